This is an optimization exercise on Yosys and OpenROAD, whose aim is small area, a short achievable clock period and few clock cycles, not a production implementation.
RTL that was checked went through simulation tests only; none was proved equivalent to the original.
Runs are listed by start time; runs that overlapped did not see each other's results, and the first one shown may already differ from the original design.
Not every run is shown, and edits may drop behaviour that the tests do not exercise.
For runs 1 to 7, 11, 12, 14 and 18, only the layout was checked, not whether the RTL still works.
Power and IR drop assume default switching activity.

==> design.v <==
`timescale 1ns / 1ps
`default_nettype none
package dcpa_pkg;
    localparam int MassW      = 16;
    localparam int SumW       = 24;
    localparam int CountW     = 8;
    localparam int TimeW      = 32;
    localparam int MaxSamples = 255;
    localparam int DivRadixBits = 1;
    localparam int DivCycles    = MassW / DivRadixBits;
    localparam int StepW        = $clog2(DivCycles);
    localparam logic [1:0] RegWakeInterval = 2'd0;
    localparam logic [1:0] RegWarmupDelay  = 2'd1;
    localparam logic [1:0] RegReadWindow   = 2'd2;
    localparam logic [TimeW-1:0] WakeIntervalRst = 32'd300000;
    localparam logic [TimeW-1:0] WarmupDelayRst  = 32'd30000;
    localparam logic [TimeW-1:0] ReadWindowRst   = 32'd10000;
endpackage
`default_nettype wire
`timescale 1ns / 1ps
`default_nettype none
module dcpa_lane
(
    input  wire logic                        clk,
    input  wire logic                        rst_n,
    input  wire logic                        accum,
    input  wire logic                        div_step,
    input  wire logic                        div_last,
    input  wire logic [dcpa_pkg::MassW-1:0]  mass,
    input  wire logic [dcpa_pkg::CountW-1:0] divisor,
    output logic      [dcpa_pkg::MassW-1:0]  avg
);
    localparam int MW = dcpa_pkg::MassW;
    localparam int CW = dcpa_pkg::CountW;
    localparam int SW = dcpa_pkg::SumW;
    logic [SW-1:0] sum_reg;
    logic [SW-1:0] div_next;
    logic [MW-1:0] avg_reg;
    always_comb
    begin
        logic [SW-1:0] r;
        logic [CW:0]   sh;
        r = sum_reg;
        for (int i = 0; i < dcpa_pkg::DivRadixBits; i++)
        begin
            sh = {r[SW-1:MW], r[MW-1]};
            if (sh >= {1'b0, divisor})
            begin
                sh = sh - {1'b0, divisor};
                r  = {sh[CW-1:0], r[MW-2:0], 1'b1};
            end
            else
            begin
                r  = {sh[CW-1:0], r[MW-2:0], 1'b0};
            end
        end
        div_next = r;
    end
    always_ff @(posedge clk or negedge rst_n)
    begin
        if (!rst_n)
        begin
            sum_reg <= '0;
            avg_reg <= '0;
        end
        else if (div_step)
        begin
            sum_reg <= div_last ? '0 : div_next;
            if (div_last)
            begin
                avg_reg <= div_next[MW-1:0];
            end
        end
        else if (accum)
        begin
            sum_reg <= sum_reg + SW'(mass);
        end
    end
    assign avg = avg_reg;
endmodule
`default_nettype wire
`timescale 1ns / 1ps
`default_nettype none
module dcpa_ctrl
(
    input  wire logic                        clk,
    input  wire logic                        rst_n,
    input  wire logic                        in_valid,
    output logic                             in_ready,
    input  wire logic [dcpa_pkg::TimeW-1:0]  now_ms,
    input  wire logic                        first_tick,
    input  wire logic                        reading_valid,
    input  wire logic [dcpa_pkg::TimeW-1:0]  wake_interval_ms,
    input  wire logic [dcpa_pkg::TimeW-1:0]  warmup_delay_ms,
    input  wire logic [dcpa_pkg::TimeW-1:0]  read_window_ms,
    input  wire logic                        out_ready,
    output logic                             out_valid,
    output logic                             load,
    output logic                             accum,
    output logic                             div_step,
    output logic                             div_last,
    output logic                             enable,
    output logic                             published,
    output logic      [dcpa_pkg::CountW-1:0] count
);
    localparam int TW = dcpa_pkg::TimeW;
    localparam int CW = dcpa_pkg::CountW;
    logic              t_valid;
    logic [TW-1:0]     t_now;
    logic              t_first;
    logic              t_rv;
    logic [TW-1:0]     wake_time_reg;
    logic              enable_reg;
    logic              done_reg;
    logic              published_reg;
    logic [CW-1:0]     count_reg;
    logic              busy_reg;
    logic [dcpa_pkg::StepW-1:0] step_reg;
    logic              out_valid_reg;
    logic [TW-1:0]     elapsed;
    logic [TW:0]       window_end;
    logic              wake;
    logic              close;
    logic              publish;
    logic              in_window;
    logic              take;
    logic              fire;
    logic              last;
    assign fire     = t_valid && !busy_reg && (!out_valid_reg || out_ready);
    assign in_ready = !t_valid || fire;
    assign load     = in_ready;
    assign elapsed    = t_now - wake_time_reg;
    assign window_end = {1'b0, warmup_delay_ms} + {1'b0, read_window_ms};
    assign wake       = t_first || (elapsed >= wake_interval_ms);
    assign close      = !wake && ({1'b0, elapsed} >= window_end) && !done_reg;
    assign publish    = close && (count_reg != '0);
    assign in_window  = wake ? ((warmup_delay_ms == '0) && (window_end != '0))
                             : ((elapsed >= warmup_delay_ms) && ({1'b0, elapsed} < window_end));
    assign take       = t_rv && in_window && (count_reg != CW'(dcpa_pkg::MaxSamples));
    assign last       = (step_reg == dcpa_pkg::StepW'(dcpa_pkg::DivCycles - 1));
    assign accum    = fire && take;
    assign div_step = busy_reg;
    assign div_last = busy_reg && last;
    always_ff @(posedge clk or negedge rst_n)
    begin
        if (!rst_n)
        begin
            t_valid <= 1'b0;
        end
        else if (in_ready)
        begin
            t_valid <= in_valid;
        end
    end
    always_ff @(posedge clk)
    begin
        if (in_ready)
        begin
            t_now   <= now_ms;
            t_first <= first_tick;
            t_rv    <= reading_valid;
        end
    end
    always_ff @(posedge clk or negedge rst_n)
    begin
        if (!rst_n)
        begin
            wake_time_reg <= '0;
            enable_reg    <= 1'b0;
            done_reg      <= 1'b0;
            published_reg <= 1'b0;
            count_reg     <= '0;
            busy_reg      <= 1'b0;
            step_reg      <= '0;
            out_valid_reg <= 1'b0;
        end
        else
        begin
            if (fire)
            begin
                if (wake)
                begin
                    wake_time_reg <= t_now;
                    enable_reg    <= 1'b1;
                    done_reg      <= 1'b0;
                end
                else if (close)
                begin
                    enable_reg <= 1'b0;
                    done_reg   <= 1'b1;
                end
                published_reg <= publish;
                busy_reg      <= publish;
                out_valid_reg <= !publish;
                if (take)
                begin
                    count_reg <= count_reg + 1'b1;
                end
            end
            else if (busy_reg)
            begin
                step_reg <= step_reg + 1'b1;
                if (last)
                begin
                    busy_reg      <= 1'b0;
                    count_reg     <= '0;
                    out_valid_reg <= 1'b1;
                end
            end
            else if (out_ready)
            begin
                out_valid_reg <= 1'b0;
            end
        end
    end
    assign out_valid = out_valid_reg;
    assign enable    = enable_reg;
    assign published = published_reg;
    assign count     = count_reg;
endmodule
`default_nettype wire
`timescale 1ns / 1ps
`default_nettype none
module duty_cycled_particle_averager
(
    input  wire logic        clk,
    input  wire logic        rst_n,
    input  wire logic        s_tvalid,
    output logic             s_tready,
    input  wire logic [87:0] s_tdata,
    output logic             m_tvalid,
    input  wire logic        m_tready,
    output logic      [63:0] m_tdata,
    input  wire logic        psel,
    input  wire logic        penable,
    input  wire logic        pwrite,
    input  wire logic [3:0]  paddr,
    input  wire logic [31:0] pwdata,
    output logic      [31:0] prdata,
    output logic             pready
);
    localparam int MW = dcpa_pkg::MassW;
    logic [dcpa_pkg::TimeW-1:0] wake_interval_reg;
    logic [dcpa_pkg::TimeW-1:0] warmup_delay_reg;
    logic [dcpa_pkg::TimeW-1:0] read_window_reg;
    logic [31:0]      prdata_reg;
    logic             pready_reg;
    logic             cfg_write;
    logic [1:0]       cfg_sel;
    logic             load;
    logic             accum;
    logic             div_step;
    logic             div_last;
    logic             enable;
    logic             published;
    logic [dcpa_pkg::CountW-1:0] count;
    logic [MW-1:0]    mass_pm1;
    logic [MW-1:0]    mass_pm25;
    logic [MW-1:0]    mass_pm10;
    logic [MW-1:0]    avg_pm1;
    logic [MW-1:0]    avg_pm25;
    logic [MW-1:0]    avg_pm10;
    assign cfg_sel   = paddr[3:2];
    assign cfg_write = psel && penable && pwrite && pready_reg;
    always_ff @(posedge clk or negedge rst_n)
    begin
        if (!rst_n)
        begin
            wake_interval_reg <= dcpa_pkg::WakeIntervalRst;
            warmup_delay_reg  <= dcpa_pkg::WarmupDelayRst;
            read_window_reg   <= dcpa_pkg::ReadWindowRst;
            pready_reg        <= 1'b0;
        end
        else
        begin
            pready_reg <= psel && penable && !pready_reg;
            if (cfg_write)
            begin
                case (cfg_sel)
                    dcpa_pkg::RegWakeInterval: wake_interval_reg <= pwdata;
                    dcpa_pkg::RegWarmupDelay:  warmup_delay_reg  <= pwdata;
                    dcpa_pkg::RegReadWindow:   read_window_reg   <= pwdata;
                    default: ;
                endcase
            end
        end
    end
    always_ff @(posedge clk)
    begin
        case (cfg_sel)
            dcpa_pkg::RegWakeInterval: prdata_reg <= wake_interval_reg;
            dcpa_pkg::RegWarmupDelay:  prdata_reg <= warmup_delay_reg;
            dcpa_pkg::RegReadWindow:   prdata_reg <= read_window_reg;
            default:                   prdata_reg <= '0;
        endcase
    end
    assign prdata = prdata_reg;
    assign pready = pready_reg;
    dcpa_ctrl u_ctrl (
        .clk              (clk),
        .rst_n            (rst_n),
        .in_valid         (s_tvalid),
        .in_ready         (s_tready),
        .now_ms           (s_tdata[31:0]),
        .first_tick       (s_tdata[32]),
        .reading_valid    (s_tdata[33]),
        .wake_interval_ms (wake_interval_reg),
        .warmup_delay_ms  (warmup_delay_reg),
        .read_window_ms   (read_window_reg),
        .out_ready        (m_tready),
        .out_valid        (m_tvalid),
        .load             (load),
        .accum            (accum),
        .div_step         (div_step),
        .div_last         (div_last),
        .enable           (enable),
        .published        (published),
        .count            (count)
    );
    always_ff @(posedge clk)
    begin
        if (load)
        begin
            mass_pm1  <= s_tdata[49:34];
            mass_pm25 <= s_tdata[65:50];
            mass_pm10 <= s_tdata[81:66];
        end
    end
    dcpa_lane u_lane_pm1 (
        .clk      (clk),
        .rst_n    (rst_n),
        .accum    (accum),
        .div_step (div_step),
        .div_last (div_last),
        .mass     (mass_pm1),
        .divisor  (count),
        .avg      (avg_pm1)
    );
    dcpa_lane u_lane_pm25 (
        .clk      (clk),
        .rst_n    (rst_n),
        .accum    (accum),
        .div_step (div_step),
        .div_last (div_last),
        .mass     (mass_pm25),
        .divisor  (count),
        .avg      (avg_pm25)
    );
    dcpa_lane u_lane_pm10 (
        .clk      (clk),
        .rst_n    (rst_n),
        .accum    (accum),
        .div_step (div_step),
        .div_last (div_last),
        .mass     (mass_pm10),
        .divisor  (count),
        .avg      (avg_pm10)
    );
    assign m_tdata = {6'd0, count, avg_pm10, avg_pm25, avg_pm1, published, enable};
endmodule
`default_nettype wire
==> run.sh <==
#!/bin/bash
# synth_recipe.tcl (not shown) runs the flow's synth.tcl, then flattens the netlist and writes it again
# the make line also repeats each setting of config.mk as NAME=value (left out here)
make -C /OpenROAD-flow-scripts/flow DESIGN_CONFIG=/design/flow/config.mk WORK_HOME=/design/flow/orfs CLKGATE_MAP_FILE= SYNTH_SCRIPT=/design/flow/synth_recipe.tcl finish
==> config.mk <==
export PLATFORM = sky130hd
export DESIGN_NAME = duty_cycled_particle_averager
export DESIGN_NICKNAME = duty_cycled_particle_averager
export VERILOG_FILES = /design/flow/design.v
export SDC_FILE = /design/flow/constraint.sdc
export NUM_CORES = 4
export LEC_CHECK = 0
export CAP_MARGIN = 20
export CORE_MARGIN = 2
export CORE_UTILIZATION = 40
export SLEW_MARGIN = 20
==> constraint.sdc <==
create_clock -name core_clock -period 8.0 [get_ports {clk}]
set_input_delay 1.6000 -clock core_clock [delete_from_list [all_inputs] [get_ports {clk}]]
set_output_delay 1.6000 -clock core_clock [all_outputs]
set_load 0.01 [all_outputs]
==> results.txt, run 1 <==
* Result of the run: complete, no violations
* Final estimated routing congestion in global placement at 0.918
* Net count, final at 3194
* Finish-stage setup viols at 0
* Fraction of the yosys area taken by sequential cells at 40.1%
* Maximum fanout encountered on the critical timing path at 27
* Number of clock sinks at 381
* Total core area at 60400 µm²
* Hold bufs inserted after CTS at 0
* Number of standard cells in the final layout excluding fillers at 3641
* Hold violation count in the final report at 0
* Share of synthesized registers carrying an async set or reset at 70.1%
* FF-to-FF Start: u_ctrl.t_now[1]$_DFFE_PP_
* Kind of end point of the critical path: flip-flop
* Final Total Pwr at 13.0 mW
* Height of the die at 251 µm
* Die footprint at 63100 µm²
* CTS clk-pin slew, worst paths at 60 ps
* Via count of the first global-routing pass at 20356
* Minimum setup slack after placement at 789 ps
* Clk_skew at 31.4 ps
* Max-slew violation count at 0
* Static Leak at 13.4 nW
* Cell internal pwr at 7.20 mW
* Hold path start: pready_reg$_DFF_PN0_
* Peak supply drop at 0.233 mV
* Switching power at 5.78 mW
* Antenna violations before repair at 2
* Data arrival time of the critical path at 7760 ps
* Clock root buffer: sky130_fd_sc_hd__clkbuf_16
* Critical path required time at 8430 ps
* Max Clk Rate at 0.137 GHz
* Buffer count from post-CTS setup fixing at 0
* MaxCap Viol Count at 0
* Die Span X at 251 µm
* Synthesized cell area at 24500 µm²
* Distinct cells, synth at 86
* Count of flip-flops with a built-in enable after synthesis at 82
* Number of rows in the core area at 90
* Drt drc at 0
* Setup slack of the most critical reg-to-reg path at 680 ps
* Part of the cycle the worst path needs at 91.5%
* Cells after Synth at 2613
* Critical path class: flip-flop to flip-flop
* Slew at the pin closest to its max-slew limit at 967 ps
* TritonCTS clock tree: done
* Total congestion overflow at 0
* Power density of the placed cells at 446 nW/µm²
* Most common flop cell mapped by yosys: sky130_fd_sc_hd__dfrtp_1
* Number of instances resized during post-cts repair at 0
* Total routing resource utilization after global routing at 22.0%
* Area added between synthesis and finish at 19.0%
* Count of port buffers added during placement at 215
* TritonCTS Buffers at 46
* First DRT Iteration DRCs at 1057
* Post-Route WL at 70100 µm
* CTS max path bufs at 3
* Cell with the biggest individual delay on the critical path: sky130_fd_sc_hd__a41o_2
* DR vias/cell at 5.53
* Kind of launch point of the worst setup path: flip-flop
* Antenna diodes at 0
* Syn Area/Cell at 9.36 µm²
* Largest net degree at the start of global routing at 86
* Detailed-route via count at 20126
* PnR worst setup slack at 676 ps
* Fraction of final layout cells with drive strength greater than 1 at 8.32%
* Sw frac at 44.5%
* Normalized max-slew margin at 35.5%
* Most common cell after layout, fill and taps aside: sky130_fd_sc_hd__nand2_1
* Critical path's most frequent cell: sky130_fd_sc_hd__o21ai_0
* H-tree levels at 2
* Global-route wire length before repair at 111000 µm
* Seq pwr share at 24.3%
* Total Negative Setup Slacks at 0 ps
* Number of routed nets with antenna violations at 0
* Part of the power in the clock network at 17.1%
* Number of warnings issued by yosys at 3
* Post-detail-place hpwl at 52000 µm
* DP Cell Count at 3555
* Setup repair after global routing missed its margin: no
* Worst Hold Margin at 468 ps
* Combinational share of power at 58.6%
* Synthesis-stage register bit count at 381
* Final routed wire length divided by cell count at 19.2 µm
* Initial cell density of the core at 40.5%
* Commonest cells after routing, fill and taps aside: sky130_fd_sc_hd__nand2_1, sky130_fd_sc_hd__dfrtp_1, sky130_fd_sc_hd__ha_1
* CP peak stage delay at 740 ps
* Final critical-path required period at 7320 ps
* Beginning of the critical path: u_ctrl.t_now[1]$_DFFE_PP_
* Total iterations of the first detailed-routing run at 6
* Clock latency at the later pin of the worst-skew pair at 600 ps
* Type of the tightest min-delay check: flip-flop to flip-flop
* Io pins at 230
-- power by group through the flow --
| stage | registers, mW | clock network [mW] | logic, mW |
|---|---|---|---|
| after global routing | 3.23 | 2.36 | 8.51 |
| final | 3.15 | 2.22 | 7.60 |
| after global placement | 3.17 | 0 | 7.32 |
| after CTS | 3.16 | 2.28 | 7.57 |
| after detailed placement | 3.18 | 0 | 7.52 |
| after floorplan | 3.06 | 0 | 5.31 |
-- cell families after synthesis --
kind of cell | count (synthesis) | synth area share, %
xor gates and xnor gates | 101 | 3.62
other | 1 | 0.0153
DFF | 381 | 40.1
AOI/OAI and AO/OA | 670 | 17.2
muxes | 164 | 7.08
buffers and inverters | 269 | 4.49
adders and majority gates | 242 | 12.6
and+or+nand+nor | 785 | 14.8
-- layout make-up --
class / count / area [µm²]
Tap cell: 782 / 978
Sequential cell: 381 / 9810
Clock buffer: 61 / 1300
Multi-Input combinational cell: 1968 / 13600
Inverter: 173 / 649
Fill cell: 5685 / 31200
Clock inverter: 25 / 305
Timing Repair Buffer: 251 / 2430
-- critical path, delay by kind of cell (launching register included) --
family	cells	cell delay [ps]
AOI/OAI and AO/OA	14	4270
xor gates and xnor gates	1	270
adders and majority gates	2	630
buffers and inverters	2	510
DFF	1	440
muxes	1	210
and+or+nand+nor	6	810
-- synth_stat cells (53+ instances only) --
master | number | share of area, %
sky130_fd_sc_hd__a21o_1 | 77 | 2.4
sky130_fd_sc_hd__a21oi_1 | 147 | 3.0
sky130_fd_sc_hd__clkbuf_1 | 74 | 1.1
sky130_fd_sc_hd__dfrtp_1 | 247 | 25
sky130_fd_sc_hd__edfxtp_1 | 82 | 10
sky130_fd_sc_hd__ha_1 | 234 | 12
sky130_fd_sc_hd__inv_1 | 173 | 2.7
sky130_fd_sc_hd__mux2_2 | 72 | 3.3
sky130_fd_sc_hd__mux2i_1 | 92 | 3.8
sky130_fd_sc_hd__nand2_1 | 370 | 5.7
sky130_fd_sc_hd__nor2_1 | 132 | 2.0
sky130_fd_sc_hd__nor3_1 | 53 | 1.1
sky130_fd_sc_hd__o21ai_0 | 218 | 4.5
sky130_fd_sc_hd__xnor2_1 | 60 | 2.1
-- path summary, 6_finish.rpt --
check,to,cells past startpoint
max in group asynchronous,read_window_reg[27]$_DFFE_PN0P_,2
worst min register to register,pready_reg$_DFF_PN0_,1
worst max-delay path,u_lane_pm1.sum_reg[12]$_DFFE_PN0P_,26
min in group asynchronous,u_lane_pm10.sum_reg[9]$_DFFE_PN0P_,1
worst min-delay path,pready_reg$_DFF_PN0_,1
worst max register to register,u_lane_pm1.sum_reg[12]$_DFFE_PN0P_,26
-- stage by stage --
stage	cell area, µm²	util [%]
after floorplan	24500	-
after global placement	27500	45.6
after detailed placement	27500	45.6
after CTS	29100	48.2
after global routing	29100	48.2
final	29100	48.2
-- routing by layer --
layer	wire [µm]	GRT usage, %	vias up
met4	1890	6.89	4
met1	30600	27.7	9771
met2	34300	38.7	444
met3	3250	3.47	108
met5	24	0	-
li1	-	-	9799
==> run 2: changes to the inputs <==
--- a/design.v
+++ b/design.v
@@ -95,13 +95,13 @@
     input  wire logic [dcpa_pkg::TimeW-1:0]  read_window_ms,
     input  wire logic                        out_ready,
     output logic                             out_valid,
-    output logic                             load,
     output logic                             accum,
     output logic                             div_step,
     output logic                             div_last,
     output logic                             enable,
     output logic                             published,
-    output logic      [dcpa_pkg::CountW-1:0] count
+    output logic      [dcpa_pkg::CountW-1:0] count,
+    output logic      [dcpa_pkg::CountW-1:0] divisor
 );
     localparam int TW = dcpa_pkg::TimeW;
     localparam int CW = dcpa_pkg::CountW;
@@ -112,11 +112,14 @@
     logic [TW-1:0]     wake_time_reg;
     logic              enable_reg;
     logic              done_reg;
-    logic              published_reg;
     logic [CW-1:0]     count_reg;
     logic              busy_reg;
     logic [dcpa_pkg::StepW-1:0] step_reg;
+    logic              pend_reg;
     logic              out_valid_reg;
+    logic [CW-1:0]     out_count_reg;
+    logic              out_pub_reg;
+    logic              out_enable_reg;
     logic [TW-1:0]     elapsed;
     logic [TW:0]       window_end;
     logic              wake;
@@ -126,9 +129,14 @@
     logic              take;
     logic              fire;
     logic              last;
-    assign fire     = t_valid && !busy_reg && (!out_valid_reg || out_ready);
-    assign in_ready = !t_valid || fire;
-    assign load     = in_ready;
+    logic              taken;
+    logic              out_free;
+    logic              enable_next;
+    logic [CW-1:0]     count_next;
+    assign fire     = t_valid && !busy_reg && !pend_reg;
+    assign in_ready = !t_valid || (!busy_reg && !pend_reg);
+    assign taken    = out_valid_reg && out_ready;
+    assign out_free = !out_valid_reg || out_ready;
     assign elapsed    = t_now - wake_time_reg;
     assign window_end = {1'b0, warmup_delay_ms} + {1'b0, read_window_ms};
     assign wake       = t_first || (elapsed >= wake_interval_ms);
@@ -138,9 +146,11 @@
                              : ((elapsed >= warmup_delay_ms) && ({1'b0, elapsed} < window_end));
     assign take       = t_rv && in_window && (count_reg != CW'(dcpa_pkg::MaxSamples));
     assign last       = (step_reg == dcpa_pkg::StepW'(dcpa_pkg::DivCycles - 1));
+    assign enable_next = wake || (enable_reg && !close);
+    assign count_next  = count_reg + CW'(take);
     assign accum    = fire && take;
-    assign div_step = busy_reg;
-    assign div_last = busy_reg && last;
+    assign div_step = busy_reg && (!last || out_free);
+    assign div_last = last;
     always_ff @(posedge clk or negedge rst_n)
     begin
         if (!rst_n)
@@ -165,58 +175,77 @@
     begin
         if (!rst_n)
         begin
-            wake_time_reg <= '0;
-            enable_reg    <= 1'b0;
-            done_reg      <= 1'b0;
-            published_reg <= 1'b0;
-            count_reg     <= '0;
-            busy_reg      <= 1'b0;
-            step_reg      <= '0;
-            out_valid_reg <= 1'b0;
+            wake_time_reg  <= '0;
+            enable_reg     <= 1'b0;
+            done_reg       <= 1'b0;
+            count_reg      <= '0;
+            busy_reg       <= 1'b0;
+            step_reg       <= '0;
+            pend_reg       <= 1'b0;
+            out_valid_reg  <= 1'b0;
+            out_count_reg  <= '0;
+            out_pub_reg    <= 1'b0;
+            out_enable_reg <= 1'b0;
         end
         else
         begin
+            if (taken)
+            begin
+                out_valid_reg <= 1'b0;
+            end
             if (fire)
             begin
                 if (wake)
                 begin
                     wake_time_reg <= t_now;
-                    enable_reg    <= 1'b1;
-                    done_reg      <= 1'b0;
-                end
-                else if (close)
-                begin
-                    enable_reg <= 1'b0;
-                    done_reg   <= 1'b1;
                 end
-                published_reg <= publish;
-                busy_reg      <= publish;
-                out_valid_reg <= !publish;
-                if (take)
+                enable_reg <= enable_next;
+                done_reg   <= !wake && (done_reg || close);
+                count_reg  <= count_next;
+                busy_reg   <= publish;
+                if (!publish)
                 begin
-                    count_reg <= count_reg + 1'b1;
+                    if (out_free)
+                    begin
+                        out_valid_reg  <= 1'b1;
+                        out_count_reg  <= count_next;
+                        out_pub_reg    <= 1'b0;
+                        out_enable_reg <= enable_next;
+                    end
+                    else
+                    begin
+                        pend_reg <= 1'b1;
+                    end
                 end
             end
-            else if (busy_reg)
+            if (pend_reg && out_ready)
+            begin
+                pend_reg       <= 1'b0;
+                out_valid_reg  <= 1'b1;
+                out_count_reg  <= count_reg;
+                out_pub_reg    <= 1'b0;
+                out_enable_reg <= enable_reg;
+            end
+            if (div_step)
             begin
                 step_reg <= step_reg + 1'b1;
                 if (last)
                 begin
-                    busy_reg      <= 1'b0;
-                    count_reg     <= '0;
-                    out_valid_reg <= 1'b1;
+                    busy_reg       <= 1'b0;
+                    count_reg      <= '0;
+                    out_valid_reg  <= 1'b1;
+                    out_count_reg  <= '0;
+                    out_pub_reg    <= 1'b1;
+                    out_enable_reg <= enable_reg;
                 end
             end
-            else if (out_ready)
-            begin
-                out_valid_reg <= 1'b0;
-            end
         end
     end
     assign out_valid = out_valid_reg;
-    assign enable    = enable_reg;
-    assign published = published_reg;
-    assign count     = count_reg;
+    assign enable    = out_enable_reg;
+    assign published = out_pub_reg;
+    assign count     = out_count_reg;
+    assign divisor   = count_reg;
 endmodule
 `default_nettype wire
 `timescale 1ns / 1ps
@@ -245,23 +274,20 @@
     logic [dcpa_pkg::TimeW-1:0] read_window_reg;
     logic [31:0]      prdata_reg;
     logic             pready_reg;
-    logic             cfg_write;
-    logic [1:0]       cfg_sel;
-    logic             load;
+    logic [2:0]       wsel_reg;
     logic             accum;
     logic             div_step;
     logic             div_last;
     logic             enable;
     logic             published;
     logic [dcpa_pkg::CountW-1:0] count;
+    logic [dcpa_pkg::CountW-1:0] divisor;
     logic [MW-1:0]    mass_pm1;
     logic [MW-1:0]    mass_pm25;
     logic [MW-1:0]    mass_pm10;
     logic [MW-1:0]    avg_pm1;
     logic [MW-1:0]    avg_pm25;
     logic [MW-1:0]    avg_pm10;
-    assign cfg_sel   = paddr[3:2];
-    assign cfg_write = psel && penable && pwrite && pready_reg;
     always_ff @(posedge clk or negedge rst_n)
     begin
         if (!rst_n)
@@ -270,24 +296,38 @@
             warmup_delay_reg  <= dcpa_pkg::WarmupDelayRst;
             read_window_reg   <= dcpa_pkg::ReadWindowRst;
             pready_reg        <= 1'b0;
+            wsel_reg          <= '0;
         end
         else
         begin
             pready_reg <= psel && penable && !pready_reg;
-            if (cfg_write)
+            wsel_reg   <= '0;
+            if (psel && penable && pwrite && !pready_reg)
             begin
-                case (cfg_sel)
-                    dcpa_pkg::RegWakeInterval: wake_interval_reg <= pwdata;
-                    dcpa_pkg::RegWarmupDelay:  warmup_delay_reg  <= pwdata;
-                    dcpa_pkg::RegReadWindow:   read_window_reg   <= pwdata;
+                case (paddr[3:2])
+                    dcpa_pkg::RegWakeInterval: wsel_reg <= 3'b001;
+                    dcpa_pkg::RegWarmupDelay:  wsel_reg <= 3'b010;
+                    dcpa_pkg::RegReadWindow:   wsel_reg <= 3'b100;
                     default: ;
                 endcase
             end
+            if (wsel_reg[0])
+            begin
+                wake_interval_reg <= pwdata;
+            end
+            if (wsel_reg[1])
+            begin
+                warmup_delay_reg <= pwdata;
+            end
+            if (wsel_reg[2])
+            begin
+                read_window_reg <= pwdata;
+            end
         end
     end
     always_ff @(posedge clk)
     begin
-        case (cfg_sel)
+        case (paddr[3:2])
             dcpa_pkg::RegWakeInterval: prdata_reg <= wake_interval_reg;
             dcpa_pkg::RegWarmupDelay:  prdata_reg <= warmup_delay_reg;
             dcpa_pkg::RegReadWindow:   prdata_reg <= read_window_reg;
@@ -309,17 +349,17 @@
         .read_window_ms   (read_window_reg),
         .out_ready        (m_tready),
         .out_valid        (m_tvalid),
-        .load             (load),
         .accum            (accum),
         .div_step         (div_step),
         .div_last         (div_last),
         .enable           (enable),
         .published        (published),
-        .count            (count)
+        .count            (count),
+        .divisor          (divisor)
     );
     always_ff @(posedge clk)
     begin
-        if (load)
+        if (s_tready)
         begin
             mass_pm1  <= s_tdata[49:34];
             mass_pm25 <= s_tdata[65:50];
@@ -333,7 +373,7 @@
         .div_step (div_step),
         .div_last (div_last),
         .mass     (mass_pm1),
-        .divisor  (count),
+        .divisor  (divisor),
         .avg      (avg_pm1)
     );
     dcpa_lane u_lane_pm25 (
@@ -343,7 +383,7 @@
         .div_step (div_step),
         .div_last (div_last),
         .mass     (mass_pm25),
-        .divisor  (count),
+        .divisor  (divisor),
         .avg      (avg_pm25)
     );
     dcpa_lane u_lane_pm10 (
@@ -353,7 +393,7 @@
         .div_step (div_step),
         .div_last (div_last),
         .mass     (mass_pm10),
-        .divisor  (count),
+        .divisor  (divisor),
         .avg      (avg_pm10)
     );
     assign m_tdata = {6'd0, count, avg_pm10, avg_pm25, avg_pm1, published, enable};
--- a/config.mk
+++ b/config.mk
@@ -5,7 +5,9 @@
 export SDC_FILE = /design/flow/constraint.sdc
 export NUM_CORES = 4
 export LEC_CHECK = 0
+export ABC_CLOCK_PERIOD_IN_PS = 3500
 export CAP_MARGIN = 20
 export CORE_MARGIN = 2
-export CORE_UTILIZATION = 40
+export CORE_UTILIZATION = 60
+export SETUP_SLACK_MARGIN = 4.0
 export SLEW_MARGIN = 20
==> results.txt, run 2 <==
* Clock root buffer: sky130_fd_sc_hd__clkbuf_16
* Net count, final at 3232
* Global-route wire length before repair at 110000 µm
* Die footprint at 42200 µm²
* Minimum setup slack after placement at 916 ps
* Count of flip-flops with a built-in enable after synthesis at 82
* Synthesis-stage register bit count at 394
* Critical path class: flip-flop to flip-flop
* Via count of the first global-routing pass at 20641
* Share of synthesized registers carrying an async set or reset at 71.1%
* First DRT Iteration DRCs at 1817
* Power density of the placed cells at 491 nW/µm²
* CP peak stage delay at 450 ps
* Top area cells in the synthesized netlist: sky130_fd_sc_hd__dfrtp_1, sky130_fd_sc_hd__ha_1, sky130_fd_sc_hd__edfxtp_1, sky130_fd_sc_hd__o21ai_0, sky130_fd_sc_hd__nand2_1
* Switching power at 6.93 mW
* Max-slew violation count at 0
* Most repeated cell in the gate-level netlist after synthesis: sky130_fd_sc_hd__nand2_1
* Combinational share of power at 64.6%
* Kind of launch point of the worst setup path: flip-flop
* Number of standard cells in the final layout excluding fillers at 3423
* Type of the tightest min-delay check: flip-flop to flip-flop
* Beginning of the critical path: u_ctrl.t_now[0]$_DFFE_PP_
* H-tree levels at 2
* Io pins at 230
* FF-to-FF Start: u_ctrl.t_now[0]$_DFFE_PP_
* Data arrival time of the critical path at 7030 ps
* Final routed wire length divided by cell count at 21.4 µm
* Setup slack of the most critical reg-to-reg path at 1440 ps
* DR vias/cell at 6.23
* Part of the cycle the worst path needs at 82.0%
* Total core area at 39900 µm²
* Kind of end point of the critical path: flip-flop
* TritonCTS Buffers at 43
* Critical path required time at 8470 ps
* Hold violation count in the final report at 0
* Height of the die at 205 µm
* Total routing resource utilization after global routing at 33.4%
* Largest area contributor in the synthesized netlist: sky130_fd_sc_hd__dfrtp_1
* Syn Area/Cell at 9.36 µm²
* Total iterations of the first detailed-routing run at 5
* Cells after Synth at 2600
* Count of port buffers added during placement at 215
* CTS clk-pin slew, worst paths at 60 ps
* Total congestion overflow at 0
* Fillcell total at 2735
* Clock latency at the later pin of the worst-skew pair at 600 ps
* Hold bufs inserted after CTS at 0
* Synthesized cell area at 24300 µm²
* Final estimated routing congestion in global placement at 0.937
* Detailed-route via count at 21333
* Die Span X at 205 µm
* Final critical-path required period at 6560 ps
* Most common flop cell mapped by yosys: sky130_fd_sc_hd__dfrtp_1
* Number of routed nets with antenna violations at 0
* DP Cell Count at 3252
* Slew at the pin closest to its max-slew limit at 1320 ps
* Sw frac at 46.1%
* Post-detail-place hpwl at 48300 µm
* Result of the run: complete, no violations
* Drt drc at 0
* Cell with the biggest individual delay on the critical path: sky130_fd_sc_hd__a211oi_4
* Number of warnings issued by yosys at 3
* Fraction of the yosys area taken by sequential cells at 41.7%
* Setup repair after global routing missed its margin: yes
* Commonest cells after routing, fill and taps aside: sky130_fd_sc_hd__nand2_1, sky130_fd_sc_hd__dfrtp_1, sky130_fd_sc_hd__ha_1
* Fraction of final layout cells with drive strength greater than 1 at 14.8%
* Clk_skew at 31.1 ps
* Total Negative Setup Slacks at 0 ps
* Critical path's most frequent cell: sky130_fd_sc_hd__o21a_1
* CTS max path bufs at 3
* Antenna violations before repair at 5
* Max Clk Rate at 0.152 GHz
* Most instantiated cells after synthesis: sky130_fd_sc_hd__nand2_1, sky130_fd_sc_hd__dfrtp_1, sky130_fd_sc_hd__o21ai_0
* Most common cell after layout, fill and taps aside: sky130_fd_sc_hd__nand2_1
* Static Leak at 13.4 nW
* Hold path start: pready_reg$_DFF_PN0_
* Worst Hold Margin at 460 ps
* Peak supply drop at 0.332 mV
* Normalized max-slew margin at 12.3%
* Distinct cells, synth at 89
* Seq pwr share at 21.2%
* MaxCap Viol Count at 0
* Number of rows in the core area at 73
* Part of the power in the clock network at 14.2%
* Area added between synthesis and finish at 25.7%
* Number of clock sinks at 394
* Fraction of post-synthesis cell area in the top cell type by area at 26.7%
* Finish-stage setup viols at 0
* Largest net degree at the start of global routing at 150
* Cell internal pwr at 8.10 mW
* Post-Route WL at 73400 µm
* Maximum fanout encountered on the critical timing path at 8
* PnR worst setup slack at 1440 ps
* TritonCTS clock tree: done
* Initial cell density of the core at 60.9%
-- run 2: cell count changes in the layout (fill, tap and decap cells not counted), sizes merged, moves of 28 or more --
cell	delta
a221oi	+34
mux2	-29
buf	+57
mux2i	-45
a21oi	+28
nand2	-47
-- run 2: per-layer routing --
metal	part of all wire, %	vias to the layer above	global-route usage (%)
met5	0.056	-	0
met4	2.5	6	9.15
met3	8.0	141	5.61
met2	45	841	52.4
met1	44	10468	47.8
li1	-	9877	-
-- run 2: cell type report --
class	instances	area (µm²)	share of cell area (%)
clock buffers	61	1250	4.10
clock inverters	19	262	0.855
repair inverters	4	92.6	0.303
repair buffers	316	3320	10.8
well taps	525	657	2.15
diodes	2	5.00	0.0164
flip-flops and latches	394	10100	33.1
inverters	194	754	2.47
multi-input cells	1908	14100	46.1
-- run 2: kinds of logic after synthesis --
kind of cell / share of synthesized area, %
mux: 3.92
xor+xnor: 3.92
flops: 41.7
fa+ha+maj: 12.6
compound gates: 19.5
other cells: 0.0154
buf+inv: 5.02
simple gates: 13.3
-- run 2: critical path: cells and delay by family, from the launching register on --
kind                       cells  cell delay, ps
DFF                            1             370
buffers and inverters          7             940
adders and majority gates      3             640
and+or+nand+nor                4             970
AOI/OAI and AO/OA             16            3370
xor gates and xnor gates       1             110
-- run 2: power by group through the flow --
stage | Sequential (mW) | Combinational, mW | Clock [mW]
CTS | 3.14 | 8.74 | 2.15
global route | 3.25 | 10.6 | 2.24
detailed placement | 3.17 | 7.81 | 0
global placement | 3.14 | 7.53 | 0
finish | 3.19 | 9.71 | 2.13
floorplan | 3.03 | 5.84 | 0
-- run 2: metrics by stage --
step	util, %	instance area, µm²	power, mW
2_1_floorplan	-	24500	8.87
3_3_place_gp	67.7	27000	10.7
3_5_place_dp	67.7	27000	11.0
4_1_cts	73.7	29400	14.0
5_1_grt	76.6	30600	16.1
6_report	76.6	30600	15.0
-- run 2: path summary, 6_finish.rpt --
check / to / depth (start not counted)
worst max-delay path: u_lane_pm1.sum_reg[19]$_DFFE_PN0P_ / 31
worst min-delay path: pready_reg$_DFF_PN0_ / 1
worst max register to register: u_lane_pm1.sum_reg[19]$_DFFE_PN0P_ / 31
worst min register to register: pready_reg$_DFF_PN0_ / 1
max in group asynchronous: u_lane_pm1.avg_reg[12]$_DFFE_PN0P_ / 2
min in group asynchronous: wsel_reg[0]$_DFF_PN0_ / 1
-- run 2: timing repair --
item / in CTS / in global routing
gates cloned: 7 / 13
endpoints found under the setup margin: 128 / 128
pin swaps: 47 / 56
setup buffers: 44 / 23
resized for setup: 79 / 142
==> run 3: changes to the inputs <==
--- a/config.mk
+++ b/config.mk
@@ -9,5 +9,4 @@
 export CAP_MARGIN = 20
 export CORE_MARGIN = 2
 export CORE_UTILIZATION = 60
-export SETUP_SLACK_MARGIN = 4.0
 export SLEW_MARGIN = 20
==> results.txt, run 3 <==
* Fraction of final layout cells with drive strength greater than 1 at 6.98%
* Cell with the biggest individual delay on the critical path: sky130_fd_sc_hd__a2111oi_0
* Cells after Synth at 2600
* Largest area contributor in the synthesized netlist: sky130_fd_sc_hd__dfrtp_1
* Critical path's most frequent cell: sky130_fd_sc_hd__o21a_1
* Fraction of the yosys area taken by sequential cells at 41.7%
* Post-Route WL at 69000 µm
* Finish-stage setup viols at 0
* Worst hold path cell count at 1
* Global Route met3 Usage at 6.27%
* FF-to-FF Start: u_ctrl.t_now[0]$_DFFE_PP_
* Post-detail-place hpwl at 50000 µm
* Type of the tightest min-delay check: flip-flop to flip-flop
* Total core area at 39900 µm²
* Antenna violations before repair at 1
* Data arrival time of the critical path at 7900 ps
* GR met1 Demand/Resource at 51.6%
* Minimum setup slack after placement at 599 ps
* Commonest cells after routing, fill and taps aside: sky130_fd_sc_hd__nand2_1, sky130_fd_sc_hd__dfrtp_1, sky130_fd_sc_hd__o21ai_0
* Number of routed nets with antenna violations at 0
* Reg-to-reg critical path endpoint: u_ctrl.count_reg[7]$_DFF_PN0_
* TritonCTS clock tree: done
* Drt drc at 0
* MaxCap Viol Count at 0
* Peak supply drop at 0.278 mV
* Total Negative Setup Slacks at 0 ps
* Beginning of the critical path: u_ctrl.t_now[0]$_DFFE_PP_
* Most common cell after layout, fill and taps aside: sky130_fd_sc_hd__nand2_1
* Max-slew violation count at 0
* Final critical-path required period at 7450 ps
* Kind of end point of the critical path: flip-flop
* DR vias/cell at 6.15
* Power density of the placed cells at 467 nW/µm²
* Distinct cells, synth at 89
* TritonCTS Buffers at 43
* Hold violation count in the final report at 0
* Sw frac at 46.4%
* First DRT Iteration DRCs at 1758
* Most repeated cell in the gate-level netlist after synthesis: sky130_fd_sc_hd__nand2_1
* Number of clock sinks at 394
* Final estimated routing congestion in global placement at 0.969
* Result of the run: complete, no violations
* Most common flop cell mapped by yosys: sky130_fd_sc_hd__dfrtp_1
* Top area cells in the synthesized netlist: sky130_fd_sc_hd__dfrtp_1, sky130_fd_sc_hd__ha_1, sky130_fd_sc_hd__edfxtp_1, sky130_fd_sc_hd__o21ai_0, sky130_fd_sc_hd__nand2_1
* Share of synthesized registers carrying an async set or reset at 71.1%
* Routing usage on met2 at 47.7%
* Syn Area/Cell at 9.36 µm²
* Hold bufs inserted after CTS at 0
* Setup slack of the most critical reg-to-reg path at 550 ps
* Io pins at 230
* Final routed wire length divided by cell count at 20.7 µm
* CP peak stage delay at 660 ps
* Normalized max-slew margin at 34.1%
* Seq pwr share at 23.8%
* Final Total Pwr at 13.2 mW
* Part of the power in the clock network at 15.4%
* Static Leak at 12.5 nW
* Clk_skew at 16.7 ps
* Synthesis-stage register bit count at 394
* Area added between synthesis and finish at 16.6%
* Count of flip-flops with a built-in enable after synthesis at 82
* CTS clk-pin slew, worst paths at 60 ps
* Critical path class: flip-flop to flip-flop
* End point of the critical path: u_ctrl.count_reg[7]$_DFF_PN0_
* Kind of launch point of the worst setup path: flip-flop
* Net count, final at 3146
* Largest net degree at the start of global routing at 166
* Total routing resource utilization after global routing at 33.3%
* Number of warnings issued by yosys at 3
* Part of the cycle the worst path needs at 93.1%
* Die Span X at 205 µm
* Total iterations of the first detailed-routing run at 5
* Switching power at 6.14 mW
* Total congestion overflow at 0
* Via count of the first global-routing pass at 19737
* Most instantiated cells after synthesis: sky130_fd_sc_hd__nand2_1, sky130_fd_sc_hd__dfrtp_1, sky130_fd_sc_hd__o21ai_0
* PnR worst setup slack at 551 ps
* Height of the die at 205 µm
* R2R cell count at 30
* Cell internal pwr at 7.10 mW
* CTS max path bufs at 3
* Clock root buffer: sky130_fd_sc_hd__clkbuf_16
* Fraction of post-synthesis cell area in the top cell type by area at 26.7%
* Initial cell density of the core at 60.9%
* Count of port buffers added during placement at 215
* Synthesized cell area at 24300 µm²
* Combinational share of power at 60.8%
* Global-route wire length before repair at 109000 µm
* Number of rows in the core area at 73
* Slew at the pin closest to its max-slew limit at 986 ps
* Final core utilization at 71.1%
* Setup repair after global routing missed its margin: no
* Detailed-route via count at 20508
* Clock latency at the later pin of the worst-skew pair at 580 ps
* H-tree levels at 2
* Global routing's busiest layer: met1
* Critical path required time at 8450 ps
* Maximum fanout encountered on the critical timing path at 6
* Max Clk Rate at 0.134 GHz
* Die footprint at 42200 µm²
## run 3: cell counts after synthesis
Identical to the previous run, type by type.
## run 3: area by class of cell
cell class / instances / area (µm²)
Clock buffer: 61 / 1180
Inverter: 194 / 728
Fill cell: 2996 / 11500
Tap cell: 525 / 657
Multi-Input combinational cell: 1904 / 13100
Sequential cell: 394 / 10100
Antenna cell: 1 / 2.50
Timing Repair Buffer: 238 / 2350
Clock inverter: 19 / 254
## run 3: timing repair
action	4_1_cts	5_1_grt
gates resized for setup	0	2
setup buffers	0	1
endpoints found under the setup margin	0	4
## run 3: worst min-delay path by stage
| stage | from | to | slack (ps) |
|---|---|---|---|
| final | pready_reg$_DFF_PN0_ | pready_reg$_DFF_PN0_ | 440 |
| after global routing | pready_reg$_DFF_PN0_ | pready_reg$_DFF_PN0_ | 470 |
| after CTS | pready_reg$_DFF_PN0_ | pready_reg$_DFF_PN0_ | 440 |
| after detailed placement | pready_reg$_DFF_PN0_ | pready_reg$_DFF_PN0_ | 440 |
| after global placement | pready_reg$_DFF_PN0_ | pready_reg$_DFF_PN0_ | 430 |
| after floorplan | u_ctrl.enable_reg$_DFFE_PN0P_ | u_ctrl.enable_reg$_DFFE_PN0P_ | 440 |
## run 3: power groups by stage
stage	clock, mW	combinational [mW]	sequential [mW]
floorplan	0	5.64	3.04
global placement	0	7.47	3.14
detailed placement	0	7.78	3.17
finish	2.04	8.05	3.15
CTS	2.07	7.85	3.14
global route	2.16	8.95	3.21
## run 3: through the flow
step / hold WS [ps] / std cells / instance area [µm²]
after CTS: 442 / 3334 / 28300
after floorplan: 445 / 2605 / 24300
after global routing: 465 / 3336 / 28400
after detailed placement: 435 / 3254 / 26900
final: 442 / 3336 / 28400
after global placement: 434 / 3254 / 26900
## run 3: per-layer routing
layer / part of all wire (%) / wire length [µm]
met1: 48 / 33100
met2: 42 / 29100
met3: 7.9 / 5460
met4: 2.0 / 1370
met5: 0 / 0
## run 3: worst max-delay path: cells and delay by family, from the launching register on
kind	cells	cell delay [ps]
xor+xnor	2	470
fa+ha+maj	4	1160
compound gates	14	3560
flops	1	370
simple gates	7	1440
buf+inv	3	310
## run 3: kinds of logic (layout without fill, tap and decap cells)
kind of cell	Yosys count	after routing	synth area share, %
AOI/OAI and AO/OA	750	750	19.5
other	1	7	0.0154
xor gates and xnor gates	109	109	3.92
muxes	90	90	3.92
adders and majority gates	241	241	12.6
and+or+nand+nor	708	708	13.3
buffers and inverters	307	512	5.02
DFF	394	394	41.7
==> run 4: changes to the inputs <==
--- a/design.v
+++ b/design.v
@@ -109,6 +109,8 @@
     logic [TW-1:0]     t_now;
     logic              t_first;
     logic              t_rv;
+    logic [TW-1:0]     t_elapsed;
+    logic              stale_reg;
     logic [TW-1:0]     wake_time_reg;
     logic              enable_reg;
     logic              done_reg;
@@ -120,8 +122,12 @@
     logic [CW-1:0]     out_count_reg;
     logic              out_pub_reg;
     logic              out_enable_reg;
-    logic [TW-1:0]     elapsed;
-    logic [TW:0]       window_end;
+    logic [TW-1:0]     elapsed_src;
+    logic [TW-1:0]     elapsed_new;
+    logic [TW+1:0]     end_diff;
+    logic              ge_window_end;
+    logic              warmup_zero;
+    logic              window_zero;
     logic              wake;
     logic              close;
     logic              publish;
@@ -133,17 +139,22 @@
     logic              out_free;
     logic              enable_next;
     logic [CW-1:0]     count_next;
-    assign fire     = t_valid && !busy_reg && !pend_reg;
-    assign in_ready = !t_valid || (!busy_reg && !pend_reg);
+    assign fire     = t_valid && !busy_reg && !pend_reg && !stale_reg;
+    assign in_ready = !t_valid || (!busy_reg && !pend_reg && !stale_reg);
     assign taken    = out_valid_reg && out_ready;
     assign out_free = !out_valid_reg || out_ready;
-    assign elapsed    = t_now - wake_time_reg;
-    assign window_end = {1'b0, warmup_delay_ms} + {1'b0, read_window_ms};
-    assign wake       = t_first || (elapsed >= wake_interval_ms);
-    assign close      = !wake && ({1'b0, elapsed} >= window_end) && !done_reg;
+    assign elapsed_src = stale_reg ? t_now : now_ms;
+    assign elapsed_new = elapsed_src - wake_time_reg;
+    assign end_diff      = {2'b0, t_elapsed} + {2'b0, ~warmup_delay_ms} + {2'b0, ~read_window_ms}
+                           + (TW+2)'(2);
+    assign ge_window_end = end_diff[TW+1];
+    assign warmup_zero   = (warmup_delay_ms == '0);
+    assign window_zero   = (read_window_ms == '0);
+    assign wake       = t_first || (t_elapsed >= wake_interval_ms);
+    assign close      = !wake && ge_window_end && !done_reg;
     assign publish    = close && (count_reg != '0);
-    assign in_window  = wake ? ((warmup_delay_ms == '0) && (window_end != '0))
-                             : ((elapsed >= warmup_delay_ms) && ({1'b0, elapsed} < window_end));
+    assign in_window  = wake ? (warmup_zero && !window_zero)
+                             : ((t_elapsed >= warmup_delay_ms) && !ge_window_end);
     assign take       = t_rv && in_window && (count_reg != CW'(dcpa_pkg::MaxSamples));
     assign last       = (step_reg == dcpa_pkg::StepW'(dcpa_pkg::DivCycles - 1));
     assign enable_next = wake || (enable_reg && !close);
@@ -170,6 +181,10 @@
             t_first <= first_tick;
             t_rv    <= reading_valid;
         end
+        if (in_ready || stale_reg)
+        begin
+            t_elapsed <= elapsed_new;
+        end
     end
     always_ff @(posedge clk or negedge rst_n)
     begin
@@ -182,6 +197,7 @@
             busy_reg       <= 1'b0;
             step_reg       <= '0;
             pend_reg       <= 1'b0;
+            stale_reg      <= 1'b0;
             out_valid_reg  <= 1'b0;
             out_count_reg  <= '0;
             out_pub_reg    <= 1'b0;
@@ -193,6 +209,7 @@
             begin
                 out_valid_reg <= 1'b0;
             end
+            stale_reg <= fire && wake && in_valid;
             if (fire)
             begin
                 if (wake)
--- a/config.mk
+++ b/config.mk
@@ -5,7 +5,6 @@
 export SDC_FILE = /design/flow/constraint.sdc
 export NUM_CORES = 4
 export LEC_CHECK = 0
-export ABC_CLOCK_PERIOD_IN_PS = 3500
 export CAP_MARGIN = 20
 export CORE_MARGIN = 2
 export CORE_UTILIZATION = 60
==> results.txt, run 4 <==
* Result of the run: complete, no violations
* Clk_skew at 24.1 ps
* Number of instances resized during post-cts repair at 0
* Die footprint at 44600 µm²
* H-tree levels at 2
* Cells after Synth at 2701
* Detailed-route via count at 21093
* Most common flop cell mapped by yosys: sky130_fd_sc_hd__dfrtp_1
* Number of warnings issued by yosys at 3
* Largest net degree at the start of global routing at 80
* Type of the tightest min-delay check: flip-flop to flip-flop
* Total placed instance area at 28400 µm²
* Count of port buffers added during placement at 215
* Finish-stage setup viols at 0
* Initial cell density of the core at 61.2%
* Global-route wire length before repair at 113000 µm
* Max-slew violation count at 0
* Power density of the placed cells at 448 nW/µm²
* Final core utilization at 71.0%
* Top area cells in the synthesized netlist: sky130_fd_sc_hd__dfrtp_1, sky130_fd_sc_hd__edfxtp_1, sky130_fd_sc_hd__ha_1, sky130_fd_sc_hd__nand2_1, sky130_fd_sc_hd__o21ai_0
* Count of flip-flops with a built-in enable after synthesis at 114
* First DRT Iteration DRCs at 1913
* Drt drc at 0
* Antenna violations before repair at 3
* DR vias/cell at 6.09
* PnR worst setup slack at 723 ps
* Kind of end point of the critical path: flip-flop
* Slew at the pin closest to its max-slew limit at 1040 ps
* Buffer count from post-CTS setup fixing at 0
* Commonest cells after routing, fill and taps aside: sky130_fd_sc_hd__nand2_1, sky130_fd_sc_hd__dfrtp_1, sky130_fd_sc_hd__o21ai_0
* Syn Area/Cell at 9.54 µm²
* Normalized max-slew margin at 30.2%
* Clock latency at the later pin of the worst-skew pair at 590 ps
* Hold bufs inserted after CTS at 0
* Minimum setup slack after placement at 902 ps
* Cell with the biggest individual delay on the critical path: sky130_fd_sc_hd__o21ai_1
* Fraction of the yosys area taken by sequential cells at 43.2%
* Io pins at 230
* Data arrival time of the critical path at 7700 ps
* Final standard cell area without fillers at 29900 µm²
* Total iterations of the first detailed-routing run at 6
* Total core area at 42100 µm²
* Height of the die at 211 µm
* Final estimated routing congestion in global placement at 0.942
* Fillcell total at 3166
* Max Clk Rate at 0.137 GHz
* Maximum fanout encountered on the critical timing path at 7
* Post-detail-place hpwl at 50500 µm
* Final routed wire length divided by cell count at 20.3 µm
* CTS max path bufs at 3
* Most repeated cell in the gate-level netlist after synthesis: sky130_fd_sc_hd__nand2_1
* Most instantiated cells after synthesis: sky130_fd_sc_hd__nand2_1, sky130_fd_sc_hd__dfrtp_1, sky130_fd_sc_hd__o21ai_0
* TritonCTS clock tree: done
* Setup repair after global routing missed its margin: no
* Critical path's most frequent cell: sky130_fd_sc_hd__ha_1
* Number of clock sinks at 427
* Largest area contributor in the synthesized netlist: sky130_fd_sc_hd__dfrtp_1
* Synthesized cell area at 25800 µm²
* Critical path class: flip-flop to flip-flop
* Via count of the first global-routing pass at 20598
* Total routing resource utilization after global routing at 31.9%
* Static Leak at 13.1 nW
* Total Negative Setup Slacks at 0 ps
* CP peak stage delay at 560 ps
* Category of cells accounting for the largest share of critical-path delay: compound AO/OA/AOI/OAI gates
* Distinct cells, synth at 91
* CTS clk-pin slew, worst paths at 60 ps
* Number of rows in the core area at 75
* Kind of launch point of the worst setup path: flip-flop
* Hold violation count in the final report at 0
* Peak supply drop at 0.288 mV
* Area added between synthesis and finish at 16.1%
* Net count, final at 3259
* Die Span X at 211 µm
* Fraction of post-synthesis cell area in the top cell type by area at 25.3%
* MaxCap Viol Count at 0
* Total congestion overflow at 0
* Post-Route WL at 70400 µm
* Share of synthesized registers carrying an async set or reset at 65.8%
* Synthesis-stage register bit count at 427
* Clock root buffer: sky130_fd_sc_hd__clkbuf_16
* Part of the cycle the worst path needs at 91.0%
* Fraction of final layout cells with drive strength greater than 1 at 7.66%
* TritonCTS Buffers at 46
* Worst path bufs/invs at 4
* Critical path required time at 8420 ps
* Number of routed nets with antenna violations at 0
* Final critical-path required period at 7280 ps
* Most common cell after layout, fill and taps aside: sky130_fd_sc_hd__nand2_1
-- run 4: power breakdown --
group / switching (mW) / internal [mW] / leakage, nW
Sequential: 0.604 / 3.16 / 4.83
Clock: 0.892 / 1.26 / 0.733
Combinational: 4.24 / 3.24 / 7.57
-- run 4: cells by family (layout without fill, tap and decap cells) --
logic type	after synthesis	in the layout	share of synthesized area, %
xor gates and xnor gates	106	106	3.60
adders and majority gates	242	242	12.0
other	1	7	0.0146
and+or+nand+nor	783	783	13.8
AOI/OAI and AO/OA	727	727	17.9
DFF	427	427	43.2
muxes	117	117	4.86
buffers and inverters	298	515	4.63
-- run 4: final cells by class --
| class | count | area [µm²] | area share [%] |
|---|---|---|---|
| antenna | 1 | 2.50 | 0.00836 |
| clock buffer | 65 | 1300 | 4.36 |
| clock inverter | 20 | 209 | 0.698 |
| inverter | 192 | 721 | 2.41 |
| multi-input combinational | 1981 | 13500 | 45.3 |
| sequential | 427 | 11100 | 37.2 |
| tap | 539 | 674 | 2.25 |
| timing repair buffer | 238 | 2340 | 7.84 |
-- run 4: worst paths after layout --
path / startpoint / end / slack [ps] / cells after the start
min reg2reg: pready_reg$_DFF_PN0_ / pready_reg$_DFF_PN0_ / 440 / 1
max in group asynchronous: rst_n / u_lane_pm1.avg_reg[2]$_DFFE_PN0P_ / 5750 / 2
min in group asynchronous: rst_n / pready_reg$_DFF_PN0_ / 940 / 1
min: pready_reg$_DFF_PN0_ / pready_reg$_DFF_PN0_ / 440 / 1
max: warmup_delay_reg[0]$_DFFE_PN0P_ / u_ctrl.out_count_reg[7]$_DFF_PN0_ / 720 / 31
max reg2reg: warmup_delay_reg[0]$_DFFE_PN0P_ / u_ctrl.out_count_reg[7]$_DFF_PN0_ / 720 / 31
-- run 4: stage by stage --
step	total power, mW	hold WS [ps]	cells
finish	13.4	443	3463
global route	14.5	452	3463
CTS	13.3	445	3462
detailed placement	11.1	437	3377
global placement	10.8	425	3377
floorplan	9.10	446	2706
-- run 4: per-layer routing --
layer	routed length (µm)	part of all wire (%)	global-route usage (%)
met5	16	0.023	0
met4	1500	2.1	8.77
met3	4800	6.8	4.94
met2	30800	44	48.2
met1	33200	47	47.8
==> run 5: changes to the inputs <==
--- a/config.mk
+++ b/config.mk
@@ -8,4 +8,5 @@
 export CAP_MARGIN = 20
 export CORE_MARGIN = 2
 export CORE_UTILIZATION = 60
+export SETUP_SLACK_MARGIN = 4.5
 export SLEW_MARGIN = 20
==> results.txt, run 5 <==
* Result of the run: complete, no violations
* TritonCTS Buffers at 47
* Kind of launch point of the worst setup path: flip-flop
* Part of the power in the clock network at 14.2%
* Data arrival time of the critical path at 6500 ps
* Height of the die at 211 µm
* Fraction of post-synthesis cell area in the top cell type by area at 25.3%
* Most repeated cell in the gate-level netlist after synthesis: sky130_fd_sc_hd__nand2_1
* Final Total Pwr at 16.0 mW
* Finish-stage setup viols at 0
* Switching power at 6.93 mW
* Critical path class: flip-flop to flip-flop
* Worst path bufs/invs at 4
* Normalized max-slew margin at 33.8%
* Beginning of the critical path: u_ctrl.t_elapsed[0]$_DFFE_PP_
* Count of flip-flops with a built-in enable after synthesis at 114
* Largest area contributor in the synthesized netlist: sky130_fd_sc_hd__dfrtp_1
* Area added between synthesis and finish at 30.1%
* Type of the tightest min-delay check: flip-flop to flip-flop
* Total routing resource utilization after global routing at 34.7%
* Static Leak at 14.6 nW
* Detailed-route via count at 23029
* Max Clk Rate at 0.167 GHz
* Amount of wire on met2 after detailed routing at 37200 µm
* Fraction of the yosys area taken by sequential cells at 43.2%
* Seq pwr share at 24.2%
* Io pins at 230
* Total iterations of the first detailed-routing run at 6
* CTS clk-pin slew, worst paths at 60 ps
* Peak supply drop at 0.322 mV
* Detailed-route wire length on metal 1 at 34700 µm
* Hold violation count in the final report at 0
* Synthesized cell area at 25800 µm²
* Syn Area/Cell at 9.54 µm²
* Power density of the placed cells at 477 nW/µm²
* Final routed wire length divided by cell count at 22.5 µm
* Global-route wire length before repair at 121000 µm
* Total core area at 42100 µm²
* Slew at the pin closest to its max-slew limit at 990 ps
* Fraction of final layout cells with drive strength greater than 1 at 20.2%
* CTS max path bufs at 3
* Critical path required time at 8500 ps
* Max-slew violation count at 0
* Post-Route WL at 81900 µm
* Met3 WL post-DR at 7330 µm
* Post-detail-place hpwl at 50400 µm
* Clk_skew at 20.1 ps
* Total congestion overflow at 0
* Number of routed nets with antenna violations at 0
* Category of cells accounting for the largest share of critical-path delay: compound AO/OA/AOI/OAI gates
* CP peak stage delay at 590 ps
* Final critical-path required period at 6000 ps
* Critical path's most frequent cell: sky130_fd_sc_hd__ha_4
* Setup repair after global routing missed its margin: yes
* H-tree levels at 2
* MaxCap Viol Count at 0
* First DRT Iteration DRCs at 2469
* Largest net degree at the start of global routing at 134
* Most instantiated cells after synthesis: sky130_fd_sc_hd__nand2_1, sky130_fd_sc_hd__dfrtp_1, sky130_fd_sc_hd__o21ai_0
* Die footprint at 44600 µm²
* Commonest cells after routing, fill and taps aside: sky130_fd_sc_hd__nand2_1, sky130_fd_sc_hd__dfrtp_1, sky130_fd_sc_hd__o21ai_0
* Most common cell after layout, fill and taps aside: sky130_fd_sc_hd__nand2_1
* Die Span X at 211 µm
* Via count of the first global-routing pass at 22013
* Share of synthesized registers carrying an async set or reset at 65.8%
* Number of warnings issued by yosys at 3
* Part of the cycle the worst path needs at 75.0%
* Total Negative Setup Slacks at 0 ps
* Synthesis-stage register bit count at 427
* FF-to-FF Start: u_ctrl.t_elapsed[0]$_DFFE_PP_
* Cell internal pwr at 9.05 mW
* Number of clock sinks at 427
* Distinct cells, synth at 91
* Count of port buffers added during placement at 215
* Fillcell total at 2624
* DR vias/cell at 6.33
* Top layer in use: met5
* Cell with the biggest individual delay on the critical path: sky130_fd_sc_hd__or4_4
* Top area cells in the synthesized netlist: sky130_fd_sc_hd__dfrtp_1, sky130_fd_sc_hd__edfxtp_1, sky130_fd_sc_hd__ha_1, sky130_fd_sc_hd__nand2_1, sky130_fd_sc_hd__o21ai_0
* Clock latency at the later pin of the worst-skew pair at 600 ps
* Hold path start: pready_reg$_DFF_PN0_
* Number of rows in the core area at 75
* TritonCTS clock tree: done
* Antenna violations before repair at 4
* Net count, final at 3433
* Cells after Synth at 2701
* Combinational share of power at 61.6%
* Sw frac at 43.3%
* Initial cell density of the core at 61.2%
* Worst Hold Margin at 431 ps
* Clock root buffer: sky130_fd_sc_hd__clkbuf_16
* Final estimated routing congestion in global placement at 0.946
* Most common flop cell mapped by yosys: sky130_fd_sc_hd__dfrtp_1
* Kind of end point of the critical path: flip-flop
* Drt drc at 0
* Maximum fanout encountered on the critical timing path at 5
-- run 5: cell families (layout without fill, tap and decap cells) --
group	count (synthesis)	count (layout)	share of synthesized area (%)
XOR/XNOR	106	106	3.60
AND/OR/NAND/NOR	783	791	13.8
adder cells (fa/ha/maj)	242	242	12.0
other	1	8	0.0146
buffers and inverters	298	680	4.63
multiplexers	117	117	4.86
flip-flops	427	427	43.2
AO/OA/AOI/OAI	727	728	17.9
-- run 5: area by class of cell --
| type | count | area [µm²] | share of cell area (%) |
|---|---|---|---|
| sequential | 427 | 11100 | 33.2 |
| tap | 539 | 674 | 2.01 |
| inverter | 192 | 721 | 2.15 |
| clock buffer | 65 | 1290 | 3.86 |
| antenna | 2 | 5.00 | 0.0149 |
| clock inverter | 21 | 294 | 0.877 |
| timing repair buffer | 402 | 4030 | 12.0 |
| multi-input combinational | 1990 | 15400 | 45.9 |
-- run 5: power by group through the flow --
stage | registers, mW | clock network, mW | logic [mW]
2_1_floorplan | 3.55 | 0 | 5.80
3_3_place_gp | 3.75 | 0 | 7.23
3_5_place_dp | 3.78 | 0 | 7.48
4_1_cts | 3.78 | 2.27 | 8.59
5_1_grt | 3.91 | 2.37 | 10.7
6_report | 3.86 | 2.27 | 9.85
-- run 5: stage by stage --
stage          cells  setup slack, ps  instance area, µm²  util, %
2_1_floorplan   2706             2610               26300        -
6_report        3638             2000               33500     79.6
4_1_cts         3571             2100               32300     76.8
3_5_place_dp    3374             1420               28800     68.4
5_1_grt         3636             1720               33500     79.6
3_3_place_gp    3374             1480               28800     68.4
-- run 5: layer usage --
metal  vias to the layer above  track usage (%)
met5                         -                0
met2                      1141             54.1
met3                       223             6.74
met4                         6             9.64
met1                     11220             49.5
li1                      10439                -
-- run 5: worst paths after layout --
check	end	slack (ps)	cells after the start
min	pready_reg$_DFF_PN0_	430	1
min in group asynchronous	read_window_reg[1]$_DFFE_PN0P_	980	1
min reg2reg	pready_reg$_DFF_PN0_	430	1
max	u_ctrl.out_count_reg[4]$_DFF_PN0_	2000	28
max in group asynchronous	u_ctrl.wake_time_reg[13]$_DFFE_PN0P_	5670	2
max reg2reg	u_ctrl.out_count_reg[4]$_DFF_PN0_	2000	28
-- run 5: what timing repair did --
action / 4_1_cts / 5_1_grt
setup buffers: 96 / 63
endpoints found under the setup margin: 192 / 158
gates resized for setup: 222 / 155
hold buffers: 0 / 0
cloned: 15 / 2
pin swaps: 113 / 115
-- run 5: worst register-to-register path, delay by kind of cell, from the launching register on --
family | cells | cell delay (ps)
adders and majority gates | 6 | 1450
AOI/OAI and AO/OA | 9 | 1860
DFF | 1 | 510
xor gates and xnor gates | 1 | 180
and+or+nand+nor | 8 | 1460
buffers and inverters | 4 | 440
==> run 6: changes to the inputs <==
--- a/design.v
+++ b/design.v
@@ -124,8 +124,9 @@
     logic              out_enable_reg;
     logic [TW-1:0]     elapsed_src;
     logic [TW-1:0]     elapsed_new;
-    logic [TW+1:0]     end_diff;
+    logic [TW:0]       window_end_reg;
     logic              ge_window_end;
+    logic [CW-1:0]     count_inc;
     logic              warmup_zero;
     logic              window_zero;
     logic              wake;
@@ -139,15 +140,22 @@
     logic              out_free;
     logic              enable_next;
     logic [CW-1:0]     count_next;
+    logic              ready_reg;
+    logic              t_valid_next;
+    logic              stale_next;
+    logic              busy_next;
+    logic              pend_next;
     assign fire     = t_valid && !busy_reg && !pend_reg && !stale_reg;
-    assign in_ready = !t_valid || (!busy_reg && !pend_reg && !stale_reg);
+    assign in_ready = ready_reg;
     assign taken    = out_valid_reg && out_ready;
     assign out_free = !out_valid_reg || out_ready;
     assign elapsed_src = stale_reg ? t_now : now_ms;
     assign elapsed_new = elapsed_src - wake_time_reg;
-    assign end_diff      = {2'b0, t_elapsed} + {2'b0, ~warmup_delay_ms} + {2'b0, ~read_window_ms}
-                           + (TW+2)'(2);
-    assign ge_window_end = end_diff[TW+1];
+    always_ff @(posedge clk)
+    begin
+        window_end_reg <= {1'b0, warmup_delay_ms} + {1'b0, read_window_ms};
+    end
+    assign ge_window_end = ({1'b0, t_elapsed} >= window_end_reg);
     assign warmup_zero   = (warmup_delay_ms == '0);
     assign window_zero   = (read_window_ms == '0);
     assign wake       = t_first || (t_elapsed >= wake_interval_ms);
@@ -158,19 +166,26 @@
     assign take       = t_rv && in_window && (count_reg != CW'(dcpa_pkg::MaxSamples));
     assign last       = (step_reg == dcpa_pkg::StepW'(dcpa_pkg::DivCycles - 1));
     assign enable_next = wake || (enable_reg && !close);
-    assign count_next  = count_reg + CW'(take);
+    assign count_inc   = count_reg + 1'b1;
+    assign count_next  = take ? count_inc : count_reg;
     assign accum    = fire && take;
     assign div_step = busy_reg && (!last || out_free);
     assign div_last = last;
+    assign t_valid_next = in_ready ? in_valid : t_valid;
+    assign stale_next   = fire && wake && in_valid;
+    assign busy_next    = fire ? publish : (busy_reg && !(div_step && last));
+    assign pend_next    = (fire && !publish && !out_free) || (pend_reg && !out_ready);
     always_ff @(posedge clk or negedge rst_n)
     begin
         if (!rst_n)
         begin
-            t_valid <= 1'b0;
+            t_valid   <= 1'b0;
+            ready_reg <= 1'b1;
         end
-        else if (in_ready)
+        else
         begin
-            t_valid <= in_valid;
+            t_valid   <= t_valid_next;
+            ready_reg <= !t_valid_next || (!busy_next && !pend_next && !stale_next);
         end
     end
     always_ff @(posedge clk)
@@ -209,7 +224,7 @@
             begin
                 out_valid_reg <= 1'b0;
             end
-            stale_reg <= fire && wake && in_valid;
+            stale_reg <= stale_next;
             if (fire)
             begin
                 if (wake)
--- a/config.mk
+++ b/config.mk
@@ -8,5 +8,5 @@
 export CAP_MARGIN = 20
 export CORE_MARGIN = 2
 export CORE_UTILIZATION = 60
-export SETUP_SLACK_MARGIN = 4.5
+export SETUP_SLACK_MARGIN = 4.8
 export SLEW_MARGIN = 20
==> results.txt, run 6 <==
* Number of clock sinks at 461
* Global routing's busiest layer: met2
* Result of the run: complete, no violations
* MaxCap Viol Count at 0
* Worst path bufs/invs at 1
* Die Span X at 214 µm
* Io pins at 230
* Die footprint at 46000 µm²
* Largest area contributor in the synthesized netlist: sky130_fd_sc_hd__dfrtp_1
* Peak supply drop at 0.285 mV
* Cell with the biggest individual delay on the critical path: sky130_fd_sc_hd__or4_4
* Number of rows in the core area at 77
* Total placed instance area at 29400 µm²
* Fraction of final layout cells with drive strength greater than 1 at 20.2%
* Max-slew violation count at 0
* Maximum fanout encountered on the critical timing path at 3
* Data arrival time of the critical path at 4120 ps
* DR vias/cell at 6.28
* H-tree levels at 2
* Final critical-path required period at 3790 ps
* Normalized max-slew margin at 32.1%
* Total core area at 43900 µm²
* CTS max path bufs at 3
* Static Leak at 14.8 nW
* Final core utilization at 78.0%
* TritonCTS clock tree: done
* Cells along the critical path: buf_6 > mux2_4 > ha_4 > or4_4 > o22a_4 > a2111oi_4 > nor2_2 > a211oi_2 > o41ai_2 > a21oi_1 > xnor2_1
* Initial cell density of the core at 60.5%
* Final standard cell area without fillers at 34300 µm²
* Routing usage on met2 at 53.2%
* Max Clk Rate at 0.264 GHz
* Setup slack of the most critical reg-to-reg path at 4350 ps
* Share of synthesized registers carrying an async set or reset at 61.2%
* Post-Route WL at 83900 µm
* Synthesis-stage register bit count at 461
* Hold bufs inserted after CTS at 0
* Clock latency at the later pin of the worst-skew pair at 610 ps
* Type of the tightest min-delay check: flip-flop to flip-flop
* Count of flip-flops with a built-in enable after synthesis at 114
* Global-route wire length before repair at 124000 µm
* Antenna violations before repair at 4
* PnR worst setup slack at 4210 ps
* First DRT Iteration DRCs at 2481
* Hold violation count in the final report at 0
* Critical path class: input pin to flip-flop
* Part of the cycle the worst path needs at 47.4%
* Max reg flops at 33
* Count of port buffers added during placement at 215
* Fraction of the yosys area taken by sequential cells at 44.4%
* Total Negative Setup Slacks at 0 ps
* Total iterations of the first detailed-routing run at 6
* Hold path start: pready_reg$_DFF_PN0_
* Category of cells accounting for the largest share of critical-path delay: compound AO/OA/AOI/OAI gates
* Via count of the first global-routing pass at 22642
* CTS clk-pin slew, worst paths at 60 ps
* Global Route met3 Usage at 5.30%
* Synthesized cell area at 26600 µm²
* Clock root buffer: sky130_fd_sc_hd__clkbuf_16
* GR met1 Demand/Resource at 48.4%
* Cells after Synth at 2791
* Number of routed nets with antenna violations at 0
* Power density of the placed cells at 421 nW/µm²
* Number of warnings issued by yosys at 3
* Most repeated cell in the gate-level netlist after synthesis: sky130_fd_sc_hd__nand2_1
* Final estimated routing congestion in global placement at 0.924
* Reg-to-reg critical path endpoint: u_ctrl.t_elapsed[30]$_DFFE_PP_
* Kind of launch point of the worst setup path: input pin
* R2R cell count at 13
* Slew at the pin closest to its max-slew limit at 1020 ps
* Worst hold path cell count at 1
* Finish-stage setup viols at 0
* Critical path required time at 8330 ps
* Most common flop cell mapped by yosys: sky130_fd_sc_hd__dfrtp_1
* Clk_skew at 31.7 ps
* Hold EP: pready_reg$_DFF_PN0_
* Area added between synthesis and finish at 29.0%
* Total routing resource utilization after global routing at 33.9%
* Total congestion overflow at 0
* Syn Area/Cell at 9.52 µm²
* Drt drc at 0
* Commonest cells after routing, fill and taps aside: sky130_fd_sc_hd__nand2_1, sky130_fd_sc_hd__dfrtp_1, sky130_fd_sc_hd__o21ai_0
* TritonCTS Buffers at 49
* FF-to-FF Start: u_ctrl.stale_reg$_DFF_PN0_
* Post-detail-place hpwl at 51300 µm
* Distinct cells, synth at 82
* Most instantiated cells after synthesis: sky130_fd_sc_hd__nand2_1, sky130_fd_sc_hd__dfrtp_1, sky130_fd_sc_hd__ha_1
* Height of the die at 214 µm
* Detailed-route via count at 23527
* Largest net degree at the start of global routing at 159
* Top area cells in the synthesized netlist: sky130_fd_sc_hd__dfrtp_1, sky130_fd_sc_hd__edfxtp_1, sky130_fd_sc_hd__ha_1, sky130_fd_sc_hd__nand2_1, sky130_fd_sc_hd__dfxtp_1
* Kind of end point of the critical path: flip-flop
* Setup repair after global routing missed its margin: yes
* CP peak stage delay at 540 ps
* Worst Hold Margin at 455 ps
* Final routed wire length divided by cell count at 22.4 µm
* Most common cell after layout, fill and taps aside: sky130_fd_sc_hd__nand2_1
* Net count, final at 3485
* Fraction of post-synthesis cell area in the top cell type by area at 24.6%
* Minimum setup slack after placement at 3190 ps
==> run 6: cell type report <==
cell class	instances	area [µm²]
Multi-Input combinational cell	2051	15700
Sequential cell	461	11800
Antenna cell	2	5.00
Inverter	182	691
Fill cell	2916	9660
Clock buffer	74	1420
Timing Repair Buffer	367	3770
Tap cell	592	741
Clock inverter	17	171
==> run 6: routing by layer <==
layer,part of all wire (%),vias up
met3,8.4,257
met1,42,11515
met5,0.015,-
li1,-,10632
met2,45,1121
met4,3.8,2
==> run 6: timing repair <==
item                                    in CTS  in global routing
resized for setup                          228                282
gates cloned                                 7                 13
pin swaps                                  101                 88
endpoints found under the hold margin        0                  0
endpoints found under the setup margin     156                123
setup buffers                               70                 45
==> run 6: worst reg2reg max path, delay by kind of cell, from the launching register on <==
family	cells	cell delay, ps
compound gates	6	1540
fa+ha+maj	2	480
flops	1	390
buf+inv	1	380
mux	1	360
simple gates	2	140
xor+xnor	1	100
==> run 6: worst max-delay path by stage <==
stage               cells after the start  slack (ps)         from                              to
floorplan                              11        4010  s_tdata[11]  u_ctrl.t_elapsed[30]$_DFFE_PP_
global placement                       13        3230   s_tdata[0]  u_ctrl.t_elapsed[30]$_DFFE_PP_
detailed placement                     13        3190   s_tdata[0]  u_ctrl.t_elapsed[30]$_DFFE_PP_
CTS                                    12        4310   s_tdata[9]  u_ctrl.t_elapsed[30]$_DFFE_PP_
global route                           13        4100   s_tdata[0]  u_ctrl.t_elapsed[30]$_DFFE_PP_
finish                                 11        4210   s_tdata[7]  u_ctrl.t_elapsed[30]$_DFFE_PP_
==> run 6: logic make-up (layout without fill, tap and decap cells) <==
family	Yosys count	after routing	share of synthesized area [%]
xor gates and xnor gates	95	95	3.13
buffers and inverters	285	640	4.26
muxes	114	114	4.61
adders and majority gates	242	242	11.6
DFF	461	461	44.4
other	1	8	0.0141
and+or+nand+nor	837	837	14.1
AOI/OAI and AO/OA	756	757	17.8
==> run 6: where the power goes <==
part / switching (mW) / total (mW) / internal, mW
registers: 0.734 / 4.00 / 3.26
clock network: 0.979 / 2.30 / 1.33
logic: 4.48 / 8.12 / 3.64
==> run 6: metrics by stage <==
stage                     power, mW  cells
after floorplan                8.26   2796
final                          14.4   3746
after global placement         9.67   3518
after CTS                      13.1   3686
after detailed placement       9.92   3518
after global routing           15.3   3746
==> run 7: changes to the inputs <==
--- a/config.mk
+++ b/config.mk
@@ -8,5 +8,5 @@
 export CAP_MARGIN = 20
 export CORE_MARGIN = 2
 export CORE_UTILIZATION = 60
-export SETUP_SLACK_MARGIN = 4.8
+export SETUP_SLACK_MARGIN = 3.5
 export SLEW_MARGIN = 20
==> results.txt, run 7 <==
* Result of the run: complete, no violations
* Share of synthesized cell area in full adder, half adder and majority cells at 11.6%
* TritonCTS Buffers at 50
* H-tree levels at 2
* Area added between synthesis and finish at 16.4%
* Max-slew violation count at 0
* Net count, final at 3354
* MaxCap Viol Count at 0
* Largest net degree at the start of global routing at 155
* Drt drc at 0
* Synthesized-area fraction occupied by xor and xnor cells at 3.13%
* Syn Area/Cell at 9.52 µm²
* Critical path required time at 8350 ps
* Post-detail-place hpwl at 51100 µm
* Final estimated routing congestion in global placement at 0.936
* Distinct cells, synth at 82
* Hold violation count in the final report at 0
* CTS clk-pin slew, worst paths at 50 ps
* Total iterations of the first detailed-routing run at 6
* Total Negative Setup Slacks at 0 ps
* Synthesized cell area at 26600 µm²
* Final Total Pwr at 12.3 mW
* Combinational share of power at 49.2%
* Most common cell after layout, fill and taps aside: sky130_fd_sc_hd__nand2_1
* Clk_skew at 18.7 ps
* Commonest cells after routing, fill and taps aside: sky130_fd_sc_hd__nand2_1, sky130_fd_sc_hd__dfrtp_1, sky130_fd_sc_hd__ha_1
* Fillcell total at 3473
* Finish-stage setup viols at 0
* Normalized max-slew margin at 23.8%
* Number of routed nets with antenna violations at 0
* Peak supply drop at 0.265 mV
* Die Span X at 214 µm
* Cell internal pwr at 7.19 mW
* Number of clock sinks at 461
* Global-route wire length before repair at 116000 µm
* Total routing resource utilization after global routing at 31.7%
* Total congestion overflow at 0
* Largest family of logic cells by synthesized area: compound AO/OA/AOI/OAI gates
* Multiplexer share of the synthesized area at 4.61%
* Type of the tightest min-delay check: flip-flop to flip-flop
* Part of the cycle the worst path needs at 54.9%
* Setup repair after global routing missed its margin: no
* Clock root buffer: sky130_fd_sc_hd__clkbuf_16
* Detailed-route via count at 21889
* Count of flip-flops with a built-in enable after synthesis at 114
* Synthesis-stage register bit count at 461
* Fraction of the mapped netlist area in compound gates at 17.8%
* Number of rows in the core area at 77
* Antenna violations before repair at 1
* Static Leak at 13.6 nW
* Max reg flops at 33
* Final routed wire length divided by cell count at 20.1 µm
* Total core area at 43900 µm²
* Share of synthesized registers carrying an async set or reset at 61.2%
* Largest area contributor in the synthesized netlist: sky130_fd_sc_hd__dfrtp_1
* Slew at the pin closest to its max-slew limit at 1140 ps
* Io pins at 230
* Sw frac at 41.5%
* Top area cells in the synthesized netlist: sky130_fd_sc_hd__dfrtp_1, sky130_fd_sc_hd__edfxtp_1, sky130_fd_sc_hd__ha_1, sky130_fd_sc_hd__nand2_1, sky130_fd_sc_hd__dfxtp_1
* Count of port buffers added during placement at 215
* Most common flop cell mapped by yosys: sky130_fd_sc_hd__dfrtp_1
* Seq pwr share at 31.8%
* Maximum fanout encountered on the critical timing path at 4
* Simple-gate portion of the synthesized area at 14.1%
* Via count of the first global-routing pass at 21675
* Die footprint at 46000 µm²
* Antenna diodes at 0
* Most repeated cell in the gate-level netlist after synthesis: sky130_fd_sc_hd__nand2_1
* CTS max path bufs at 3
* Switching power at 5.11 mW
* Power density of the placed cells at 398 nW/µm²
* Max Clk Rate at 0.228 GHz
* Height of the die at 214 µm
* First DRT Iteration DRCs at 1929
* TritonCTS clock tree: done
* Kind of end point of the critical path: flip-flop
* Number of warnings issued by yosys at 3
* DR vias/cell at 6.06
* Cells after Synth at 2791
* Fraction of post-synthesis cell area in the top cell type by area at 24.6%
* Final critical-path required period at 4390 ps
* Critical path class: input pin to flip-flop
* Clock latency at the later pin of the worst-skew pair at 600 ps
* Kind of launch point of the worst setup path: input pin
* Fraction of the yosys area taken by sequential cells at 44.4%
* Most instantiated cells after synthesis: sky130_fd_sc_hd__nand2_1, sky130_fd_sc_hd__dfrtp_1, sky130_fd_sc_hd__ha_1
* Fraction of final layout cells with drive strength greater than 1 at 7.28%
* Post-Route WL at 72800 µm
* Initial cell density of the core at 60.5%
* Data arrival time of the critical path at 4740 ps
* Part of the power in the clock network at 19.0%
==> run 7: timing repair <==
item | 4_1_cts | 5_1_grt
gates resized for setup | 0 | 1
endpoints found under the setup margin | 0 | 2
hold buffers | 0 | 0
setup buffers | 0 | 2
==> run 7: final timing paths <==
kind | from | end | slack (ps) | cells past startpoint
setup / recovery | s_tdata[0] | u_ctrl.t_elapsed[30]$_DFFE_PP_ | 3610 | 13
hold / removal | pready_reg$_DFF_PN0_ | pready_reg$_DFF_PN0_ | 440 | 1
setup reg to reg | u_ctrl.t_elapsed[8]$_DFFE_PP_ | u_lane_pm10.sum_reg[7]$_DFFE_PN0P_ | 4000 | 10
hold reg to reg | pready_reg$_DFF_PN0_ | pready_reg$_DFF_PN0_ | 440 | 1
max in group asynchronous | rst_n | wsel_reg[2]$_DFF_PN0_ | 5650 | 2
min in group asynchronous | rst_n | read_window_reg[5]$_DFFE_PN0P_ | 920 | 1
==> run 7: critical path, stage by stage <==
cell,delay [ps]
sky130_fd_sc_hd__clkdlybuf4s50_1,490
sky130_fd_sc_hd__mux2i_1,90
sky130_fd_sc_hd__ha_1,230
sky130_fd_sc_hd__fa_1,400
sky130_fd_sc_hd__nor2b_1,160
sky130_fd_sc_hd__o31a_1,210
sky130_fd_sc_hd__o22a_1,290
sky130_fd_sc_hd__a2111oi_0,150
sky130_fd_sc_hd__nor2_1,260
sky130_fd_sc_hd__a211oi_2,140
sky130_fd_sc_hd__o41ai_1,420
sky130_fd_sc_hd__a21oi_1,140
sky130_fd_sc_hd__xnor2_1,140
==> run 7: cell type report <==
type	count	area, µm²	area share (%)
Multi-Input combinational cell	2050	13700	44.3
Inverter	182	683	2.21
Timing Repair Buffer	236	2330	7.53
Sequential cell	461	11800	38.2
Clock inverter	12	135	0.437
Tap cell	592	741	2.40
Clock buffer	82	1510	4.89
==> run 7: cell families (layout without fill, tap and decap cells) <==
group | Yosys count | count (layout)
adders and majority gates | 242 | 242
and+or+nand+nor | 837 | 837
other | 1 | 6
xor gates and xnor gates | 95 | 95
AOI/OAI and AO/OA | 756 | 756
buffers and inverters | 285 | 512
muxes | 114 | 114
DFF | 461 | 461
==> run 7: power groups by stage <==
stage | Sequential [mW] | Clock, mW | Combinational [mW]
2_1_floorplan | 3.72 | 0 | 4.46
3_3_place_gp | 3.91 | 0 | 5.68
3_5_place_dp | 3.93 | 0 | 5.90
4_1_cts | 3.89 | 2.37 | 5.98
5_1_grt | 3.99 | 2.45 | 6.79
6_report | 3.92 | 2.33 | 6.05
==> run 7: per-stage QoR <==
stage / setup WS, ps / hold WS, ps / instance area [µm²] / utilization (%) / instances
6_report: 3610 / 443 / 30900 / 70.4 / 3615
3_3_place_gp: 3120 / 431 / 29200 / 66.6 / 3519
5_1_grt: 3510 / 495 / 30900 / 70.4 / 3615
4_1_cts: 3630 / 441 / 30900 / 70.3 / 3613
2_1_floorplan: 3870 / 443 / 26600 / - / 2796
3_5_place_dp: 3030 / 434 / 29200 / 66.6 / 3519
==> run 7: metal layers <==
metal  share of wire, %  GRT usage [%]  wire length [µm]  vias to the layer above
met1                 45           44.9             33100                    10706
met2                 45           49.5             32700                      724
met4                2.4           9.17              1770                        2
met5              0.015              0                11                        -
met3                7.2           6.47              5220                      115
li1                   -              -                 -                    10342
==> run 8: changes to the inputs <==
--- a/design.v
+++ b/design.v
@@ -6,8 +6,7 @@
     localparam int CountW     = 8;
     localparam int TimeW      = 32;
     localparam int MaxSamples = 255;
-    localparam int DivRadixBits = 1;
-    localparam int DivCycles    = MassW / DivRadixBits;
+    localparam int DivCycles    = MassW / 2;
     localparam int StepW        = $clog2(DivCycles);
     localparam logic [1:0] RegWakeInterval = 2'd0;
     localparam logic [1:0] RegWarmupDelay  = 2'd1;
@@ -28,6 +27,7 @@
     input  wire logic                        div_last,
     input  wire logic [dcpa_pkg::MassW-1:0]  mass,
     input  wire logic [dcpa_pkg::CountW-1:0] divisor,
+    input  wire logic [dcpa_pkg::CountW+1:0] divisor3,
     output logic      [dcpa_pkg::MassW-1:0]  avg
 );
     localparam int MW = dcpa_pkg::MassW;
@@ -36,26 +36,40 @@
     logic [SW-1:0] sum_reg;
     logic [SW-1:0] div_next;
     logic [MW-1:0] avg_reg;
+    logic [CW+1:0] shifted;
+    logic [CW+2:0] diff1;
+    logic [CW+2:0] diff2;
+    logic [CW+2:0] diff3;
+    logic [CW-1:0] rem_next;
+    logic [1:0]    qbits;
+    assign shifted = sum_reg[SW-1:MW-2];
+    assign diff1   = {1'b0, shifted} - {3'b0, divisor};
+    assign diff2   = {1'b0, shifted} - {2'b0, divisor, 1'b0};
+    assign diff3   = {1'b0, shifted} - {1'b0, divisor3};
     always_comb
     begin
-        logic [SW-1:0] r;
-        logic [CW:0]   sh;
-        r = sum_reg;
-        for (int i = 0; i < dcpa_pkg::DivRadixBits; i++)
+        if (!diff3[CW+2])
         begin
-            sh = {r[SW-1:MW], r[MW-1]};
-            if (sh >= {1'b0, divisor})
-            begin
-                sh = sh - {1'b0, divisor};
-                r  = {sh[CW-1:0], r[MW-2:0], 1'b1};
-            end
-            else
-            begin
-                r  = {sh[CW-1:0], r[MW-2:0], 1'b0};
-            end
+            qbits    = 2'd3;
+            rem_next = diff3[CW-1:0];
+        end
+        else if (!diff2[CW+2])
+        begin
+            qbits    = 2'd2;
+            rem_next = diff2[CW-1:0];
+        end
+        else if (!diff1[CW+2])
+        begin
+            qbits    = 2'd1;
+            rem_next = diff1[CW-1:0];
+        end
+        else
+        begin
+            qbits    = 2'd0;
+            rem_next = shifted[CW-1:0];
         end
-        div_next = r;
     end
+    assign div_next = {rem_next, sum_reg[MW-3:0], qbits};
     always_ff @(posedge clk or negedge rst_n)
     begin
         if (!rst_n)
@@ -101,7 +115,8 @@
     output logic                             enable,
     output logic                             published,
     output logic      [dcpa_pkg::CountW-1:0] count,
-    output logic      [dcpa_pkg::CountW-1:0] divisor
+    output logic      [dcpa_pkg::CountW-1:0] divisor,
+    output logic      [dcpa_pkg::CountW+1:0] divisor3
 );
     localparam int TW = dcpa_pkg::TimeW;
     localparam int CW = dcpa_pkg::CountW;
@@ -141,6 +156,8 @@
     logic              enable_next;
     logic [CW-1:0]     count_next;
     logic              ready_reg;
+    logic [CW+1:0]     divisor3_reg;
+    logic [CW+1:0]     divisor3_next;
     logic              t_valid_next;
     logic              stale_next;
     logic              busy_next;
@@ -168,8 +185,9 @@
     assign enable_next = wake || (enable_reg && !close);
     assign count_inc   = count_reg + 1'b1;
     assign count_next  = take ? count_inc : count_reg;
+    assign divisor3_next = take ? (divisor3_reg + (CW+2)'(3)) : divisor3_reg;
     assign accum    = fire && take;
-    assign div_step = busy_reg && (!last || out_free);
+    assign div_step = (busy_reg && (!last || out_free)) || (fire && publish);
     assign div_last = last;
     assign t_valid_next = in_ready ? in_valid : t_valid;
     assign stale_next   = fire && wake && in_valid;
@@ -209,6 +227,7 @@
             enable_reg     <= 1'b0;
             done_reg       <= 1'b0;
             count_reg      <= '0;
+            divisor3_reg   <= '0;
             busy_reg       <= 1'b0;
             step_reg       <= '0;
             pend_reg       <= 1'b0;
@@ -234,6 +253,7 @@
                 enable_reg <= enable_next;
                 done_reg   <= !wake && (done_reg || close);
                 count_reg  <= count_next;
+                divisor3_reg <= divisor3_next;
                 busy_reg   <= publish;
                 if (!publish)
                 begin
@@ -265,6 +285,7 @@
                 begin
                     busy_reg       <= 1'b0;
                     count_reg      <= '0;
+                    divisor3_reg   <= '0;
                     out_valid_reg  <= 1'b1;
                     out_count_reg  <= '0;
                     out_pub_reg    <= 1'b1;
@@ -278,6 +299,7 @@
     assign published = out_pub_reg;
     assign count     = out_count_reg;
     assign divisor   = count_reg;
+    assign divisor3  = divisor3_reg;
 endmodule
 `default_nettype wire
 `timescale 1ns / 1ps
@@ -314,6 +336,7 @@
     logic             published;
     logic [dcpa_pkg::CountW-1:0] count;
     logic [dcpa_pkg::CountW-1:0] divisor;
+    logic [dcpa_pkg::CountW+1:0] divisor3;
     logic [MW-1:0]    mass_pm1;
     logic [MW-1:0]    mass_pm25;
     logic [MW-1:0]    mass_pm10;
@@ -387,7 +410,8 @@
         .enable           (enable),
         .published        (published),
         .count            (count),
-        .divisor          (divisor)
+        .divisor          (divisor),
+        .divisor3         (divisor3)
     );
     always_ff @(posedge clk)
     begin
@@ -406,6 +430,7 @@
         .div_last (div_last),
         .mass     (mass_pm1),
         .divisor  (divisor),
+        .divisor3 (divisor3),
         .avg      (avg_pm1)
     );
     dcpa_lane u_lane_pm25 (
@@ -416,6 +441,7 @@
         .div_last (div_last),
         .mass     (mass_pm25),
         .divisor  (divisor),
+        .divisor3 (divisor3),
         .avg      (avg_pm25)
     );
     dcpa_lane u_lane_pm10 (
@@ -426,6 +452,7 @@
         .div_last (div_last),
         .mass     (mass_pm10),
         .divisor  (divisor),
+        .divisor3 (divisor3),
         .avg      (avg_pm10)
     );
     assign m_tdata = {6'd0, count, avg_pm10, avg_pm25, avg_pm1, published, enable};
--- a/config.mk
+++ b/config.mk
@@ -8,5 +8,5 @@
 export CAP_MARGIN = 20
 export CORE_MARGIN = 2
 export CORE_UTILIZATION = 60
-export SETUP_SLACK_MARGIN = 3.5
+export SETUP_SLACK_MARGIN = 4.8
 export SLEW_MARGIN = 20
==> results.txt, run 8 <==
* Count of flip-flops with a built-in enable after synthesis at 114
* First DRT Iteration DRCs at 3115
* Number of rows in the core area at 80
* Via count of the first global-routing pass at 25625
* H-tree levels at 2
* Max Clk Rate at 0.248 GHz
* Worst Hold Margin at 451 ps
* FF-to-FF Start: u_lane_pm25.sum_reg[14]$_DFFE_PN0P_
* Hold violation count in the final report at 0
* Setup repair after global routing missed its margin: yes
* MaxCap Viol Count at 0
* Largest area contributor in the synthesized netlist: sky130_fd_sc_hd__dfrtp_1
* CTS max path bufs at 3
* Syn Area/Cell at 9.59 µm²
* Number of standard cells in the final layout excluding fillers at 4106
* Detailed-route via count at 27302
* Critical path required time at 8360 ps
* Most repeated cell in the gate-level netlist after synthesis: sky130_fd_sc_hd__ha_1
* Number of clock sinks at 470
* Io pins at 230
* Clock root buffer: sky130_fd_sc_hd__clkbuf_16
* Peak supply drop at 0.313 mV
* Post-detail-place hpwl at 57500 µm
* Antenna violations before repair at 4
* Slew at the pin closest to its max-slew limit at 1000 ps
* Hold path start: pready_reg$_DFF_PN0_
* Total congestion overflow at 0
* Part of the cycle the worst path needs at 50.3%
* Total core area at 47700 µm²
* Cells after Synth at 3026
* Data arrival time of the critical path at 4390 ps
* Total iterations of the first detailed-routing run at 6
* Largest net degree at the start of global routing at 107
* Max-slew violation count at 0
* DR vias/cell at 6.65
* DP Cell Count at 3782
* Final routed wire length divided by cell count at 25.8 µm
* Most common flop cell mapped by yosys: sky130_fd_sc_hd__dfrtp_1
* Share of synthesized registers carrying an async set or reset at 61.9%
* Global-route wire length before repair at 149000 µm
* Maximum fanout encountered on the critical timing path at 5
* Die footprint at 50200 µm²
* Clock latency at the later pin of the worst-skew pair at 630 ps
* Most common cell after layout, fill and taps aside: sky130_fd_sc_hd__nand2_1
* Number of warnings issued by yosys at 3
* Fraction of final layout cells with drive strength greater than 1 at 24.5%
* TritonCTS Buffers at 50
* Top area cells in the synthesized netlist: sky130_fd_sc_hd__dfrtp_1, sky130_fd_sc_hd__ha_1, sky130_fd_sc_hd__edfxtp_1, sky130_fd_sc_hd__o21ai_0, sky130_fd_sc_hd__dfxtp_1
* Clk_skew at 23.8 ps
* Beginning of the critical path: s_tdata[14]
* Total Negative Setup Slacks at 0 ps
* Synthesized cell area at 29000 µm²
* Post-Route WL at 106000 µm
* CTS clk-pin slew, worst paths at 60 ps
* Hold bufs inserted after CTS at 0
* Max reg flops at 33
* Result of the run: complete, no violations
* Height of the die at 224 µm
* Type of the tightest min-delay check: flip-flop to flip-flop
* Fraction of post-synthesis cell area in the top cell type by area at 23.3%
* Initial cell density of the core at 60.8%
* Final estimated routing congestion in global placement at 0.917
* Critical path class: input pin to flip-flop
* Static Leak at 16.7 nW
* Normalized max-slew margin at 32.3%
* Die Span X at 224 µm
* Most instantiated cells after synthesis: sky130_fd_sc_hd__ha_1, sky130_fd_sc_hd__nand2_1, sky130_fd_sc_hd__o21ai_0
* Kind of launch point of the worst setup path: input pin
* Drt drc at 0
* Finish-stage setup viols at 0
* Distinct cells, synth at 86
* Final critical-path required period at 4030 ps
* Commonest cells after routing, fill and taps aside: sky130_fd_sc_hd__nand2_1, sky130_fd_sc_hd__dfrtp_1, sky130_fd_sc_hd__ha_1
* Net count, final at 3882
* Total routing resource utilization after global routing at 38.8%
* Number of routed nets with antenna violations at 0
* Kind of end point of the critical path: flip-flop
* Fraction of the yosys area taken by sequential cells at 41.4%
* Area added between synthesis and finish at 34.4%
* TritonCTS clock tree: done
* Count of port buffers added during placement at 215
* Synthesis-stage register bit count at 470
* Power density of the placed cells at 486 nW/µm²
[run 8: final timing paths]
kind	endpoint	slack, ps	cells past startpoint
worst max register to register	u_lane_pm25.sum_reg[23]$_DFFE_PN0P_	4160	15
worst min register to register	pready_reg$_DFF_PN0_	450	1
min in group asynchronous	pready_reg$_DFF_PN0_	1040	1
worst max-delay path	u_ctrl.t_elapsed[28]$_DFFE_PP_	3970	14
worst min-delay path	pready_reg$_DFF_PN0_	450	1
max in group asynchronous	u_ctrl.divisor3_reg[0]$_DFF_PN0_	5410	2
[run 8: cells by family (layout without fill, tap and decap cells)]
group           Yosys count  count (layout)  share of synthesized area (%)
simple gates            795             798                           12.6
fa+ha+maj               304             304                           13.5
flops                   470             470                           41.4
mux                     163             163                           6.12
buf+inv                 323             762                           4.40
other cells               1               8                         0.0129
compound gates          836             852                           17.9
xor+xnor                134             134                           4.04
[run 8: stage by stage]
step                setup slack (ps)  total power, mW  instance area, µm²  util (%)
global placement                3140             12.1               31800      66.7
CTS                             4040             17.0               37100      77.7
global route                    3870             19.9               39000      81.7
detailed placement              3070             12.4               31800      66.7
finish                          3970             19.0               39000      81.7
floorplan                       3830             10.1               29200         -
[run 8: critical path, cell delays in order]
cell	delay (ps)
sky130_fd_sc_hd__clkdlybuf4s50_1	430
sky130_fd_sc_hd__mux2_2	310
sky130_fd_sc_hd__ha_4	260
sky130_fd_sc_hd__a21oi_4	180
sky130_fd_sc_hd__nor2b_1	70
sky130_fd_sc_hd__nor2_1	230
sky130_fd_sc_hd__nor2_1	90
sky130_fd_sc_hd__a21oi_2	170
sky130_fd_sc_hd__o211ai_1	120
sky130_fd_sc_hd__buf_4	190
sky130_fd_sc_hd__a21boi_4	160
sky130_fd_sc_hd__nor2b_2	70
sky130_fd_sc_hd__o41a_1	330
sky130_fd_sc_hd__xor2_1	160
[run 8: where the power goes]
part	internal, mW	switching (mW)
Clock	1.48	1.05
Sequential	3.46	0.964
Combinational	5.42	6.58
Total	10.4	8.60
[run 8: cell type report]
type	instances	area (µm²)
Antenna cell	2	5.00
Clock buffer	66	1420
Clock inverter	28	343
Fill cell	2810	8710
Inverter	221	837
Multi-Input combinational cell	2257	18600
Sequential cell	470	12000
Tap cell	615	769
Timing Repair Buffer	447	5050
[run 8: per-layer routing]
| layer | GRT usage [%] | part of all wire, % |
|---|---|---|
| met2 | 58.6 | 44 |
| met4 | 14.8 | 5.1 |
| met1 | 54.3 | 39 |
| met5 | 0 | 0.022 |
| met3 | 8.87 | 12 |
[run 8: timing repair]
item	CTS	global route
gates resized for setup	417	324
setup buffers	121	62
pin swaps	118	98
setup endpoints to repair	227	223
cloned	40	4
Testbench counts for the RTL of run 8, summed over its fixed seeds: cycles 9,553.
==> run 9: changes to the inputs <==
--- a/config.mk
+++ b/config.mk
@@ -8,5 +8,5 @@
 export CAP_MARGIN = 20
 export CORE_MARGIN = 2
 export CORE_UTILIZATION = 60
-export SETUP_SLACK_MARGIN = 4.8
+export SETUP_SLACK_MARGIN = 4.3
 export SLEW_MARGIN = 20
==> results.txt, run 9 <==
* Clock latency at the later pin of the worst-skew pair at 620 ps
* Net count, final at 3753
* Peak supply drop at 0.293 mV
* Die footprint at 50200 µm²
* Synthesis-stage register bit count at 470
* Post-detail-place hpwl at 57800 µm
* Total routing resource utilization after global routing at 33.7%
* Number of standard cells in the final layout excluding fillers at 3979
* Cells after Synth at 3026
* Hold bufs inserted after CTS at 0
* Number of rows in the core area at 80
* Normalized max-slew margin at 32.9%
* Max-slew violation count at 0
* Share of synthesized cell area in full adder, half adder and majority cells at 13.5%
* Slew at the pin closest to its max-slew limit at 992 ps
* Top area cells in the synthesized netlist: sky130_fd_sc_hd__dfrtp_1, sky130_fd_sc_hd__ha_1, sky130_fd_sc_hd__edfxtp_1, sky130_fd_sc_hd__o21ai_0, sky130_fd_sc_hd__dfxtp_1
* Total iterations of the first detailed-routing run at 5
* Fraction of final layout cells with drive strength greater than 1 at 15.0%
* Type of the tightest min-delay check: flip-flop to flip-flop
* Commonest cells after routing, fill and taps aside: sky130_fd_sc_hd__nand2_1, sky130_fd_sc_hd__o21ai_0, sky130_fd_sc_hd__dfrtp_1
* Syn Area/Cell at 9.59 µm²
* Hold EP: pready_reg$_DFF_PN0_
* Clock root buffer: sky130_fd_sc_hd__clkbuf_16
* Largest area contributor in the synthesized netlist: sky130_fd_sc_hd__dfrtp_1
* FF-to-FF Start: u_ctrl.stale_reg$_DFF_PN0_
* Hold path start: pready_reg$_DFF_PN0_
* Final critical-path required period at 3870 ps
* Critical path class: input pin to flip-flop
* PnR worst setup slack at 4130 ps
* Static Leak at 15.4 nW
* First DRT Iteration DRCs at 2183
* Largest family of logic cells by synthesized area: compound AO/OA/AOI/OAI gates
* H-tree levels at 2
* Io pins at 230
* Largest net degree at the start of global routing at 126
* Result of the run: complete, no violations
* Worst hold path cell count at 1
* Total core area at 47700 µm²
* Kind of launch point of the worst setup path: input pin
* Critical path required time at 8360 ps
* Share of synthesized registers carrying an async set or reset at 61.9%
* Final estimated routing congestion in global placement at 0.939
* Amount of wire on met2 after detailed routing at 39200 µm
* Final routed wire length divided by cell count at 22.1 µm
* Most common flop cell mapped by yosys: sky130_fd_sc_hd__dfrtp_1
* Hold violation count in the final report at 0
* Number of clock sinks at 470
* Most common cell after layout, fill and taps aside: sky130_fd_sc_hd__nand2_1
* CTS clk-pin slew, worst paths at 60 ps
* Initial cell density of the core at 60.8%
* Detailed-route wire length on metal 1 at 39300 µm
* Maximum fanout encountered on the critical timing path at 4
* Most instantiated cells after synthesis: sky130_fd_sc_hd__ha_1, sky130_fd_sc_hd__nand2_1, sky130_fd_sc_hd__o21ai_0
* Die Span X at 224 µm
* Top layer in use: met5
* Distinct cells, synth at 86
* Setup slack of the most critical reg-to-reg path at 4260 ps
* Finish-stage setup viols at 0
* Detailed-route via count at 24740
* TritonCTS clock tree: done
* R2R cell count at 12
* Reg-to-reg critical path endpoint: u_ctrl.t_elapsed[31]$_DFFE_PP_
* Drt drc at 0
* Setup repair after global routing missed its margin: yes
* Final core utilization at 74.7%
* Global-route wire length before repair at 132000 µm
* Count of port buffers added during placement at 215
* Simple-gate portion of the synthesized area at 12.6%
* DP Cell Count at 3783
* Minimum setup slack after placement at 3040 ps
* Multiplexer share of the synthesized area at 6.12%
* Most repeated cell in the gate-level netlist after synthesis: sky130_fd_sc_hd__ha_1
* Fraction of the mapped netlist area in compound gates at 17.9%
* Total placed instance area at 31800 µm²
* Area added between synthesis and finish at 22.8%
* Final Total Pwr at 16.4 mW
* Synthesized-area fraction occupied by xor and xnor cells at 4.04%
* Data arrival time of the critical path at 4230 ps
* Part of the cycle the worst path needs at 48.4%
* Power density of the placed cells at 461 nW/µm²
* Number of warnings issued by yosys at 3
* Via count of the first global-routing pass at 23727
* Met3 WL post-DR at 7110 µm
* Total Negative Setup Slacks at 0 ps
* Total congestion overflow at 0
* Fraction of the yosys area taken by sequential cells at 41.4%
* Max reg flops at 33
* Synthesized cell area at 29000 µm²
* MaxCap Viol Count at 0
* DR vias/cell at 6.22
* Antenna violations before repair at 5
* Kind of end point of the critical path: flip-flop
* Clk_skew at 23.3 ps
* Count of flip-flops with a built-in enable after synthesis at 114
* Max Clk Rate at 0.258 GHz
* Final standard cell area without fillers at 35600 µm²
* Worst Hold Margin at 464 ps
* Post-Route WL at 88000 µm
* TritonCTS Buffers at 52
* Fraction of post-synthesis cell area in the top cell type by area at 23.3%
* Number of routed nets with antenna violations at 0
* Height of the die at 224 µm
* CTS max path bufs at 3
run 9: area by class of cell:
type / instances / area [µm²]
diodes: 2 / 5.00
fillers: 3389 / 12100
flip-flops and latches: 470 / 12000
inverters: 221 / 837
well taps: 615 / 769
clock buffers: 69 / 1500
multi-input cells: 2244 / 16700
clock inverters: 29 / 352
repair buffers: 329 / 3400
run 9: what timing repair did:
| action | 4_1_cts | 5_1_grt |
|---|---|---|
| cloned | 9 | 5 |
| setup buffers | 44 | 37 |
| gates resized for setup | 117 | 111 |
| setup endpoints to repair | 171 | 124 |
| pin swaps | 42 | 56 |
run 9: worst max path at each step:
stage                           start                              to  slack, ps  cells past startpoint
after floorplan            s_tdata[2]  u_ctrl.t_elapsed[27]$_DFFE_PP_       3830                     12
after global placement     s_tdata[1]  u_ctrl.t_elapsed[27]$_DFFE_PP_       3100                     14
after detailed placement   s_tdata[1]  u_ctrl.t_elapsed[27]$_DFFE_PP_       3040                     14
after CTS                  s_tdata[0]  u_ctrl.t_elapsed[28]$_DFFE_PP_       4080                     14
after global routing      s_tdata[10]  u_ctrl.t_elapsed[31]$_DFFE_PP_       4020                     12
final                      s_tdata[2]  u_ctrl.t_elapsed[28]$_DFFE_PP_       4130                     14
run 9: cell families after synthesis:
| family | after synthesis |
|---|---|
| DFF | 470 |
| adders and majority gates | 304 |
| AOI/OAI and AO/OA | 836 |
| muxes | 163 |
| other | 1 |
| xor gates and xnor gates | 134 |
| and+or+nand+nor | 795 |
| buffers and inverters | 323 |
run 9: report_power, final:
| group | switching [mW] | internal [mW] | leakage [nW] | total [mW] |
|---|---|---|---|---|
| logic | 5.23 | 4.29 | 9.27 | 9.51 |
| clock network | 1.04 | 1.52 | 0.903 | 2.56 |
| registers | 0.886 | 3.46 | 5.22 | 4.35 |
run 9: worst max-delay path: stages:
cell                        delay [ps]
sky130_fd_sc_hd__buf_6              90
sky130_fd_sc_hd__mux2_4            270
sky130_fd_sc_hd__ha_4              220
sky130_fd_sc_hd__buf_6             110
sky130_fd_sc_hd__nor2b_4           130
sky130_fd_sc_hd__o2111ai_4         200
sky130_fd_sc_hd__a21boi_2           90
sky130_fd_sc_hd__o31a_1            290
sky130_fd_sc_hd__a21oi_2           230
sky130_fd_sc_hd__o211ai_1          210
sky130_fd_sc_hd__a21boi_2          220
sky130_fd_sc_hd__nor2b_1            80
sky130_fd_sc_hd__o41a_1            330
sky130_fd_sc_hd__xor2_1            150
run 9: routing by layer:
| layer | track usage [%] | up-vias |
|---|---|---|
| li1 | - | 11506 |
| met3 | 5.85 | 167 |
| met4 | 11.1 | 6 |
| met5 | 0 | - |
| met1 | 48.8 | 12121 |
| met2 | 51.5 | 940 |
==> run 10: changes to the inputs <==
--- a/design.v
+++ b/design.v
@@ -156,6 +156,7 @@
     logic              enable_next;
     logic [CW-1:0]     count_next;
     logic              ready_reg;
+    logic              held_reg;
     logic [CW+1:0]     divisor3_reg;
     logic [CW+1:0]     divisor3_next;
     logic              t_valid_next;
@@ -166,7 +167,7 @@
     assign in_ready = ready_reg;
     assign taken    = out_valid_reg && out_ready;
     assign out_free = !out_valid_reg || out_ready;
-    assign elapsed_src = stale_reg ? t_now : now_ms;
+    assign elapsed_src = held_reg ? t_now : now_ms;
     assign elapsed_new = elapsed_src - wake_time_reg;
     always_ff @(posedge clk)
     begin
@@ -199,11 +200,13 @@
         begin
             t_valid   <= 1'b0;
             ready_reg <= 1'b1;
+            held_reg  <= 1'b0;
         end
         else
         begin
             t_valid   <= t_valid_next;
             ready_reg <= !t_valid_next || (!busy_next && !pend_next && !stale_next);
+            held_reg  <= t_valid_next && (busy_next || pend_next || stale_next);
         end
     end
     always_ff @(posedge clk)
@@ -214,10 +217,7 @@
             t_first <= first_tick;
             t_rv    <= reading_valid;
         end
-        if (in_ready || stale_reg)
-        begin
-            t_elapsed <= elapsed_new;
-        end
+        t_elapsed <= elapsed_new;
     end
     always_ff @(posedge clk or negedge rst_n)
     begin
--- a/config.mk
+++ b/config.mk
@@ -5,6 +5,7 @@
 export SDC_FILE = /design/flow/constraint.sdc
 export NUM_CORES = 4
 export LEC_CHECK = 0
+export ABC_AREA = 1
 export CAP_MARGIN = 20
 export CORE_MARGIN = 2
 export CORE_UTILIZATION = 60
==> results.txt, run 10 <==
* Final estimated routing congestion in global placement at 0.983
* Synthesis-stage register bit count at 471
* Share of synthesized registers carrying an async set or reset at 62.0%
* Most common cell after layout, fill and taps aside: sky130_fd_sc_hd__nand2_1
* Post-detail-place hpwl at 63900 µm
* Global Route met3 Usage at 8.53%
* TritonCTS Buffers at 52
* Final standard cell area without fillers at 34400 µm²
* Syn Area/Cell at 8.11 µm²
* Total core area at 48800 µm²
* Kind of launch point of the worst setup path: flip-flop
* Most repeated cell in the gate-level netlist after synthesis: sky130_fd_sc_hd__nand2_1
* Clock root buffer: sky130_fd_sc_hd__clkbuf_16
* Die footprint at 51100 µm²
* Clk_skew at 35.9 ps
* Category of cells accounting for the largest share of critical-path delay: flip-flops
* First DRT Iteration DRCs at 2484
* Detailed-route via count at 26567
* Antenna violations before repair at 6
* Drt drc at 0
* GR met1 Demand/Resource at 49.7%
* Post-Route WL at 88600 µm
* Number of warnings issued by yosys at 3
* Number of routed nets with antenna violations at 0
* Cells after Synth at 3648
* Max reg flops at 33
* Total congestion overflow at 0
* Critical path required time at 6400 ps
* Part of the cycle the worst path needs at 45.1%
* CTS clk-pin slew, worst paths at 60 ps
* Type of the tightest min-delay check: flip-flop to flip-flop
* Peak supply drop at 0.385 mV
* Slew at the pin closest to its max-slew limit at 1030 ps
* Initial cell density of the core at 60.6%
* Max Clk Rate at 0.277 GHz
* Final routed wire length divided by cell count at 19.5 µm
* Net count, final at 4281
* Commonest cells after routing, fill and taps aside: sky130_fd_sc_hd__nand2_1, sky130_fd_sc_hd__inv_1, sky130_fd_sc_hd__o21ai_0
* Data arrival time of the critical path at 2010 ps
* Cells along the critical path: clkdlybuf4s50_1
* DR vias/cell at 5.83
* Total iterations of the first detailed-routing run at 6
* Global-route wire length before repair at 138000 µm
* Cell with the biggest individual delay on the critical path: sky130_fd_sc_hd__dfstp_4
* Worst path bufs/invs at 1
* Number of clock sinks at 471
* Static Leak at 16.2 nW
* Largest net degree at the start of global routing at 163
* Total placed instance area at 32200 µm²
* Fraction of the yosys area taken by sequential cells at 39.7%
* Most common flop cell mapped by yosys: sky130_fd_sc_hd__dfrtp_1
* Maximum fanout encountered on the critical timing path at 15
* Clock latency at the later pin of the worst-skew pair at 630 ps
* Synthesized cell area at 29600 µm²
* Fraction of post-synthesis cell area in the top cell type by area at 22.9%
* Routing usage on met2 at 51.4%
* Final Total Pwr at 16.1 mW
* Io pins at 230
* Total routing resource utilization after global routing at 34.7%
* Count of port buffers added during placement at 215
* Number of rows in the core area at 81
* Count of flip-flops with a built-in enable after synthesis at 82
* Top area cells in the synthesized netlist: sky130_fd_sc_hd__dfrtp_1, sky130_fd_sc_hd__ha_1, sky130_fd_sc_hd__nand2_1, sky130_fd_sc_hd__edfxtp_1, sky130_fd_sc_hd__dfxtp_1
* Setup repair after global routing missed its margin: no
* Distinct cells, synth at 65
* Kind of end point of the critical path: output port
* TritonCTS clock tree: done
* CTS max path bufs at 3
* Critical path class: flip-flop to output port
* Total Negative Setup Slacks at 0 ps
* MaxCap Viol Count at 0
* H-tree levels at 2
* CP peak stage delay at 790 ps
* Hold bufs inserted after CTS at 0
* Height of the die at 226 µm
* Largest area contributor in the synthesized netlist: sky130_fd_sc_hd__dfrtp_1
* Normalized max-slew margin at 31.0%
* Global routing's busiest layer: met2
* Max-slew violation count at 0
* Final critical-path required period at 3610 ps
* Area added between synthesis and finish at 16.2%
* Result of the run: complete, no violations
* Most instantiated cells after synthesis: sky130_fd_sc_hd__nand2_1, sky130_fd_sc_hd__inv_1, sky130_fd_sc_hd__o21ai_0
* Finish-stage setup viols at 0
* Fraction of final layout cells with drive strength greater than 1 at 5.19%
* Via count of the first global-routing pass at 25781
* Die Span X at 226 µm
* Hold violation count in the final report at 0
* Power density of the placed cells at 468 nW/µm²
-- run 10: cell types whose count changed after synthesis, moves of 63 or more --
cell,before,now
sky130_fd_sc_hd__a21oi_1,215,292
sky130_fd_sc_hd__inv_1,221,494
sky130_fd_sc_hd__mux2_2,113,1
sky130_fd_sc_hd__nand2_1,285,776
sky130_fd_sc_hd__o21ai_1,2,65
sky130_fd_sc_hd__xor2_1,34,111
-- run 10: per-layer routing --
metal	share of wire (%)	wire length, µm
met1	45	39500
met4	3.1	2790
met3	9.7	8580
met5	0.089	79
met2	43	37700
-- run 10: layout make-up --
| cell class | instances | area [µm²] |
|---|---|---|
| diodes | 1 | 2.50 |
| clock buffers | 72 | 1520 |
| multi-input cells | 2581 | 15700 |
| inverters | 501 | 1890 |
| well taps | 664 | 831 |
| flip-flops and latches | 471 | 11700 |
| fillers | 3986 | 14500 |
| repair buffers | 239 | 2410 |
| clock inverters | 25 | 327 |
-- run 10: path summary, 6_finish.rpt --
kind                                                    from                                 end  slack, ps  depth (start not counted)
max in group asynchronous                              rst_n  u_lane_pm25.avg_reg[0]$_DFFE_PN0P_       5680                          2
hold reg to reg                         pready_reg$_DFF_PN0_                pready_reg$_DFF_PN0_        450                          1
hold / removal                          pready_reg$_DFF_PN0_                pready_reg$_DFF_PN0_        450                          1
setup / recovery                  u_ctrl.ready_reg$_DFF_PN1_                            s_tready       4390                          1
setup reg to reg           wake_interval_reg[15]$_DFFE_PN1P_  u_lane_pm10.sum_reg[4]$_DFFE_PN0P_       4490                         17
min in group asynchronous                              rst_n     read_window_reg[25]$_DFFE_PN0P_        910                          1
-- run 10: stage by stage --
stage	cells	util (%)	setup slack, ps	hold slack (ps)
after floorplan	3653	-	4320	446
after global placement	4441	66.0	2920	424
after detailed placement	4441	66.0	2870	443
after CTS	4546	70.1	4300	452
after global routing	4553	70.4	4290	480
final	4554	70.4	4390	448
-- run 10: repair_timing --
item | 4_1_cts | 5_1_grt
gates resized for setup | 16 | 25
setup buffers | 4 | 7
cloned | 4 | 0
setup endpoints to repair | 158 | 106
pin swaps | 5 | 10
-- run 10: logic make-up (layout without fill, tap and decap cells) --
logic type	count (synthesis)	count (layout)	share of synthesized area (%)
AO/OA/AOI/OAI	889	889	16.9
XOR/XNOR	164	164	4.85
AND/OR/NAND/NOR	1213	1216	17.3
flip-flops	471	471	39.7
adder cells (fa/ha/maj)	304	304	13.2
other	1	7	0.0127
buffers and inverters	604	837	8.03
multiplexers	2	2	0.0719
-- run 10: report_power, final --
part / switching, mW / internal [mW] / total, mW
combinational: 5.68 / 3.55 / 9.23
clock: 1.04 / 1.50 / 2.55
sequential: 0.883 / 3.42 / 4.31
Testbench counts for the RTL of run 10, summed over its fixed seeds: cycles 9,553.
==> run 11: changes to the inputs <==
--- a/design.v
+++ b/design.v
@@ -326,7 +326,7 @@
     logic [dcpa_pkg::TimeW-1:0] wake_interval_reg;
     logic [dcpa_pkg::TimeW-1:0] warmup_delay_reg;
     logic [dcpa_pkg::TimeW-1:0] read_window_reg;
-    logic [31:0]      prdata_reg;
+    logic [1:0]       rsel_reg;
     logic             pready_reg;
     logic [2:0]       wsel_reg;
     logic             accum;
@@ -382,14 +382,17 @@
     end
     always_ff @(posedge clk)
     begin
-        case (paddr[3:2])
-            dcpa_pkg::RegWakeInterval: prdata_reg <= wake_interval_reg;
-            dcpa_pkg::RegWarmupDelay:  prdata_reg <= warmup_delay_reg;
-            dcpa_pkg::RegReadWindow:   prdata_reg <= read_window_reg;
-            default:                   prdata_reg <= '0;
+        rsel_reg <= paddr[3:2];
+    end
+    always_comb
+    begin
+        case (rsel_reg)
+            dcpa_pkg::RegWakeInterval: prdata = wake_interval_reg;
+            dcpa_pkg::RegWarmupDelay:  prdata = warmup_delay_reg;
+            dcpa_pkg::RegReadWindow:   prdata = read_window_reg;
+            default:                   prdata = '0;
         endcase
     end
-    assign prdata = prdata_reg;
     assign pready = pready_reg;
     dcpa_ctrl u_ctrl (
         .clk              (clk),
==> flow/run.sh (new file) <==
#!/bin/bash
# The standard layout (standard.sh, all steps through finish), with
# the port buffers that placement inserts made of sky130_fd_sc_hd__buf_2
# cells instead of the buffer_ports default. Every port still gets its own
# buffer. make's full output goes to layout.log in the work folder; ORFS's
# per-step logs stay under orfs/logs/.
set -euo pipefail
bash standard.sh "BUFFER_PORTS_ARGS=-buffer_cell sky130_fd_sc_hd__buf_2" finish > layout.log 2>&1
==> standard.sh (new file) <==
#!/bin/bash
# synth_recipe.tcl (not shown) runs the flow's synth.tcl, then flattens the netlist and writes it again
# the make line also repeats each setting of config.mk as NAME=value (left out here)
make -C /OpenROAD-flow-scripts/flow DESIGN_CONFIG=/design/flow/config.mk WORK_HOME=/design/flow/orfs CLKGATE_MAP_FILE= SYNTH_SCRIPT=/design/flow/synth_recipe.tcl "${@:-finish}"
removed: run.sh
==> results.txt, run 11 <==
* Total Negative Setup Slacks at 0 ps
* Number of routed nets with antenna violations at 0
* Clk_skew at 45.2 ps
* Finish-stage setup viols at 0
* Share of synthesized cell area in full adder, half adder and majority cells at 13.4%
* Share of synthesized registers carrying an async set or reset at 66.2%
* Die Span X at 224 µm
* Hold violation count in the final report at 0
* Kind of launch point of the worst setup path: flip-flop
* Height of the die at 224 µm
* Most repeated cell in the gate-level netlist after synthesis: sky130_fd_sc_hd__nand2_1
* Post-detail-place hpwl at 63800 µm
* CTS clk-pin slew, worst paths at 60 ps
* Cell internal pwr at 8.24 mW
* Count of flip-flops with a built-in enable after synthesis at 82
* Maximum fanout encountered on the critical timing path at 32
* Count of port buffers added during placement at 215
* CP peak stage delay at 550 ps
* Peak supply drop at 0.376 mV
* Simple-gate portion of the synthesized area at 18.0%
* Critical path required time at 6400 ps
* Max reg flops at 33
* Part of the cycle the worst path needs at 47.0%
* Via count of the first global-routing pass at 24992
* Top area cells in the synthesized netlist: sky130_fd_sc_hd__dfrtp_1, sky130_fd_sc_hd__ha_1, sky130_fd_sc_hd__nand2_1, sky130_fd_sc_hd__edfxtp_1, sky130_fd_sc_hd__inv_1
* Fraction of final layout cells with drive strength greater than 1 at 9.97%
* Commonest cells after routing, fill and taps aside: sky130_fd_sc_hd__nand2_1, sky130_fd_sc_hd__inv_1, sky130_fd_sc_hd__o21ai_0, sky130_fd_sc_hd__ha_1, sky130_fd_sc_hd__a21oi_1
* Final standard cell area without fillers at 32700 µm²
* CTS max path bufs at 3
* Synthesis-stage register bit count at 441
* Final estimated routing congestion in global placement at 0.986
* Synthesized-area fraction occupied by xor and xnor cells at 4.94%
* Die footprint at 50200 µm²
* Total congestion overflow at 0
* Number of warnings issued by yosys at 3
* Max Clk Rate at 0.266 GHz
* Final Total Pwr at 16.0 mW
* Total placed instance area at 30500 µm²
* Minimum setup slack after placement at 3160 ps
* Type of the tightest min-delay check: flip-flop to flip-flop
* Data arrival time of the critical path at 2160 ps
* Antenna violations before repair at 11
* Multiplexer share of the synthesized area at 0.108%
* TritonCTS clock tree: done
* Result of the run: complete, no violations
* Number of clock sinks at 441
* Final critical-path required period at 3760 ps
* Switching power at 7.74 mW
* Area added between synthesis and finish at 12.5%
* Initial cell density of the core at 60.9%
* Detailed-route via count at 26468
* PnR worst setup slack at 4240 ps
* Global-route wire length before repair at 136000 µm
* Kind of end point of the critical path: output port
* H-tree levels at 2
* Most instantiated cells after synthesis: sky130_fd_sc_hd__nand2_1, sky130_fd_sc_hd__inv_1, sky130_fd_sc_hd__o21ai_0
* Most common flop cell mapped by yosys: sky130_fd_sc_hd__dfrtp_1
* Largest net degree at the start of global routing at 159
* Largest area contributor in the synthesized netlist: sky130_fd_sc_hd__dfrtp_1
* Fraction of the mapped netlist area in compound gates at 16.9%
* Slew at the pin closest to its max-slew limit at 1030 ps
* Largest family of logic cells by synthesized area: simple AND/OR/NAND/NOR gates
* Normalized max-slew margin at 31.1%
* Net count, final at 4267
* DR vias/cell at 5.89
* TritonCTS Buffers at 50
* Clock root buffer: sky130_fd_sc_hd__clkbuf_16
* Cell with the biggest individual delay on the critical path: sky130_fd_sc_hd__or2_4
* Cells along the critical path: or2_4 > o221ai_2 > buf_2
* Syn Area/Cell at 7.97 µm²
* Power density of the placed cells at 488 nW/µm²
* Total core area at 47700 µm²
* Cells after Synth at 3645
* Synthesized cell area at 29100 µm²
* DP Cell Count at 4387
* Worst Hold Margin at 433 ps
* Io pins at 230
* Amount of wire on met2 after detailed routing at 37400 µm
* Static Leak at 16.0 nW
* Top layer in use: met5
* Distinct cells, synth at 62
* Critical path class: flip-flop to output port
* Met3 WL post-DR at 8650 µm
* Total routing resource utilization after global routing at 34.5%
* Combinational share of power at 58.7%
* Final routed wire length divided by cell count at 19.5 µm
* Fraction of the yosys area taken by sequential cells at 38.3%
* Number of standard cells in the final layout excluding fillers at 4494
* Sw frac at 48.4%
* Clock latency at the later pin of the worst-skew pair at 620 ps
* Part of the power in the clock network at 15.8%
* Detailed-route wire length on metal 1 at 39400 µm
* Seq pwr share at 25.5%
* Number of rows in the core area at 80
* Post-Route WL at 87800 µm
* Hold bufs inserted after CTS at 0
* Final core utilization at 68.5%
* Total iterations of the first detailed-routing run at 7
* Fraction of post-synthesis cell area in the top cell type by area at 23.3%
* MaxCap Viol Count at 0
* Setup repair after global routing missed its margin: yes
* Max-slew violation count at 0
* Most common cell after layout, fill and taps aside: sky130_fd_sc_hd__nand2_1
* Drt drc at 0
* First DRT Iteration DRCs at 2649
-- run 11: changes by cell type in the layout (fill, tap and decap cells not counted), moves of 11 or more --
cell	before	now
sky130_fd_sc_hd__a21oi_1	289	278
sky130_fd_sc_hd__buf_2	0	214
sky130_fd_sc_hd__clkdlybuf4s50_1	213	0
sky130_fd_sc_hd__nand2_1	772	825
sky130_fd_sc_hd__dfxtp_1	97	67
-- run 11: power by group through the flow --
stage          Clock, mW  Combinational, mW  Sequential (mW)
4_1_cts             2.55               9.11             4.04
3_5_place_dp           0               8.91             4.07
6_report            2.52               9.38             4.08
3_3_place_gp           0               8.64             4.04
5_1_grt             2.63               10.5             4.15
2_1_floorplan          0               6.71             3.84
-- run 11: per-layer routing --
metal  global-route usage, %  vias to the layer above
met5                       0                        -
met4                    10.2                       12
met3                    7.12                      161
met2                    51.2                     1163
met1                    50.8                    12474
li1                        -                    12658
-- run 11: worst paths after layout --
check                                                 start                                  end  slack [ps]  cells past startpoint
min in group asynchronous                             rst_n       read_window_reg[5]$_DFFE_PN0P_         910                      1
min reg2reg                            pready_reg$_DFF_PN0_                 pready_reg$_DFF_PN0_         430                      1
min                                    pready_reg$_DFF_PN0_                 pready_reg$_DFF_PN0_         430                      1
max                                     rsel_reg[0]$_DFF_P_                           prdata[24]        4240                      3
max reg2reg                wake_interval_reg[5]$_DFFE_PN1P_  u_lane_pm25.sum_reg[19]$_DFFE_PN0P_        4500                     19
max in group asynchronous                             rst_n            u_ctrl.held_reg$_DFF_PN0_        5570                      2
-- run 11: logic make-up (layout without fill, tap and decap cells) --
logic type | count (synthesis) | count (layout)
AND/OR/NAND/NOR | 1259 | 1259
AO/OA/AOI/OAI | 867 | 867
buffers and inverters | 606 | 829
flip-flops | 441 | 441
adder cells (fa/ha/maj) | 304 | 304
XOR/XNOR | 164 | 164
multiplexers | 3 | 3
other | 1 | 12
-- run 11: final cells by class --
class | instances | area (µm²)
fillers | 4007 | 15000
flip-flops and latches | 441 | 11200
clock buffers | 67 | 1410
repair buffers | 234 | 1380
well taps | 615 | 769
multi-input cells | 2603 | 15700
diodes | 6 | 15.0
inverters | 502 | 1900
clock inverters | 26 | 400
-- run 11: critical path, delay by kind of cell (launching register included) --
| kind | cells | cell delay, ps |
|---|---|---|
| simple gates | 1 | 550 |
| compound gates | 1 | 310 |
| buf+inv | 1 | 220 |
| flops | 1 | 420 |
-- run 11: timing repair --
| action | 4_1_cts | 5_1_grt |
|---|---|---|
| pin swaps | 0 | 2 |
| hold endpoints to repair | 0 | 0 |
| gates cloned | 2 | 2 |
| setup buffers | 0 | 4 |
| setup endpoints to repair | 185 | 153 |
| gates resized for setup | 23 | 24 |
==> run 12: changes to the inputs <==
==> run.sh (new file) <==
#!/bin/bash
# synth_recipe.tcl (not shown) runs the flow's synth.tcl, then flattens the netlist and writes it again
# the make line also repeats each setting of config.mk as NAME=value (left out here)
make -C /OpenROAD-flow-scripts/flow DESIGN_CONFIG=/design/flow/config.mk WORK_HOME=/design/flow/orfs CLKGATE_MAP_FILE= SYNTH_SCRIPT=/design/flow/synth_recipe.tcl finish
--- a/config.mk
+++ b/config.mk
@@ -9,5 +9,7 @@
 export CAP_MARGIN = 20
 export CORE_MARGIN = 2
 export CORE_UTILIZATION = 60
+export CTS_CLUSTER_DIAMETER = 80
+export CTS_CLUSTER_SIZE = 30
 export SETUP_SLACK_MARGIN = 4.3
 export SLEW_MARGIN = 20
removed: flow/run.sh
removed: standard.sh
==> results.txt, run 12 <==
* Result of the run: complete, no violations
* Count of flip-flops with a built-in enable after synthesis at 82
* Max reg flops at 33
* CTS clk-pin slew, worst paths at 110 ps
* Final estimated routing congestion in global placement at 1.02
* Via count of the first global-routing pass at 25290
* Most common flop cell mapped by yosys: sky130_fd_sc_hd__dfrtp_1
* Synthesis-stage register bit count at 441
* Most common cell after layout, fill and taps aside: sky130_fd_sc_hd__nand2_1
* Part of the power in the clock network at 12.0%
* Clk_skew at 35.4 ps
* Die Span X at 224 µm
* Power density of the placed cells at 461 nW/µm²
* Hold path start: pready_reg$_DFF_PN0_
* First DRT Iteration DRCs at 2689
* Cells along the critical path: clkinvlp_4 > buf_6 > or2_4 > buf_6 > o221ai_4 > buf_2
* Final routed wire length divided by cell count at 19.7 µm
* Post-detail-place hpwl at 63400 µm
* Drt drc at 0
* Switching power at 7.79 mW
* Total Negative Setup Slacks at 0 ps
* Peak supply drop at 0.274 mV
* Distinct cells, synth at 62
* Fraction of final layout cells with drive strength greater than 1 at 6.49%
* Combinational share of power at 61.7%
* Antenna violations before repair at 6
* Detailed-route via count at 26768
* R2R cell count at 11
* Kind of launch point of the worst setup path: flip-flop
* Cell with the biggest individual delay on the critical path: sky130_fd_sc_hd__dfxtp_4
* Cell internal pwr at 7.73 mW
* Fraction of the yosys area taken by sequential cells at 38.3%
* Hold EP: pready_reg$_DFF_PN0_
* Max Clk Rate at 0.264 GHz
* Sw frac at 50.2%
* Initial cell density of the core at 60.9%
* Worst Hold Margin at 443 ps
* Largest net degree at the start of global routing at 164
* Commonest cells after routing, fill and taps aside: sky130_fd_sc_hd__nand2_1, sky130_fd_sc_hd__inv_1, sky130_fd_sc_hd__o21ai_0
* CP peak stage delay at 380 ps
* Largest area contributor in the synthesized netlist: sky130_fd_sc_hd__dfrtp_1
* Seq pwr share at 26.3%
* Clock root buffer: sky130_fd_sc_hd__clkbuf_16
* Total congestion overflow at 0
* Number of standard cells in the final layout excluding fillers at 4484
* Fraction of post-synthesis cell area in the top cell type by area at 23.3%
* Normalized max-slew margin at 31.2%
* Antenna diodes at 0
* Final critical-path required period at 3780 ps
* Type of the tightest min-delay check: flip-flop to flip-flop
* Data arrival time of the critical path at 2180 ps
* DR vias/cell at 5.97
* Critical path's most frequent cell: sky130_fd_sc_hd__buf_6
* Most repeated cell in the gate-level netlist after synthesis: sky130_fd_sc_hd__nand2_1
* Number of clock sinks at 441
* Synthesized cell area at 29100 µm²
* DP Cell Count at 4386
* Syn Area/Cell at 7.97 µm²
* FF-to-FF Start: u_lane_pm25.sum_reg[17]$_DFFE_PN0P_
* Die footprint at 50200 µm²
* Static Leak at 15.9 nW
* Top area cells in the synthesized netlist: sky130_fd_sc_hd__dfrtp_1, sky130_fd_sc_hd__ha_1, sky130_fd_sc_hd__nand2_1, sky130_fd_sc_hd__edfxtp_1, sky130_fd_sc_hd__inv_1
* Finish-stage setup viols at 0
* TritonCTS clock tree: done
* CTS max path bufs at 3
* Io pins at 230
* Hold violation count in the final report at 0
* Total routing resource utilization after global routing at 34.7%
* Clock latency at the later pin of the worst-skew pair at 630 ps
* Kind of end point of the critical path: output port
* Post-Route WL at 88400 µm
* TritonCTS Buffers at 30
* Most instantiated cells after synthesis: sky130_fd_sc_hd__nand2_1, sky130_fd_sc_hd__inv_1, sky130_fd_sc_hd__o21ai_0
* Total iterations of the first detailed-routing run at 6
* Slew at the pin closest to its max-slew limit at 1030 ps
* Number of routed nets with antenna violations at 0
* Global-route wire length before repair at 137000 µm
* Number of warnings issued by yosys at 3
* Reg-to-reg critical path endpoint: u_lane_pm25.sum_reg[1]$_DFFE_PN0P_
* Maximum fanout encountered on the critical timing path at 6
* Critical path class: flip-flop to output port
* Count of port buffers added during placement at 215
* Total core area at 47700 µm²
* Height of the die at 224 µm
* Setup repair after global routing missed its margin: yes
* Number of rows in the core area at 80
* MaxCap Viol Count at 0
* Area added between synthesis and finish at 15.7%
* Part of the cycle the worst path needs at 47.3%
* H-tree levels at 1
* Critical path required time at 6400 ps
* Share of synthesized registers carrying an async set or reset at 66.2%
* Worst hold path cell count at 1
* Net count, final at 4280
* Setup slack of the most critical reg-to-reg path at 4450 ps
* Cells after Synth at 3645
* Max-slew violation count at 0
==> run 12: cell counts after synthesis <==
No cell type changed its count.
==> run 12: worst max path at each step <==
stage,startpoint,endpoint,slack [ps],cells past startpoint
6_report,rsel_reg[1]$_DFF_P_,prdata[24],4220,6
5_1_grt,rsel_reg[1]$_DFF_P_,prdata[20],4170,5
4_1_cts,rsel_reg[1]$_DFF_P_,prdata[30],4160,6
3_5_place_dp,s_tdata[1],u_ctrl.t_elapsed[27]$_DFF_P_,3390,15
3_3_place_gp,m_tready,u_lane_pm25.sum_reg[13]$_DFFE_PN0P_,3290,10
2_1_floorplan,s_tdata[1],u_ctrl.t_elapsed[27]$_DFF_P_,4300,14
==> run 12: cell families after synthesis <==
kind of cell / Yosys count / share of synthesized area (%)
simple gates: 1259 / 18.0
compound gates: 867 / 16.9
buf+inv: 606 / 8.30
flops: 441 / 38.3
fa+ha+maj: 304 / 13.4
xor+xnor: 164 / 4.94
mux: 3 / 0.108
other cells: 1 / 0.0129
==> run 12: per-stage QoR <==
stage	cell area [µm²]	utilization, %	worst slack, ps	total power [mW]
finish	33600	70.4	4220	15.5
global route	33600	70.4	4170	16.8
CTS	33400	69.9	4160	15.2
detailed placement	31600	66.2	3390	13.1
global placement	31600	66.2	3290	12.8
floorplan	29100	-	4300	10.5
==> run 12: worst max-delay path: cells and delay by family, from the launching register on <==
family	cells	cell delay (ps)
buf+inv	4	670
compound gates	1	210
simple gates	1	290
flops	1	380
==> run 12: repair_timing <==
item | CTS | global route
gates cloned | 5 | 1
pin swaps | 10 | 11
hold endpoints to repair | 0 | 0
setup endpoints to repair | 141 | 159
setup buffers | 26 | 9
hold buffers | 0 | 0
gates resized for setup | 192 | 45
==> run 12: area by class of cell <==
class | instances | area (µm²)
Fill cell | 3828 | 14100
Sequential cell | 441 | 11200
Clock inverter | 24 | 434
Tap cell | 615 | 769
Clock buffer | 32 | 779
Inverter | 502 | 1900
Multi-Input combinational cell | 2607 | 16000
Timing Repair Buffer | 263 | 2560
==> run 12: power by group through the flow <==
stage / combinational, mW / sequential (mW) / clock (mW)
final: 9.58 / 4.07 / 1.87
after global routing: 10.7 / 4.14 / 1.96
after CTS: 9.25 / 4.03 / 1.89
after detailed placement: 9.07 / 4.07 / 0
after global placement: 8.77 / 4.04 / 0
after floorplan: 6.71 / 3.84 / 0
==> run 12: routing by layer <==
metal	global-route usage (%)	share of wire [%]	vias up
li1	-	-	12643
met1	50.8	44	12670
met2	51.8	42	1236
met3	7.21	10	207
met4	10.5	3.3	12
met5	0	0.092	-
==> run 13: changes to the inputs <==
--- a/design.v
+++ b/design.v
@@ -326,7 +326,7 @@
     logic [dcpa_pkg::TimeW-1:0] wake_interval_reg;
     logic [dcpa_pkg::TimeW-1:0] warmup_delay_reg;
     logic [dcpa_pkg::TimeW-1:0] read_window_reg;
-    logic [1:0]       rsel_reg;
+    logic [31:0]      prdata_reg;
     logic             pready_reg;
     logic [2:0]       wsel_reg;
     logic             accum;
@@ -382,17 +382,14 @@
     end
     always_ff @(posedge clk)
     begin
-        rsel_reg <= paddr[3:2];
-    end
-    always_comb
-    begin
-        case (rsel_reg)
-            dcpa_pkg::RegWakeInterval: prdata = wake_interval_reg;
-            dcpa_pkg::RegWarmupDelay:  prdata = warmup_delay_reg;
-            dcpa_pkg::RegReadWindow:   prdata = read_window_reg;
-            default:                   prdata = '0;
+        case (paddr[3:2])
+            dcpa_pkg::RegWakeInterval: prdata_reg <= wake_interval_reg;
+            dcpa_pkg::RegWarmupDelay:  prdata_reg <= warmup_delay_reg;
+            dcpa_pkg::RegReadWindow:   prdata_reg <= read_window_reg;
+            default:                   prdata_reg <= '0;
         endcase
     end
+    assign prdata = prdata_reg;
     assign pready = pready_reg;
     dcpa_ctrl u_ctrl (
         .clk              (clk),
==> flow/run.sh (new file) <==
#!/bin/bash
# The standard layout (standard.sh, all steps through finish), with
# the port buffers that placement inserts made of sky130_fd_sc_hd__buf_2
# cells instead of the buffer_ports default. Every port still gets its own
# buffer. make's full output goes to layout.log in the work folder; ORFS's
# per-step logs stay under orfs/logs/.
set -euo pipefail
bash standard.sh "BUFFER_PORTS_ARGS=-buffer_cell sky130_fd_sc_hd__buf_2" finish > layout.log 2>&1
==> standard.sh (new file) <==
#!/bin/bash
# synth_recipe.tcl (not shown) runs the flow's synth.tcl, then flattens the netlist and writes it again
# the make line also repeats each setting of config.mk as NAME=value (left out here)
make -C /OpenROAD-flow-scripts/flow DESIGN_CONFIG=/design/flow/config.mk WORK_HOME=/design/flow/orfs CLKGATE_MAP_FILE= SYNTH_SCRIPT=/design/flow/synth_recipe.tcl "${@:-finish}"
--- a/config.mk
+++ b/config.mk
@@ -9,7 +9,5 @@
 export CAP_MARGIN = 20
 export CORE_MARGIN = 2
 export CORE_UTILIZATION = 60
-export CTS_CLUSTER_DIAMETER = 80
-export CTS_CLUSTER_SIZE = 30
 export SETUP_SLACK_MARGIN = 4.3
 export SLEW_MARGIN = 20
removed: run.sh
==> results.txt, run 13 <==
* Type of the tightest min-delay check: flip-flop to flip-flop
* Count of port buffers added during placement at 215
* DR vias/cell at 5.84
* Max Clk Rate at 0.281 GHz
* Share of synthesized registers carrying an async set or reset at 62.0%
* Kind of end point of the critical path: flip-flop
* Part of the power in the clock network at 16.0%
* PnR worst setup slack at 4440 ps
* Sw frac at 47.7%
* Fraction of post-synthesis cell area in the top cell type by area at 22.9%
* Post-Route WL at 88400 µm
* Critical path class: flip-flop to flip-flop
* Total routing resource utilization after global routing at 34.5%
* Minimum setup slack after placement at 3290 ps
* Total congestion overflow at 0
* Result of the run: complete, no violations
* Number of rows in the core area at 81
* Number of warnings issued by yosys at 3
* Clock root buffer: sky130_fd_sc_hd__clkbuf_16
* Drt drc at 0
* Detailed-route via count at 26569
* Cell internal pwr at 8.29 mW
* Number of clock sinks at 471
* Worst Hold Margin at 444 ps
* Setup repair after global routing missed its margin: yes
* Fraction of final layout cells with drive strength greater than 1 at 10.2%
* CTS max path bufs at 3
* Antenna violations before repair at 11
* End point of the critical path: u_lane_pm1.sum_reg[14]$_DFFE_PN0P_
* Most common cell after layout, fill and taps aside: sky130_fd_sc_hd__nand2_1
* Io pins at 230
* TritonCTS Buffers at 51
* Slew at the pin closest to its max-slew limit at 1090 ps
* Via count of the first global-routing pass at 25155
* Die Span X at 226 µm
* MaxCap Viol Count at 0
* Peak supply drop at 0.298 mV
* Distinct cells, synth at 65
* Kind of launch point of the worst setup path: flip-flop
* Syn Area/Cell at 8.11 µm²
* Max reg flops at 33
* Final estimated routing congestion in global placement at 0.956
* Most instantiated cells after synthesis: sky130_fd_sc_hd__nand2_1, sky130_fd_sc_hd__inv_1, sky130_fd_sc_hd__o21ai_0
* Setup slack of the most critical reg-to-reg path at 4440 ps
* Post-detail-place hpwl at 64500 µm
* Largest net degree at the start of global routing at 124
* Critical path required time at 8510 ps
* Static Leak at 16.3 nW
* Max-slew violation count at 0
* Total Negative Setup Slacks at 0 ps
* Clk_skew at 23.5 ps
* Largest area contributor in the synthesized netlist: sky130_fd_sc_hd__dfrtp_1
* Net count, final at 4278
* Reg-to-reg critical path endpoint: u_lane_pm1.sum_reg[14]$_DFFE_PN0P_
* Total core area at 48800 µm²
* Initial cell density of the core at 60.6%
* H-tree levels at 2
* FF-to-FF Start: wake_interval_reg[15]$_DFFE_PN1P_
* Switching power at 7.55 mW
* First DRT Iteration DRCs at 2217
* Cells after Synth at 3648
* Maximum fanout encountered on the critical timing path at 39
* Final routed wire length divided by cell count at 19.4 µm
* Finish-stage setup viols at 0
* Power density of the placed cells at 475 nW/µm²
* Die footprint at 51100 µm²
* Combinational share of power at 57.0%
* Commonest cells after routing, fill and taps aside: sky130_fd_sc_hd__nand2_1, sky130_fd_sc_hd__inv_1, sky130_fd_sc_hd__o21ai_0
* Hold bufs inserted after CTS at 0
* Fraction of the yosys area taken by sequential cells at 39.7%
* Final core utilization at 68.2%
* Count of flip-flops with a built-in enable after synthesis at 82
* Most common flop cell mapped by yosys: sky130_fd_sc_hd__dfrtp_1
* Part of the cycle the worst path needs at 44.5%
* Total iterations of the first detailed-routing run at 6
* Synthesized cell area at 29600 µm²
* Beginning of the critical path: wake_interval_reg[15]$_DFFE_PN1P_
* Final Total Pwr at 15.8 mW
* Hold violation count in the final report at 0
* Top area cells in the synthesized netlist: sky130_fd_sc_hd__dfrtp_1, sky130_fd_sc_hd__ha_1, sky130_fd_sc_hd__nand2_1, sky130_fd_sc_hd__edfxtp_1, sky130_fd_sc_hd__dfxtp_1
* Height of the die at 226 µm
* CTS clk-pin slew, worst paths at 60 ps
* Synthesis-stage register bit count at 471
* Global-route wire length before repair at 137000 µm
* Most repeated cell in the gate-level netlist after synthesis: sky130_fd_sc_hd__nand2_1
* Number of routed nets with antenna violations at 0
* TritonCTS clock tree: done
* Clock latency at the later pin of the worst-skew pair at 620 ps
* Normalized max-slew margin at 27.2%
* Seq pwr share at 27.1%
* Area added between synthesis and finish at 12.6%
* Final critical-path required period at 3560 ps
* Data arrival time of the critical path at 4070 ps
* R2R cell count at 17
[run 13: cell count changes after synthesis, sizes merged, moves of 8 or more]
| cell | before | now |
|---|---|---|
| a21oi | 278 | 295 |
| buf | 52 | 39 |
| clkbuf | 52 | 64 |
| dfxtp | 67 | 97 |
| nand2 | 832 | 781 |
| nand3 | 95 | 103 |
[run 13: repair_timing]
action,in CTS,in global routing
pin swaps,2,3
gates resized for setup,15,19
endpoints found under the setup margin,152,107
gates cloned,4,3
setup buffers,1,2
[run 13: layer usage]
layer / vias up / GRT usage (%) / wire (µm)
met5: - / 0 / 91
met2: 1140 / 51.1 / 37300
li1: 12676 / - / -
met1: 12555 / 50.2 / 39800
met3: 184 / 7.66 / 8660
met4: 14 / 10.7 / 2580
[run 13: worst min path at each step]
| stage | from | to | slack [ps] | depth (start not counted) |
|---|---|---|---|---|
| finish | pready_reg$_DFF_PN0_ | pready_reg$_DFF_PN0_ | 440 | 1 |
| global placement | pready_reg$_DFF_PN0_ | pready_reg$_DFF_PN0_ | 420 | 1 |
| detailed placement | pready_reg$_DFF_PN0_ | pready_reg$_DFF_PN0_ | 440 | 1 |
| CTS | pready_reg$_DFF_PN0_ | pready_reg$_DFF_PN0_ | 440 | 1 |
| floorplan | u_ctrl.step_reg[1]$_DFFE_PN0N_ | u_ctrl.step_reg[1]$_DFFE_PN0N_ | 450 | 2 |
| global route | pready_reg$_DFF_PN0_ | pready_reg$_DFF_PN0_ | 470 | 1 |
[run 13: per-stage QoR]
step | cell area [µm²] | instances
detailed placement | 31200 | 4444
floorplan | 29600 | 3653
global placement | 31200 | 4444
finish | 33300 | 4553
global route | 33300 | 4551
CTS | 33200 | 4545
[run 13: power by group through the flow]
stage	combinational (mW)	sequential [mW]	clock (mW)
final	9.02	4.29	2.53
after global routing	10.2	4.37	2.67
after CTS	8.83	4.25	2.56
after global placement	8.36	4.25	0
after detailed placement	8.60	4.28	0
after floorplan	6.47	4.04	0
[run 13: cell type report]
| cell class | count | area [µm²] |
|---|---|---|
| Multi-Input combinational cell | 2582 | 15600 |
| Fill cell | 4072 | 15500 |
| Sequential cell | 471 | 11700 |
| Inverter | 501 | 1900 |
| Clock buffer | 69 | 1480 |
| Timing Repair Buffer | 236 | 1400 |
| Tap cell | 664 | 831 |
| Clock inverter | 27 | 350 |
| Antenna cell | 3 | 7.51 |
[run 13: cell families (layout without fill, tap and decap cells)]
logic type | Yosys count | count (layout) | share of synthesized area, %
compound gates | 889 | 889 | 16.9
simple gates | 1213 | 1217 | 17.3
mux | 2 | 2 | 0.0719
flops | 471 | 471 | 39.7
xor+xnor | 164 | 164 | 4.85
fa+ha+maj | 304 | 304 | 13.2
buf+inv | 604 | 833 | 8.03
other cells | 1 | 9 | 0.0127
[run 13: worst max-delay path, stage by stage (launching register included)]
cell and delay [ps]:
sky130_fd_sc_hd__dfstp_2 530, sky130_fd_sc_hd__inv_1 50, sky130_fd_sc_hd__ha_1 290, sky130_fd_sc_hd__nand2_1 60, sky130_fd_sc_hd__inv_1 60, sky130_fd_sc_hd__nand3_1 150
sky130_fd_sc_hd__nor3_2 250, sky130_fd_sc_hd__nor2b_1 250, sky130_fd_sc_hd__nand2_1 130, sky130_fd_sc_hd__nand4_4 180, sky130_fd_sc_hd__nor2_4 60, sky130_fd_sc_hd__nand4_4 120
sky130_fd_sc_hd__nand2_2 270, sky130_fd_sc_hd__nand2_4 300, sky130_fd_sc_hd__buf_6 370, sky130_fd_sc_hd__o21ai_0 210, sky130_fd_sc_hd__nand2_1 100, sky130_fd_sc_hd__o21ai_1 60
Testbench counts for the RTL of run 13, summed over its fixed seeds: cycles 9,553.
==> run 14: changes to the inputs <==
--- a/design.v
+++ b/design.v
@@ -77,13 +77,14 @@
             sum_reg <= '0;
             avg_reg <= '0;
         end
+        else if (div_last)
+        begin
+            sum_reg <= '0;
+            avg_reg <= div_next[MW-1:0];
+        end
         else if (div_step)
         begin
-            sum_reg <= div_last ? '0 : div_next;
-            if (div_last)
-            begin
-                avg_reg <= div_next[MW-1:0];
-            end
+            sum_reg <= div_next;
         end
         else if (accum)
         begin
@@ -189,7 +190,7 @@
     assign divisor3_next = take ? (divisor3_reg + (CW+2)'(3)) : divisor3_reg;
     assign accum    = fire && take;
     assign div_step = (busy_reg && (!last || out_free)) || (fire && publish);
-    assign div_last = last;
+    assign div_last = busy_reg && last && out_free;
     assign t_valid_next = in_ready ? in_valid : t_valid;
     assign stale_next   = fire && wake && in_valid;
     assign busy_next    = fire ? publish : (busy_reg && !(div_step && last));
--- a/config.mk
+++ b/config.mk
@@ -9,5 +9,7 @@
 export CAP_MARGIN = 20
 export CORE_MARGIN = 2
 export CORE_UTILIZATION = 60
+export CTS_CLUSTER_DIAMETER = 80
+export CTS_CLUSTER_SIZE = 30
 export SETUP_SLACK_MARGIN = 4.3
 export SLEW_MARGIN = 20
==> results.txt, run 14 <==
* Most common flop cell mapped by yosys: sky130_fd_sc_hd__dfrtp_1
* Cells after Synth at 3797
* Most common cell after layout, fill and taps aside: sky130_fd_sc_hd__nand2_1
* R2R cell count at 17
* Total congestion overflow at 0
* Total Negative Setup Slacks at 0 ps
* Fraction of final layout cells with drive strength greater than 1 at 9.67%
* Largest area contributor in the synthesized netlist: sky130_fd_sc_hd__dfrtp_1
* Detailed-route via count at 26849
* FF-to-FF Start: wake_interval_reg[5]$_DFFE_PN1P_
* CTS max path bufs at 3
* DR vias/cell at 5.74
* Height of the die at 228 µm
* Synthesis-stage register bit count at 471
* Critical path class: flip-flop to flip-flop
* Most instantiated cells after synthesis: sky130_fd_sc_hd__nand2_1, sky130_fd_sc_hd__inv_1, sky130_fd_sc_hd__o21ai_0
* Net count, final at 4425
* Number of warnings issued by yosys at 3
* Hold violation count in the final report at 0
* Clk_skew at 32.1 ps
* Kind of end point of the critical path: flip-flop
* Finish-stage setup viols at 0
* Area used by multi-input combinational logic at 16200 µm²
* Antenna violations before repair at 3
* Data arrival time of the critical path at 4030 ps
* Largest net degree at the start of global routing at 140
* Share of synthesized registers carrying an async set or reset at 62.0%
* Beginning of the critical path: wake_interval_reg[5]$_DFFE_PN1P_
* Via count of the first global-routing pass at 25552
* Total routing resource utilization after global routing at 33.2%
* Number of rows in the core area at 81
* Category of cells accounting for the largest share of critical-path delay: simple AND/OR/NAND/NOR gates
* Max reg flops at 33
* Clock root buffer: sky130_fd_sc_hd__clkbuf_16
* Number of standard cells in the final layout excluding fillers at 4677
* Setup repair after global routing missed its margin: no
* Type of the tightest min-delay check: flip-flop to flip-flop
* CTS clk-pin slew, worst paths at 110 ps
* Final critical-path required period at 3500 ps
* Io pins at 230
* Drt drc at 0
* Number of clock sinks at 471
* Worst path bufs/invs at 1
* MaxCap Viol Count at 0
* Setup slack of the most critical reg-to-reg path at 4500 ps
* Part of the cycle the worst path needs at 43.7%
* Normalized max-slew margin at 34.6%
* Die Span X at 228 µm
* Register area at 11700 µm²
* Distinct cells, synth at 57
* Number of routed nets with antenna violations at 0
* DP Cell Count at 4586
* Max Clk Rate at 0.286 GHz
* Critical path required time at 8530 ps
* Count of flip-flops with a built-in enable after synthesis at 82
* Static Leak at 16.3 nW
* End point of the critical path: u_lane_pm10.sum_reg[18]$_DFFE_PN0P_
* Slew at the pin closest to its max-slew limit at 976 ps
* Worst Hold Margin at 451 ps
* Reg-to-reg critical path endpoint: u_lane_pm10.sum_reg[18]$_DFFE_PN0P_
* Synthesized cell area at 30000 µm²
* Global-route wire length before repair at 136000 µm
* Final Total Pwr at 15.2 mW
* Cells along the critical path: inv_1 > ha_1 > a21oi_1 > nor2_1 > nor2_1 > nand2_1 > nand2_1 > nand2_1 > nand2_1 > nand4_4 > o21ai_4 > nand2_2 > nor2_2 > nand2_2 > nand2_2 > nand2_2 > o21ai_0
* Total core area at 49200 µm²
* Hold bufs inserted after CTS at 0
* Most repeated cell in the gate-level netlist after synthesis: sky130_fd_sc_hd__nand2_1
* Area added between synthesis and finish at 10.2%
* CP peak stage delay at 550 ps
* Cell with the biggest individual delay on the critical path: sky130_fd_sc_hd__dfstp_2
* Fraction of post-synthesis cell area in the top cell type by area at 22.6%
* TritonCTS clock tree: done
* Post-detail-place hpwl at 63400 µm
* Top area cells in the synthesized netlist: sky130_fd_sc_hd__dfrtp_1, sky130_fd_sc_hd__nand2_1, sky130_fd_sc_hd__ha_1, sky130_fd_sc_hd__edfxtp_1, sky130_fd_sc_hd__dfxtp_1
* Clock latency at the later pin of the worst-skew pair at 630 ps
* Syn Area/Cell at 7.90 µm²
* Commonest cells after routing, fill and taps aside: sky130_fd_sc_hd__nand2_1, sky130_fd_sc_hd__inv_1, sky130_fd_sc_hd__o21ai_0
* Count of port buffers added during placement at 215
* Die footprint at 51800 µm²
* First DRT Iteration DRCs at 2649
* Power density of the placed cells at 459 nW/µm²
* Fraction of the yosys area taken by sequential cells at 39.1%
* Post-Route WL at 86900 µm
* Peak supply drop at 0.281 mV
* Maximum fanout encountered on the critical timing path at 13
* Number of cells on the critical path at 17
* Total iterations of the first detailed-routing run at 5
* TritonCTS Buffers at 29
* Fillcell total at 4204
* Final routed wire length divided by cell count at 18.6 µm
* Kind of launch point of the worst setup path: flip-flop
* Max-slew violation count at 0
* Initial cell density of the core at 61.0%
* Result of the run: complete, no violations
* H-tree levels at 1
* Final estimated routing congestion in global placement at 0.962
[run 14: how the worst min path moves through the flow]
stage	cells after the start	startpoint	slack [ps]	end
final	1	pready_reg$_DFF_PN0_	450	pready_reg$_DFF_PN0_
after global placement	1	pready_reg$_DFF_PN0_	420	pready_reg$_DFF_PN0_
after global routing	1	pready_reg$_DFF_PN0_	490	pready_reg$_DFF_PN0_
after CTS	1	pready_reg$_DFF_PN0_	460	pready_reg$_DFF_PN0_
after detailed placement	1	pready_reg$_DFF_PN0_	450	pready_reg$_DFF_PN0_
after floorplan	2	u_ctrl.step_reg[1]$_DFFE_PN0N_	450	u_ctrl.step_reg[1]$_DFFE_PN0N_
[run 14: per-layer routing]
metal	GRT usage [%]	wire, µm	up-vias
li1	-	-	12981
met1	49.5	40100	12652
met2	50.5	37400	1066
met3	5.14	7500	146
met4	8.31	1890	4
met5	0	22	-
[run 14: timing repair]
item,CTS,global route
pin swaps,6,3
gates cloned,5,4
hold endpoints to repair,0,0
setup buffers,13,15
gates resized for setup,8,17
endpoints found under the setup margin,87,83
[run 14: worst reg2reg max path, cell delays in order, from the launching register on]
cell	delay (ps)
sky130_fd_sc_hd__dfstp_2	550
sky130_fd_sc_hd__inv_1	80
sky130_fd_sc_hd__ha_1	310
sky130_fd_sc_hd__a21oi_1	150
sky130_fd_sc_hd__nor2_1	50
sky130_fd_sc_hd__nor2_1	100
sky130_fd_sc_hd__nand2_1	110
sky130_fd_sc_hd__nand2_1	80
sky130_fd_sc_hd__nand2_1	50
sky130_fd_sc_hd__nand2_1	130
sky130_fd_sc_hd__nand4_4	190
sky130_fd_sc_hd__o21ai_4	300
sky130_fd_sc_hd__nand2_2	110
sky130_fd_sc_hd__nor2_2	230
sky130_fd_sc_hd__nand2_2	210
sky130_fd_sc_hd__nand2_2	170
sky130_fd_sc_hd__nand2_2	290
sky130_fd_sc_hd__o21ai_0	290
[run 14: through the flow]
stage	utilization (%)	setup WS [ps]	cell area (µm²)
2_1_floorplan	-	4300	30000
3_3_place_gp	64.1	3130	31500
3_5_place_dp	64.1	3080	31500
4_1_cts	66.8	4300	32800
5_1_grt	67.2	4350	33000
6_report	67.2	4500	33000
[run 14: where the power goes]
part / internal [mW] / switching, mW
clock: 0.771 / 1.02
combinational: 3.36 / 5.69
sequential: 3.38 / 0.941
[run 14: layout make-up]
class                           count  area share [%]
Tap cell                          664            2.51
Antenna cell                        1         0.00757
Clock inverter                     21            1.11
Multi-Input combinational cell   2790            49.1
Clock buffer                       32            2.26
Inverter                          439            4.99
Timing Repair Buffer              259            4.50
Sequential cell                   471            35.6
[run 14: logic make-up after synthesis]
| kind of cell | Yosys count | synth area share, % |
|---|---|---|
| mux | 1 | 0.0375 |
| other cells | 1 | 0.0125 |
| flops | 471 | 39.1 |
| xor+xnor | 173 | 5.05 |
| fa+ha+maj | 304 | 13.0 |
| compound gates | 787 | 14.6 |
| buf+inv | 549 | 7.38 |
| simple gates | 1511 | 20.7 |
==> run 15: changes to the inputs <==
--- a/design.v
+++ b/design.v
@@ -102,6 +102,7 @@
     input  wire logic                        rst_n,
     input  wire logic                        in_valid,
     output logic                             in_ready,
+    output logic                             in_ready_port,
     input  wire logic [dcpa_pkg::TimeW-1:0]  now_ms,
     input  wire logic                        first_tick,
     input  wire logic                        reading_valid,
@@ -165,7 +166,8 @@
     logic              busy_next;
     logic              pend_next;
     assign fire     = t_valid && !busy_reg && !pend_reg && !stale_reg;
-    assign in_ready = ready_reg;
+    assign in_ready      = !held_reg;
+    assign in_ready_port = ready_reg;
     assign taken    = out_valid_reg && out_ready;
     assign out_free = !out_valid_reg || out_ready;
     assign elapsed_src = held_reg ? t_now : now_ms;
@@ -330,6 +332,7 @@
     logic [31:0]      prdata_reg;
     logic             pready_reg;
     logic [2:0]       wsel_reg;
+    logic             in_ready;
     logic             accum;
     logic             div_step;
     logic             div_last;
@@ -396,7 +399,8 @@
         .clk              (clk),
         .rst_n            (rst_n),
         .in_valid         (s_tvalid),
-        .in_ready         (s_tready),
+        .in_ready         (in_ready),
+        .in_ready_port    (s_tready),
         .now_ms           (s_tdata[31:0]),
         .first_tick       (s_tdata[32]),
         .reading_valid    (s_tdata[33]),
@@ -416,7 +420,7 @@
     );
     always_ff @(posedge clk)
     begin
-        if (s_tready)
+        if (in_ready)
         begin
             mass_pm1  <= s_tdata[49:34];
             mass_pm25 <= s_tdata[65:50];
==> results.txt, run 15 <==
* Result of the run: complete, no violations
* Power density of the placed cells at 457 nW/µm²
* Global Route met3 Usage at 6.99%
* Max Clk Rate at 0.282 GHz
* Hold bufs inserted after CTS at 0
* Setup repair after global routing missed its margin: yes
* Via count of the first global-routing pass at 24861
* First DRT Iteration DRCs at 2431
* TritonCTS clock tree: done
* Critical path required time at 8520 ps
* Top area cells in the synthesized netlist: sky130_fd_sc_hd__dfrtp_1, sky130_fd_sc_hd__ha_1, sky130_fd_sc_hd__nand2_1, sky130_fd_sc_hd__dfxtp_1, sky130_fd_sc_hd__o21ai_0
* Die footprint at 50500 µm²
* Slew at the pin closest to its max-slew limit at 1140 ps
* Distinct cells, synth at 59
* Global-route wire length before repair at 133000 µm
* Clock root buffer: sky130_fd_sc_hd__clkbuf_16
* Post-Route WL at 85000 µm
* H-tree levels at 1
* GR met1 Demand/Resource at 49.0%
* Cell with the biggest individual delay on the critical path: sky130_fd_sc_hd__dfxtp_1
* Fraction of final layout cells with drive strength greater than 1 at 9.79%
* Detailed-route via count at 26174
* Synthesized cell area at 29200 µm²
* Maximum fanout encountered on the critical timing path at 14
* CTS clk-pin slew, worst paths at 110 ps
* Total iterations of the first detailed-routing run at 5
* Total placed instance area at 30700 µm²
* Count of port buffers added during placement at 215
* Total core area at 47900 µm²
* Initial cell density of the core at 61.0%
* Kind of launch point of the worst setup path: flip-flop
* Most common cell after layout, fill and taps aside: sky130_fd_sc_hd__nand2_1
* Final Total Pwr at 14.7 mW
* Largest area contributor in the synthesized netlist: sky130_fd_sc_hd__dfrtp_1
* Static Leak at 15.9 nW
* Critical path class: flip-flop to flip-flop
* Number of rows in the core area at 80
* Max reg flops at 33
* Final critical-path required period at 3540 ps
* MaxCap Viol Count at 0
* Syn Area/Cell at 7.96 µm²
* DR vias/cell at 5.82
* Normalized max-slew margin at 24.0%
* Category of cells accounting for the largest share of critical-path delay: simple AND/OR/NAND/NOR gates
* Post-detail-place hpwl at 61400 µm
* Total Negative Setup Slacks at 0 ps
* DP Cell Count at 4416
* Share of synthesized registers carrying an async set or reset at 62.0%
* Drt drc at 0
* Number of standard cells in the final layout excluding fillers at 4501
* Count of flip-flops with a built-in enable after synthesis at 50
* Kind of end point of the critical path: flip-flop
* Routing usage on met2 at 49.2%
* Data arrival time of the critical path at 4060 ps
* Worst path bufs/invs at 3
* Io pins at 230
* Synthesis-stage register bit count at 471
* Most repeated cell in the gate-level netlist after synthesis: sky130_fd_sc_hd__nand2_1
* Total congestion overflow at 0
* Fraction of post-synthesis cell area in the top cell type by area at 23.2%
* Part of the cycle the worst path needs at 44.3%
* Type of the tightest min-delay check: flip-flop to flip-flop
* Largest net degree at the start of global routing at 140
* Total routing resource utilization after global routing at 33.2%
* TritonCTS Buffers at 29
* Fraction of the yosys area taken by sequential cells at 39.1%
* Final standard cell area without fillers at 32200 µm²
* Clk_skew at 47.7 ps
* Final estimated routing congestion in global placement at 0.954
* Die Span X at 225 µm
* Number of clock sinks at 471
* Global routing's busiest layer: met2
* Hold violation count in the final report at 0
* Commonest cells after routing, fill and taps aside: sky130_fd_sc_hd__nand2_1, sky130_fd_sc_hd__inv_1, sky130_fd_sc_hd__o21ai_0
* Number of warnings issued by yosys at 3
* Peak supply drop at 0.293 mV
* Register area at 11400 µm²
* Area used by multi-input combinational logic at 15600 µm²
* Height of the die at 225 µm
* Fillcell total at 4097
* Cells after Synth at 3673
* Max-slew violation count at 0
* Critical path's most frequent cell: sky130_fd_sc_hd__nand2_1
* Finish-stage setup viols at 0
* CP peak stage delay at 560 ps
* Most common flop cell mapped by yosys: sky130_fd_sc_hd__dfrtp_1
* CTS max path bufs at 3
* Antenna violations before repair at 7
* Cells along the critical path: ha_1 > nand2_1 > inv_2 > nand3_1 > a21oi_1 > nor2_1 > nand2_1 > nand2_1 > nand4_2 > nor2_4 > nand4_4 > nand2_8 > clkinvlp_4 > buf_4 > nand2_1 > nand2_1 > nand2_1 > o21ai_1
* Area added between synthesis and finish at 10.2%
* Most instantiated cells after synthesis: sky130_fd_sc_hd__nand2_1, sky130_fd_sc_hd__inv_1, sky130_fd_sc_hd__o21ai_0
* Clock latency at the later pin of the worst-skew pair at 640 ps
* Final routed wire length divided by cell count at 18.9 µm
* Net count, final at 4292
* Number of routed nets with antenna violations at 0
run 15: cells by family after synthesis:
family	share of synthesized area (%)
AOI/OAI and AO/OA	16.5
muxes	0.0385
DFF	39.1
other	0.0128
adders and majority gates	13.4
and+or+nand+nor	17.7
buffers and inverters	8.12
xor gates and xnor gates	5.15
run 15: repair_timing:
item,CTS,global route
setup buffers,5,12
endpoints found under the setup margin,88,95
cloned,5,3
gates resized for setup,7,14
pin swaps,5,7
run 15: per-layer routing:
metal / part of all wire, % / up-vias
met5: 0.021 / -
met4: 2.7 / 2
met3: 9.8 / 133
li1: - / 12588
met1: 45 / 12379
met2: 42 / 1072
run 15: worst paths after layout:
path | start | end | slack [ps] | cells after the start
setup reg to reg | u_ctrl.t_elapsed[15]$_DFF_P_ | u_lane_pm25.sum_reg[1]$_DFFE_PN0P_ | 4460 | 18
hold reg to reg | pready_reg$_DFF_PN0_ | pready_reg$_DFF_PN0_ | 440 | 1
max in group asynchronous | rst_n | wake_interval_reg[16]$_DFFE_PN0P_ | 5570 | 2
setup / recovery | u_ctrl.t_elapsed[15]$_DFF_P_ | u_lane_pm25.sum_reg[1]$_DFFE_PN0P_ | 4460 | 18
min in group asynchronous | rst_n | pready_reg$_DFF_PN0_ | 930 | 1
hold / removal | pready_reg$_DFF_PN0_ | pready_reg$_DFF_PN0_ | 440 | 1
run 15: final cells by class:
class                           count  share of cell area (%)
Tap cell                          615                    2.39
Clock inverter                     25                    1.18
Clock buffer                       29                    2.25
Inverter                          491                    5.75
Sequential cell                   471                    35.4
Antenna cell                        6                  0.0466
Timing Repair Buffer              248                    4.46
Multi-Input combinational cell   2616                    48.5
run 15: through the flow:
stage | util (%) | hold WS [ps] | worst slack [ps]
after CTS | 66.8 | 443 | 4200
after global placement | 64.1 | 418 | 3360
after floorplan | - | 442 | 4310
after global routing | 67.2 | 480 | 4270
after detailed placement | 64.1 | 426 | 3340
final | 67.2 | 436 | 4460
run 15: power by group:
group / internal [mW] / total [mW] / switching (mW)
combinational: 3.24 / 8.75 / 5.51
sequential: 3.36 / 4.20 / 0.843
clock: 0.785 / 1.79 / 1.01
run 15: worst register-to-register path: stages, from the launching register on:
cell and delay, ps:
sky130_fd_sc_hd__dfxtp_1 560, sky130_fd_sc_hd__ha_1 330, sky130_fd_sc_hd__nand2_1 90, sky130_fd_sc_hd__inv_2 40, sky130_fd_sc_hd__nand3_1 150, sky130_fd_sc_hd__a21oi_1 60
sky130_fd_sc_hd__nor2_1 150, sky130_fd_sc_hd__nand2_1 120, sky130_fd_sc_hd__nand2_1 90, sky130_fd_sc_hd__nand4_2 230, sky130_fd_sc_hd__nor2_4 240, sky130_fd_sc_hd__nand4_4 270
sky130_fd_sc_hd__nand2_8 260, sky130_fd_sc_hd__clkinvlp_4 190, sky130_fd_sc_hd__buf_4 240, sky130_fd_sc_hd__nand2_1 80, sky130_fd_sc_hd__nand2_1 120, sky130_fd_sc_hd__nand2_1 140
sky130_fd_sc_hd__o21ai_1 70
Testbench counts for the RTL of run 15, summed over its fixed seeds: cycles 9,553.
==> run 16: changes to the inputs <==
--- a/config.mk
+++ b/config.mk
@@ -11,5 +11,5 @@
 export CORE_UTILIZATION = 60
 export CTS_CLUSTER_DIAMETER = 80
 export CTS_CLUSTER_SIZE = 30
-export SETUP_SLACK_MARGIN = 4.3
+export SETUP_SLACK_MARGIN = 4.5
 export SLEW_MARGIN = 20
==> results.txt, run 16 <==
* Slew at the pin closest to its max-slew limit at 1070 ps
* Post-Route WL at 86200 µm
* Critical path required time at 8500 ps
* Share of synthesized registers carrying an async set or reset at 62.0%
* CTS max path bufs at 3
* Final estimated routing congestion in global placement at 0.995
* Type of the tightest min-delay check: flip-flop to flip-flop
* Via count of the first global-routing pass at 24780
* Most common flop cell mapped by yosys: sky130_fd_sc_hd__dfrtp_1
* Normalized max-slew margin at 28.7%
* PnR worst setup slack at 4590 ps
* Critical path class: input pin to flip-flop
* Height of the die at 225 µm
* Count of flip-flops with a built-in enable after synthesis at 50
* Syn Area/Cell at 7.96 µm²
* Synthesis-stage register bit count at 471
* TritonCTS Buffers at 27
* Peak supply drop at 0.325 mV
* FF-to-FF Start: wake_interval_reg[15]$_DFFE_PN1P_
* Total iterations of the first detailed-routing run at 5
* Die Span X at 225 µm
* TritonCTS clock tree: done
* Most instantiated cells after synthesis: sky130_fd_sc_hd__nand2_1, sky130_fd_sc_hd__inv_1, sky130_fd_sc_hd__o21ai_0
* Kind of launch point of the worst setup path: input pin
* Beginning of the critical path: m_tready
* Post-detail-place hpwl at 61600 µm
* Clk_skew at 26.8 ps
* Minimum setup slack after placement at 3440 ps
* MaxCap Viol Count at 0
* Fraction of post-synthesis cell area in the top cell type by area at 23.2%
* Hold EP: pready_reg$_DFF_PN0_
* Total core area at 47900 µm²
* Global-route wire length before repair at 134000 µm
* Io pins at 230
* Top area cells in the synthesized netlist: sky130_fd_sc_hd__dfrtp_1, sky130_fd_sc_hd__ha_1, sky130_fd_sc_hd__nand2_1, sky130_fd_sc_hd__dfxtp_1, sky130_fd_sc_hd__o21ai_0
* Clock latency at the later pin of the worst-skew pair at 630 ps
* First DRT Iteration DRCs at 2272
* Max reg flops at 33
* Fraction of the yosys area taken by sequential cells at 39.1%
* Drt drc at 0
* CTS clk-pin slew, worst paths at 100 ps
* Number of warnings issued by yosys at 3
* Finish-stage setup viols at 0
* Hold path start: pready_reg$_DFF_PN0_
* Commonest cells after routing, fill and taps aside: sky130_fd_sc_hd__nand2_1, sky130_fd_sc_hd__inv_1, sky130_fd_sc_hd__o21ai_0
* Die footprint at 50500 µm²
* Most repeated cell in the gate-level netlist after synthesis: sky130_fd_sc_hd__nand2_1
* Distinct cells, synth at 59
* Area added between synthesis and finish at 10.7%
* Max Clk Rate at 0.294 GHz
* Cell with the biggest individual delay on the critical path: sky130_fd_sc_hd__o21ai_1
* Most common cell after layout, fill and taps aside: sky130_fd_sc_hd__nand2_1
* Cells after Synth at 3673
* Count of port buffers added during placement at 215
* Setup repair after global routing missed its margin: yes
* Setup slack of the most critical reg-to-reg path at 4620 ps
* Data arrival time of the critical path at 3910 ps
* Result of the run: complete, no violations
* H-tree levels at 1
* Largest net degree at the start of global routing at 120
* R2R cell count at 17
* Maximum fanout encountered on the critical timing path at 7
* Clock root buffer: sky130_fd_sc_hd__clkbuf_16
* Max-slew violation count at 0
* Total congestion overflow at 0
* Worst hold path cell count at 1
* Part of the cycle the worst path needs at 42.6%
* Fraction of final layout cells with drive strength greater than 1 at 10.2%
* Number of routed nets with antenna violations at 0
* Final critical-path required period at 3410 ps
* DR vias/cell at 5.82
* Total Negative Setup Slacks at 0 ps
* Power density of the placed cells at 458 nW/µm²
* Number of rows in the core area at 80
* Total routing resource utilization after global routing at 33.5%
* Hold bufs inserted after CTS at 0
* Cells along the critical path: buf_2 > nor2_1 > inv_1 > o21ai_1 > nand2_8 > buf_4 > buf_4 > o21ai_1 > nand2_1 > nand2_1 > o21ai_1
* Synthesized cell area at 29200 µm²
* Static Leak at 15.9 nW
* Net count, final at 4300
* Reg-to-reg critical path endpoint: u_lane_pm1.sum_reg[17]$_DFFE_PN0P_
* Antenna violations before repair at 7
* Initial cell density of the core at 61.0%
* Final core utilization at 67.5%
* Hold violation count in the final report at 0
* Final routed wire length divided by cell count at 19.1 µm
* Critical path's most frequent cell: sky130_fd_sc_hd__o21ai_1
* Kind of end point of the critical path: flip-flop
* CP peak stage delay at 660 ps
* Number of clock sinks at 471
* Largest area contributor in the synthesized netlist: sky130_fd_sc_hd__dfrtp_1
* Detailed-route via count at 26232
[run 16: cell counts after synthesis]
No cell type changed its count.
[run 16: through the flow]
stage                     hold WS (ps)  power (mW)  cell area (µm²)  cells
after floorplan                    442        10.2            29300   3678
after global placement             418        12.3            30800   4414
after detailed placement           427        12.5            30800   4414
after CTS                          439        14.5            32200   4490
after global routing               467        16.1            32300   4506
final                              440        14.8            32400   4509
[run 16: power by group]
group | switching, mW | internal, mW
logic | 5.58 | 3.33
clock network | 0.969 | 0.727
registers | 0.843 | 3.36
[run 16: what timing repair did]
item / CTS / global route
setup endpoints to repair: 93 / 96
resized for setup: 15 / 13
setup buffers: 19 / 10
gates cloned: 7 / 1
pin swaps: 8 / 6
[run 16: per-layer routing]
| metal | routed length [µm] | GRT usage [%] |
|---|---|---|
| met1 | 39700 | 50.2 |
| met2 | 36800 | 50.5 |
| met3 | 7430 | 5.03 |
| met4 | 2260 | 9.34 |
| met5 | 0 | 0 |
[run 16: kinds of logic (layout without fill, tap and decap cells)]
family / count (synthesis) / after routing / share of synthesized area (%)
xor+xnor: 172 / 172 / 5.15
simple gates: 1257 / 1264 / 17.7
flops: 471 / 471 / 39.1
compound gates: 868 / 868 / 16.5
mux: 1 / 1 / 0.0385
fa+ha+maj: 304 / 304 / 13.4
other cells: 1 / 14 / 0.0128
buf+inv: 599 / 800 / 8.12
[run 16: how the worst max path moves through the flow]
stage                                               endpoint  slack (ps)
after global placement     u_lane_pm1.sum_reg[0]$_DFFE_PN0P_        3490
after global routing            u_ctrl.t_elapsed[31]$_DFF_P_        4440
final                     u_lane_pm25.sum_reg[1]$_DFFE_PN0P_        4590
after detailed placement   u_lane_pm1.sum_reg[0]$_DFFE_PN0P_        3440
after floorplan                 u_ctrl.t_elapsed[27]$_DFF_P_        4490
after CTS                 u_lane_pm1.sum_reg[17]$_DFFE_PN0P_        4480
[run 16: worst max-delay path, delay by kind of cell]
| family | cells | cell delay (ps) |
|---|---|---|
| compound gates | 3 | 930 |
| simple gates | 4 | 710 |
| buf+inv | 4 | 660 |
[run 16: area by class of cell]
cell class / instances / area [µm²]
clock buffers: 30 / 718
well taps: 615 / 769
multi-input cells: 2615 / 15700
repair buffers: 259 / 1570
flip-flops and latches: 471 / 11400
diodes: 8 / 20.0
fillers: 4092 / 15600
inverters: 491 / 1860
clock inverters: 20 / 297
==> run 17: changes to the inputs <==
--- a/config.mk
+++ b/config.mk
@@ -11,5 +11,5 @@
 export CORE_UTILIZATION = 60
 export CTS_CLUSTER_DIAMETER = 80
 export CTS_CLUSTER_SIZE = 30
-export SETUP_SLACK_MARGIN = 4.5
+export SETUP_SLACK_MARGIN = 5.0
 export SLEW_MARGIN = 20
==> results.txt, run 17 <==
* Clock latency at the later pin of the worst-skew pair at 640 ps
* Top layer in use: met5
* Result of the run: complete, no violations
* Global-route wire length before repair at 138000 µm
* Static Leak at 17.0 nW
* Most common cell after layout, fill and taps aside: sky130_fd_sc_hd__nand2_1
* Number of routed nets with antenna violations at 0
* Area added between synthesis and finish at 20.7%
* Die footprint at 50500 µm²
* Clk_skew at 29.3 ps
* Amount of wire on met2 after detailed routing at 41100 µm
* Max-slew violation count at 0
* Count of flip-flops with a built-in enable after synthesis at 50
* Height of the die at 225 µm
* Critical path required time at 8550 ps
* Total congestion overflow at 0
* Most instantiated cells after synthesis: sky130_fd_sc_hd__nand2_1, sky130_fd_sc_hd__inv_1, sky130_fd_sc_hd__o21ai_0
* Count of port buffers added during placement at 215
* Die Span X at 225 µm
* Antenna violations before repair at 5
* Slew at the pin closest to its max-slew limit at 1060 ps
* Finish-stage setup viols at 0
* DR vias/cell at 6.01
* Fraction of final layout cells with drive strength greater than 1 at 19.4%
* Power density of the placed cells at 484 nW/µm²
* Total iterations of the first detailed-routing run at 6
* Max reg flops at 33
* Setup slack of the most critical reg-to-reg path at 4820 ps
* Most common flop cell mapped by yosys: sky130_fd_sc_hd__dfrtp_1
* Synthesis-stage register bit count at 471
* Max Clk Rate at 0.310 GHz
* Normalized max-slew margin at 29.3%
* Post-Route WL at 96900 µm
* Final critical-path required period at 3230 ps
* TritonCTS clock tree: done
* Setup repair after global routing missed its margin: yes
* Minimum setup slack after placement at 3060 ps
* Syn Area/Cell at 7.96 µm²
* Number of warnings issued by yosys at 3
* Net count, final at 4422
* Drt drc at 0
* Multiplexer share of the synthesized area at 0.0385%
* Hold violation count in the final report at 0
* Distinct cells, synth at 59
* Most repeated cell in the gate-level netlist after synthesis: sky130_fd_sc_hd__nand2_1
* Final routed wire length divided by cell count at 20.9 µm
* Fraction of post-synthesis cell area in the top cell type by area at 23.2%
* Met3 WL post-DR at 10200 µm
* Part of the cycle the worst path needs at 40.4%
* Largest net degree at the start of global routing at 119
* Simple-gate portion of the synthesized area at 17.7%
* Number of clock sinks at 471
* Cells after Synth at 3673
* Critical path class: input pin to flip-flop
* Synthesized cell area at 29200 µm²
* Kind of end point of the critical path: flip-flop
* H-tree levels at 1
* Post-detail-place hpwl at 62000 µm
* Hold bufs inserted after CTS at 0
* Io pins at 230
* Detailed-route wire length on metal 1 at 41600 µm
* Largest area contributor in the synthesized netlist: sky130_fd_sc_hd__dfrtp_1
* Largest family of logic cells by synthesized area: simple AND/OR/NAND/NOR gates
* Peak supply drop at 0.319 mV
* Total core area at 47900 µm²
* Fillcell total at 3646
* Total routing resource utilization after global routing at 34.8%
* Total Negative Setup Slacks at 0 ps
* Synthesized-area fraction occupied by xor and xnor cells at 5.15%
* Fraction of the yosys area taken by sequential cells at 39.1%
* Type of the tightest min-delay check: flip-flop to flip-flop
* First DRT Iteration DRCs at 2907
* Fraction of the mapped netlist area in compound gates at 16.5%
* Commonest cells after routing, fill and taps aside: sky130_fd_sc_hd__nand2_1, sky130_fd_sc_hd__inv_1, sky130_fd_sc_hd__o21ai_0
* CTS clk-pin slew, worst paths at 110 ps
* CTS max path bufs at 3
* Final core utilization at 73.6%
* TritonCTS Buffers at 30
* Final estimated routing congestion in global placement at 0.968
* PnR worst setup slack at 4770 ps
* Detailed-route via count at 27809
* Kind of launch point of the worst setup path: input pin
* Share of synthesized cell area in full adder, half adder and majority cells at 13.4%
* Top area cells in the synthesized netlist: sky130_fd_sc_hd__dfrtp_1, sky130_fd_sc_hd__ha_1, sky130_fd_sc_hd__nand2_1, sky130_fd_sc_hd__dfxtp_1, sky130_fd_sc_hd__o21ai_0
* MaxCap Viol Count at 0
* Data arrival time of the critical path at 3780 ps
* Initial cell density of the core at 61.0%
* Number of rows in the core area at 80
* Via count of the first global-routing pass at 25452
* Maximum fanout encountered on the critical timing path at 3
* Final Total Pwr at 17.1 mW
* Clock root buffer: sky130_fd_sc_hd__clkbuf_16
* Share of synthesized registers carrying an async set or reset at 62.0%
## run 17: timing repair
action,4_1_cts,5_1_grt
setup endpoints to repair,139,168
gates cloned,12,20
setup buffers,66,56
pin swaps,55,96
gates resized for setup,108,330
## run 17: final timing paths
kind                                                    from                           endpoint  cells past startpoint
max in group asynchronous                              rst_n      u_ctrl.count_reg[0]$_DFF_PN0_                      2
min reg2reg                             pready_reg$_DFF_PN0_               pready_reg$_DFF_PN0_                      1
min in group asynchronous                              rst_n  wake_interval_reg[13]$_DFFE_PN0P_                      1
min                                     pready_reg$_DFF_PN0_               pready_reg$_DFF_PN0_                      1
max reg2reg                wake_interval_reg[15]$_DFFE_PN1P_   u_ctrl.divisor3_reg[2]$_DFF_PN0_                     21
max                                               s_tdata[0]       u_ctrl.t_elapsed[24]$_DFF_P_                     16
## run 17: per-layer routing
layer | up-vias | GRT usage, %
li1 | 12877 | -
met1 | 13189 | 52.4
met2 | 1462 | 51.6
met3 | 279 | 6.07
met4 | 2 | 9.68
met5 | - | 0
## run 17: stage by stage
stage,hold WS [ps],instances,instance area (µm²)
after floorplan,442,3678,29300
after CTS,447,4550,33200
after global placement,421,4416,30800
after global routing,470,4630,35300
final,444,4630,35300
after detailed placement,434,4416,30800
## run 17: cell families after synthesis
family	Yosys count
and+or+nand+nor	1257
AOI/OAI and AO/OA	868
buffers and inverters	599
DFF	471
adders and majority gates	304
xor gates and xnor gates	172
other	1
muxes	1
## run 17: final cells by class
class,instances,area [µm²],share of cell area (%)
clock buffer,31,754,2.14
multi-input combinational,2622,17100,48.4
tap,615,769,2.18
sequential,471,11400,32.4
timing repair buffer,370,2980,8.45
clock inverter,25,364,1.03
timing repair inverter,1,7.51,0.0213
inverter,491,1890,5.36
antenna,4,10.0,0.0284
## run 17: power breakdown
part / switching [mW] / internal (mW)
registers: 0.865 / 3.37
clock network: 1.05 / 0.786
logic: 6.67 / 4.35
total: 8.58 / 8.50
## run 17: critical path, cell delays in order
cell	delay (ps)
sky130_fd_sc_hd__buf_6	80
sky130_fd_sc_hd__o21ai_4	50
sky130_fd_sc_hd__ha_4	170
sky130_fd_sc_hd__fa_2	360
sky130_fd_sc_hd__o21ai_2	170
sky130_fd_sc_hd__a21oi_2	90
sky130_fd_sc_hd__o21bai_2	150
sky130_fd_sc_hd__nand2_1	120
sky130_fd_sc_hd__nand2_2	130
sky130_fd_sc_hd__nand2_2	70
sky130_fd_sc_hd__o211ai_1	150
sky130_fd_sc_hd__nand2_1	110
sky130_fd_sc_hd__nand2_2	80
sky130_fd_sc_hd__nand2_2	70
sky130_fd_sc_hd__o21ai_2	140
sky130_fd_sc_hd__xor2_1	240
==> run 18: changes to the inputs <==
--- a/design.v
+++ b/design.v
@@ -139,7 +139,6 @@
     logic [CW-1:0]     out_count_reg;
     logic              out_pub_reg;
     logic              out_enable_reg;
-    logic [TW-1:0]     elapsed_src;
     logic [TW-1:0]     elapsed_new;
     logic [TW:0]       window_end_reg;
     logic              ge_window_end;
@@ -170,8 +169,13 @@
     assign in_ready_port = ready_reg;
     assign taken    = out_valid_reg && out_ready;
     assign out_free = !out_valid_reg || out_ready;
-    assign elapsed_src = held_reg ? t_now : now_ms;
-    assign elapsed_new = elapsed_src - wake_time_reg;
+    dcpa_elapsed u_elapsed (
+        .held      (held_reg),
+        .now_ms    (now_ms),
+        .held_now  (t_now),
+        .wake_time (wake_time_reg),
+        .elapsed   (elapsed_new)
+    );
     always_ff @(posedge clk)
     begin
         window_end_reg <= {1'b0, warmup_delay_ms} + {1'b0, read_window_ms};
@@ -305,6 +309,18 @@
     assign divisor3  = divisor3_reg;
 endmodule
 `default_nettype wire
+`default_nettype none
+module dcpa_elapsed
+(
+    input  wire logic                       held,
+    input  wire logic [dcpa_pkg::TimeW-1:0] now_ms,
+    input  wire logic [dcpa_pkg::TimeW-1:0] held_now,
+    input  wire logic [dcpa_pkg::TimeW-1:0] wake_time,
+    output logic      [dcpa_pkg::TimeW-1:0] elapsed
+);
+    assign elapsed = (held ? held_now : now_ms) - wake_time;
+endmodule
+`default_nettype wire
 `timescale 1ns / 1ps
 `default_nettype none
 module duty_cycled_particle_averager
--- a/config.mk
+++ b/config.mk
@@ -11,5 +11,6 @@
 export CORE_UTILIZATION = 60
 export CTS_CLUSTER_DIAMETER = 80
 export CTS_CLUSTER_SIZE = 30
-export SETUP_SLACK_MARGIN = 5.0
+export SETUP_SLACK_MARGIN = 4.9
 export SLEW_MARGIN = 20
+export SYNTH_HIERARCHICAL = 1
==> results.txt, run 18 <==
* Result of the run: complete, no violations
* Max Clk Rate at 0.315 GHz
* Synthesis-stage register bit count at 471
* Critical path class: flip-flop to flip-flop
* Number of routed nets with antenna violations at 0
* Final critical-path required period at 3170 ps
* Fillcell total at 4993
* Global-route wire length before repair at 142000 µm
* Commonest cells after routing, fill and taps aside: sky130_fd_sc_hd__nand2_1, sky130_fd_sc_hd__inv_1, sky130_fd_sc_hd__nand3_1
* Normalized max-slew margin at 34.0%
* Height of the die at 240 µm
* Switching power at 8.26 mW
* Max reg flops at 33
* Clk_skew at 21.9 ps
* Critical path required time at 8520 ps
* Most repeated cell in the gate-level netlist after synthesis: sky130_fd_sc_hd__nand2_1
* Share of synthesized registers carrying an async set or reset at 62.0%
* Part of the cycle the worst path needs at 39.6%
* Post-Route WL at 89500 µm
* Total Negative Setup Slacks at 0 ps
* Worst hold path cell count at 1
* Top area cells in the synthesized netlist: sky130_fd_sc_hd__dfrtp_1, sky130_fd_sc_hd__nand2_1, sky130_fd_sc_hd__ha_1, sky130_fd_sc_hd__inv_1, sky130_fd_sc_hd__edfxtp_1
* Setup slack of the most critical reg-to-reg path at 4830 ps
* Cell internal pwr at 8.10 mW
* Part of the power in the clock network at 11.2%
* Maximum fanout encountered on the critical timing path at 6
* Category of cells accounting for the largest share of critical-path delay: simple AND/OR/NAND/NOR gates
* Largest net degree at the start of global routing at 128
* MaxCap Viol Count at 0
* DR vias/cell at 5.36
* Cell with the biggest individual delay on the critical path: sky130_fd_sc_hd__dfxtp_1
* Total routing resource utilization after global routing at 30.8%
* Post-detail-place hpwl at 64700 µm
* Initial cell density of the core at 60.7%
* Cells after Synth at 4555
* Total congestion overflow at 0
* TritonCTS Buffers at 30
* Final standard cell area without fillers at 37400 µm²
* Most instantiated cells after synthesis: sky130_fd_sc_hd__nand2_1, sky130_fd_sc_hd__inv_1, sky130_fd_sc_hd__nand3_1
* Number of clock sinks at 471
* Area used by multi-input combinational logic at 18400 µm²
* Drt drc at 0
* CTS clk-pin slew, worst paths at 100 ps
* Syn Area/Cell at 7.32 µm²
* Cells along the critical path: ha_1 > nand2_1 > nor2_1 > nand4_1 > and2b_2 > nand2_2 > nand4_4 > nor2_4 > nand3_4 > o21ai_4 > buf_12 > buf_12 > buf_6 > clkinvlp_4 > o31ai_1 > o21ai_1
* CTS max path bufs at 3
* Number of warnings issued by yosys at 9
* Static Leak at 19.6 nW
* Detailed-route via count at 29904
* DP Cell Count at 5428
* Register area at 11800 µm²
* Type of the tightest min-delay check: flip-flop to flip-flop
* Power density of the placed cells at 438 nW/µm²
* Kind of launch point of the worst setup path: flip-flop
* First DRT Iteration DRCs at 2350
* Distinct cells, synth at 64
* Clock root buffer: sky130_fd_sc_hd__clkbuf_16
* Number of rows in the core area at 86
* Hold EP: pready_reg$_DFF_PN0_
* Count of port buffers added during placement at 215
* Worst path bufs/invs at 4
* Largest area contributor in the synthesized netlist: sky130_fd_sc_hd__dfrtp_1
* Worst Hold Margin at 450 ps
* Die footprint at 57500 µm²
* Synthesized cell area at 33400 µm²
* Antenna violations before repair at 4
* Final Total Pwr at 16.4 mW
* Sw frac at 50.5%
* Area added between synthesis and finish at 12.1%
* Final estimated routing congestion in global placement at 0.940
* Total iterations of the first detailed-routing run at 6
* Final routed wire length divided by cell count at 16.0 µm
* Fraction of final layout cells with drive strength greater than 1 at 13.6%
* TritonCTS clock tree: done
* FF-to-FF Start: u_ctrl.t_elapsed[22]$_DFF_P_
* Count of flip-flops with a built-in enable after synthesis at 82
* Hold violation count in the final report at 0
* Hold bufs inserted after CTS at 0
* Setup repair after global routing missed its margin: yes
* Total core area at 55000 µm²
* H-tree levels at 1
* Fraction of post-synthesis cell area in the top cell type by area at 20.3%
* Most common flop cell mapped by yosys: sky130_fd_sc_hd__dfrtp_1
* Io pins at 230
* Max-slew violation count at 0
* Die Span X at 240 µm
* Via count of the first global-routing pass at 27228
* Reg-to-reg critical path endpoint: u_lane_pm1.sum_reg[1]$_DFFE_PN0P_
* Fraction of the yosys area taken by sequential cells at 35.2%
* Peak supply drop at 0.283 mV
* Hold path start: pready_reg$_DFF_PN0_
* R2R cell count at 16
* CP peak stage delay at 540 ps
* Critical path's most frequent cell: sky130_fd_sc_hd__buf_12
* Total placed instance area at 34800 µm²
* Data arrival time of the critical path at 3690 ps
* Clock latency at the later pin of the worst-skew pair at 640 ps
* Most common cell after layout, fill and taps aside: sky130_fd_sc_hd__nand2_1
* Net count, final at 5242
* Finish-stage setup viols at 0
* Combinational share of power at 62.4%
* Seq pwr share at 26.4%
* Number of standard cells in the final layout excluding fillers at 5577
* Slew at the pin closest to its max-slew limit at 989 ps
* Kind of end point of the critical path: flip-flop
run 18: cell types whose count changed after synthesis, moves of 32 or more:
| cell | before | now |
|---|---|---|
| sky130_fd_sc_hd__nand2_1 | 876 | 1261 |
| sky130_fd_sc_hd__inv_1 | 485 | 766 |
| sky130_fd_sc_hd__nand3_1 | 103 | 351 |
| sky130_fd_sc_hd__o21ai_0 | 366 | 237 |
| sky130_fd_sc_hd__nor2_1 | 154 | 242 |
| sky130_fd_sc_hd__nand4_1 | 36 | 88 |
| sky130_fd_sc_hd__clkbuf_1 | 67 | 25 |
| sky130_fd_sc_hd__xor2_1 | 115 | 80 |
| sky130_fd_sc_hd__dfxtp_1 | 129 | 97 |
| sky130_fd_sc_hd__edfxtp_1 | 50 | 82 |
| sky130_fd_sc_hd__nand2_2 | 3 | 35 |
| sky130_fd_sc_hd__o221ai_1 | 32 | 0 |
run 18: worst max-delay path by stage:
stage          slack [ps]                                   to                             start  depth (start not counted)
3_3_place_gp         3620  u_lane_pm25.sum_reg[15]$_DFFE_PN0P_  wake_interval_reg[9]$_DFFE_PN1P_                         20
4_1_cts              4800   u_lane_pm1.sum_reg[20]$_DFFE_PN0P_  wake_interval_reg[9]$_DFFE_PN1P_                         21
6_report             4830    u_lane_pm1.sum_reg[1]$_DFFE_PN0P_      u_ctrl.t_elapsed[22]$_DFF_P_                         16
2_1_floorplan        4940    u_lane_pm1.sum_reg[1]$_DFFE_PN0P_                          m_tready                         11
3_5_place_dp         3590  u_lane_pm10.sum_reg[14]$_DFFE_PN0P_  wake_interval_reg[9]$_DFFE_PN1P_                         20
5_1_grt              4640   u_lane_pm1.sum_reg[20]$_DFFE_PN0P_  wake_interval_reg[9]$_DFFE_PN1P_                         21
run 18: kinds of logic after synthesis:
logic type | Yosys count | share of synthesized area [%]
AND/OR/NAND/NOR | 2095 | 27.5
buffers and inverters | 899 | 11.0
AO/OA/AOI/OAI | 641 | 10.5
flip-flops | 471 | 35.2
adder cells (fa/ha/maj) | 307 | 11.8
XOR/XNOR | 111 | 2.91
multiplexers | 30 | 1.01
other | 1 | 0.0112
run 18: metal layers:
metal	share of wire, %	up-vias	wire length [µm]	global-route usage, %
li1	-	15183	-	-
met1	49	13725	43500	47.3
met2	42	885	37800	46.6
met3	7.2	107	6430	3.43
met4	1.9	4	1740	6.33
met5	0.027	-	24	0
run 18: area by class of cell:
| cell class | count | area share (%) |
|---|---|---|
| multi-input combinational | 3193 | 49.2 |
| sequential | 471 | 31.5 |
| inverter | 796 | 8.15 |
| timing repair buffer | 301 | 5.45 |
| tap | 748 | 2.50 |
| clock buffer | 31 | 2.07 |
| clock inverter | 24 | 0.964 |
| timing repair inverter | 11 | 0.228 |
| antenna | 2 | 0.0134 |
run 18: timing repair:
item	CTS	global route
setup buffers	37	34
pin swaps	22	44
setup endpoints to repair	139	136
resized for setup	77	123
gates cloned	15	6
run 18: worst register-to-register path, cell delays in order (launching register included):
cell                         delay (ps)
sky130_fd_sc_hd__dfxtp_1            540
sky130_fd_sc_hd__ha_1               300
sky130_fd_sc_hd__nand2_1             80
sky130_fd_sc_hd__nor2_1              60
sky130_fd_sc_hd__nand4_1             90
sky130_fd_sc_hd__and2b_2            280
sky130_fd_sc_hd__nand2_2             90
sky130_fd_sc_hd__nand4_4            170
sky130_fd_sc_hd__nor2_4             160
sky130_fd_sc_hd__nand3_4            110
sky130_fd_sc_hd__o21ai_4            170
sky130_fd_sc_hd__buf_12             170
sky130_fd_sc_hd__buf_12             150
sky130_fd_sc_hd__buf_6              100
sky130_fd_sc_hd__clkinvlp_4         180
sky130_fd_sc_hd__o31ai_1            300
sky130_fd_sc_hd__o21ai_1             90
run 18: modules after synthesis, one instance, submodules excluded:
module,cells inside,times used
dcpa_elapsed,577,1
duty_cycled_particle_averager,656,1
dcpa_lane,694,3
dcpa_ctrl,1240,1
run 18: metrics by stage:
stage	utilization, %	worst slack (ps)
6_report	68.0	4830
5_1_grt	68.0	4640
4_1_cts	66.7	4800
3_5_place_dp	63.3	3590
3_3_place_gp	63.3	3620
2_1_floorplan	-	4940
run 18: power groups by stage:
| stage | logic [mW] | registers, mW | clock network (mW) |
|---|---|---|---|
| floorplan | 7.16 | 4.05 | 0 |
| global placement | 9.11 | 4.32 | 0 |
| detailed placement | 9.23 | 4.33 | 0 |
| CTS | 9.77 | 4.29 | 1.88 |
| global route | 11.6 | 4.42 | 1.96 |
| finish | 10.2 | 4.33 | 1.83 |
==> run 19: changes to the inputs <==
--- a/design.v
+++ b/design.v
@@ -139,6 +139,7 @@
     logic [CW-1:0]     out_count_reg;
     logic              out_pub_reg;
     logic              out_enable_reg;
+    logic [TW-1:0]     elapsed_src;
     logic [TW-1:0]     elapsed_new;
     logic [TW:0]       window_end_reg;
     logic              ge_window_end;
@@ -169,13 +170,8 @@
     assign in_ready_port = ready_reg;
     assign taken    = out_valid_reg && out_ready;
     assign out_free = !out_valid_reg || out_ready;
-    dcpa_elapsed u_elapsed (
-        .held      (held_reg),
-        .now_ms    (now_ms),
-        .held_now  (t_now),
-        .wake_time (wake_time_reg),
-        .elapsed   (elapsed_new)
-    );
+    assign elapsed_src = held_reg ? t_now : now_ms;
+    assign elapsed_new = elapsed_src - wake_time_reg;
     always_ff @(posedge clk)
     begin
         window_end_reg <= {1'b0, warmup_delay_ms} + {1'b0, read_window_ms};
@@ -309,18 +305,6 @@
     assign divisor3  = divisor3_reg;
 endmodule
 `default_nettype wire
-`default_nettype none
-module dcpa_elapsed
-(
-    input  wire logic                       held,
-    input  wire logic [dcpa_pkg::TimeW-1:0] now_ms,
-    input  wire logic [dcpa_pkg::TimeW-1:0] held_now,
-    input  wire logic [dcpa_pkg::TimeW-1:0] wake_time,
-    output logic      [dcpa_pkg::TimeW-1:0] elapsed
-);
-    assign elapsed = (held ? held_now : now_ms) - wake_time;
-endmodule
-`default_nettype wire
 `timescale 1ns / 1ps
 `default_nettype none
 module duty_cycled_particle_averager
--- a/config.mk
+++ b/config.mk
@@ -11,6 +11,5 @@
 export CORE_UTILIZATION = 60
 export CTS_CLUSTER_DIAMETER = 80
 export CTS_CLUSTER_SIZE = 30
-export SETUP_SLACK_MARGIN = 4.9
+export SETUP_SLACK_MARGIN = 4.7
 export SLEW_MARGIN = 20
-export SYNTH_HIERARCHICAL = 1
==> results.txt, run 19 <==
* Result of the run: complete, no violations
* Kind of launch point of the worst setup path: flip-flop
* MaxCap Viol Count at 0
* First DRT Iteration DRCs at 2787
* Antenna violations before repair at 4
* Power density of the placed cells at 463 nW/µm²
* Critical path's most frequent cell: sky130_fd_sc_hd__nand2_1
* Normalized max-slew margin at 30.1%
* Drt drc at 0
* Max reg flops at 33
* Part of the cycle the worst path needs at 40.4%
* Clock latency at the later pin of the worst-skew pair at 640 ps
* Most common flop cell mapped by yosys: sky130_fd_sc_hd__dfrtp_1
* DR vias/cell at 5.86
* Share of synthesized registers carrying an async set or reset at 62.0%
* Number of routed nets with antenna violations at 0
* Cells along the critical path: ha_1 > a21oi_1 > nand2_1 > a21oi_2 > o21ai_2 > a21boi_0 > o21ai_1 > a21boi_1 > o21ai_0 > nand2_1 > nand2_1 > xor2_1
* Number of clock sinks at 471
* Critical path required time at 8500 ps
* Largest net degree at the start of global routing at 128
* Final routed wire length divided by cell count at 19.4 µm
* Post-detail-place hpwl at 62000 µm
* Max-slew violation count at 0
* Synthesized cell area at 29200 µm²
* Total congestion overflow at 0
* Peak supply drop at 0.288 mV
* Via count of the first global-routing pass at 25056
* Finish-stage setup viols at 0
* H-tree levels at 1
* Total routing resource utilization after global routing at 34.0%
* Register area at 11400 µm²
* Total core area at 47900 µm²
* Synthesis-stage register bit count at 471
* Slew at the pin closest to its max-slew limit at 1050 ps
* CP peak stage delay at 500 ps
* Final critical-path required period at 3230 ps
* Global-route wire length before repair at 135000 µm
* Area added between synthesis and finish at 12.0%
* Worst Hold Margin at 441 ps
* TritonCTS Buffers at 29
* CTS max path bufs at 3
* Fraction of post-synthesis cell area in the top cell type by area at 23.2%
* Fraction of the yosys area taken by sequential cells at 39.1%
* Hold violation count in the final report at 0
* Cells after Synth at 3673
* Most repeated cell in the gate-level netlist after synthesis: sky130_fd_sc_hd__nand2_1
* Area used by multi-input combinational logic at 15800 µm²
* Data arrival time of the critical path at 3730 ps
* Die footprint at 50500 µm²
* Most common cell after layout, fill and taps aside: sky130_fd_sc_hd__nand2_1
* Critical path class: flip-flop to flip-flop
* Type of the tightest min-delay check: flip-flop to flip-flop
* Maximum fanout encountered on the critical timing path at 4
* Final estimated routing congestion in global placement at 0.948
* Number of rows in the core area at 80
* Distinct cells, synth at 59
* Post-Route WL at 87700 µm
* Initial cell density of the core at 61.0%
* Static Leak at 16.1 nW
* CTS clk-pin slew, worst paths at 110 ps
* Detailed-route via count at 26537
* Most instantiated cells after synthesis: sky130_fd_sc_hd__nand2_1, sky130_fd_sc_hd__inv_1, sky130_fd_sc_hd__o21ai_0
* Cell with the biggest individual delay on the critical path: sky130_fd_sc_hd__a21boi_0
* Die Span X at 225 µm
* Fraction of final layout cells with drive strength greater than 1 at 11.2%
* Final Total Pwr at 15.1 mW
* Clk_skew at 38.9 ps
* Kind of end point of the critical path: flip-flop
* Largest area contributor in the synthesized netlist: sky130_fd_sc_hd__dfrtp_1
* TritonCTS clock tree: done
* Fillcell total at 4008
* Count of flip-flops with a built-in enable after synthesis at 50
* Top area cells in the synthesized netlist: sky130_fd_sc_hd__dfrtp_1, sky130_fd_sc_hd__ha_1, sky130_fd_sc_hd__nand2_1, sky130_fd_sc_hd__dfxtp_1, sky130_fd_sc_hd__o21ai_0
* Count of port buffers added during placement at 215
* Clock root buffer: sky130_fd_sc_hd__clkbuf_16
* Max Clk Rate at 0.309 GHz
* Total iterations of the first detailed-routing run at 6
* Total placed instance area at 30800 µm²
* Net count, final at 4319
* Commonest cells after routing, fill and taps aside: sky130_fd_sc_hd__nand2_1, sky130_fd_sc_hd__inv_1, sky130_fd_sc_hd__o21ai_0
* Height of the die at 225 µm
* Syn Area/Cell at 7.96 µm²
* DP Cell Count at 4415
* Total Negative Setup Slacks at 0 ps
* Hold bufs inserted after CTS at 0
* Final standard cell area without fillers at 32800 µm²
* Number of standard cells in the final layout excluding fillers at 4526
* Setup repair after global routing missed its margin: yes
* Io pins at 230
* Number of warnings issued by yosys at 3
[run 19: path summary, 6_finish.rpt]
kind,startpoint,to,slack (ps),cells after the start
worst min-delay path,pready_reg$_DFF_PN0_,pready_reg$_DFF_PN0_,440,1
min in group asynchronous,rst_n,pready_reg$_DFF_PN0_,1030,1
max in group asynchronous,rst_n,u_ctrl.divisor3_reg[9]$_DFF_PN0_,5580,2
worst max register to register,read_window_reg[2]$_DFFE_PN0P_,u_ctrl.window_end_reg[27]$_DFF_P_,4770,12
worst min register to register,pready_reg$_DFF_PN0_,pready_reg$_DFF_PN0_,440,1
worst max-delay path,read_window_reg[2]$_DFFE_PN0P_,u_ctrl.window_end_reg[27]$_DFF_P_,4770,12
[run 19: worst max-delay path, delay by kind of cell, from the launching register on]
kind | cells | cell delay [ps]
DFF | 1 | 480
adders and majority gates | 1 | 390
xor gates and xnor gates | 1 | 140
AOI/OAI and AO/OA | 7 | 1780
and+or+nand+nor | 3 | 270
[run 19: routing by layer]
metal  GRT usage (%)  part of all wire [%]
met1            51.6                    46
met2            49.3                    42
met3            6.44                   9.6
met4            9.74                   2.8
met5               0                     0
[run 19: final cells by class]
cell class | count | area share (%)
Inverter | 491 | 5.70
Antenna cell | 4 | 0.0306
Clock inverter | 24 | 1.28
Multi-Input combinational cell | 2615 | 48.2
Tap cell | 615 | 2.35
Clock buffer | 30 | 2.23
Sequential cell | 471 | 34.9
Timing Repair Buffer | 276 | 5.36
[run 19: logic make-up (layout without fill, tap and decap cells)]
kind of cell               count (synthesis)  count (layout)  share of synthesized area (%)
and+or+nand+nor                         1257            1264                           17.7
AOI/OAI and AO/OA                        868             868                           16.5
buffers and inverters                    599             821                           8.12
DFF                                      471             471                           39.1
adders and majority gates                304             304                           13.4
xor gates and xnor gates                 172             172                           5.15
other                                      1              10                         0.0128
muxes                                      1               1                         0.0385
[run 19: per-stage QoR]
step | worst slack (ps) | util [%]
finish | 4770 | 68.3
floorplan | 4500 | -
detailed placement | 3410 | 64.2
global route | 4630 | 68.3
CTS | 4700 | 67.5
global placement | 3440 | 64.2
[run 19: what timing repair did]
| action | in CTS | in global routing |
|---|---|---|
| cloned | 7 | 4 |
| pin swaps | 9 | 17 |
| setup buffers | 22 | 20 |
| endpoints found under the setup margin | 113 | 103 |
| resized for setup | 26 | 31 |
[run 19: where the power goes]
group,switching [mW],internal (mW)
Sequential,0.853,3.36
Clock,1.04,0.804
Combinational,5.67,3.42
Testbench counts for the RTL of run 19, summed over its fixed seeds: cycles 9,553.
==> run 20: changes to the inputs <==
--- a/config.mk
+++ b/config.mk
@@ -8,8 +8,9 @@
 export ABC_AREA = 1
 export CAP_MARGIN = 20
 export CORE_MARGIN = 2
-export CORE_UTILIZATION = 60
+export CORE_UTILIZATION = 70
 export CTS_CLUSTER_DIAMETER = 80
-export CTS_CLUSTER_SIZE = 30
-export SETUP_SLACK_MARGIN = 4.7
+export CTS_CLUSTER_SIZE = 25
+export PLACE_DENSITY = 0.72
+export SETUP_SLACK_MARGIN = 4.8
 export SLEW_MARGIN = 20
==> results.txt, run 20 <==
* Static Leak at 16.2 nW
* Detailed-route via count at 27844
* Seq pwr share at 27.2%
* Max Clk Rate at 0.306 GHz
* Switching power at 7.78 mW
* Fraction of post-synthesis cell area in the top cell type by area at 23.2%
* Synthesized cell area at 29200 µm²
* CP peak stage delay at 380 ps
* Max-slew violation count at 0
* Maximum fanout encountered on the critical timing path at 3
* Distinct cells, synth at 59
* PnR worst setup slack at 4730 ps
* Combinational share of power at 62.0%
* Total Negative Setup Slacks at 0 ps
* Antenna violations before repair at 6
* Cell internal pwr at 7.81 mW
* Critical path required time at 8520 ps
* Most repeated cell in the gate-level netlist after synthesis: sky130_fd_sc_hd__nand2_1
* H-tree levels at 1
* CTS max path bufs at 3
* Die footprint at 43400 µm²
* Count of port buffers added during placement at 215
* Number of rows in the core area at 74
* Share of synthesized registers carrying an async set or reset at 62.0%
* Clock root buffer: sky130_fd_sc_hd__clkbuf_16
* Slew at the pin closest to its max-slew limit at 1140 ps
* Total iterations of the first detailed-routing run at 6
* Normalized max-slew margin at 23.9%
* Data arrival time of the critical path at 3800 ps
* Final routed wire length divided by cell count at 20.2 µm
* Number of clock sinks at 471
* Total core area at 41000 µm²
* Cell with the biggest individual delay on the critical path: sky130_fd_sc_hd__fa_2
* Number of routed nets with antenna violations at 0
* Number of warnings issued by yosys at 3
* Total congestion overflow at 0
* Kind of launch point of the worst setup path: input pin
* Result of the run: complete, no violations
* Die Span X at 208 µm
* Post-detail-place hpwl at 61700 µm
* Clock latency at the later pin of the worst-skew pair at 610 ps
* Most instantiated cells after synthesis: sky130_fd_sc_hd__nand2_1, sky130_fd_sc_hd__inv_1, sky130_fd_sc_hd__o21ai_0
* Part of the power in the clock network at 10.7%
* Peak supply drop at 0.305 mV
* Commonest cells after routing, fill and taps aside: sky130_fd_sc_hd__nand2_1, sky130_fd_sc_hd__inv_1, sky130_fd_sc_hd__o21ai_0
* MaxCap Viol Count at 0
* Category of cells accounting for the largest share of critical-path delay: compound AO/OA/AOI/OAI gates
* Count of flip-flops with a built-in enable after synthesis at 50
* Worst path bufs/invs at 1
* Syn Area/Cell at 7.96 µm²
* Sw frac at 49.9%
* Area added between synthesis and finish at 13.4%
* Critical path class: input pin to flip-flop
* Most common cell after layout, fill and taps aside: sky130_fd_sc_hd__nand2_1
* Hold bufs inserted after CTS at 0
* CTS clk-pin slew, worst paths at 100 ps
* Hold violation count in the final report at 0
* Global-route wire length before repair at 138000 µm
* Finish-stage setup viols at 0
* DR vias/cell at 6.21
* Final core utilization at 80.8%
* Max reg flops at 33
* Fraction of the yosys area taken by sequential cells at 39.1%
* Largest area contributor in the synthesized netlist: sky130_fd_sc_hd__dfrtp_1
* Kind of end point of the critical path: flip-flop
* Height of the die at 208 µm
* Drt drc at 0
* Type of the tightest min-delay check: flip-flop to flip-flop
* Fraction of final layout cells with drive strength greater than 1 at 13.4%
* Final estimated routing congestion in global placement at 0.989
* Cells along the critical path: buf_6 > o21ai_4 > ha_4 > fa_2 > o21ai_4 > a21oi_2 > o21bai_1 > nand2_1 > nand2_2 > nand2_1 > o211ai_1 > nand2_1 > nand2_2 > nand2_2 > o21ai_2 > xor2_1
* Io pins at 230
* Initial cell density of the core at 71.3%
* Final critical-path required period at 3270 ps
* Setup repair after global routing missed its margin: yes
* TritonCTS clock tree: done
* Clk_skew at 22.5 ps
* Minimum setup slack after placement at 3500 ps
* TritonCTS Buffers at 28
* Net count, final at 4358
* Fillcell total at 2756
* Cells after Synth at 3673
* Top area cells in the synthesized netlist: sky130_fd_sc_hd__dfrtp_1, sky130_fd_sc_hd__ha_1, sky130_fd_sc_hd__nand2_1, sky130_fd_sc_hd__dfxtp_1, sky130_fd_sc_hd__o21ai_0
* Most common flop cell mapped by yosys: sky130_fd_sc_hd__dfrtp_1
* Part of the cycle the worst path needs at 40.9%
* Via count of the first global-routing pass at 26483
* First DRT Iteration DRCs at 3815
* Synthesis-stage register bit count at 471
* Post-Route WL at 90600 µm
* Total routing resource utilization after global routing at 39.8%
* Largest net degree at the start of global routing at 125
* Power density of the placed cells at 470 nW/µm²
==> run 20: cell types whose count changed in the layout (fill, tap and decap cells not counted), sizes merged <==
cell,previous run,this run
clkinvlp,4,9
bufinv,1,0
diode,4,5
nand2,884,885
clkinv,10,8
clkbuf,34,43
inv,500,487
buf,272,311
==> run 20: stage by stage <==
stage | total power [mW] | cell area (µm²) | cells | hold slack [ps]
after floorplan | 10.2 | 29300 | 3678 | 442
final | 15.6 | 33200 | 4482 | 447
after CTS | 14.6 | 32200 | 4420 | 445
after detailed placement | 12.5 | 30700 | 4331 | 432
after global placement | 12.1 | 30700 | 4331 | 419
after global routing | 16.7 | 33200 | 4482 | 456
==> run 20: worst reg2reg max path: stages (launching register included) <==
cell	delay (ps)
sky130_fd_sc_hd__dfstp_2	540
sky130_fd_sc_hd__inv_1	80
sky130_fd_sc_hd__ha_4	290
sky130_fd_sc_hd__nand2_1	60
sky130_fd_sc_hd__nor2_2	150
sky130_fd_sc_hd__nand4_1	210
sky130_fd_sc_hd__nor2b_4	180
sky130_fd_sc_hd__nand2_2	80
sky130_fd_sc_hd__nand4_4	200
sky130_fd_sc_hd__nand2_2	100
sky130_fd_sc_hd__o21ai_4	110
sky130_fd_sc_hd__nand3_4	140
sky130_fd_sc_hd__nor2_4	170
sky130_fd_sc_hd__nor2_4	70
sky130_fd_sc_hd__buf_12	160
sky130_fd_sc_hd__nor2_4	240
sky130_fd_sc_hd__clkbuf_16	200
sky130_fd_sc_hd__nand2_1	60
sky130_fd_sc_hd__o21ai_1	80
==> run 20: cell type report <==
| type | count | area [µm²] | share of cell area (%) |
|---|---|---|---|
| sequential | 471 | 11400 | 34.5 |
| tap | 532 | 666 | 2.01 |
| timing repair buffer | 315 | 2140 | 6.44 |
| inverter | 491 | 1880 | 5.67 |
| clock buffer | 39 | 795 | 2.40 |
| antenna | 5 | 12.5 | 0.0377 |
| clock inverter | 13 | 189 | 0.570 |
| multi-input combinational | 2616 | 16000 | 48.4 |
==> run 20: final timing paths <==
check | endpoint | cells past startpoint | from | slack, ps
worst max-delay path | u_ctrl.t_elapsed[24]$_DFF_P_ | 16 | s_tdata[0] | 4730
worst min-delay path | pready_reg$_DFF_PN0_ | 1 | pready_reg$_DFF_PN0_ | 450
worst max register to register | u_lane_pm10.sum_reg[8]$_DFFE_PN0P_ | 18 | wake_interval_reg[5]$_DFFE_PN1P_ | 4810
worst min register to register | pready_reg$_DFF_PN0_ | 1 | pready_reg$_DFF_PN0_ | 450
max in group asynchronous | u_lane_pm25.sum_reg[2]$_DFFE_PN0P_ | 2 | rst_n | 5650
min in group asynchronous | wake_interval_reg[13]$_DFFE_PN0P_ | 1 | rst_n | 1030
==> run 20: logic make-up (layout without fill, tap and decap cells) <==
group	Yosys count	in the layout	synth area share, %
AO/OA/AOI/OAI	868	868	16.5
adder cells (fa/ha/maj)	304	304	13.4
XOR/XNOR	172	172	5.15
multiplexers	1	1	0.0385
AND/OR/NAND/NOR	1257	1265	17.7
other	1	11	0.0128
flip-flops	471	471	39.1
buffers and inverters	599	858	8.12
==> run 20: power groups by stage <==
stage,logic [mW],registers (mW),clock network [mW]
floorplan,6.26,3.95,0
global placement,7.91,4.16,0
detailed placement,8.33,4.20,0
CTS,8.80,4.16,1.67
global route,10.7,4.30,1.76
finish,9.67,4.24,1.67
==> run 20: metal layers <==
metal	part of all wire, %	vias to the layer above	track usage, %
li1	-	12739	-
met1	40	13107	55.8
met2	43	1682	60.1
met3	13	316	9.07
met4	4.0	0	15.5
met5	0	-	0
==> run 20: repair_timing <==
item | in CTS | in global routing
pin swaps | 18 | 53
resized for setup | 33 | 93
setup buffers | 30 | 52
endpoints found under the hold margin | 0 | 0
gates cloned | 7 | 5
setup endpoints to repair | 151 | 112
==> run 21: changes to the inputs <==
--- a/config.mk
+++ b/config.mk
@@ -8,9 +8,8 @@
 export ABC_AREA = 1
 export CAP_MARGIN = 20
 export CORE_MARGIN = 2
-export CORE_UTILIZATION = 70
+export CORE_UTILIZATION = 60
 export CTS_CLUSTER_DIAMETER = 80
 export CTS_CLUSTER_SIZE = 25
-export PLACE_DENSITY = 0.72
 export SETUP_SLACK_MARGIN = 4.8
 export SLEW_MARGIN = 20
==> results.txt, run 21 <==
* Result of the run: complete, no violations
* Most repeated cell in the gate-level netlist after synthesis: sky130_fd_sc_hd__nand2_1
* Post-Route WL at 87200 µm
* PnR worst setup slack at 4830 ps
* Kind of end point of the critical path: flip-flop
* Number of warnings issued by yosys at 3
* Number of routed nets with antenna violations at 0
* Initial cell density of the core at 61.0%
* Static Leak at 16.2 nW
* TritonCTS clock tree: done
* Kind of launch point of the worst setup path: input pin
* Clock root buffer: sky130_fd_sc_hd__clkbuf_16
* Synthesized cell area at 29200 µm²
* Number of rows in the core area at 80
* Minimum setup slack after placement at 3120 ps
* Power density of the placed cells at 462 nW/µm²
* Setup repair after global routing missed its margin: yes
* Global Route met3 Usage at 5.98%
* Antenna violations before repair at 4
* Share of synthesized registers carrying an async set or reset at 62.0%
* Maximum fanout encountered on the critical timing path at 3
* Cells after Synth at 3673
* Detailed-route via count at 26466
* Die footprint at 50500 µm²
* Max Clk Rate at 0.316 GHz
* Global-route wire length before repair at 134000 µm
* Total core area at 47900 µm²
* Commonest cells after routing, fill and taps aside: sky130_fd_sc_hd__nand2_1, sky130_fd_sc_hd__inv_1, sky130_fd_sc_hd__o21ai_0
* Peak supply drop at 0.303 mV
* Hold bufs inserted after CTS at 0
* Die Span X at 225 µm
* Max-slew violation count at 0
* Top area cells in the synthesized netlist: sky130_fd_sc_hd__dfrtp_1, sky130_fd_sc_hd__ha_1, sky130_fd_sc_hd__nand2_1, sky130_fd_sc_hd__dfxtp_1, sky130_fd_sc_hd__o21ai_0
* First DRT Iteration DRCs at 2422
* Critical path class: input pin to flip-flop
* Fraction of final layout cells with drive strength greater than 1 at 13.0%
* Most instantiated cells after synthesis: sky130_fd_sc_hd__nand2_1, sky130_fd_sc_hd__inv_1, sky130_fd_sc_hd__o21ai_0
* CTS clk-pin slew, worst paths at 100 ps
* Via count of the first global-routing pass at 24853
* Hold violation count in the final report at 0
* Clk_skew at 27.8 ps
* Max reg flops at 33
* Largest net degree at the start of global routing at 135
* Most common cell after layout, fill and taps aside: sky130_fd_sc_hd__nand2_1
* Count of flip-flops with a built-in enable after synthesis at 50
* Total congestion overflow at 0
* DR vias/cell at 5.82
* Fillcell total at 3967
* Count of port buffers added during placement at 215
* Data arrival time of the critical path at 3700 ps
* Clock latency at the later pin of the worst-skew pair at 630 ps
* Slew at the pin closest to its max-slew limit at 1070 ps
* Final standard cell area without fillers at 33100 µm²
* Distinct cells, synth at 59
* Total placed instance area at 30800 µm²
* Final routed wire length divided by cell count at 19.2 µm
* Area added between synthesis and finish at 13.2%
* MaxCap Viol Count at 0
* Most common flop cell mapped by yosys: sky130_fd_sc_hd__dfrtp_1
* H-tree levels at 1
* Final estimated routing congestion in global placement at 0.978
* Post-detail-place hpwl at 61300 µm
* Normalized max-slew margin at 28.3%
* Routing usage on met2 at 50.1%
* Total iterations of the first detailed-routing run at 5
* Fraction of the yosys area taken by sequential cells at 39.1%
* Fraction of post-synthesis cell area in the top cell type by area at 23.2%
* Total Negative Setup Slacks at 0 ps
* Drt drc at 0
* GR met1 Demand/Resource at 50.5%
* Finish-stage setup viols at 0
* Largest area contributor in the synthesized netlist: sky130_fd_sc_hd__dfrtp_1
* Global routing's busiest layer: met1
* Part of the cycle the worst path needs at 39.6%
* Net count, final at 4344
* TritonCTS Buffers at 29
* Io pins at 230
* Syn Area/Cell at 7.96 µm²
* Final critical-path required period at 3170 ps
* Type of the tightest min-delay check: flip-flop to flip-flop
* CTS max path bufs at 3
* Height of the die at 225 µm
* Synthesis-stage register bit count at 471
* Number of clock sinks at 471
* Total routing resource utilization after global routing at 33.6%
* Critical path required time at 8540 ps
[run 21: cell counts after synthesis]
No cell type changed its count.
[run 21: layer usage]
| layer | vias to the layer above | wire (µm) | share of wire, % |
|---|---|---|---|
| met5 | - | 0 | 0 |
| met4 | 0 | 2080 | 2.4 |
| met3 | 122 | 8180 | 9.4 |
| met2 | 1054 | 37300 | 43 |
| met1 | 12569 | 39700 | 45 |
| li1 | 12721 | - | - |
[run 21: final timing paths]
check | startpoint | to | slack [ps] | depth (start not counted)
setup / recovery | s_tdata[0] | u_ctrl.t_elapsed[24]$_DFF_P_ | 4830 | 16
hold / removal | pready_reg$_DFF_PN0_ | pready_reg$_DFF_PN0_ | 440 | 1
setup reg to reg | wake_interval_reg[15]$_DFFE_PN1P_ | u_lane_pm1.sum_reg[16]$_DFFE_PN0P_ | 4910 | 17
hold reg to reg | pready_reg$_DFF_PN0_ | pready_reg$_DFF_PN0_ | 440 | 1
max in group asynchronous | rst_n | u_lane_pm25.sum_reg[4]$_DFFE_PN0P_ | 5610 | 2
min in group asynchronous | rst_n | pready_reg$_DFF_PN0_ | 1040 | 1
[run 21: kinds of logic (layout without fill, tap and decap cells)]
group                    after synthesis  after routing  share of synthesized area, %
other                                  1             10                        0.0128
buffers and inverters                599            841                          8.12
flip-flops                           471            471                          39.1
XOR/XNOR                             172            172                          5.15
adder cells (fa/ha/maj)              304            304                          13.4
AO/OA/AOI/OAI                        868            868                          16.5
AND/OR/NAND/NOR                     1257           1269                          17.7
multiplexers                           1              1                        0.0385
[run 21: area by class of cell]
cell class,count,area (µm²),share of cell area [%]
Multi-Input combinational cell,2620,16100,48.7
Sequential cell,471,11400,34.6
Inverter,491,1870,5.65
Timing Repair Buffer,296,1850,5.60
Clock buffer,34,776,2.34
Tap cell,615,769,2.33
Clock inverter,20,264,0.798
Antenna cell,4,10.0,0.0302
[run 21: worst max-delay path: stages]
cell and delay (ps):
sky130_fd_sc_hd__buf_6 70, sky130_fd_sc_hd__o21ai_4 50, sky130_fd_sc_hd__ha_4 170, sky130_fd_sc_hd__fa_2 350, sky130_fd_sc_hd__o21ai_2 170, sky130_fd_sc_hd__a21oi_1 90
sky130_fd_sc_hd__o21bai_1 190, sky130_fd_sc_hd__nand2_1 90, sky130_fd_sc_hd__nand2_2 90, sky130_fd_sc_hd__nand2_1 60, sky130_fd_sc_hd__o211ai_1 140, sky130_fd_sc_hd__nand2_1 110
sky130_fd_sc_hd__nand2_2 90, sky130_fd_sc_hd__nand2_2 60, sky130_fd_sc_hd__o21ai_2 120, sky130_fd_sc_hd__xor2_1 230
[run 21: through the flow]
stage,hold WS (ps),power (mW),std cells,util (%)
6_report,435,15.3,4551,69.0
5_1_grt,468,16.6,4551,69.0
4_1_cts,435,14.6,4508,67.4
3_5_place_dp,422,12.5,4415,64.2
3_3_place_gp,418,12.3,4415,64.2
2_1_floorplan,442,10.2,3678,-
[run 21: power by group]
group	leakage, nW	total (mW)	switching, mW	internal [mW]
clock	0.499	1.72	0.940	0.780
sequential	5.13	4.19	0.826	3.37
combinational	10.6	9.37	5.79	3.58
total	16.2	15.3	7.55	7.73
[run 21: what timing repair did]
| item | CTS | global route |
|---|---|---|
| pin swaps | 15 | 44 |
| setup buffers | 31 | 33 |
| cloned | 8 | 6 |
| resized for setup | 23 | 102 |
| setup endpoints to repair | 114 | 124 |
==> run 22: changes to the inputs <==
--- a/config.mk
+++ b/config.mk
@@ -6,10 +6,10 @@
 export NUM_CORES = 4
 export LEC_CHECK = 0
 export ABC_AREA = 1
-export CAP_MARGIN = 20
+export CAP_MARGIN = 5
 export CORE_MARGIN = 2
 export CORE_UTILIZATION = 60
 export CTS_CLUSTER_DIAMETER = 80
 export CTS_CLUSTER_SIZE = 25
 export SETUP_SLACK_MARGIN = 4.8
-export SLEW_MARGIN = 20
+export SLEW_MARGIN = 5
==> results.txt, run 22 <==
* Hold path start: pready_reg$_DFF_PN0_
* Largest area contributor in the synthesized netlist: sky130_fd_sc_hd__dfrtp_1
* Die footprint at 50500 µm²
* First DRT Iteration DRCs at 2407
* Max Clk Rate at 0.316 GHz
* Total Negative Setup Slacks at 0 ps
* Largest net degree at the start of global routing at 135
* Cells along the critical path: buf_6 > o21ai_4 > ha_4 > fa_2 > o21ai_2 > a21oi_1 > o21bai_1 > nand2_1 > nand2_2 > nand2_1 > o211ai_1 > nand2_1 > nand2_2 > nand2_2 > o21ai_2 > xor2_1
* Fraction of the yosys area taken by sequential cells at 39.1%
* Global-route wire length before repair at 134000 µm
* Total congestion overflow at 0
* Max reg flops at 33
* Total placed instance area at 30800 µm²
* Synthesized cell area at 29200 µm²
* TritonCTS Buffers at 29
* Category of cells accounting for the largest share of critical-path delay: compound AO/OA/AOI/OAI gates
* Area added between synthesis and finish at 13.2%
* Fraction of final layout cells with drive strength greater than 1 at 13.0%
* Result of the run: complete, no violations
* Initial cell density of the core at 61.0%
* Setup slack of the most critical reg-to-reg path at 4880 ps
* Normalized max-slew margin at 19.2%
* Count of flip-flops with a built-in enable after synthesis at 50
* Clock root buffer: sky130_fd_sc_hd__clkbuf_16
* FF-to-FF Start: u_ctrl.t_elapsed[13]$_DFF_P_
* Type of the tightest min-delay check: flip-flop to flip-flop
* DR vias/cell at 5.82
* Setup repair after global routing missed its margin: yes
* Worst path bufs/invs at 1
* Final core utilization at 69.0%
* Static Leak at 16.2 nW
* Drt drc at 0
* Count of port buffers added during placement at 215
* Worst hold path cell count at 1
* Most repeated cell in the gate-level netlist after synthesis: sky130_fd_sc_hd__nand2_1
* Finish-stage setup viols at 0
* Via count of the first global-routing pass at 24853
* Final routed wire length divided by cell count at 19.2 µm
* Cell with the biggest individual delay on the critical path: sky130_fd_sc_hd__fa_2
* Most common cell after layout, fill and taps aside: sky130_fd_sc_hd__nand2_1
* R2R cell count at 16
* Detailed-route via count at 26498
* TritonCTS clock tree: done
* Number of warnings issued by yosys at 3
* Part of the cycle the worst path needs at 39.5%
* Data arrival time of the critical path at 3700 ps
* Reg-to-reg critical path endpoint: u_lane_pm1.sum_reg[16]$_DFFE_PN0P_
* Number of rows in the core area at 80
* Final standard cell area without fillers at 33100 µm²
* Share of synthesized registers carrying an async set or reset at 62.0%
* Number of clock sinks at 471
* Critical path class: input pin to flip-flop
* Final estimated routing congestion in global placement at 0.978
* CTS clk-pin slew, worst paths at 100 ps
* Clk_skew at 26.9 ps
* CTS max path bufs at 3
* Post-detail-place hpwl at 61300 µm
* MaxCap Viol Count at 0
* Fraction of post-synthesis cell area in the top cell type by area at 23.2%
* Post-Route WL at 87300 µm
* Syn Area/Cell at 7.96 µm²
* Power density of the placed cells at 462 nW/µm²
* Height of the die at 225 µm
* Most instantiated cells after synthesis: sky130_fd_sc_hd__nand2_1, sky130_fd_sc_hd__inv_1, sky130_fd_sc_hd__o21ai_0
* Slew at the pin closest to its max-slew limit at 1210 ps
* Cells after Synth at 3673
* Total iterations of the first detailed-routing run at 6
* Antenna violations before repair at 4
* Net count, final at 4344
* Total routing resource utilization after global routing at 33.6%
* Hold violation count in the final report at 0
* Hold EP: pready_reg$_DFF_PN0_
* Critical path required time at 8540 ps
* Max-slew violation count at 0
* H-tree levels at 1
* Io pins at 230
* Clock latency at the later pin of the worst-skew pair at 630 ps
* Kind of end point of the critical path: flip-flop
* Final critical-path required period at 3160 ps
* Distinct cells, synth at 59
* Area used by multi-input combinational logic at 16100 µm²
* Most common flop cell mapped by yosys: sky130_fd_sc_hd__dfrtp_1
* CP peak stage delay at 350 ps
* Register area at 11400 µm²
* Die Span X at 225 µm
* Kind of launch point of the worst setup path: input pin
* Synthesis-stage register bit count at 471
* Peak supply drop at 0.303 mV
* Number of routed nets with antenna violations at 0
* Top area cells in the synthesized netlist: sky130_fd_sc_hd__dfrtp_1, sky130_fd_sc_hd__ha_1, sky130_fd_sc_hd__nand2_1, sky130_fd_sc_hd__dfxtp_1, sky130_fd_sc_hd__o21ai_0
* Fillcell total at 3968
* Total core area at 47900 µm²
* Maximum fanout encountered on the critical timing path at 3
* Commonest cells after routing, fill and taps aside: sky130_fd_sc_hd__nand2_1, sky130_fd_sc_hd__inv_1, sky130_fd_sc_hd__o21ai_0
run 22: cell counts after synthesis:
Identical to the previous run, type by type.
run 22: layer usage:
metal | vias up | track usage, % | routed length [µm]
met2 | 1055 | 50.1 | 37300
met5 | - | 0 | 0
met4 | 0 | 8.42 | 2100
met1 | 12592 | 50.5 | 40000
met3 | 128 | 5.98 | 7870
li1 | 12723 | - | -
run 22: how the worst max path moves through the flow:
stage	startpoint	end	slack, ps	cells after the start
after floorplan	s_tdata[0]	u_ctrl.t_elapsed[24]$_DFF_P_	4500	15
after global placement	m_tready	u_lane_pm1.sum_reg[0]$_DFFE_PN0P_	3190	9
after detailed placement	m_tready	u_lane_pm1.sum_reg[0]$_DFFE_PN0P_	3120	9
after CTS	s_tdata[1]	u_ctrl.t_elapsed[27]$_DFF_P_	4810	15
after global routing	s_tdata[0]	u_ctrl.t_elapsed[24]$_DFF_P_	4710	16
final	s_tdata[0]	u_ctrl.t_elapsed[24]$_DFF_P_	4840	16
run 22: what timing repair did:
| action | in CTS | in global routing |
|---|---|---|
| pin swaps | 15 | 44 |
| hold buffers | 0 | 0 |
| setup endpoints to repair | 114 | 124 |
| cloned | 8 | 6 |
| resized for setup | 23 | 102 |
| setup buffers | 31 | 33 |
| endpoints found under the hold margin | 0 | 0 |
run 22: worst register-to-register path, delay by kind of cell (launching register included):
kind,cells,cell delay [ps]
AOI/OAI and AO/OA,2,210
adders and majority gates,1,310
buffers and inverters,3,440
DFF,1,460
and+or+nand+nor,10,1600
run 22: cell type report:
type / instances / area share, %
well taps: 615 / 2.33
clock inverters: 20 / 0.798
clock buffers: 34 / 2.34
inverters: 491 / 5.65
flip-flops and latches: 471 / 34.6
multi-input cells: 2620 / 48.7
diodes: 4 / 0.0303
repair buffers: 296 / 5.60
run 22: kinds of logic after synthesis:
family | synth area share (%)
flip-flops | 39.1
XOR/XNOR | 5.15
adder cells (fa/ha/maj) | 13.4
AO/OA/AOI/OAI | 16.5
other | 0.0128
multiplexers | 0.0385
AND/OR/NAND/NOR | 17.7
buffers and inverters | 8.12
run 22: stage by stage:
stage | worst slack [ps] | instances | hold slack (ps) | power, mW
2_1_floorplan | 4500 | 3678 | 442 | 10.2
6_report | 4840 | 4551 | 436 | 15.3
4_1_cts | 4810 | 4508 | 435 | 14.6
5_1_grt | 4710 | 4551 | 468 | 16.6
3_5_place_dp | 3120 | 4415 | 422 | 12.5
3_3_place_gp | 3190 | 4415 | 418 | 12.3
run 22: power breakdown:
part / total (mW) / switching, mW / internal (mW)
clock network: 1.72 / 0.941 / 0.780
logic: 9.37 / 5.79 / 3.58
registers: 4.19 / 0.827 / 3.37
==> run 23: changes to the inputs <==
--- a/config.mk
+++ b/config.mk
@@ -6,10 +6,10 @@
 export NUM_CORES = 4
 export LEC_CHECK = 0
 export ABC_AREA = 1
-export CAP_MARGIN = 5
+export CAP_MARGIN = 20
 export CORE_MARGIN = 2
 export CORE_UTILIZATION = 60
-export CTS_CLUSTER_DIAMETER = 80
-export CTS_CLUSTER_SIZE = 25
+export CTS_CLUSTER_DIAMETER = 60
+export CTS_CLUSTER_SIZE = 20
 export SETUP_SLACK_MARGIN = 4.8
-export SLEW_MARGIN = 5
+export SLEW_MARGIN = 20
==> results.txt, run 23 <==
* Result of the run: complete, no violations
* Critical path class: input pin to flip-flop
* Finish-stage setup viols at 0
* Count of port buffers added during placement at 215
* Total congestion overflow at 0
* Distinct cells, synth at 59
* Worst hold path cell count at 1
* Slew at the pin closest to its max-slew limit at 1060 ps
* Area added between synthesis and finish at 14.7%
* Setup slack of the most critical reg-to-reg path at 4850 ps
* Fraction of final layout cells with drive strength greater than 1 at 13.5%
* Total iterations of the first detailed-routing run at 8
* Total core area at 47900 µm²
* Static Leak at 16.4 nW
* Post-Route WL at 88100 µm
* Count of flip-flops with a built-in enable after synthesis at 50
* Most repeated cell in the gate-level netlist after synthesis: sky130_fd_sc_hd__nand2_1
* Final estimated routing congestion in global placement at 0.978
* Maximum fanout encountered on the critical timing path at 3
* Power density of the placed cells at 469 nW/µm²
* Via count of the first global-routing pass at 25180
* Die Span X at 225 µm
* Top area cells in the synthesized netlist: sky130_fd_sc_hd__dfrtp_1, sky130_fd_sc_hd__ha_1, sky130_fd_sc_hd__nand2_1, sky130_fd_sc_hd__dfxtp_1, sky130_fd_sc_hd__o21ai_0
* Share of synthesized registers carrying an async set or reset at 62.0%
* Most common flop cell mapped by yosys: sky130_fd_sc_hd__dfrtp_1
* Number of standard cells in the final layout excluding fillers at 4569
* Max Clk Rate at 0.310 GHz
* Total placed instance area at 30800 µm²
* Clk_skew at 31.1 ps
* Post-detail-place hpwl at 61300 µm
* Register area at 11400 µm²
* Part of the cycle the worst path needs at 40.3%
* Max-slew violation count at 0
* Most common cell after layout, fill and taps aside: sky130_fd_sc_hd__nand2_1
* Synthesis-stage register bit count at 471
* Hold violation count in the final report at 0
* Area used by multi-input combinational logic at 16100 µm²
* Detailed-route via count at 26612
* Normalized max-slew margin at 29.4%
* Total Negative Setup Slacks at 0 ps
* Fraction of post-synthesis cell area in the top cell type by area at 23.2%
* TritonCTS Buffers at 41
* Number of clock sinks at 471
* Clock latency at the later pin of the worst-skew pair at 600 ps
* Final critical-path required period at 3220 ps
* Kind of launch point of the worst setup path: input pin
* Peak supply drop at 0.283 mV
* Global-route wire length before repair at 135000 µm
* Data arrival time of the critical path at 3730 ps
* Cells after Synth at 3673
* R2R cell count at 18
* CTS max path bufs at 3
* Die footprint at 50500 µm²
* Critical path required time at 8500 ps
* Antenna violations before repair at 4
* Commonest cells after routing, fill and taps aside: sky130_fd_sc_hd__nand2_1, sky130_fd_sc_hd__inv_1, sky130_fd_sc_hd__o21ai_0
* Number of rows in the core area at 80
* MaxCap Viol Count at 0
* Fraction of the yosys area taken by sequential cells at 39.1%
* Synthesized cell area at 29200 µm²
* Number of warnings issued by yosys at 3
* Drt drc at 0
* Final routed wire length divided by cell count at 19.3 µm
* Initial cell density of the core at 61.0%
* First DRT Iteration DRCs at 2598
* Final Total Pwr at 15.7 mW
* Syn Area/Cell at 7.96 µm²
* Fillcell total at 3913
* Final standard cell area without fillers at 33500 µm²
* PnR worst setup slack at 4780 ps
* Setup repair after global routing missed its margin: yes
* H-tree levels at 2
* Height of the die at 225 µm
* Total routing resource utilization after global routing at 34.3%
* Largest net degree at the start of global routing at 135
* Largest area contributor in the synthesized netlist: sky130_fd_sc_hd__dfrtp_1
* Clock root buffer: sky130_fd_sc_hd__clkbuf_16
* TritonCTS clock tree: done
* Number of routed nets with antenna violations at 0
* CTS clk-pin slew, worst paths at 80 ps
* DR vias/cell at 5.82
* Io pins at 230
* Minimum setup slack after placement at 3120 ps
* Kind of end point of the critical path: flip-flop
* Net count, final at 4352
* Type of the tightest min-delay check: flip-flop to flip-flop
* Max reg flops at 33
* DP Cell Count at 4415
* Most instantiated cells after synthesis: sky130_fd_sc_hd__nand2_1, sky130_fd_sc_hd__inv_1, sky130_fd_sc_hd__o21ai_0
==> run 23: changes by cell type in the layout (fill, tap and decap cells not counted), moves of 5 or more <==
cell | before | now
sky130_fd_sc_hd__clkbuf_16 | 32 | 43
sky130_fd_sc_hd__inv_6 | 1 | 6
sky130_fd_sc_hd__inv_8 | 2 | 8
sky130_fd_sc_hd__o21ai_1 | 61 | 67
==> run 23: layout make-up <==
cell class,count,share of cell area [%]
inverters,491,5.59
well taps,615,2.30
clock buffers,46,3.18
multi-input cells,2617,48.0
flip-flops and latches,471,34.1
clock inverters,30,1.13
diodes,4,0.0299
repair buffers,295,5.63
==> run 23: what timing repair did <==
item                                    4_1_cts  5_1_grt
setup buffers                                34       29
resized for setup                            25      106
hold buffers                                  0        0
endpoints found under the setup margin      114      126
pin swaps                                    18       42
cloned                                        8        3
==> run 23: critical path, stage by stage <==
cell and delay [ps]:
sky130_fd_sc_hd__buf_6 70, sky130_fd_sc_hd__o21ai_4 50, sky130_fd_sc_hd__ha_4 170, sky130_fd_sc_hd__fa_2 350, sky130_fd_sc_hd__o21ai_2 190, sky130_fd_sc_hd__a21oi_2 70, sky130_fd_sc_hd__o21bai_1 200, sky130_fd_sc_hd__nand2_1 90
sky130_fd_sc_hd__nand2_2 100, sky130_fd_sc_hd__nand2_1 70, sky130_fd_sc_hd__o211ai_1 140, sky130_fd_sc_hd__nand2_1 110, sky130_fd_sc_hd__nand2_2 90, sky130_fd_sc_hd__nand2_2 60, sky130_fd_sc_hd__o21ai_2 140, sky130_fd_sc_hd__xor2_1 220
==> run 23: cells by family after synthesis <==
| group | share of synthesized area [%] |
|---|---|
| muxes | 0.0385 |
| other | 0.0128 |
| DFF | 39.1 |
| buffers and inverters | 8.12 |
| adders and majority gates | 13.4 |
| xor gates and xnor gates | 5.15 |
| AOI/OAI and AO/OA | 16.5 |
| and+or+nand+nor | 17.7 |
==> run 23: per-layer routing <==
layer  vias up  routed length, µm  global-route usage, %
li1      12756                  -                      -
met3       143               8470                   5.83
met5         -                  0                      0
met2      1158              37700                   51.1
met1     12555              39600                   51.0
met4         0               2340                   10.2
==> run 23: per-stage QoR <==
stage | hold slack, ps | util (%)
floorplan | 442 | -
global placement | 418 | 64.2
detailed placement | 422 | 64.2
CTS | 431 | 68.4
global route | 465 | 69.9
finish | 432 | 69.9
==> run 23: path summary, 6_finish.rpt <==
path	start	end
min reg2reg	pready_reg$_DFF_PN0_	pready_reg$_DFF_PN0_
max in group asynchronous	rst_n	u_lane_pm25.sum_reg[5]$_DFFE_PN0P_
max reg2reg	u_ctrl.t_elapsed[13]$_DFF_P_	u_lane_pm25.sum_reg[15]$_DFFE_PN0P_
min	pready_reg$_DFF_PN0_	pready_reg$_DFF_PN0_
min in group asynchronous	rst_n	pready_reg$_DFF_PN0_
max	s_tdata[0]	u_ctrl.t_elapsed[24]$_DFF_P_
==> run 23: power breakdown <==
group          internal, mW  leakage [nW]  switching [mW]
Combinational          3.59          10.5            5.80
Sequential             3.37          5.13           0.831
Clock                  1.09         0.697            1.05
Total                  8.05          16.4            7.68
==> run 24: changes to the inputs <==
--- a/config.mk
+++ b/config.mk
@@ -9,7 +9,7 @@
 export CAP_MARGIN = 20
 export CORE_MARGIN = 2
 export CORE_UTILIZATION = 60
-export CTS_CLUSTER_DIAMETER = 60
-export CTS_CLUSTER_SIZE = 20
-export SETUP_SLACK_MARGIN = 4.8
+export CTS_CLUSTER_DIAMETER = 80
+export CTS_CLUSTER_SIZE = 25
+export SETUP_SLACK_MARGIN = 4.9
 export SLEW_MARGIN = 20
==> results.txt, run 24 <==
* Setup repair after global routing missed its margin: yes
* Total placed instance area at 30800 µm²
* Max-slew violation count at 0
* Sw frac at 49.6%
* Largest area contributor in the synthesized netlist: sky130_fd_sc_hd__dfrtp_1
* Clock latency at the later pin of the worst-skew pair at 630 ps
* Finish-stage setup viols at 0
* TritonCTS clock tree: done
* Top area cells in the synthesized netlist: sky130_fd_sc_hd__dfrtp_1, sky130_fd_sc_hd__ha_1, sky130_fd_sc_hd__nand2_1, sky130_fd_sc_hd__dfxtp_1, sky130_fd_sc_hd__o21ai_0
* Multiplexer share of the synthesized area at 0.0385%
* Critical path's most frequent cell: sky130_fd_sc_hd__nand2_2
* Total Negative Setup Slacks at 0 ps
* Number of rows in the core area at 80
* Final routed wire length divided by cell count at 19.8 µm
* Number of clock sinks at 471
* Critical path required time at 8530 ps
* CTS clk-pin slew, worst paths at 90 ps
* Syn Area/Cell at 7.96 µm²
* Cell with the biggest individual delay on the critical path: sky130_fd_sc_hd__fa_2
* Number of warnings issued by yosys at 3
* Type of the tightest min-delay check: flip-flop to flip-flop
* Final standard cell area without fillers at 33800 µm²
* Peak supply drop at 0.357 mV
* Most instantiated cells after synthesis: sky130_fd_sc_hd__nand2_1, sky130_fd_sc_hd__inv_1, sky130_fd_sc_hd__o21ai_0
* Category of cells accounting for the largest share of critical-path delay: simple AND/OR/NAND/NOR gates
* Count of port buffers added during placement at 215
* Most common cell after layout, fill and taps aside: sky130_fd_sc_hd__nand2_1
* Seq pwr share at 27.0%
* DR vias/cell at 5.93
* R2R cell count at 18
* Fillcell total at 3828
* Simple-gate portion of the synthesized area at 17.7%
* Synthesis-stage register bit count at 471
* Global-route wire length before repair at 138000 µm
* Clk_skew at 37.5 ps
* Reg-to-reg critical path endpoint: u_lane_pm1.sum_reg[13]$_DFFE_PN0P_
* CTS max path bufs at 3
* Worst path bufs/invs at 1
* Height of the die at 225 µm
* Kind of launch point of the worst setup path: input pin
* Commonest cells after routing, fill and taps aside: sky130_fd_sc_hd__nand2_1, sky130_fd_sc_hd__inv_1, sky130_fd_sc_hd__o21ai_0
* Setup slack of the most critical reg-to-reg path at 4920 ps
* MaxCap Viol Count at 0
* Critical path class: input pin to flip-flop
* Drt drc at 0
* Maximum fanout encountered on the critical timing path at 3
* Post-Route WL at 90600 µm
* Part of the power in the clock network at 10.8%
* Area added between synthesis and finish at 15.6%
* Slew at the pin closest to its max-slew limit at 1110 ps
* Max Clk Rate at 0.318 GHz
* Synthesized cell area at 29200 µm²
* Io pins at 230
* Total routing resource utilization after global routing at 34.7%
* Fraction of final layout cells with drive strength greater than 1 at 15.2%
* Static Leak at 16.4 nW
* Initial cell density of the core at 61.0%
* Hold path start: pready_reg$_DFF_PN0_
* Power density of the placed cells at 467 nW/µm²
* Share of synthesized cell area in full adder, half adder and majority cells at 13.4%
* Result of the run: complete, no violations
* Detailed-route via count at 27184
* Hold bufs inserted after CTS at 0
* Fraction of the yosys area taken by sequential cells at 39.1%
* Final core utilization at 70.5%
* Worst hold path cell count at 1
* CP peak stage delay at 370 ps
* Distinct cells, synth at 59
* Final critical-path required period at 3150 ps
* Fraction of the mapped netlist area in compound gates at 16.5%
* Number of routed nets with antenna violations at 0
* Final estimated routing congestion in global placement at 0.949
* Post-detail-place hpwl at 61900 µm
* Final Total Pwr at 15.8 mW
* Largest family of logic cells by synthesized area: simple AND/OR/NAND/NOR gates
* Synthesized-area fraction occupied by xor and xnor cells at 5.15%
* Hold EP: pready_reg$_DFF_PN0_
* Cells along the critical path: buf_6 > o21ai_4 > ha_4 > fa_2 > o21ai_2 > a21oi_1 > o21bai_1 > nand2_1 > nand2_2 > nand3_2 > nand2_2 > nand2_2 > nand2_2 > nand4_1 > nand2_1 > xor2_1
* Die Span X at 225 µm
* H-tree levels at 1
* Count of flip-flops with a built-in enable after synthesis at 50
* Most repeated cell in the gate-level netlist after synthesis: sky130_fd_sc_hd__nand2_1
* Antenna violations before repair at 3
* Die footprint at 50500 µm²
* Cells after Synth at 3673
* Clock root buffer: sky130_fd_sc_hd__clkbuf_16
* Largest net degree at the start of global routing at 164
* FF-to-FF Start: wake_interval_reg[15]$_DFFE_PN1P_
* Combinational share of power at 62.2%
* Hold violation count in the final report at 0
* TritonCTS Buffers at 29
* Normalized max-slew margin at 26.2%
* Via count of the first global-routing pass at 25505
* Kind of end point of the critical path: flip-flop
* Part of the cycle the worst path needs at 39.3%
* Total congestion overflow at 0
* Most common flop cell mapped by yosys: sky130_fd_sc_hd__dfrtp_1
* Total iterations of the first detailed-routing run at 6
* Cell internal pwr at 7.95 mW
* Total core area at 47900 µm²
* Switching power at 7.82 mW
* Max reg flops at 33
* Fraction of post-synthesis cell area in the top cell type by area at 23.2%
* Data arrival time of the critical path at 3680 ps
* Net count, final at 4380
* First DRT Iteration DRCs at 2817
* Share of synthesized registers carrying an async set or reset at 62.0%
==> run 24: cell counts after synthesis <==
No cell type changed its count.
==> run 24: kinds of logic after synthesis <==
group	Yosys count
AND/OR/NAND/NOR	1257
AO/OA/AOI/OAI	868
buffers and inverters	599
flip-flops	471
adder cells (fa/ha/maj)	304
XOR/XNOR	172
other	1
multiplexers	1
==> run 24: timing repair <==
item	CTS	global route
setup endpoints to repair	125	134
resized for setup	61	153
cloned	10	7
pin swaps	35	72
setup buffers	45	52
==> run 24: per-layer routing <==
| layer | wire length [µm] | share of wire (%) | track usage, % | vias up |
|---|---|---|---|---|
| met5 | 0 | 0 | 0 | - |
| met4 | 2730 | 3.0 | 10.1 | 0 |
| met3 | 9860 | 11 | 7.46 | 171 |
| met2 | 38600 | 43 | 51.1 | 1311 |
| met1 | 39400 | 43 | 51.4 | 12918 |
| li1 | - | - | - | 12784 |
==> run 24: worst max path at each step <==
stage	start	to	depth (start not counted)
final	s_tdata[0]	u_ctrl.t_elapsed[30]$_DFF_P_	16
after global routing	s_tdata[0]	u_ctrl.t_elapsed[24]$_DFF_P_	16
after CTS	wake_interval_reg[15]$_DFFE_PN1P_	u_lane_pm25.sum_reg[21]$_DFFE_PN0P_	19
after detailed placement	m_tready	u_lane_pm1.sum_reg[0]$_DFFE_PN0P_	9
after global placement	m_tready	u_lane_pm1.sum_reg[0]$_DFFE_PN0P_	9
after floorplan	s_tdata[0]	u_ctrl.t_elapsed[24]$_DFF_P_	15
==> run 24: worst reg2reg max path: cells and delay by family (launching register included) <==
| kind | cells | cell delay, ps |
|---|---|---|
| compound gates | 2 | 140 |
| fa+ha+maj | 1 | 210 |
| buf+inv | 5 | 670 |
| flops | 1 | 540 |
| simple gates | 10 | 1410 |
==> run 24: power groups by stage <==
| stage | clock network [mW] | registers [mW] | logic, mW |
|---|---|---|---|
| final | 1.71 | 4.25 | 9.81 |
| after global routing | 1.80 | 4.33 | 10.9 |
| after CTS | 1.73 | 4.19 | 8.94 |
| after detailed placement | 0 | 4.22 | 8.31 |
| after global placement | 0 | 4.20 | 8.08 |
| after floorplan | 0 | 3.95 | 6.26 |
==> run 24: stage by stage <==
| stage | setup WS (ps) | std cells | hold WS, ps |
|---|---|---|---|
| global placement | 3430 | 4414 | 421 |
| CTS | 4860 | 4523 | 465 |
| finish | 4850 | 4586 | 449 |
| detailed placement | 3390 | 4414 | 452 |
| floorplan | 4500 | 3678 | 442 |
| global route | 4700 | 4585 | 487 |
==> run 24: area by class of cell <==
class | instances | area, µm² | share of cell area (%)
timing repair buffer | 332 | 2300 | 6.81
clock buffer | 35 | 768 | 2.27
timing repair inverter | 1 | 7.51 | 0.0222
sequential | 471 | 11400 | 33.9
clock inverter | 19 | 244 | 0.722
multi-input combinational | 2619 | 16400 | 48.4
tap | 615 | 769 | 2.28
inverter | 491 | 1890 | 5.60
antenna | 3 | 7.51 | 0.0222

[separate check: timing with driven ports]
The flow's constraints put no driver on any port. The routed layouts listed below were extracted and timed again, unchanged, in two steps. Step 1: set_driving_cell puts a clkbuf_16 on clk and a buf_2 on each other input, an assumption about the parent block. Step 2 adds t to the input delays and takes it off the output delays; t is the mean of the earliest and latest rising clock arrival at the registers after step 1. Input paths then give back, and output paths get back, about the clock's delay inside the block. Slacks: ideal ports / drivers / drivers and shift; pairs: ideal ports / drivers.
run | t, ns | slack for setup (ns) | clock arrival spread, ns | worst register clock-pin slew, ns
run 1 | 0.636 | 0.676 / 0.676 / 0.676 | 0.032 / 0.032 | 0.07 / 0.07
run 2 | 0.641 | 1.439 / 1.439 / 1.439 | 0.031 / 0.031 | 0.07 / 0.07
run 3 | 0.637 | 0.551 / 0.551 / 0.551 | 0.016 / 0.017 | 0.06 / 0.06
run 4 | 0.634 | 0.723 / 0.723 / 0.723 | 0.025 / 0.024 | 0.06 / 0.06
run 5 | 0.647 | 1.999 / 1.999 / 1.999 | 0.021 / 0.021 | 0.06 / 0.06
run 6 | 0.651 | 4.210 / 4.241 / 3.590 | 0.032 / 0.032 | 0.07 / 0.07
run 7 | 0.655 | 3.606 / 3.643 / 2.988 | 0.019 / 0.019 | 0.06 / 0.06
run 8 | 0.682 | 3.972 / 4.009 / 3.327 | 0.023 / 0.024 | 0.07 / 0.07
run 9 | 0.667 | 4.126 / 4.144 / 3.477 | 0.023 / 0.024 | 0.07 / 0.07
run 10 | 0.671 | 4.391 / 4.330 / 3.781 | 0.036 / 0.036 | 0.07 / 0.07
run 11 | 0.657 | 4.242 / 4.180 / 3.893 | 0.045 / 0.045 | 0.07 / 0.07
run 12 | 0.667 | 4.216 / 4.157 / 3.775 | 0.035 / 0.035 | 0.11 / 0.11
run 13 | 0.667 | 4.439 / 4.439 / 3.947 | 0.024 / 0.023 | 0.06 / 0.06
run 14 | 0.675 | 4.502 / 4.470 / 3.898 | 0.032 / 0.032 | 0.11 / 0.11
run 15 | 0.674 | 4.458 / 4.458 / 3.851 | 0.048 / 0.049 | 0.11 / 0.11
run 16 | 0.671 | 4.593 / 4.625 / 3.960 | 0.028 / 0.027 | 0.11 / 0.11
run 17 | 0.686 | 4.771 / 4.790 / 4.104 | 0.031 / 0.030 | 0.11 / 0.11
run 18 | 0.693 | 4.830 / 4.830 / 4.329 | 0.023 / 0.024 | 0.11 / 0.11
run 19 | 0.686 | 4.767 / 4.767 / 4.124 | 0.041 / 0.040 | 0.12 / 0.12
run 20 | 0.659 | 4.729 / 4.751 / 4.092 | 0.023 / 0.022 | 0.10 / 0.10
run 21 | 0.676 | 4.834 / 4.857 / 4.181 | 0.028 / 0.028 | 0.10 / 0.10
run 22 | 0.676 | 4.836 / 4.860 / 4.183 | 0.027 / 0.027 | 0.10 / 0.10
run 23 | 0.642 | 4.776 / 4.800 / 4.158 | 0.033 / 0.034 | 0.08 / 0.08
run 24 | 0.669 | 4.854 / 4.876 / 4.207 | 0.038 / 0.037 | 0.10 / 0.10
After both steps every run listed still meets setup and hold. The setup slack of run 17, which loses most, moves by +0.019 ns with the drivers and by -0.667 ns with both steps.
